Background: an optimization exercise with open tools, aiming at small area and a short achievable clock period. Do not read the settings as production practice.
RTL that was checked went through simulation tests only; none was proved equivalent to the original.
The runs stand in the order in which they began. Some may have run side by side, so a run need not build on the results above it, and the first need not be the original design.
Not every run is shown, and edits may drop behaviour that the tests do not exercise.
No functional check of the RTL was part of runs 2, 4 and 12.
No activity file was given, so power comes from the tool's default toggle rates.

==> design/flow/run.sh <==
#!/bin/bash
# synth_recipe.tcl (not shown) runs the flow's synth.tcl, then flattens the netlist and writes it again
# the make line also repeats each setting of config.mk as NAME=value (left out here)
make -C /OpenROAD-flow-scripts/flow DESIGN_CONFIG=/design/flow/config.mk WORK_HOME=/design/flow/orfs CLKGATE_MAP_FILE= SYNTH_SCRIPT=/design/flow/synth_recipe.tcl finish
==> design/flow/design.v <==
`default_nettype none
module weight_bank #(
	parameter int num_elements = 8,
	parameter int coef_w = 5,
	parameter int num_slots = 4,
	parameter int elem_w = $clog2(num_elements)
) (
	input  logic                                       clock,
	input  logic                                       reset,
	input  logic                                       wr_en,
	input  logic [elem_w-1:0]                          wr_elem,
	input  logic [1:0]                                 wr_sel,
	input  logic [coef_w-1:0]                          wr_data,
	output logic [num_elements*num_slots*coef_w-1:0]   coefs
);
	logic [coef_w-1:0] bank_r [num_elements*num_slots];
	logic wr_hit;
	assign wr_hit = wr_en && (int'(wr_elem) < num_elements);
	always_ff @(posedge clock) begin
		if (reset) begin
			for (int k = 0; k < num_elements * num_slots; k++) begin
				bank_r[k] <= '0;   
			end
		end else if (wr_hit) begin
			bank_r[{wr_elem, wr_sel}] <= wr_data;   
		end
	end
	for (genvar k = 0; k < num_elements * num_slots; k++) begin : g_drive
		assign coefs[k*coef_w +: coef_w] = bank_r[k];
	end
endmodule
`default_nettype wire
`default_nettype none
module phase_shift #(
	parameter int sample_w = 10,
	parameter int coef_w = 5,
	parameter int shift_w = 15
) (
	input  logic                      clock,
	input  logic                      reset,
	input  logic signed [sample_w-1:0] sample_i,
	input  logic signed [sample_w-1:0] sample_q,
	input  logic signed [coef_w-1:0]   cos_1,
	input  logic signed [coef_w-1:0]   sin_1,
	input  logic signed [coef_w-1:0]   cos_2,
	input  logic signed [coef_w-1:0]   sin_2,
	output logic signed [shift_w-1:0]  out_i,
	output logic signed [shift_w-1:0]  out_q
);
	localparam int prod_w = sample_w + coef_w;
	localparam int term_w = prod_w + 1;
	localparam int sum_w = prod_w + 2;
	localparam logic signed [sum_w-1:0] shift_max = (2 ** (shift_w - 1)) - 1;
	localparam logic signed [sum_w-1:0] shift_min = -(2 ** (shift_w - 1));
	logic signed [prod_w-1:0] ii_1;
	logic signed [prod_w-1:0] iq_1;
	logic signed [prod_w-1:0] qi_1;
	logic signed [prod_w-1:0] qq_1;
	logic signed [prod_w-1:0] ii_2;
	logic signed [prod_w-1:0] iq_2;
	logic signed [prod_w-1:0] qi_2;
	logic signed [prod_w-1:0] qq_2;
	logic signed [term_w-1:0] i_term_1;
	logic signed [term_w-1:0] q_term_1;
	logic signed [term_w-1:0] i_term_2;
	logic signed [term_w-1:0] q_term_2;
	logic signed [sum_w-1:0] sum_i;
	logic signed [sum_w-1:0] sum_q;
	logic signed [shift_w-1:0] clamp_i;
	logic signed [shift_w-1:0] clamp_q;
	assign ii_1 = sample_i * cos_1;
	assign iq_1 = sample_i * sin_1;
	assign qi_1 = sample_q * cos_1;
	assign qq_1 = sample_q * sin_1;
	assign ii_2 = sample_i * cos_2;
	assign iq_2 = sample_i * sin_2;
	assign qi_2 = sample_q * cos_2;
	assign qq_2 = sample_q * sin_2;
	assign i_term_1 = ii_1 + qq_1;
	assign q_term_1 = qi_1 - iq_1;
	assign i_term_2 = ii_2 + qq_2;
	assign q_term_2 = qi_2 - iq_2;
	assign sum_i = i_term_1 + i_term_2;   
	assign sum_q = q_term_1 + q_term_2;
	always_comb begin
		if (sum_i > shift_max) begin
			clamp_i = shift_max[shift_w-1:0];
		end else if (sum_i < shift_min) begin
			clamp_i = shift_min[shift_w-1:0];
		end else begin
			clamp_i = sum_i[shift_w-1:0];
		end
		if (sum_q > shift_max) begin
			clamp_q = shift_max[shift_w-1:0];
		end else if (sum_q < shift_min) begin
			clamp_q = shift_min[shift_w-1:0];
		end else begin
			clamp_q = sum_q[shift_w-1:0];
		end
	end
	always_ff @(posedge clock) begin
		if (reset) begin
			out_i <= '0;
			out_q <= '0;
		end else begin
			out_i <= clamp_i;
			out_q <= clamp_q;
		end
	end
endmodule
`default_nettype wire
`default_nettype none
module beam_combiner #(
	parameter int num_elements = 8,
	parameter int shift_w = 15,
	parameter int beam_w = 16
) (
	input  logic                              clock,
	input  logic                              reset,
	input  logic [num_elements*shift_w-1:0]   elem_i,
	input  logic [num_elements*shift_w-1:0]   elem_q,
	output logic signed [beam_w-1:0]          out_i,
	output logic signed [beam_w-1:0]          out_q
);
	localparam int sum_w = shift_w + 3;
	localparam logic signed [sum_w-1:0] beam_max = (2 ** (beam_w - 1)) - 1;
	localparam logic signed [sum_w-1:0] beam_min = -(2 ** (beam_w - 1));
	logic signed [sum_w-1:0] sum_i;
	logic signed [sum_w-1:0] sum_q;
	logic signed [beam_w-1:0] clamp_i;
	logic signed [beam_w-1:0] clamp_q;
	always_comb begin
		sum_i = '0;
		sum_q = '0;
		for (int e = 0; e < num_elements; e++) begin
			sum_i = sum_i + $signed(elem_i[e*shift_w +: shift_w]);   
			sum_q = sum_q + $signed(elem_q[e*shift_w +: shift_w]);
		end
	end
	always_comb begin
		if (sum_i > beam_max) begin
			clamp_i = beam_max[beam_w-1:0];
		end else if (sum_i < beam_min) begin
			clamp_i = beam_min[beam_w-1:0];
		end else begin
			clamp_i = sum_i[beam_w-1:0];
		end
		if (sum_q > beam_max) begin
			clamp_q = beam_max[beam_w-1:0];
		end else if (sum_q < beam_min) begin
			clamp_q = beam_min[beam_w-1:0];
		end else begin
			clamp_q = sum_q[beam_w-1:0];
		end
	end
	always_ff @(posedge clock) begin
		if (reset) begin
			out_i <= '0;
			out_q <= '0;
		end else begin
			out_i <= clamp_i;
			out_q <= clamp_q;
		end
	end
endmodule
`default_nettype wire
`default_nettype none
module beamformer_top #(
	parameter int num_elements = 8,
	parameter int sample_w = 10,
	parameter int coef_w = 5,
	parameter int shift_w = 15,
	parameter int beam_w = 16,
	parameter int elem_w = $clog2(num_elements)
) (
	input  logic                               clock,
	input  logic                               reset,
	input  logic                               in_valid,
	input  logic [num_elements*sample_w-1:0]   sample_i,
	input  logic [num_elements*sample_w-1:0]   sample_q,
	input  logic                               wr_en,
	input  logic [elem_w-1:0]                  wr_elem,
	input  logic [1:0]                         wr_sel,
	input  logic [coef_w-1:0]                  wr_data,
	output logic                               out_valid,
	output logic [beam_w-1:0]                  out_i,
	output logic [beam_w-1:0]                  out_q
);
	localparam int num_slots = 4;
	logic [num_elements*num_slots*coef_w-1:0] coefs;
	logic [num_elements*shift_w-1:0] elem_i;
	logic [num_elements*shift_w-1:0] elem_q;
	logic [1:0] valid_pipe;
	weight_bank #(
		.num_elements(num_elements),
		.coef_w      (coef_w),
		.num_slots   (num_slots)
	) u_weight_bank (
		.clock  (clock),
		.reset  (reset),
		.wr_en  (wr_en),
		.wr_elem(wr_elem),
		.wr_sel (wr_sel),
		.wr_data(wr_data),
		.coefs  (coefs)
	);
	for (genvar e = 0; e < num_elements; e++) begin : g_elem
		phase_shift #(
			.sample_w(sample_w),
			.coef_w  (coef_w),
			.shift_w (shift_w)
		) u_phase_shift (
			.clock   (clock),
			.reset   (reset),
			.sample_i(sample_i[e*sample_w +: sample_w]),
			.sample_q(sample_q[e*sample_w +: sample_w]),
			.cos_1   (coefs[(num_slots*e+0)*coef_w +: coef_w]),
			.sin_1   (coefs[(num_slots*e+1)*coef_w +: coef_w]),
			.cos_2   (coefs[(num_slots*e+2)*coef_w +: coef_w]),
			.sin_2   (coefs[(num_slots*e+3)*coef_w +: coef_w]),
			.out_i   (elem_i[e*shift_w +: shift_w]),
			.out_q   (elem_q[e*shift_w +: shift_w])
		);
	end
	beam_combiner #(
		.num_elements(num_elements),
		.shift_w     (shift_w),
		.beam_w      (beam_w)
	) u_beam_combiner (
		.clock (clock),
		.reset (reset),
		.elem_i(elem_i),
		.elem_q(elem_q),
		.out_i (out_i),
		.out_q (out_q)
	);
	always_ff @(posedge clock) begin
		if (reset) begin
			valid_pipe <= '0;
		end else begin
			valid_pipe <= {valid_pipe[0], in_valid};
		end
	end
	assign out_valid = valid_pipe[1];
endmodule
`default_nettype wire
==> design/flow/constraint.sdc <==
create_clock -name core_clock -period 9.0 [get_ports {clock}]
set_input_delay 1.8000 -clock core_clock [delete_from_list [all_inputs] [get_ports {clock}]]
set_output_delay 1.8000 -clock core_clock [all_outputs]
set_load 0.01 [all_outputs]
==> design/flow/config.mk <==
export PLATFORM = sky130hd
export DESIGN_NAME = beamformer_top
export DESIGN_NICKNAME = beamformer_top
export VERILOG_FILES = /design/flow/design.v
export SDC_FILE = /design/flow/constraint.sdc
export NUM_CORES = 4
export LEC_CHECK = 0
export CAP_MARGIN = 20
export CORE_MARGIN = 2
export CORE_UTILIZATION = 40
export SLEW_MARGIN = 20
==> summary.txt, run 1 <==
Leaving out fill and tap cells, the most frequent cells in the layout are sky130_fd_sc_hd__inv_1, sky130_fd_sc_hd__fa_1, sky130_fd_sc_hd__and2_1. Aggregate routed wire length: 411 mm. The kind of path behind the tightest hold check was register to register. Across all layers, the routed design uses 103000 vias. The run gives 9020 ps as the data arrival time of the critical path.

The worst setup path is launched from a primary input. The tools report the hold path startpoint as valid_pipe[0]. The slew at the pin with the worst max-slew slack is 1170 ps, and the count of flip-flops with a built-in enable after synthesis is 160. For this run, the total global-route usage over all layers was measured as 22.6%. Setup violations remaining at the end of the flow were counted as 0.

The netlist uses 102 different library cells. TritonCTS built the clock tree. After detailed routing, the number of vias per cell comes to 4.87.

Buffers added to address setup during post-CTS repair amount to 0. The first detailed-routing pass ran for 8 iterations. Count of warnings emitted by yosys: 4.

The flow ran to the end and the layout has no timing, DRC or antenna violations. Relative to the synthesized area, the layout overhead comes to 8.70%. The routed design could run at a clock period as short as 8590 ps.

In the routed design, unresolved DRC markers number 0. For this design the top-level I/O count stands at 207. The slowest stage of the critical path is the sky130_fd_sc_hd__clkdlybuf4s50_1 cell.

The kind of cell with the highest combined delay along the critical path is adder cells. Setup slack on the worst reg-to-reg path comes out at 890 ps. The most common cell after layout, fill and taps aside is sky130_fd_sc_hd__inv_1. Nature of the critical path endpoint: a register. In this run, post-CTS repair resized a total of 0 instances. The tools report the worst slew slack as a fraction of its limit as 21.6%. After filler insertion, the fill cell instance count of the layout stands at 36400.

Most used flip-flop cell after synthesis: sky130_fd_sc_hd__dfxtp_1. Walking the worst path, the cells encountered are clkdlybuf4s50_1 > buf_4 > and2_1 > fa_1 > inv_1 > fa_1 > inv_1 > fa_1 > fa_1 > fa_1 > fa_1 > inv_1 > fa_1 > inv_1 > ha_1 > o21a_1 > a21o_1 > a2111o_1 > and3_1 > o311ai_2 > nand2b_1 > o21ai_0. In this design, the critical path's most frequently occurring cell is sky130_fd_sc_hd__fa_1. The tools report the cell at the root of the clock tree as sky130_fd_sc_hd__clkbuf_16. Across the run, the number of max-cap violations was 0.

The congestion estimate from routability-driven global placement came to 0.905. The start of the worst register-to-register path was u_weight_bank.bank_r[0][4]. The tools report the worst-case hold path end point as valid_pipe[1]. The first global-routing pass estimated 661 mm of wire. Summed over all nets, the half-perimeter wirelength after detailed placement is 340 mm. In this run the worst path has a maximum fanout of 14. In this run the mean area of a mapped cell was 9.43 um2.

In this run, post-CTS hold repair placed 0 buffers. The share of synthesized area occupied by flip-flops and latches was 6.87%; the number of H-tree levels was 2. Clock latency on the worst-skew pair, taken at its later pin, is 660 ps. The number of clock sinks was 434. The floorplan has 224 rows. After synthesis, the share of flip-flops with an asynchronous set or reset is 0%.

The number of slew-limit violations in the final report came out at 0. For the mapped cell area, the log shows 0.150 mm2. For the detailed router's first-iteration violation count, the log shows 6376. For the total congestion overflow, the log shows 0. The delay of the slowest cell on the worst path is 590 ps. The kind of critical path is primary input to register. The die is 616 um tall.

The tools report the layout net count as 21100. The number of clock buffers added by TritonCTS is 48. After clock tree synthesis, the clock-pin slew on the worst setup and hold paths is 60 ps. The tools report the setup skew after layout as 49.9 ps. The core region is 0.373 mm2. Setup repair after global routing left no endpoint under its margin. The final worst hold slack came out at 434 ps. In this run the worst setup path begins at sample_i[23]. Number of port buffers: 206. The worst-case reg-to-reg path depth works out to 23.

Ratio of final minimum period to clock period: 95.4%. The tools report the capture point of the worst reg-to-reg path as g_elem[0].u_phase_shift.out_q[0]. The average detailed-routed wire length per instance works out to 19.5 um. For this run, the top clock speed supported by timing is 0.116 GHz. In the final layout, the share of cells above drive strength 1 is 4.81%. The cell count after synthesis came out at 15900. Together, buffers and inverters on the worst path number 6. The via count of the first global-routing pass is 112000, and the maximum buffer depth of the clock tree is 3. Measured along the x axis, the die boundary spans 616 um.

The worst hold path depth is 1, and the starting utilization of the core area is 40.2%. STA puts the critical path data required time at 9440 ps. The detail route stage leaves a number of antenna-violating nets equal to 0.

In this run, synthesis produced a sequential element count of 434. For the hold violation count in the final report, the log shows 0. The die covers 0.380 mm2. The initial antenna violation count was 33; the largest net degree at the start of global routing was 46.
## metal layers
metal	GRT usage, %	routed length, um	part of all wire [%]
met5	0	90	0.022
met3	2.95	25000	6.1
met4	6.47	13800	3.4
met1	31.2	178000	43
met2	37.1	194000	47
## metrics by stage
step	TNS, ps	cell area, um2	std cells	util, %	setup slack [ps]
final	0	163000	21100	43.7	414
after global routing	0	163000	21100	43.7	143
after CTS	0	163000	21100	43.7	511
after detailed placement	-3810	161000	21000	43.2	-137
after global placement	-2380	161000	21000	43.2	-104
after floorplan	0	150000	15900	-	569
## how the worst max path moves through the flow
stage | to | cells after the start
finish | g_elem[2].u_phase_shift.out_i[5] | 22
detailed placement | g_elem[0].u_phase_shift.out_i[5] | 21
global route | g_elem[7].u_phase_shift.out_q[9] | 22
global placement | g_elem[2].u_phase_shift.out_i[11] | 22
floorplan | g_elem[1].u_phase_shift.out_q[10] | 24
CTS | g_elem[0].u_phase_shift.out_i[5] | 21
## final cells by class
class / instances / area, um2 / area share [%]
well taps: 4972 / 6220 / 3.82
repair buffers: 816 / 7830 / 4.81
flip-flops and latches: 434 / 10300 / 6.32
multi-input cells: 10500 / 121000 / 74.3
inverters: 4204 / 15800 / 9.69
clock buffers: 64 / 1380 / 0.849
diodes: 15 / 37.5 / 0.0230
clock inverters: 26 / 262 / 0.161
## cells by family after synthesis
| group | Yosys count | synth area share [%] |
|---|---|---|
| buf+inv | 4937 | 12.4 |
| mux | 19 | 0.142 |
| simple gates | 4054 | 13.7 |
| xor+xnor | 457 | 2.91 |
| flops | 434 | 6.87 |
| other cells | 1 | 0.00250 |
| fa+ha+maj | 4896 | 59.2 |
| compound gates | 1094 | 4.81 |
## worst reg2reg max path: stages, from the launching register on
cell	delay, ps
sky130_fd_sc_hd__edfxtp_1	830
sky130_fd_sc_hd__inv_1	680
sky130_fd_sc_hd__nor2_1	330
sky130_fd_sc_hd__fa_1	450
sky130_fd_sc_hd__fa_1	510
sky130_fd_sc_hd__inv_1	50
sky130_fd_sc_hd__fa_1	470
sky130_fd_sc_hd__inv_1	50
sky130_fd_sc_hd__fa_1	480
sky130_fd_sc_hd__fa_1	510
sky130_fd_sc_hd__fa_1	490
sky130_fd_sc_hd__inv_1	50
sky130_fd_sc_hd__fa_1	470
sky130_fd_sc_hd__inv_1	40
sky130_fd_sc_hd__ha_1	370
sky130_fd_sc_hd__o21ai_0	140
sky130_fd_sc_hd__o21ai_0	270
sky130_fd_sc_hd__a31oi_1	170
sky130_fd_sc_hd__o31ai_1	390
sky130_fd_sc_hd__a31oi_1	150
sky130_fd_sc_hd__xnor2_1	490
sky130_fd_sc_hd__a22oi_1	210
sky130_fd_sc_hd__buf_4	220
sky130_fd_sc_hd__o21ai_0	210
## cells in the mapped netlist, drive strengths merged (8+ instances only)
| master | number | area share, % |
|---|---|---|
| and2 | 1447 | 6.0 |
| o22ai | 20 | 0.083 |
| o21ai | 284 | 0.96 |
| xnor2 | 294 | 1.7 |
| a211o | 10 | 0.058 |
| a31oi | 39 | 0.18 |
| or3 | 13 | 0.054 |
| o21a | 104 | 0.52 |
| buf | 28 | 0.10 |
| or2 | 13 | 0.054 |
| a211oi | 58 | 0.29 |
| nand2 | 1437 | 3.6 |
| ha | 1246 | 10 |
| o31ai | 29 | 0.16 |
| a21oi | 235 | 0.78 |
| o311ai | 9 | 0.058 |
| a21o | 151 | 0.76 |
| dfxtp | 274 | 3.7 |
| xnor3 | 23 | 0.35 |
| nor2b | 171 | 0.71 |
| xor2 | 140 | 0.82 |
| edfxtp | 160 | 3.2 |
| nor2 | 474 | 1.2 |
| nor4 | 12 | 0.050 |
| o21bai | 42 | 0.21 |
| and3 | 26 | 0.11 |
| nand2b | 265 | 1.1 |
| o211ai | 23 | 0.12 |
| a2111oi | 10 | 0.10 |
| nand3b | 17 | 0.085 |
| o211a | 11 | 0.073 |
| nand3 | 67 | 0.22 |
| mux2 | 12 | 0.095 |
| fa | 3650 | 49 |
| nor3 | 53 | 0.18 |
| inv | 4204 | 11 |
| clkbuf | 705 | 1.8 |
| nand4 | 24 | 0.10 |
| nor3b | 8 | 0.040 |
## sequential cells by signal (all words and copies together) (netlist names)
register	count
u_weight_bank.bank_r	160
g_elem.u_phase_shift.out_i	120
valid_pipe	2
u_beam_combiner.out_q	16
u_beam_combiner.out_i	16
g_elem.u_phase_shift.out_q	120
Power of run 1 is not shown: default switching activity piles up to over one toggle a cycle in this logic, so the estimate is an artifact.
## Run 2: large edit since run 1, in outline
design/flow/design.v: 246 -> 3615 lines; modules unchanged: 0
  beamformer_top: edited, 78 -> 3613 lines, shown in part
  removed: weight_bank, phase_shift, beam_combiner
  code outside the modules changed too, not shown
==> module beamformer_top, changes in run 2, first 53 of 3687 lines <==
@@ -1,78 +1,3613 @@
-module beamformer_top #(
-	parameter int num_elements = 8,
-	parameter int sample_w = 10,
-	parameter int coef_w = 5,
-	parameter int shift_w = 15,
-	parameter int beam_w = 16,
-	parameter int elem_w = $clog2(num_elements)
-) (
-	input  logic                               clock,
-	input  logic                               reset,
-	input  logic                               in_valid,
-	input  logic [num_elements*sample_w-1:0]   sample_i,
-	input  logic [num_elements*sample_w-1:0]   sample_q,
-	input  logic                               wr_en,
-	input  logic [elem_w-1:0]                  wr_elem,
-	input  logic [1:0]                         wr_sel,
-	input  logic [coef_w-1:0]                  wr_data,
-	output logic                               out_valid,
-	output logic [beam_w-1:0]                  out_i,
-	output logic [beam_w-1:0]                  out_q
+module beamformer_top (
+	input  wire         clock,
+	input  wire         reset,
+	input  wire         in_valid,
+	input  wire [79:0]  sample_i,
+	input  wire [79:0]  sample_q,
+	input  wire         wr_en,
+	input  wire [2:0]   wr_elem,
+	input  wire [1:0]   wr_sel,
+	input  wire [4:0]   wr_data,
+	output wire         out_valid,
+	output wire [15:0]  out_i,
+	output wire [15:0]  out_q
 );
-	localparam int num_slots = 4;
-	logic [num_elements*num_slots*coef_w-1:0] coefs;
-	logic [num_elements*shift_w-1:0] elem_i;
-	logic [num_elements*shift_w-1:0] elem_q;
-	logic [1:0] valid_pipe;
-	weight_bank #(
-		.num_elements(num_elements),
-		.coef_w      (coef_w),
-		.num_slots   (num_slots)
-	) u_weight_bank (
-		.clock  (clock),
-		.reset  (reset),
-		.wr_en  (wr_en),
-		.wr_elem(wr_elem),
-		.wr_sel (wr_sel),
-		.wr_data(wr_data),
-		.coefs  (coefs)
-	);
==> run 2 against run 1 <==
Effect of this change:
- die area down 46%
- critical endpoint is now ui_7[12]
- core utilization down 0.13 points
- still clean on timing, DRC and antenna
- highest routed layer is now met4
- sequential share of layout area rose by 13 points
- synthesized cell count is 45% lower
==> summary.txt, run 2 <==
The flow ran to the end and the layout has no timing, DRC or antenna violations. TritonCTS built the clock tree. The vias per cell is 5.42.

The logs give 38.4% for the global routing met2 resource utilization and 0 for the number of design rule violations left after detail routing. The worst endpoint required time was 9580 ps. The detailed router's first-iteration violation count is 5395. The largest registers in the layout are bank: 160 flops, si_r: 80 flops, sq_r: 80 flops. The data arrival time of the critical path came out at 7300 ps. For the finished layout, the period the worst path requires is 6720 ps. The largest single stage delay on the critical path is 970 ps.

Walking the worst path, the cells encountered are inv_1 > xnor2_1 > fa_1 > inv_1 > fa_1 > inv_1 > fa_1 > inv_1 > ha_1 > and3_1 > o21a_1 > a21oi_1 > o31ai_2 > a211oi_1 > nor2_1 > o21ai_0 > a21oi_1. For the largest net degree at the start of global routing, the log shows 33. The floorplan step set the die width to 452 um. The die is 452 um tall.

Ranked by instance count, the synthesized netlist is headed by sky130_fd_sc_hd__inv_1, sky130_fd_sc_hd__xnor2_1, sky130_fd_sc_hd__a22oi_1, sky130_fd_sc_hd__fa_1, sky130_fd_sc_hd__ha_1. Row generation in the floorplan step produced 164 rows. Post-CTS timing repair inserted 0 buffers for setup.

The run gives 0 as the number of buffers added to fix hold violations after cts. Adding up every negative setup slack in the final design gives 0 ps. The run gives 10200 as the layout net count. The hold violation count in the final report came out at 0. Counting the buffers created by CTS gives 87. Slew at the pin with the worst max-slew slack: 1150 ps. In the layout the commonest cells are sky130_fd_sc_hd__inv_1, sky130_fd_sc_hd__xnor2_1, sky130_fd_sc_hd__a22oi_1.

The clock latency of the later-clocked register in the worst-skew pair was 740 ps; the fraction of layout cells with a size suffix above 1 was 3.41%. The netlist uses 94 different library cells. The run gives 1 as the count of warnings emitted by yosys. The register with the most flip-flops in the layout has 160 of them. The synthesized instance count came out at 8796.

The standard cell with the maximum stage delay on the critical path is sky130_fd_sc_hd__dfxtp_1. The tools report the initial antenna violation count as 3. The count of nets left with antenna violations once routing finished came out at 0.

Among all cell types in the netlist, the one instantiated most often is sky130_fd_sc_hd__inv_1. The tools report the maximum clock frequency as 0.149 GHz. The global-route total usage across every layer was 23.4%. For this run, global-route usage on met3 was measured as 3.02%. The ratio of final minimum period to clock period is 74.6%.

In the global route stage, met1 resource usage came out at 31.0%. Once the clock tree was built, the resizer swapped 0 gates to a different size. The starting utilization of the core area is 40.2%, and the worst slew slack as a fraction of its limit is 22.8%.

The logs give 0.204 mm2 for the full die area and 3 for the number of H-tree levels. Summed over all layers, the global routing overflow is 0. The run gives 3 as the maximum buffer depth of the clock tree.

The clock net in this run drives a total of 739 sinks. STA classifies the critical path endpoint as a register. After detailed routing, the average wire length per cell comes to 21.3 um. The number of port buffers is 206. The largest fanout of any net on the critical path was 16. Ranked by flip-flop count, first place goes to bank. STA classifies the critical path startpoint as a register.

The largest area contributor in the netlist was sky130_fd_sc_hd__fa_1. Layer carrying the most global-route usage: met2. The most common cell after layout, fill and taps aside was sky130_fd_sc_hd__inv_1. In the synthesized netlist the dominant register cell turns out to be sky130_fd_sc_hd__dfxtp_1. The path class of the tightest hold or removal check is register to register. Count of maximum capacitance violations: 0. For the length of the first detailed-routing pass in iterations, the log shows 6.

The tools report the cell at the root of the clock tree as sky130_fd_sc_hd__clkbuf_16. The cell that appears most often on the critical path is sky130_fd_sc_hd__inv_1. First-pass GRT wire length: 374 mm. The setup skew after layout came out at 27.5 ps. The routed via count was 61400.

Layout overhead on the synthesized area: 8.35%. The total of endpoints with negative setup slack in the final report is 0, and the I/O pin total is 207. The synthesized area per cell was 9.13 um2; the placed wire-length estimate was 183 mm. Aggregate routed wire length: 241 mm.

Kind of critical path: register to register. The region available for standard cell placement spans 0.200 mm2. Area share of the leading cell type in the synthesized netlist: 21.5%. The via count of the first global-routing pass came out at 62700. The mapped cell area is 0.0803 mm2, and the share of synthesized area occupied by flip-flops and latches is 20.4%. The count of flip-flops with a built-in enable after synthesis works out to 160.

Number of slew-limit violations in the final report: 0. Counting flops and latches in the post-synthesis netlist gives 739. After synthesis, the share of flip-flops with an asynchronous set or reset is 0%. Yosys attributes the largest share of cell area to sky130_fd_sc_hd__fa_1, sky130_fd_sc_hd__dfxtp_1, sky130_fd_sc_hd__xnor2_1. The clock edge transition at the registers on the reported setup and hold paths was 60 ps. Setup repair after global routing left no endpoint under its margin. The global placer's final weighted congestion is 0.935.
run 2: cell types whose count changed in the layout (fill, tap and decap cells not counted), sizes merged, moves of 305 or more:
| cell | previous run | this run |
|---|---|---|
| xnor2 | 294 | 1199 |
| a22oi | 2 | 865 |
| inv | 4209 | 1579 |
| fa | 3650 | 862 |
| buf | 616 | 43 |
| nand2 | 1437 | 308 |
| and2 | 1447 | 176 |
| dfxtp | 274 | 579 |
| ha | 1246 | 602 |
run 2: worst paths after layout:
check,from,to,slack (ps),cells past startpoint
setup / recovery,bs7_1_neg,ui_7[12],2280,17
hold / removal,vld[1],vld[2],440,1
setup reg to reg,bs7_1_neg,ui_7[12],2280,17
hold reg to reg,vld[1],vld[2],440,1
run 2: through the flow:
stage / setup slack (ps) / hold slack [ps] / area, um2 / instances / utilization (%)
final: 2280 / 436 / 87000 / 11300 / 43.6
after detailed placement: 2390 / 426 / 84000 / 11200 / 42.1
after global placement: 2370 / 416 / 84000 / 11200 / 42.1
after CTS: 2370 / 438 / 87000 / 11300 / 43.6
after floorplan: 3760 / 414 / 80300 / 8796 / -
after global routing: 2020 / 457 / 87000 / 11300 / 43.6
run 2: layout make-up:
class	count	area, um2
sequential	739	16400
clock inverter	55	673
clock buffer	106	2350
tap	2656	3320
timing repair buffer	248	2370
multi-input combinational	5966	56000
antenna	3	7.51
inverter	1564	5870
fill	19300	113000
run 2: kinds of logic (layout without fill, tap and decap cells):
family                     Yosys count  after routing  share of synthesized area (%)
xor gates and xnor gates          1361           1361                           14.9
AOI/OAI and AO/OA                 2100           2100                           17.4
and+or+nand+nor                   1030           1030                           6.47
muxes                               11             11                          0.142
adders and majority gates         1464           1464                           30.9
DFF                                739            739                           20.4
other                                0              3                              0
buffers and inverters             2091           1973                           9.85
run 2: worst max-delay path, delay by kind of cell (launching register included):
kind	cells	cell delay [ps]
AOI/OAI and AO/OA	6	1340
adders and majority gates	4	2040
DFF	1	970
buffers and inverters	4	880
and+or+nand+nor	2	1000
xor gates and xnor gates	1	340
run 2: layer usage:
| metal | part of all wire (%) | vias up |
|---|---|---|
| met3 | 6.2 | 478 |
| met1 | 42 | 30300 |
| met4 | 4.6 | 0 |
| met5 | 0 | - |
| li1 | - | 28400 |
| met2 | 47 | 2253 |
Power of run 2 is left out for the same reason.
## Run 3: large edit since run 2, in outline
design/flow/design.v: 3615 -> 3651 lines; modules unchanged: 0
  beamformer_top: edited, 3613 -> 3649 lines, shown in part
==> module beamformer_top, changes in run 3, first 36 of 3707 lines <==
@@ -352,4 +352,4 @@
 	wire pp_66 = ~(((bs0_2_one & xq_0[9]) | (bs0_2_two & xq_0[9])) ^ bs0_2_neg);
-	wire ti0s_67 = bc0_2_neg ^ bs0_2_neg ^ pp_5;
-	wire ti0c_68 = (bc0_2_neg & bs0_2_neg) | (bc0_2_neg & pp_5) | (bs0_2_neg & pp_5);
+	wire ti0s_67, ti0c_68;
+	assign {ti0c_68, ti0s_67} = bc0_2_neg + bs0_2_neg + pp_5;
 	wire ti0s_69 = pp_6 ^ pp_15;
@@ -366,38 +366,38 @@
 	wire ti0c_80 = pp_11 & pp_20;
-	wire ti0s_81 = bc0_1_neg ^ bs0_1_neg ^ pp_3;
-	wire ti0c_82 = (bc0_1_neg & bs0_1_neg) | (bc0_1_neg & pp_3) | (bs0_1_neg & pp_3);
+	wire ti0s_81, ti0c_82;
+	assign {ti0c_82, ti0s_81} = bc0_1_neg + bs0_1_neg + pp_3;
 	wire ti0s_83 = pp_4 ^ pp_13;
 	wire ti0c_84 = pp_4 & pp_13;
-	wire ti0s_85 = pp_14 ^ pp_23 ^ pp_38;
-	wire ti0c_86 = (pp_14 & pp_23) | (pp_14 & pp_38) | (pp_23 & pp_38);
+	wire ti0s_85, ti0c_86;
+	assign {ti0c_86, ti0s_85} = pp_14 + pp_23 + pp_38;
 	wire ti0s_87 = pp_47 ^ pp_56;
 	wire ti0c_88 = pp_47 & pp_56;
-	wire ti0s_89 = pp_24 ^ pp_39 ^ pp_48;
-	wire ti0c_90 = (pp_24 & pp_39) | (pp_24 & pp_48) | (pp_39 & pp_48);
-	wire ti0s_91 = pp_57 ^ ti0s_69 ^ ti0c_68;
-	wire ti0c_92 = (pp_57 & ti0s_69) | (pp_57 & ti0c_68) | (ti0s_69 & ti0c_68);
-	wire ti0s_93 = pp_25 ^ pp_40 ^ pp_49;
-	wire ti0c_94 = (pp_25 & pp_40) | (pp_25 & pp_49) | (pp_40 & pp_49);
-	wire ti0s_95 = pp_58 ^ ti0c_70 ^ ti0s_71;
-	wire ti0c_96 = (pp_58 & ti0c_70) | (pp_58 & ti0s_71) | (ti0c_70 & ti0s_71);
-	wire ti0s_97 = pp_26 ^ pp_41 ^ pp_50;
-	wire ti0c_98 = (pp_26 & pp_41) | (pp_26 & pp_50) | (pp_41 & pp_50);
-	wire ti0s_99 = pp_59 ^ ti0c_72 ^ ti0s_73;
-	wire ti0c_100 = (pp_59 & ti0c_72) | (pp_59 & ti0s_73) | (ti0c_72 & ti0s_73);
-	wire ti0s_101 = pp_27 ^ pp_42 ^ pp_51;
-	wire ti0c_102 = (pp_27 & pp_42) | (pp_27 & pp_51) | (pp_42 & pp_51);
-	wire ti0s_103 = pp_60 ^ ti0c_74 ^ ti0s_75;
--- a/design/flow/config.mk
+++ b/design/flow/config.mk
@@ -9,3 +9,4 @@
 export CORE_MARGIN = 2
-export CORE_UTILIZATION = 40
+export CORE_UTILIZATION = 55
+export SETUP_SLACK_MARGIN = 5
 export SLEW_MARGIN = 20
==> run 3 against run 2 <==
Effect of this change:
- worst hold slack improved by 6.8 ps
- via count rose by 2.8%
- first-iteration DRC count fell by 2.3%
- maximum frequency rose by 77%
==> summary.txt, run 3 <==
The final route contains 63100 vias. Clock-pin slew was measured on the worst setup and hold paths at 60 ps. The top cell types in the final layout, fill and taps aside, are sky130_fd_sc_hd__inv_1, sky130_fd_sc_hd__dfxtp_1, sky130_fd_sc_hd__xnor2_1.

Leaving out fill and tap cells, the most frequent cell in the layout is sky130_fd_sc_hd__inv_1. The tools report the final worst-path setup slack as 5200 ps. The cell at the root of the clock tree was sky130_fd_sc_hd__clkbuf_16. The later pin in the worst-skew pair is clocked with a latency of 810 ps. The fraction of layout cells with a size suffix above 1 was 4.51%; the average detailed-routed wire length per instance was 22.2 um. For met2 alone, demand over resource in global routing was 47.4%.

The largest registers in the layout are bank: 160 flops, si_r: 80 flops, sq_r: 80 flops. Among all cell types in the netlist, the one instantiated most often is sky130_fd_sc_hd__inv_1. The tools report the nature of the critical path endpoint as an output pin. The vias per cell is 5.67. The via count of the first global-routing pass was 63800; the count of warnings emitted by yosys was 1.

The total clock buffers created by CTS is 147. The kind of critical path was register to output pin. The slew at the pin with the worst max-slew slack was 1160 ps; the global placer's final weighted congestion was 0.927.

The run gives 0 as the number of buffers added to fix hold violations after cts. The largest area contributor in the netlist is sky130_fd_sc_hd__dfxtp_1. Ranked by total cell area, the synthesized netlist is headed by sky130_fd_sc_hd__dfxtp_1, sky130_fd_sc_hd__fa_1, sky130_fd_sc_hd__xnor2_1.

The worst slew slack as a fraction of its limit came out at 22.6%. The count of maximum capacitance violations was 0; the first-pass GRT wire length was 382 mm. The floorplan has 148 rows. Clock skew on the completed layout was measured at 26.9 ps. Counting flops with a built-in enable in the synthesized netlist gives 160. The kind of path behind the tightest hold check was register to register. After synthesis the cells add up to 0.0902 mm2.

The starting utilization of the core area was 55.4%. Summed over all failing endpoints, the final setup total negative slack is 0 ps. Counting flops with an async set or reset pin after synthesis yields a share of 0%. Subtracting the final worst setup slack from the clock period gives 3800 ps.

Counting instances in the post-synthesis netlist gives the leading cell types as sky130_fd_sc_hd__inv_1, sky130_fd_sc_hd__dfxtp_1, sky130_fd_sc_hd__xnor2_1, sky130_fd_sc_hd__a22oi_1, sky130_fd_sc_hd__fa_1. In this run the mean area of a mapped cell was 10.1 um2. The worst hold path depth is 1, and the total congestion overflow is 0.

In the global route stage, met1 resource usage came out at 41.4%. STA classifies the critical path startpoint as a register. The largest fanout of any net on the critical path works out to 1. The logs give 7200 ps for the worst endpoint required time and 8954 for the synthesized instance count.

The number of buffers and inverters on the critical path was 1; the largest net degree at the start of global routing was 40. At the end of the flow the core is filled with cells to 60.4%. For this run, the detailed router's first-pass iteration total came to 6.

The number of distinct library cells after synthesis was 91. The cell family contributing the most delay on the critical path is buffers and inverters. Data on the critical path arrives at its endpoint at 2000 ps. The clock drives 1321 sinks. For the share of synthesized area occupied by flip-flops and latches, the log shows 31.1%. After global routing, the most crowded layer is met2. The hold violation count in the final report is 0.

The run gives 0 as the residual antenna-violating net count after detailed routing. For the worst flop-to-flop path, the logic depth is 6. The logs give 0.263 GHz for the maximum clock frequency and 4880 ps for the post-place setup slack. Post-synthesis sequential element count: 1321. Summed over its instances, the top area cell type makes up 25.8% of the synthesized netlist area. After legalization and detailed placement, the total HPWL measured 185 mm.

The number of slew-limit violations in the final report was 0; the ratio of final minimum period to clock period was 42.2%. The buffers inserted during post-CTS setup optimization is 0. From bottom edge to top edge, the die measures 409 um. In the global route stage, met3 resource usage came out at 4.61%.

The delay of the slowest cell on the worst path was 620 ps. The flip-flop count of the largest register after layout was 160. Full die area: 0.167 mm2. For this run, the post-layout net count is 10500.

Setup repair after global routing left no endpoint under its margin. Number of H-tree levels: 4. The flow ran to the end and the layout has no timing, DRC or antenna violations. The register bank with the most flops is bank. Number of design rule violations left after detail routing: 0. Input and output buffers added on the ports amount to 206. Critical path depth: 1.

The logs give 29.6% for the global-route total usage across every layer and 248 mm for the aggregate routed wire length. TritonCTS built the clock tree. The run gives 207 as the I/O pin total. Walking the worst path, the cells encountered are clkdlybuf4s50_1. The width of the chip works out to 409 um.

The tools report the area of the core as 0.163 mm2. From synthesis to final layout, the design area changed by 9.01%. The tools report the initial antenna violation count as 7.

For this design, the slowest cell found on the critical path is sky130_fd_sc_hd__clkdlybuf4s50_1. Counting the fill cells in the layout gives 13800. The detailed router's first-iteration violation count came out at 5270. The tools report the total of endpoints with negative setup slack in the final report as 0. Most used flip-flop cell after synthesis: sky130_fd_sc_hd__dfxtp_1. In this run the register-to-register setup slack is 5360 ps. No sink is reached through more buffers than the 3 on the longest clock path. The tools report the post-cts resize count as 2.
-- run 3: path summary, 6_finish.rpt --
| kind | startpoint | end |
|---|---|---|
| hold / removal | vld[1] | vld[2] |
| setup reg to reg | bs3_2_neg | vi_3b_r[6] |
| hold reg to reg | vld[1] | vld[2] |
| setup / recovery | oi_r[0] | out_i[0] |
-- run 3: cells by family (layout without fill, tap and decap cells) --
kind of cell | count (synthesis) | in the layout | synth area share (%)
compound gates | 2092 | 2092 | 15.3
buf+inv | 1719 | 1714 | 7.20
fa+ha+maj | 1464 | 1464 | 27.5
xor+xnor | 1348 | 1348 | 13.1
flops | 1321 | 1321 | 31.1
simple gates | 992 | 992 | 5.54
mux | 18 | 18 | 0.212
other cells | 0 | 9 | 0
-- run 3: area by class of cell --
cell class,instances,area (um2),area share [%]
Sequential cell,1321,28100,28.5
Tap cell,2175,2720,2.77
Clock inverter,78,918,0.934
Inverter,1197,4490,4.57
Clock buffer,196,4120,4.19
Antenna cell,9,22.5,0.0229
Multi-Input combinational cell,5914,55600,56.6
Timing Repair Buffer,243,2330,2.38
-- run 3: stage by stage --
stage,instances,instance area (um2),hold slack (ps)
after floorplan,8954,90200,414
after global placement,10900,93200,431
after detailed placement,10900,93200,431
after CTS,11100,98200,453
after global routing,11100,98300,463
final,11100,98300,443
-- run 3: per-layer routing --
| metal | vias to the layer above | share of wire [%] |
|---|---|---|
| li1 | 29400 | - |
| met2 | 2148 | 47 |
| met3 | 363 | 6.4 |
| met5 | - | 0.015 |
| met1 | 31200 | 44 |
| met4 | 6 | 2.9 |
Power of run 3 is left out for the same reason.
==> inputs of run 4 (changes only) <==
--- a/design/flow/design.v
+++ b/design/flow/design.v
@@ -16,12 +16,69 @@
 	reg [4:0] bank [0:31];
-	integer k;
-	always @(posedge clock) begin
-		if (reset) begin
-			for (k = 0; k < 32; k = k + 1) bank[k] <= 5'd0;
-		end else if (wr_en) begin
-			bank[{wr_elem, wr_sel}] <= wr_data;
-		end
-	end
-	wire signed [5:0] wc_0 = $signed(bank[0]) + $signed(bank[2]);
-	wire signed [5:0] ws_0 = $signed(bank[1]) + $signed(bank[3]);
+	wire [4:0] wr_slot = {wr_elem, wr_sel};
+	wire [4:0] bnx_0 = reset ? 5'd0 : (wr_en && wr_slot == 5'd0) ? wr_data : bank[0];
+	always @(posedge clock) bank[0] <= bnx_0;
+	wire [4:0] bnx_1 = reset ? 5'd0 : (wr_en && wr_slot == 5'd1) ? wr_data : bank[1];
+	always @(posedge clock) bank[1] <= bnx_1;
+	wire [4:0] bnx_2 = reset ? 5'd0 : (wr_en && wr_slot == 5'd2) ? wr_data : bank[2];
+	always @(posedge clock) bank[2] <= bnx_2;
+	wire [4:0] bnx_3 = reset ? 5'd0 : (wr_en && wr_slot == 5'd3) ? wr_data : bank[3];
+	always @(posedge clock) bank[3] <= bnx_3;
+	wire [4:0] bnx_4 = reset ? 5'd0 : (wr_en && wr_slot == 5'd4) ? wr_data : bank[4];
+	always @(posedge clock) bank[4] <= bnx_4;
+	wire [4:0] bnx_5 = reset ? 5'd0 : (wr_en && wr_slot == 5'd5) ? wr_data : bank[5];
+	always @(posedge clock) bank[5] <= bnx_5;
+	wire [4:0] bnx_6 = reset ? 5'd0 : (wr_en && wr_slot == 5'd6) ? wr_data : bank[6];
+	always @(posedge clock) bank[6] <= bnx_6;
+	wire [4:0] bnx_7 = reset ? 5'd0 : (wr_en && wr_slot == 5'd7) ? wr_data : bank[7];
+	always @(posedge clock) bank[7] <= bnx_7;
+	wire [4:0] bnx_8 = reset ? 5'd0 : (wr_en && wr_slot == 5'd8) ? wr_data : bank[8];
+	always @(posedge clock) bank[8] <= bnx_8;
+	wire [4:0] bnx_9 = reset ? 5'd0 : (wr_en && wr_slot == 5'd9) ? wr_data : bank[9];
+	always @(posedge clock) bank[9] <= bnx_9;
+	wire [4:0] bnx_10 = reset ? 5'd0 : (wr_en && wr_slot == 5'd10) ? wr_data : bank[10];
+	always @(posedge clock) bank[10] <= bnx_10;
+	wire [4:0] bnx_11 = reset ? 5'd0 : (wr_en && wr_slot == 5'd11) ? wr_data : bank[11];
+	always @(posedge clock) bank[11] <= bnx_11;
+	wire [4:0] bnx_12 = reset ? 5'd0 : (wr_en && wr_slot == 5'd12) ? wr_data : bank[12];
+	always @(posedge clock) bank[12] <= bnx_12;
+	wire [4:0] bnx_13 = reset ? 5'd0 : (wr_en && wr_slot == 5'd13) ? wr_data : bank[13];
+	always @(posedge clock) bank[13] <= bnx_13;
+	wire [4:0] bnx_14 = reset ? 5'd0 : (wr_en && wr_slot == 5'd14) ? wr_data : bank[14];
+	always @(posedge clock) bank[14] <= bnx_14;
+	wire [4:0] bnx_15 = reset ? 5'd0 : (wr_en && wr_slot == 5'd15) ? wr_data : bank[15];
+	always @(posedge clock) bank[15] <= bnx_15;
+	wire [4:0] bnx_16 = reset ? 5'd0 : (wr_en && wr_slot == 5'd16) ? wr_data : bank[16];
+	always @(posedge clock) bank[16] <= bnx_16;
+	wire [4:0] bnx_17 = reset ? 5'd0 : (wr_en && wr_slot == 5'd17) ? wr_data : bank[17];
+	always @(posedge clock) bank[17] <= bnx_17;
+	wire [4:0] bnx_18 = reset ? 5'd0 : (wr_en && wr_slot == 5'd18) ? wr_data : bank[18];
+	always @(posedge clock) bank[18] <= bnx_18;
+	wire [4:0] bnx_19 = reset ? 5'd0 : (wr_en && wr_slot == 5'd19) ? wr_data : bank[19];
+	always @(posedge clock) bank[19] <= bnx_19;
+	wire [4:0] bnx_20 = reset ? 5'd0 : (wr_en && wr_slot == 5'd20) ? wr_data : bank[20];
+	always @(posedge clock) bank[20] <= bnx_20;
+	wire [4:0] bnx_21 = reset ? 5'd0 : (wr_en && wr_slot == 5'd21) ? wr_data : bank[21];
+	always @(posedge clock) bank[21] <= bnx_21;
+	wire [4:0] bnx_22 = reset ? 5'd0 : (wr_en && wr_slot == 5'd22) ? wr_data : bank[22];
+	always @(posedge clock) bank[22] <= bnx_22;
+	wire [4:0] bnx_23 = reset ? 5'd0 : (wr_en && wr_slot == 5'd23) ? wr_data : bank[23];
+	always @(posedge clock) bank[23] <= bnx_23;
+	wire [4:0] bnx_24 = reset ? 5'd0 : (wr_en && wr_slot == 5'd24) ? wr_data : bank[24];
+	always @(posedge clock) bank[24] <= bnx_24;
+	wire [4:0] bnx_25 = reset ? 5'd0 : (wr_en && wr_slot == 5'd25) ? wr_data : bank[25];
+	always @(posedge clock) bank[25] <= bnx_25;
+	wire [4:0] bnx_26 = reset ? 5'd0 : (wr_en && wr_slot == 5'd26) ? wr_data : bank[26];
+	always @(posedge clock) bank[26] <= bnx_26;
+	wire [4:0] bnx_27 = reset ? 5'd0 : (wr_en && wr_slot == 5'd27) ? wr_data : bank[27];
+	always @(posedge clock) bank[27] <= bnx_27;
+	wire [4:0] bnx_28 = reset ? 5'd0 : (wr_en && wr_slot == 5'd28) ? wr_data : bank[28];
+	always @(posedge clock) bank[28] <= bnx_28;
+	wire [4:0] bnx_29 = reset ? 5'd0 : (wr_en && wr_slot == 5'd29) ? wr_data : bank[29];
+	always @(posedge clock) bank[29] <= bnx_29;
+	wire [4:0] bnx_30 = reset ? 5'd0 : (wr_en && wr_slot == 5'd30) ? wr_data : bank[30];
+	always @(posedge clock) bank[30] <= bnx_30;
+	wire [4:0] bnx_31 = reset ? 5'd0 : (wr_en && wr_slot == 5'd31) ? wr_data : bank[31];
+	always @(posedge clock) bank[31] <= bnx_31;
+	wire signed [5:0] wc_0 = $signed(bnx_0) + $signed(bnx_2);
+	wire signed [5:0] ws_0 = $signed(bnx_1) + $signed(bnx_3);
 	wire bc0_0_one_n = wc_0[0] ^ 1'b0;
@@ -56,4 +113,4 @@
 	always @(posedge clock) begin bs0_2_one <= bs0_2_one_n; bs0_2_two <= bs0_2_two_n; bs0_2_neg <= bs0_2_neg_n; end
-	wire signed [5:0] wc_1 = $signed(bank[4]) + $signed(bank[6]);
-	wire signed [5:0] ws_1 = $signed(bank[5]) + $signed(bank[7]);
+	wire signed [5:0] wc_1 = $signed(bnx_4) + $signed(bnx_6);
+	wire signed [5:0] ws_1 = $signed(bnx_5) + $signed(bnx_7);
 	wire bc1_0_one_n = wc_1[0] ^ 1'b0;
@@ -88,4 +145,4 @@
 	always @(posedge clock) begin bs1_2_one <= bs1_2_one_n; bs1_2_two <= bs1_2_two_n; bs1_2_neg <= bs1_2_neg_n; end
-	wire signed [5:0] wc_2 = $signed(bank[8]) + $signed(bank[10]);
-	wire signed [5:0] ws_2 = $signed(bank[9]) + $signed(bank[11]);
+	wire signed [5:0] wc_2 = $signed(bnx_8) + $signed(bnx_10);
+	wire signed [5:0] ws_2 = $signed(bnx_9) + $signed(bnx_11);
 	wire bc2_0_one_n = wc_2[0] ^ 1'b0;
@@ -120,4 +177,4 @@
 	always @(posedge clock) begin bs2_2_one <= bs2_2_one_n; bs2_2_two <= bs2_2_two_n; bs2_2_neg <= bs2_2_neg_n; end
-	wire signed [5:0] wc_3 = $signed(bank[12]) + $signed(bank[14]);
-	wire signed [5:0] ws_3 = $signed(bank[13]) + $signed(bank[15]);
+	wire signed [5:0] wc_3 = $signed(bnx_12) + $signed(bnx_14);
+	wire signed [5:0] ws_3 = $signed(bnx_13) + $signed(bnx_15);
 	wire bc3_0_one_n = wc_3[0] ^ 1'b0;
@@ -152,4 +209,4 @@
 	always @(posedge clock) begin bs3_2_one <= bs3_2_one_n; bs3_2_two <= bs3_2_two_n; bs3_2_neg <= bs3_2_neg_n; end
-	wire signed [5:0] wc_4 = $signed(bank[16]) + $signed(bank[18]);
-	wire signed [5:0] ws_4 = $signed(bank[17]) + $signed(bank[19]);
+	wire signed [5:0] wc_4 = $signed(bnx_16) + $signed(bnx_18);
+	wire signed [5:0] ws_4 = $signed(bnx_17) + $signed(bnx_19);
 	wire bc4_0_one_n = wc_4[0] ^ 1'b0;
@@ -184,4 +241,4 @@
 	always @(posedge clock) begin bs4_2_one <= bs4_2_one_n; bs4_2_two <= bs4_2_two_n; bs4_2_neg <= bs4_2_neg_n; end
-	wire signed [5:0] wc_5 = $signed(bank[20]) + $signed(bank[22]);
-	wire signed [5:0] ws_5 = $signed(bank[21]) + $signed(bank[23]);
+	wire signed [5:0] wc_5 = $signed(bnx_20) + $signed(bnx_22);
+	wire signed [5:0] ws_5 = $signed(bnx_21) + $signed(bnx_23);
 	wire bc5_0_one_n = wc_5[0] ^ 1'b0;
@@ -216,4 +273,4 @@
 	always @(posedge clock) begin bs5_2_one <= bs5_2_one_n; bs5_2_two <= bs5_2_two_n; bs5_2_neg <= bs5_2_neg_n; end
-	wire signed [5:0] wc_6 = $signed(bank[24]) + $signed(bank[26]);
-	wire signed [5:0] ws_6 = $signed(bank[25]) + $signed(bank[27]);
+	wire signed [5:0] wc_6 = $signed(bnx_24) + $signed(bnx_26);
+	wire signed [5:0] ws_6 = $signed(bnx_25) + $signed(bnx_27);
 	wire bc6_0_one_n = wc_6[0] ^ 1'b0;
@@ -248,4 +305,4 @@
 	always @(posedge clock) begin bs6_2_one <= bs6_2_one_n; bs6_2_two <= bs6_2_two_n; bs6_2_neg <= bs6_2_neg_n; end
-	wire signed [5:0] wc_7 = $signed(bank[28]) + $signed(bank[30]);
-	wire signed [5:0] ws_7 = $signed(bank[29]) + $signed(bank[31]);
+	wire signed [5:0] wc_7 = $signed(bnx_28) + $signed(bnx_30);
+	wire signed [5:0] ws_7 = $signed(bnx_29) + $signed(bnx_31);
 	wire bc7_0_one_n = wc_7[0] ^ 1'b0;
@@ -280,7 +337,3 @@
 	always @(posedge clock) begin bs7_2_one <= bs7_2_one_n; bs7_2_two <= bs7_2_two_n; bs7_2_neg <= bs7_2_neg_n; end
-	reg [79:0] si_r, sq_r;
-	always @(posedge clock) begin
-		si_r <= sample_i;
-		sq_r <= sample_q;
-	end
+	wire [79:0] si_r = sample_i, sq_r = sample_q;
 	wire [9:0] xi_0 = si_r[9:0];
@@ -3643,8 +3696,8 @@
 	assign out_q = oq_r;
-	reg [4:0] vld;
+	reg [3:0] vld;
 	always @(posedge clock) begin
-		if (reset) vld <= 5'd0;
-		else vld <= {vld[3:0], in_valid};
+		if (reset) vld <= 4'd0;
+		else vld <= {vld[2:0], in_valid};
 	end
-	assign out_valid = vld[4];
+	assign out_valid = vld[3];
 endmodule
--- a/design/flow/config.mk
+++ b/design/flow/config.mk
@@ -9,3 +9,3 @@
 export CORE_MARGIN = 2
-export CORE_UTILIZATION = 55
+export CORE_UTILIZATION = 60
 export SETUP_SLACK_MARGIN = 5
==> run 4 against run 3 <==
Effect of this change:
- first-iteration DRC count grew 0.53%
- critical path type is now primary input to register
- register-to-register slack is essentially flat
- still clean on timing, DRC and antenna
- design area down 2.4%
- clock-buffer cell count shrank 26
- flip-flop and latch count fell by 161
- via count up 1.7%
- maximum frequency decreased by 4.1%
- final cell count is 1.8% lower
==> summary.txt, run 4 <==
The run finished with no timing, DRC or antenna violations. The synthesized instance count is 9035. The via count of the first global-routing pass was 64700; the full die area was 0.147 mm2. In this run the critical register-to-register path is captured at ui_6[7]. The congestion estimate from routability-driven global placement came to 0.923. The most used flip-flop cell after synthesis was sky130_fd_sc_hd__dfxtp_1. Counting flops with an async set or reset pin after synthesis yields a share of 0%. The number of design rule violations left after detail routing was 0. The start of the worst register-to-register path was vi_6a_r[0]. The worst setup path is captured at a register.

Counting I/O delays and the setup requirement, the final critical path takes 3960 ps. Derived from the worst setup path, the maximum achievable clock frequency is 0.253 GHz. The number of port buffers was 206. The number of clock buffers added by TritonCTS is 131.

Vias per cell: 5.88. The aggregate routed wire length is 242 mm, and the largest fanout of any net on the critical path is 12. The hold violation count in the final report was 0; the routed via count was 64200. The first global-routing pass estimated 374 mm of wire. The number of H-tree levels came out at 4.

The fill cell instance count of the final layout is 11700, and the width of the chip is 384 um. Entering global routing, the biggest net connects 76 pins. Traced cell by cell, the critical path runs through clkdlybuf4s50_1 > a22oi_1 > xnor2_1 > fa_1 > fa_1 > fa_1 > inv_1.

The startpoint identified for the worst hold timing path is vld[0]. The first detailed-routing pass ran for 6 iterations. The detailed router's first-iteration violation count came out at 5298. TritonCTS built the clock tree. The number of placement rows is 139.

Yosys mapped a number of flops with a built-in enable equal to 0. Across all register-to-register paths, the minimum setup slack is 5360 ps. By instance count, the cell type seen most on the critical path is sky130_fd_sc_hd__fa_1. For the share of synthesized area occupied by flip-flops and latches, the log shows 26.8%.

Leaving out fill and tap cells, the most frequent cell in the layout is sky130_fd_sc_hd__inv_1. The tools report the launching element type of the critical path as a primary input. The delay of the slowest cell on the worst path is 830 ps, and the worst-case reg-to-reg path depth is 11. For the number of slew-limit violations in the final report, the log shows 0. In the post-synthesis netlist, the biggest area contributors are sky130_fd_sc_hd__dfxtp_1, sky130_fd_sc_hd__fa_1, sky130_fd_sc_hd__xnor2_1.

The worst hold path depth is 1, and the final worst hold slack is 450 ps. The path class of the tightest hold or removal check is register to register. For the count of maximum capacitance violations, the log shows 0. The worst path meets setup with 5040 ps of slack. Summed over all nets, the half-perimeter wirelength after detailed placement is 179 mm. For this run, the post-layout net count is 10600. The clock passes through at most 3 buffers. Post-synthesis sequential element count: 1160. During I/O placement, the number of pins put on the boundary was 207. In the final timing run, aggregate negative setup slack is 0 ps. Across the VDD grid, the largest voltage drop is 0.000467 V. Leaving out fill and tap cells, the most frequent cells in the layout are sky130_fd_sc_hd__inv_1, sky130_fd_sc_hd__dfxtp_1, sky130_fd_sc_hd__xnor2_1.

The slew at the pin with the worst max-slew slack is 1170 ps. Clock latency on the worst-skew pair, taken at its later pin, is 790 ps. The most common cell in the synthesized netlist is sky130_fd_sc_hd__inv_1. The worst path uses 44.0% of the clock period. The critical path is of the primary input to register type. Prior to clock tree synthesis, the placed netlist has a worst setup slack of 3140 ps.

After global routing the overflow that remains totals 0. Ranked by instance count, the synthesized netlist is headed by sky130_fd_sc_hd__inv_1, sky130_fd_sc_hd__xnor2_1, sky130_fd_sc_hd__dfxtp_1, sky130_fd_sc_hd__a22oi_1, sky130_fd_sc_hd__fa_1. For the final database, setup skew stands at 25.8 ps.

The residual antenna-violating net count after detailed routing came out at 0. Summing all non-filler instances in the final layout gives an area of 0.0959 mm2. The tools report the mapped cell area as 0.0865 mm2. Each instance of the synthesized netlist takes up on average 9.57 um2. Setup violations remaining at the end of the flow were counted as 0. The instance area at placement is 0.0907 mm2. The register with the most flip-flops in the layout has 160 of them.

The area share of the leading cell type in the synthesized netlist came out at 26.8%. The largest area contributor in the netlist was sky130_fd_sc_hd__dfxtp_1. Global routing consumed, over all layers together, 32.7% of the routing resources. The register bank with the most flops is bank. Setup repair after global routing could not meet its margin everywhere. The run gives 10600 as the cell count after placement.

At the worst endpoint, the required time is 9680 ps. The worst hold path terminates at vld[1]. For the initial antenna violation count, the log shows 11. The clock drives 1160 sinks. The standard cell with the maximum stage delay on the critical path is sky130_fd_sc_hd__clkdlybuf4s50_1.

Clock edge transition at the registers on the reported setup and hold paths: 60 ps. Headroom to the max-slew limit came out at 21.8%. Once the floorplan was initialized, standard cells occupied 60.4% of the core. The post-route netlist has 8.49% of its cells at a drive strength greater than 1. Yosys printed 2 warnings.

The number of different library cells used by synthesis comes to 80. Layout overhead on the synthesized area: 10.8%. Cell at the root of the clock tree: sky130_fd_sc_hd__clkbuf_16.

Average detailed-routed wire length per instance: 22.1 um. The area of the core was 0.143 mm2. The die height is 384 um, and the total power divided by cell area is 298 mW/mm2. The standby leakage power was 39.5 nW.

The run gives 4640 ps as the data arrival time of the critical path. The finished layout holds 10900 standard cells, fillers aside.
## run 4: cell types whose count changed in the layout (fill, tap and decap cells not counted), sizes merged, moves of 92 or more
| cell | before | now |
|---|---|---|
| edfxtp | 160 | 0 |
| and2 | 175 | 45 |
| nor2 | 168 | 280 |
| mux2i | 9 | 108 |
| nand3 | 46 | 138 |
| clkdlybuf4s50 | 205 | 46 |
| dlygate4sd2 | 0 | 106 |
| a21oi | 377 | 511 |
## run 4: layout make-up
type                            instances  area (um2)  share of cell area, %
Sequential cell                      1160       23200                   24.2
Timing Repair Buffer                  311        2860                   2.98
Tap cell                             1903        2380                   2.48
Clock buffer                          170        3650                   3.80
Antenna cell                            2        5.00                0.00522
Inverter                             1217        4570                   4.76
Clock inverter                         65         958                   1.00
Multi-Input combinational cell       6102       58200                   60.7
## run 4: cells by family after synthesis
family                   after synthesis  synth area share (%)
AO/OA/AOI/OAI                       2127                  16.1
buffers and inverters               1775                  7.76
AND/OR/NAND/NOR                     1032                  5.48
XOR/XNOR                            1367                  13.9
adder cells (fa/ha/maj)             1464                  28.7
flip-flops                          1160                  26.8
multiplexers                         110                  1.30
## run 4: worst max-delay path by stage
stage                             from         end  slack [ps]  depth (start not counted)
after floorplan              wr_sel[1]   bs4_2_two        4730                         13
after global routing        wr_elem[0]   bs4_2_two        4980                         15
final                     sample_q[11]  vq_1b_r[6]        5040                          7
after CTS                   wr_elem[0]   bc4_2_two        4850                         13
after detailed placement     wr_sel[0]   bs6_2_two        3140                         13
after global placement       wr_sel[0]   bs6_2_two        3180                         13
## run 4: power by group
group,total (mW),internal (mW),leakage (nW),switching [mW]
combinational,15.4,5.69,27.7,9.72
sequential,7.47,6.70,9.56,0.777
clock,5.66,3.39,2.25,2.27
total,28.5,15.8,39.5,12.8
## run 4: metal layers
layer / vias to the layer above / track usage (%) / wire length [um]
met5: - / 0 / 49
met4: 8 / 13.6 / 10300
met3: 491 / 5.54 / 19200
met2: 2557 / 52.0 / 111000
met1: 31600 / 44.5 / 101000
li1: 29600 / - / -
## run 4: per-stage QoR
stage	power (mW)	util, %
floorplan	17.2	-
global placement	22.5	63.3
detailed placement	22.8	63.3
CTS	28.5	66.5
global route	30.6	66.9
finish	28.5	66.9
## run 4: worst max-delay path: cells and delay by family
family	cells	cell delay [ps]
adder cells (fa/ha/maj)	3	1580
buffers and inverters	2	870
XOR/XNOR	1	210
AO/OA/AOI/OAI	1	160
## run 4: what timing repair did
action | CTS | global route
endpoints found under the setup margin | 232 | 149
hold buffers | 0 | 0
setup buffers | 15 | 28
resized for setup | 145 | 98
pin swaps | 6 | 6
cloned | 1 | 1
==> inputs of run 5 (changes only) <==
==> design/flow/design.v: back to that of run 3 <==
--- a/design/flow/config.mk
+++ b/design/flow/config.mk
@@ -9,3 +9,5 @@
 export CORE_MARGIN = 2
-export CORE_UTILIZATION = 60
+export CORE_UTILIZATION = 55
+export CTS_BUF_LIST = sky130_fd_sc_hd__clkbuf_8
+export CTS_CLUSTER_SIZE = 20
 export SETUP_SLACK_MARGIN = 5
==> run 5 against run 4 <==
Effect of this change:
- flip-flop and latch count increased by 161
- critical path type is now register to output pin
- maximum frequency up 3.2%
- largest cell class unchanged
- area after synthesis is 4.2% higher
==> summary.txt, run 5 <==
The full die area was 0.167 mm2. The synthesized instance count is 8954. The number of slew-limit violations in the final report was 0. The post-synthesis sequential element count was 1321.

The worst path meets setup with 5160 ps of slack. The maximum buffer depth of the clock tree came out at 3. sky130_fd_sc_hd__inv_1 is the most common cell in the netlist. TritonCTS built the clock tree.

In the finished design, the share of the clock period the worst path needs comes to 42.6%. In the routed design, unresolved DRC markers number 0. The tools report the starting utilization of the core area as 55.4%. The critical path goes through clkdlybuf4s50_1. Sequential elements use 31.1% of the synthesized area.

Setup skew after layout: 44.7 ps. The worst endpoint required time came out at 7200 ps. A synthesized cell averages 10.1 um2.

The run gives 64500 as the via count of the first global-routing pass. The delay of the slowest cell on the worst path is 580 ps. In the layout the commonest cells are sky130_fd_sc_hd__inv_1, sky130_fd_sc_hd__dfxtp_1, sky130_fd_sc_hd__xnor2_1.

The number of port buffers works out to 206. CTS placed an instance of sky130_fd_sc_hd__clkbuf_8 at the clock tree root. By count the netlist is led by sky130_fd_sc_hd__inv_1, sky130_fd_sc_hd__dfxtp_1, sky130_fd_sc_hd__xnor2_1, sky130_fd_sc_hd__a22oi_1, sky130_fd_sc_hd__fa_1. In this run the post-CTS setup repair buffer count came out at 0. The data arrival time of the critical path is 2040 ps. Summed over all instances, the cell type with the most area after synthesis is sky130_fd_sc_hd__dfxtp_1.

Setup repair after global routing left no endpoint under its margin. Summed over all layers, the global routing overflow is 0. The clock edge transition at the registers on the reported setup and hold paths is 60 ps. The startpoint identified for the worst hold timing path is vld[1].

Most used flip-flop cell after synthesis: sky130_fd_sc_hd__dfxtp_1. First-pass GRT wire length: 383 mm. Yosys attributes the largest share of cell area to sky130_fd_sc_hd__dfxtp_1, sky130_fd_sc_hd__fa_1, sky130_fd_sc_hd__xnor2_1.

The worst register-to-register path ends at vi_7b_r[6]. For hold timing, the worst endpoint is vld[2]. The tools report the largest net degree at the start of global routing as 40. In this run the count of I/O pins placed on the die edge is 207.

In the final design database the tool counted 10500 nets. Using the TritonRoute via totals, the vias-per-cell ratio works out to 5.64. The largest registers in the layout are bank: 160 flops, si_r: 80 flops, sq_r: 80 flops. The kind of critical path is register to output pin. Cells with a size suffix above 1 make up 5.39% of the layout. The worst pin sits at a relative slew slack of 22.7%. The die height is 409 um. The register with the most flip-flops in the layout has 160 of them.

The slew at the pin with the worst max-slew slack came out at 1160 ps. The most common cell after layout, fill and taps aside was sky130_fd_sc_hd__inv_1. The utilization after layout is 60.2%, and the layout overhead on the synthesized area is 8.73%.

The synthesized design contains 160 enable-type register cells. The run gives 13900 as the fill cell instance count of the final layout. The flow ran to the end and the layout has no timing, DRC or antenna violations. The run gives 5093 as the detailed router's first-iteration violation count. The number of placement rows was 148; the largest fanout of any net on the critical path was 1.

The run gives 221 as the total clock buffers created by CTS. The congestion estimate from routability-driven global placement came to 0.927. The hold violation count in the final report was 0; the number of distinct library cells after synthesis was 91. Share of async-settable or async-resettable flops after synthesis: 0%. After detailed routing, the average wire length per cell comes to 22.1 um. Number of buffers and inverters on the critical path: 1. The kind of path behind the tightest hold check was register to register. STA classifies the critical path endpoint as an output pin. Counting flops per register, the top entry is bank. CTS built an H-tree with a depth of 4. The launching element type of the critical path is a register.

Summed over all layers, the routed wires come to 249 mm. The run gives 0 as the number of buffers added to fix hold violations after cts. The detail route stage leaves a number of antenna-violating nets equal to 0. The area share of the leading cell type in the synthesized netlist works out to 25.8%. The slowest stage of the critical path is the sky130_fd_sc_hd__clkdlybuf4s50_1 cell. Worst hold path depth: 1.

The tools report the initial antenna violation count as 8. Detailed placement finished with a half-perimeter wire length of 185 mm. For flop-to-flop paths, the worst setup slack is 5340 ps. The worst-case reg-to-reg path depth was 6; the count of maximum capacitance violations was 0. The multi-input combinational cells in the finished layout cover a total of 0.0556 mm2. In this run the horizontal extent of the chip is 409 um.

CTS saw 1321 sinks. In the final layout, flip-flops and latches occupy 0.0281 mm2. The startpoint identified for the worst register-to-register timing path is bs7_2_neg.

Setup violations remaining at the end of the flow were counted as 0. Clock latency of the later-clocked register in the worst-skew pair: 960 ps. Length of the first detailed-routing pass in iterations: 6. OpenSTA, run right after detailed placement, puts the worst setup slack at 4880 ps. Cell family contributing the most delay on the critical path: buffers and inverters. The run gives 1 as the count of warnings emitted by yosys. The time the worst path needs with I/O delays and setup is 3840 ps, and the critical path depth is 1.

The routed layout has 63600 vias. The mapped cell area came out at 0.0902 mm2. For the final routed database, the setup TNS stands at 0 ps.

For this run, the top clock speed supported by timing is 0.261 GHz. Global routing used 29.7% of the available tracks across all layers. The area of the core is 0.163 mm2.
## run 5: routing by layer
layer	vias to the layer above	wire length, um	global-route usage, %	part of all wire [%]
met5	-	19	0	0.0076
met4	4	7970	9.82	3.2
met3	401	16800	5.03	6.8
met2	2230	115000	47.2	46
li1	29600	-	-	-
met1	31400	109000	41.2	44
## run 5: logic make-up (layout without fill, tap and decap cells)
group / after synthesis / count (layout) / synth area share [%]
AOI/OAI and AO/OA: 2092 / 2092 / 15.3
buffers and inverters: 1719 / 1843 / 7.20
adders and majority gates: 1464 / 1464 / 27.5
xor gates and xnor gates: 1348 / 1348 / 13.1
DFF: 1321 / 1321 / 31.1
and+or+nand+nor: 992 / 992 / 5.54
muxes: 18 / 18 / 0.212
other: 0 / 19 / 0
## run 5: area by class of cell
type	count	share of cell area (%)
clock buffers	273	3.83
inverters	1197	4.58
diodes	19	0.0485
repair buffers	243	2.38
flip-flops and latches	1321	28.6
well taps	2175	2.78
multi-input cells	5914	56.7
clock inverters	130	1.02
## run 5: per-stage QoR
step | hold WS (ps) | instance area (um2) | std cells
after global routing | 462 | 98000 | 11300
after CTS | 452 | 98000 | 11300
after global placement | 431 | 93200 | 10900
after detailed placement | 431 | 93200 | 10900
final | 442 | 98000 | 11300
after floorplan | 414 | 90200 | 8954
## run 5: repair_timing
action	CTS	global route
resized for setup	4	4
hold endpoints to repair	0	0
endpoints found under the setup margin	3	7
## run 5: how the worst max path moves through the flow
stage	endpoint	startpoint	slack, ps
floorplan	vi_3b_r[10]	bc3_1_neg	5830
global placement	bank[25][0]	reset	4900
detailed placement	bank[28][0]	reset	4880
CTS	out_i[1]	oi_r[1]	4990
global route	out_i[0]	oi_r[0]	5080
finish	out_i[1]	oi_r[1]	5160
Power of run 5 is not shown: default switching activity piles up to over one toggle a cycle in this logic, so the estimate is an artifact.
==> inputs of run 6 (changes only) <==
==> design/flow/flow/run.sh (new file) <==
#!/bin/bash
set -euo pipefail
R=$PWD/orfs/results/sky130hd/beamformer_top/base
ARGS=(SETUP_SLACK_MARGIN=5.7
	"BUFFER_PORTS_ARGS=-buffer_cell sky130_fd_sc_hd__buf_2"
	"CTS_ARGS=-sink_clustering_enable -repair_clock_nets -dont_use_dummy_load")
bash standard.sh "${ARGS[@]}" "$R/1_2_yosys.v" > synth.log 2>&1
cp "$R/1_2_yosys.v" "$R/1_2_yosys.standard.v"
python3 flow/fixinv.py "$R/1_2_yosys.standard.v" "$R/1_2_yosys.v" > fixinv.log 2>&1
bash standard.sh "${ARGS[@]}" finish > layout.log 2>&1
==> design/flow/flow/fixinv.py (new file) <==
#!/usr/bin/env python3
"""Remove inverters around full-adder cells in a Yosys netlist.

Yosys's extract_fa often builds a full adder on inverted inputs and inverts
its outputs back. A full adder is self-dual, fa(~a,~b,~c) = (~sum, ~cout),
so a cell can swap the polarity of all its pins: where that lets inverters
on its inputs and outputs cancel, this script does so. Registers and every
other cell are left as they are.

usage: fixinv.py IN.v OUT.v
"""
import re
import sys

FA = 'sky130_fd_sc_hd__fa_'
INV = ('sky130_fd_sc_hd__inv_', 'sky130_fd_sc_hd__clkinv_')
OUTPINS = {'X', 'Y', 'Q', 'Q_N', 'SUM', 'COUT', 'HI', 'LO'}

src = open(sys.argv[1]).read()
inst_re = re.compile(r'^(\s*)(sky130_fd_sc_hd__\w+)\s+(\S+)\s*\((.*?)\);\n', re.S | re.M)
pin_re = re.compile(r'\.(\w+)\(\s*(.*?)\s*\)\s*(?:,|$)', re.S)

insts = {}
order = []
for m in inst_re.finditer(src):
    typ, name, body = m.group(2), m.group(3), m.group(4)
    pins = dict((p, n.strip()) for p, n in pin_re.findall(body))
    insts[name] = [typ, pins]
    order.append(name)
rest = inst_re.sub('', src)

m = re.search(r'module\s+\w+\s*\((.*?)\);', src, re.S)
ext_text = '\n'.join(l for l in rest.split(';') if re.match(r'\s*(input|output|inout|assign)\b', l))
ext_names = set(re.findall(r'(\\\S+|[A-Za-z_][\w$]*)', ext_text))
# port names from the header too
ext_names |= set(re.findall(r'(\\\S+|[A-Za-z_][\w$]*)', m.group(1)))


def is_inv(t):
    return t.startswith(INV)


drv = {}
loads = {}


def rebuild():
    drv.clear()
    loads.clear()
    for n, (t, pins) in insts.items():
        for p, net in pins.items():
            if p in OUTPINS:
                drv[net] = (n, p)
            else:
                loads.setdefault(net, []).append((n, p))


rebuild()
cnt = [0]


def newnet():
    cnt[0] += 1
    return '_fixinv_%d_' % cnt[0]


new_wires = []


def external(net):
    return net in ext_names or net.startswith("1'")


def inv_of(net):
    """A net carrying ~net without adding a cell, or None."""
    d = drv.get(net)
    if d and is_inv(insts[d[0]][0]):
        return insts[d[0]][1]['A']
    for (n, p) in loads.get(net, []):
        if is_inv(insts[n][0]) and n in insts:
            return insts[n][1]['Y']
    return None


def gain(name):
    t, pins = insts[name]
    g = 0
    for p in ('A', 'B', 'CIN'):
        net = pins[p]
        d = drv.get(net)
        if d and is_inv(insts[d[0]][0]) and len(loads.get(net, [])) == 1 and not external(net):
            g += 1          # that inverter goes away
        elif inv_of(net) is None:
            g -= 1          # a new inverter is needed
    for p in ('SUM', 'COUT'):
        net = pins[p]
        ls = loads.get(net, [])
        invs = [n for (n, q) in ls if is_inv(insts[n][0]) and not external(insts[n][1]['Y'])]
        others = len(ls) - len(invs) + (1 if external(net) else 0)
        g += len(invs)
        if others:
            g -= 1
    return g


def flip(name):
    t, pins = insts[name]
    for p in ('A', 'B', 'CIN'):
        net = pins[p]
        d = drv.get(net)
        if d and is_inv(insts[d[0]][0]) and len(loads.get(net, [])) == 1 and not external(net):
            a = insts[d[0]][1]['A']
            del insts[d[0]]
            pins[p] = a
        else:
            alt = inv_of(net)
            if alt is None:
                alt = newnet()
                new_wires.append(alt)
                insts['_fixinv_i%d_' % cnt[0]] = ['sky130_fd_sc_hd__inv_1', {'A': net, 'Y': alt}]
                order.append('_fixinv_i%d_' % cnt[0])
            pins[p] = alt
        rebuild()
    for p in ('SUM', 'COUT'):
        net = pins[p]
        ls = loads.get(net, [])
        invs = [n for (n, q) in ls if is_inv(insts[n][0]) and not external(insts[n][1]['Y'])]
        others = [(n, q) for (n, q) in ls if n not in invs]
        nn = newnet()
        new_wires.append(nn)
        pins[p] = nn            # the cell now drives ~old value on nn
        for n in invs:
            y = insts[n][1]['Y']
            del insts[n]
            # loads of y now read nn directly
            for (m2, q2) in loads.get(y, []):
                if m2 in insts:
                    insts[m2][1][q2] = nn
        if others or external(net):
            insts['_fixinv_o%d_' % cnt[0]] = ['sky130_fd_sc_hd__inv_1', {'A': nn, 'Y': net}]
            order.append('_fixinv_o%d_' % cnt[0])
        rebuild()


before = sum(1 for t, _ in insts.values() if is_inv(t))
changed = True
passes = 0
while changed and passes < 20:
    changed = False
    passes += 1
    for name in list(order):
        if name in insts and insts[name][0].startswith(FA) and gain(name) > 0:
            flip(name)
            changed = True
after = sum(1 for t, _ in insts.values() if is_inv(t))

# emit
out = []
ins = []
for name in order:
    if name not in insts:
        continue
    t, pins = insts[name]
    body = ',\n'.join('    .%s(%s%s)' % (p, n, ' ' if n.startswith('\\') else '') for p, n in pins.items())
    ins.append('  %s %s (\n%s\n  );\n' % (t, name, body))
text = rest
idx = text.rindex('endmodule')
wires = ''.join('  wire %s;\n' % w for w in new_wires)
# put new wires after the module header
hdr_end = re.search(r'module\s+\w+\s*\(.*?\);\n', text, re.S).end()
text = text[:hdr_end] + wires + text[hdr_end:]
idx = text.rindex('endmodule')
text = text[:idx] + ''.join(ins) + text[idx:]
open(sys.argv[2], 'w').write(text)
print('inverters: %d -> %d (%d passes)' % (before, after, passes), file=sys.stderr)
==> design/flow/standard.sh (new file) <==
#!/bin/bash
# synth_recipe.tcl (not shown) runs the flow's synth.tcl, then flattens the netlist and writes it again
# the make line also repeats each setting of config.mk as NAME=value (left out here)
make -C /OpenROAD-flow-scripts/flow DESIGN_CONFIG=/design/flow/config.mk WORK_HOME=/design/flow/orfs CLKGATE_MAP_FILE= SYNTH_SCRIPT=/design/flow/synth_recipe.tcl "${@:-finish}"
--- a/design/flow/config.mk
+++ b/design/flow/config.mk
@@ -10,4 +10,2 @@
 export CORE_UTILIZATION = 55
-export CTS_BUF_LIST = sky130_fd_sc_hd__clkbuf_8
-export CTS_CLUSTER_SIZE = 20
 export SETUP_SLACK_MARGIN = 5
removed: design/flow/run.sh
==> run 6 against run 5 <==
Effect of this change:
- clock-buffer cell count decreased by 123
- first-iteration DRC count grew 0.24%
- design area fell by 2.9%
- setup slack better by 570 ps
- routed wire length is 1.7% lower
- core utilization shrank 0.87 points
==> summary.txt, run 6 <==
Timing would allow up to 0.306 GHz. The critical path in this run is classified as primary input to register. TritonCTS built the clock tree.

The mapped netlist covers 0.0887 mm2. The hold violation count in the final report is 0, and the global-route total usage across every layer is 29.9%. The first routing iteration left 5105 violations. The starting utilization of the core area was 55.3%. During placement, the flow inserted port buffers numbering 206. The clock latency of the later-clocked register in the worst-skew pair is 800 ps.

Walking the worst path, the cells encountered are buf_4 > nand2b_1 > or3_1 > nor2_1 > or2_2. The tools report the count of warnings emitted by yosys as 1. More flip-flops sit in one register than any other, and that register is bank. The run finished with no timing, DRC or antenna violations. The first global-routing pass estimated 377 mm of wire. The initial antenna violation count is 6, and the slew at the pin with the worst max-slew slack is 1050 ps.

The area of the multi-input gates is 0.0558 mm2, and the setup skew after layout is 75.3 ps. For the data arrival time of the critical path, the log shows 3780 ps. After global routing, the most crowded layer is met2. The worst setup path is launched from a primary input. Placed wire-length estimate: 181 mm.

For this block, the via count after detailed routing is 61900. STA puts the critical path data required time at 9510 ps. The cell count after synthesis came out at 8574. The final layout contains 10100 nets.

The final critical path takes up 36.3% of the cycle. The via count of the first global-routing pass came out at 62600. The average detailed-routed wire length per instance came out at 22.9 um.

The clock drives 1321 sinks. Area of the core: 0.160 mm2. Max-cap violations in this run came to 0.

Leaving out fill and tap cells, the most frequent cells in the layout are sky130_fd_sc_hd__xnor2_1, sky130_fd_sc_hd__dfxtp_1, sky130_fd_sc_hd__a22oi_1. The number of design rule violations left after detail routing was 0. The tools report the accumulated negative setup slack as 0 ps. The most common cell after layout, fill and taps aside is sky130_fd_sc_hd__xnor2_1. Once detail routing completed, the nets flagged for antenna violations numbered 0.

Wires add up to 244 mm. The tools report the worst slew slack as a fraction of its limit as 29.8%. The delay of the slowest cell on the worst path was 690 ps. The kind of cell with the highest combined delay along the critical path is simple AND/OR/NAND/NOR gates.

At the end of routability-driven placement, the weighted congestion stood at 0.919. The cell sitting at the root of the clock tree is a sky130_fd_sc_hd__clkbuf_16. Setup repair after global routing could not meet its margin everywhere.

The logs give 13800 for the fill cell instance count of the final layout and 147 for the number of placement rows. In the final layout, flip-flops and latches occupy 0.0281 mm2. For this run, global-route usage on met3 was measured as 4.22%. Along the worst path, the maximum fanout reaches 39.

In this run the worst hold path is classified as register to register. Pin placement for this block handled 207 I/O pins. The largest registers in the layout are bank: 160 flops, si_r: 80 flops, sq_r: 80 flops. The flip-flop count of the largest register after layout is 160, and the die height is 406 um. The nature of the critical path endpoint was a register.

The tools report the total clock buffers created by CTS as 150. The total of endpoints with negative setup slack in the final report is 0, and the number of H-tree levels is 4. The width of the chip is 406 um. The synthesized area per cell works out to 10.3 um2. Compared with the post-synthesis result, the final layout area differs by 7.29%. The global routing met2 resource utilization was 47.5%; the time the worst path needs with I/O delays and setup was 3270 ps.

The die covers 0.165 mm2. The number of buffers and inverters on the critical path is 1. Clock-pin slew was measured on the worst setup and hold paths at 60 ps.

Largest net degree at the start of global routing: 40. The largest individual stage delay along the critical path comes from the cell sky130_fd_sc_hd__or3_1. Global routing consumed, on the met1 layer, 41.7% of the routing resources. The logs give 0 for the number of slew-limit violations in the final report and 3 for the maximum buffer depth of the clock tree. Cells with a size suffix above 1 make up 7.86% of the layout. For this run, the detailed router's first-pass iteration total came to 10. Using the TritonRoute via totals, the vias-per-cell ratio works out to 5.81. Global routing finished with a remaining overflow of 0.
-- run 6: cell types whose count changed in the layout (fill, tap and decap cells not counted), sizes merged, moves of 14 or more --
cell	change
buf	+251
bufinv	-14
clkbuf	-123
clkdlybuf4s50	-204
clkinv	-41
inv	-464
-- run 6: area by class of cell --
type | instances | area share (%)
antenna | 6 | 0.0158
clock buffer | 150 | 3.94
inverter | 817 | 3.27
multi-input combinational | 5914 | 58.6
sequential | 1321 | 29.5
tap | 2160 | 2.84
timing repair buffer | 289 | 1.75
-- run 6: final timing paths --
check	startpoint	to	slack, ps	cells after the start
worst max-delay path	reset	bank[16][3]	5730	5
worst min-delay path	vld[3]	vld[4]	440	1
worst max register to register	vq_6a_r[1]	uq_6[6]	5750	9
worst min register to register	vld[3]	vld[4]	440	1
-- run 6: what timing repair did --
item                       4_1_cts  5_1_grt
gates resized for setup         64       78
pin swaps                        1        2
setup endpoints to repair      417      287
hold buffers                     0        0
gates cloned                     0        0
setup buffers                   25       27
-- run 6: metrics by stage --
| stage | utilization (%) | hold WS [ps] | worst slack, ps | cell area, um2 | instances |
|---|---|---|---|---|---|
| global placement | 56.6 | 422 | 4730 | 90700 | 10400 |
| detailed placement | 56.6 | 428 | 4680 | 90700 | 10400 |
| global route | 59.3 | 464 | 5640 | 95200 | 10700 |
| finish | 59.4 | 438 | 5730 | 95200 | 10700 |
| CTS | 59.1 | 442 | 5680 | 94800 | 10600 |
| floorplan | - | 414 | 5770 | 88700 | 8574 |
-- run 6: metal layers --
| layer | routed length, um | part of all wire [%] |
|---|---|---|
| met1 | 108000 | 44 |
| met3 | 15200 | 6.2 |
| met4 | 8680 | 3.6 |
| met2 | 113000 | 46 |
| met5 | 0 | 0 |
Power of run 6 is left out for the same reason.
==> inputs of run 7 (changes only) <==
--- a/design/flow/flow/run.sh
+++ b/design/flow/flow/run.sh
@@ -3,3 +3,3 @@
 R=$PWD/orfs/results/sky130hd/beamformer_top/base
-ARGS=(SETUP_SLACK_MARGIN=5.7
+ARGS=(SETUP_SLACK_MARGIN=6.0
 	"BUFFER_PORTS_ARGS=-buffer_cell sky130_fd_sc_hd__buf_2"
==> run 7 against run 6 <==
Effect of this change:
- still clean
- synthesized cell count is the same
- sequential share of layout area shrank 0.24 points
- area after synthesis is the same
- clock-buffer cell count shrank 1
- design area grew 2.1%
- clock skew shrank 4.4 ps
==> summary.txt, run 7 <==
Buffers inserted to repair hold after CTS numbered 0. The aggregate routed wire length was 247 mm. The run gives 6 as the initial antenna violation count. Full die area: 0.165 mm2. The cell family contributing the most delay on the critical path is flip-flops.

Across all setup checks in the final design, the least slack found is 5940 ps. The flow ran to the end and the layout has no timing, DRC or antenna violations. The total overflow left after global routing is 0.

The tools report the area of the core as 0.160 mm2. The run gives 0 as the count of maximum capacitance violations. The clock edge transition at the registers on the reported setup and hold paths came out at 60 ps. For this run, the detailed router's first-pass iteration total came to 6. For this run, the post-layout net count is 10200. The routed layout has 62400 vias.

The largest fanout of any net on the critical path was 1. The nature of the critical path endpoint is an output pin. The number of buffers and inverters on the critical path works out to 1.

For the maximum buffer depth of the clock tree, the log shows 3. The starting utilization of the core area came out at 55.3%. The clock reaches the later pin of the worst-skew pair after 810 ps.

The worst endpoint required time came out at 7200 ps. In the layout the commonest cells are sky130_fd_sc_hd__xnor2_1, sky130_fd_sc_hd__dfxtp_1, sky130_fd_sc_hd__a22oi_1. The hold violation count in the final report was 0; the number of placement rows was 147.

The H-tree was split into 4 levels. The via count of the first global-routing pass is 63000. Across the routed clock network, the largest skew measured is 70.9 ps.

The register bank with the most flops is bank. Excluding fillers, the count of instances in the completed layout stands at 10700. At the end of routability-driven placement, the weighted congestion stood at 0.917. The average detailed-routed wire length per instance was 23.1 um.

Delay of the slowest cell on the worst path: 370 ps. Setup repair after global routing could not meet its margin everywhere. The worst pin sits at a relative slew slack of 39.0%. At the end of the flow the core is filled with cells to 60.6%.

Buffers placed on the I/O ports in this run total 206. Timing would allow up to 0.326 GHz. For the first-pass GRT wire length, the log shows 379 mm. The run gives 0 as the number of design rule violations left after detail routing. In this run the most critical hold path is launched from vld[0].

The post-route netlist has 12.3% of its cells at a drive strength greater than 1. The number of slew-limit violations in the final report is 0. The residual antenna-violating net count after detailed routing was 0; the count of warnings emitted by yosys was 1.

The global-route total usage across every layer was 30.0%; the synthesized area per cell was 10.3 um2. Using the TritonRoute via totals, the vias-per-cell ratio works out to 5.82. Setup violations remaining at the end of the flow were counted as 0.

CTS placed an instance of sky130_fd_sc_hd__clkbuf_16 at the clock tree root. At the placement stage, the worst setup path has a slack of 4640 ps. The worst setup path is of the register to output pin kind. The area growth from synthesis to layout is 9.59%. For the worst setup path, the data arrival time is 1260 ps. Detailed router's first-iteration violation count: 5471.

The startpoint identified for the worst register-to-register timing path is sq_r[29]. For the pin with the worst max-slew slack, the measured transition is 908 ps. Adding up every negative setup slack in the final design gives 0 ps.

The most common cell after layout, fill and taps aside is sky130_fd_sc_hd__xnor2_1. The number of clock buffers added by TritonCTS is 149. Number of clock sinks: 1321. For this design the top-level I/O count stands at 207. The die is 406 um wide. In the final layout, the registers with the most flip-flops are bank: 160 flops, si_r: 80 flops, sq_r: 80 flops.

The ratio of final minimum period to clock period was 34.0%. Launching element type of the critical path: a register. The tools report the worst setup path startpoint as oi_r[5].

The logs give 8574 for the synthesized instance count and 181 mm for the placed wire-length estimate. Walking the worst path, the cells encountered are buf_6. The standard cell with the maximum stage delay on the critical path was sky130_fd_sc_hd__dfxtp_2. The time the worst path needs with I/O delays and setup is 3060 ps, and the mapped cell area is 0.0887 mm2. From bottom edge to top edge, the die measures 406 um. The kind of path behind the tightest hold check was register to register. TritonCTS built the clock tree. The flip-flop count of the largest register after layout was 160; the cell count after placement was 10400. Entering global routing, the biggest net connects 40 pins.
## run 7: changes by cell type in the layout (fill, tap and decap cells not counted), moves of 19 or more
cell | before | now
sky130_fd_sc_hd__dfxtp_1 | 1101 | 898
sky130_fd_sc_hd__dfxtp_2 | 60 | 216
sky130_fd_sc_hd__dfxtp_4 | 0 | 47
sky130_fd_sc_hd__buf_6 | 0 | 46
sky130_fd_sc_hd__buf_4 | 83 | 114
sky130_fd_sc_hd__o21ai_0 | 414 | 390
sky130_fd_sc_hd__buf_2 | 205 | 182
sky130_fd_sc_hd__a21oi_1 | 357 | 338
## run 7: routing by layer
metal	track usage, %	wire [um]	up-vias	part of all wire, %
met5	0	13	-	0.0053
met1	41.9	108000	31000	44
met2	47.9	114000	2251	46
met4	10.3	8780	2	3.5
met3	4.19	16100	453	6.5
li1	-	-	28700	-
## run 7: layout make-up
class | count | area [um2]
Inverter | 817 | 3180
Clock buffer | 149 | 3730
Multi-Input combinational cell | 5925 | 56600
Fill cell | 13500 | 63100
Antenna cell | 4 | 10.0
Sequential cell | 1321 | 28500
Tap cell | 2160 | 2700
Timing Repair Buffer | 352 | 2480
## run 7: path summary, 6_finish.rpt
check	end	slack, ps	cells after the start
min	vld[1]	460	1
max	out_i[5]	5940	1
min reg2reg	vld[1]	460	1
max reg2reg	vq_2b_r[11]	6040	8
## run 7: per-stage QoR
stage	hold slack [ps]	cell area, um2
5_1_grt	478	97200
2_1_floorplan	414	88800
4_1_cts	458	96100
6_report	458	97200
3_5_place_dp	446	90700
3_3_place_gp	425	90700
## run 7: timing repair
item                       CTS  global route
cloned                       2            10
gates resized for setup    376           252
pin swaps                   11            29
setup endpoints to repair  867           382
setup buffers               91            24
Power of run 7 is left out for the same reason.
==> inputs of run 8 (changes only) <==
--- a/design/flow/flow/run.sh
+++ b/design/flow/flow/run.sh
@@ -5,3 +5,3 @@
 	"BUFFER_PORTS_ARGS=-buffer_cell sky130_fd_sc_hd__buf_2"
-	"CTS_ARGS=-sink_clustering_enable -repair_clock_nets -dont_use_dummy_load")
+	"CTS_ARGS=-sink_clustering_enable -repair_clock_nets -dont_use_dummy_load -sink_clustering_size 25 -sink_clustering_max_diameter 90")
 bash standard.sh "${ARGS[@]}" "$R/1_2_yosys.v" > synth.log 2>&1
==> run 8 against run 7 <==
Effect of this change:
- still clean on timing, DRC and antenna
- synthesized cell count is the same
- sequential share of layout area up 0.50 points
- via count is 0.57% lower
- final cell count is 0.58% lower
- die area did not move
- register-to-register slack got worse by 30 ps
- global-route usage is 0.30 points lower
- clock skew increased by 4.8 ps
- setup slack improved by 50 ps
- flip-flop and latch count stayed put
- area after synthesis did not move
- routed wire length is 0.50% lower
- highest routed layer is now met4
==> summary.txt, run 8 <==
The time the worst path needs with I/O delays and setup came out at 3010 ps. For the worst setup path, the data required time is 7200 ps. The full die area is 0.165 mm2. For this run, design rule violations remaining after detail routing come to 0.

After clock tree synthesis, the clock-pin slew on the worst setup and hold paths is 100 ps. The final worst hold slack is 463 ps, and the starting utilization of the core area is 55.3%. The root buffer cell chosen for the clock tree is sky130_fd_sc_hd__clkbuf_16. The run gives 0 as the total congestion overflow. The critical path is of the register to output pin type. The floorplan step set the die width to 406 um. TritonCTS built the clock tree. For the pin with the worst max-slew slack, the measured transition is 928 ps.

The top cell types in the final layout, fill and taps aside, are sky130_fd_sc_hd__xnor2_1, sky130_fd_sc_hd__dfxtp_1, sky130_fd_sc_hd__a22oi_1. The kind of path behind the tightest hold check is register to register. At the worst endpoint, the arrival time is 1210 ps. The initial antenna violation count is 4, and the routed via count is 62000. Setup violations remaining at the end of the flow were counted as 0.

Pin placement for this block handled 207 I/O pins. STA classifies the critical path endpoint as an output pin. Routability-driven placement finished with a final weighted congestion of 0.917. Entering global routing, the biggest net connects 40 pins. Timing analysis after detailed placement gives a worst setup slack of 4640 ps.

The ratio of final minimum period to clock period was 33.5%. After the first detailed-routing iteration, the DRC count stood at 5235. The standard cell with the maximum stage delay on the critical path was sky130_fd_sc_hd__dfxtp_2. The clock reaches the later pin of the worst-skew pair after 730 ps. The die height was 406 um; the placed wire-length estimate was 181 mm. The logs give 3 for the number of H-tree levels and 8574 for the synthesized instance count. The final layout contains 10100 nets. Register bank with the most flops: bank. The fill cell instance count of the final layout is 13700, and the total clock buffers created by CTS is 75.

The first global-routing pass estimated 375 mm of wire. After routing the design area is 0.0956 mm2. The logs give 6 for the length of the first detailed-routing pass in iterations and 0.0567 mm2 for the area of the multi-input gates. The number of buffers and inverters on the critical path was 1; the setup skew after layout was 75.7 ps. The via count of the first global-routing pass was 62000; the largest fanout of any net on the critical path was 1. After layout, the worst setup slack is 5990 ps. Input and output buffers added on the ports amount to 206.

Cells with a size suffix above 1 make up 11.7% of the layout. The signal on the critical path passes through buf_6. The clock drives 1321 sinks.

The average detailed-routed wire length per instance was 23.1 um; the count of maximum capacitance violations was 0. Accumulated negative setup slack: 0 ps. After detailed placement, the total cell area comes to 0.0907 mm2.

For this run, the top clock speed supported by timing is 0.332 GHz. The flow ran to the end and the layout has no timing, DRC or antenna violations. The launching element type of the critical path was a register. The layout overhead on the synthesized area came out at 7.78%. Setup repair after global routing could not meet its margin everywhere.

The number of hold buffers added after CTS was 0. Vias per cell: 5.82. The sequential cells in the finished layout cover a total of 0.0285 mm2. The most common cell after layout, fill and taps aside was sky130_fd_sc_hd__xnor2_1. The largest single stage delay on the critical path is 380 ps.

After synthesis, the mean cell area works out to 10.3 um2. The global-route total usage across every layer was 29.7%. The core region is 0.160 mm2.

For the mapped cell area, the log shows 0.0887 mm2. The residual antenna-violating net count after detailed routing came out at 0. The cell family contributing the most delay on the critical path is flip-flops.

The logs give 147 for the number of placement rows and 3 for the maximum buffer depth of the clock tree. Measured against its own limit, the worst slew margin works out to 37.7%. The number of slew-limit violations in the final report is 0, and the aggregate routed wire length is 246 mm. The largest registers in the layout are bank: 160 flops, si_r: 80 flops, sq_r: 80 flops.

The tools report the hold violation count in the final report as 0. The flip-flop count of the largest register after layout is 160. The count of warnings emitted by yosys was 1.
-- run 8: worst register-to-register path: cells and delay by family (launching register included) --
kind / cells / cell delay (ps)
flops: 1 / 340
fa+ha+maj: 2 / 490
simple gates: 2 / 330
compound gates: 6 / 1020
buf+inv: 6 / 690
-- run 8: through the flow --
stage | utilization (%) | cells
after CTS | 58.8 | 10600
after detailed placement | 56.5 | 10400
after global routing | 59.6 | 10700
after global placement | 56.5 | 10400
final | 59.6 | 10700
after floorplan | - | 8574
-- run 8: what timing repair did --
action,CTS,global route
cloned,3,9
pin swaps,9,33
setup buffers,85,40
setup endpoints to repair,856,399
resized for setup,397,257
-- run 8: final timing paths --
check / startpoint / to / slack, ps / cells after the start
max: oi_r[5] / out_i[5] / 5990 / 1
min: vld[0] / vld[1] / 460 / 1
max reg2reg: vq_4b_r[0] / uq_4[3] / 6010 / 16
min reg2reg: vld[0] / vld[1] / 460 / 1
-- run 8: final cells by class --
class | count | share of cell area, %
clock buffer | 75 | 1.96
multi-input combinational | 5923 | 59.3
antenna | 6 | 0.0157
timing repair buffer | 364 | 2.78
inverter | 817 | 3.33
tap | 2160 | 2.83
sequential | 1321 | 29.8
-- run 8: routing by layer --
layer,share of wire (%),track usage (%)
met1,44,42.0
met2,46,48.0
met3,5.9,3.39
met4,3.4,8.92
met5,0,0
Power of run 8 is left out for the same reason.
==> inputs of run 9 (changes only) <==
--- a/design/flow/flow/run.sh
+++ b/design/flow/flow/run.sh
@@ -5,3 +5,3 @@
 	"BUFFER_PORTS_ARGS=-buffer_cell sky130_fd_sc_hd__buf_2"
-	"CTS_ARGS=-sink_clustering_enable -repair_clock_nets -dont_use_dummy_load -sink_clustering_size 25 -sink_clustering_max_diameter 90")
+	"CTS_ARGS=-sink_clustering_enable -repair_clock_nets -dont_use_dummy_load")
 bash standard.sh "${ARGS[@]}" "$R/1_2_yosys.v" > synth.log 2>&1
--- a/design/flow/config.mk
+++ b/design/flow/config.mk
@@ -9,3 +9,3 @@
 export CORE_MARGIN = 2
-export CORE_UTILIZATION = 55
+export CORE_UTILIZATION = 65
 export SETUP_SLACK_MARGIN = 5
==> run 9 against run 8 <==
Effect of this change:
- core utilization rose by 11 points
- clock skew is 19 ps lower
- first-iteration DRC count up 21%
==> summary.txt, run 9 <==
The flow ran to the end and the layout has no timing, DRC or antenna violations. CTS built an H-tree with a depth of 4. Entering global routing, the biggest net connects 40 pins.

The number of clock sinks is 1321. Setup violations remaining at the end of the flow were counted as 0. Synthesis produced a netlist whose cell count is 8574. The worst setup path is captured at an output pin. Ratio of final minimum period to clock period: 34.2%. In the final layout, the registers with the most flip-flops are bank: 160 flops, si_r: 80 flops, sq_r: 80 flops. The run gives 0 as the count of maximum capacitance violations. Routability-driven placement finished with a final weighted congestion of 0.919.

The fraction of layout cells with a size suffix above 1 came out at 11.8%. The critical path goes through buf_6. Clock-pin slew was measured on the worst setup and hold paths at 60 ps.

STA classifies the critical path startpoint as a register. Averaged over all synthesized cells, the footprint is 10.3 um2. The tools report the aggregate routed wire length as 240 mm. The full die area came out at 0.139 mm2.

The I/O pin total is 207. The number of slew-limit violations in the final report was 0; the layout overhead on the synthesized area was 8.57%. Kind of critical path: register to output pin. The flip-flop count of the largest register after layout was 160; the die height was 373 um. Buffers placed on the I/O ports in this run total 206. The count of warnings emitted by yosys was 1. The worst pin sits at a relative slew slack of 41.4%. Counting I/O delays and the setup requirement, the final critical path takes 3080 ps.

The mapped cell area is 0.0887 mm2. Setup repair after global routing could not meet its margin everywhere. The first global-routing pass estimated 372 mm of wire.

The number of buffers and inverters on the critical path came out at 1. After global routing the overflow that remains totals 0. The run gives 0 as the residual antenna-violating net count after detailed routing. The largest individual stage delay along the critical path comes from the cell sky130_fd_sc_hd__dfxtp_4. The finished layout holds 10300 standard cells, fillers aside. The worst endpoint required time was 7200 ps; the number of design rule violations left after detail routing was 0. The register bank with the most flops was bank.

For this run, the total global-route usage over all layers was measured as 34.4%. The delay of the slowest cell on the worst path works out to 390 ps. Detailed routing inserted a total of 63400 vias. In the layout the commonest cells are sky130_fd_sc_hd__xnor2_1, sky130_fd_sc_hd__dfxtp_1, sky130_fd_sc_hd__a22oi_1. At the end of the flow, the number of nets in the layout was 10200. Clock skew on the completed layout was measured at 56.8 ps. The maximum clock frequency is 0.325 GHz.

Using the TritonRoute via totals, the vias-per-cell ratio works out to 6.13. The tools report the area of the core as 0.135 mm2. At the pin with the least slew margin, the transition time is 865 ps. The width of the chip was 373 um; the placed wire-length estimate was 175 mm. The cell at the root of the clock tree was sky130_fd_sc_hd__clkbuf_16.

The run gives 13 as the initial antenna violation count. Clock latency on the worst-skew pair, taken at its later pin, is 770 ps. The library cell used most frequently in the layout, excluding fill and tap cells, is sky130_fd_sc_hd__xnor2_1. TritonCTS built the clock tree. The kind of path behind the tightest hold check was register to register. For this configuration, the core starts out at a cell density of 65.5%.

Dividing the detail-routed wire length by the instance count gives 23.2 um. Buffers inserted during clock tree synthesis total 144. The utilization after layout is 71.1%. The hold violation count in the final report was 0. The via count of the first global-routing pass is 64200. The logs give 3 for the maximum buffer depth of the clock tree and 1280 ps for the data arrival time of the critical path.

On the critical path the largest part of the delay comes from flip-flops. For this run, the detailed router's first-pass iteration total came to 9. In the final timing run, aggregate negative setup slack is 0 ps. The largest fanout of any net on the critical path came out at 1.

After floorplanning, the core was divided into 135 placement rows. For the cell count after placement, the log shows 10100. The detailed router's first-iteration violation count was 6348.
## run 9: final timing paths
| path | startpoint | end | slack [ps] | cells after the start |
|---|---|---|---|---|
| min | vld[0] | vld[1] | 440 | 1 |
| min reg2reg | vld[0] | vld[1] | 440 | 1 |
| max | vld[4] | out_valid | 5920 | 1 |
| max reg2reg | bc3_0_neg | vq_3b_r[6] | 6050 | 7 |
## run 9: area by class of cell
| cell class | count | area [um2] |
|---|---|---|
| tap | 1781 | 2230 |
| multi-input combinational | 5922 | 56500 |
| fill | 10100 | 39100 |
| antenna | 12 | 30.0 |
| clock buffer | 144 | 3600 |
| timing repair buffer | 348 | 2320 |
| sequential | 1321 | 28500 |
| inverter | 817 | 3190 |
## run 9: repair_timing
action                                  4_1_cts  5_1_grt
hold buffers                                  0        0
endpoints found under the setup margin      811      462
gates cloned                                  2        7
setup buffers                                93       15
gates resized for setup                     282      286
pin swaps                                    10       30
## run 9: metrics by stage
stage | setup slack [ps] | hold slack [ps] | area (um2)
floorplan | 5930 | 414 | 88800
global placement | 4830 | 424 | 90200
detailed placement | 4840 | 428 | 90200
CTS | 5830 | 440 | 95300
global route | 5880 | 458 | 96300
finish | 5920 | 439 | 96300
## run 9: routing by layer
layer	track usage, %	share of wire [%]
met1	47.8	42
met2	53.7	45
met3	5.66	8.5
met4	14.2	4.5
met5	0	0.021
Power of run 9 is left out for the same reason.
==> inputs of run 10 (changes only) <==
--- a/design/flow/design.v
+++ b/design/flow/design.v
@@ -464,5 +464,7 @@
 	assign {ti0c_177, ti0s_176} = pp_66 + ti0s_147 + ti0c_146;
-	reg [16:0] vi_0a_r, vi_0b_r;
-	always @(posedge clock) begin vi_0a_r <= {1'b1, ti0c_177, ti0c_175, ti0c_173, ti0c_171, ti0c_169, ti0c_167, ti0c_165, ti0c_163, ti0c_161, ti0c_159, ti0c_157, ti0c_155, ti0c_153, ti0c_151, ti0c_149, ti0s_148}; vi_0b_r <= {1'b0, pp_33, ti0s_176, ti0s_174, ti0s_172, ti0s_170, ti0s_168, ti0s_166, ti0s_164, ti0s_162, ti0s_160, ti0s_158, ti0s_156, ti0s_154, ti0s_152, ti0s_150, pp_34}; end
-	wire [16:0] vi_0 = vi_0a_r + vi_0b_r;
+	wire [4:0] vi_0l = {1'b0, ti0c_153, ti0c_151, ti0c_149, ti0s_148} + {1'b0, ti0s_154, ti0s_152, ti0s_150, pp_34};
+	reg [4:0] vi_0l_r;
+	reg [12:0] vi_0a_r, vi_0b_r;
+	always @(posedge clock) begin vi_0l_r <= vi_0l; vi_0a_r <= {1'b1, ti0c_177, ti0c_175, ti0c_173, ti0c_171, ti0c_169, ti0c_167, ti0c_165, ti0c_163, ti0c_161, ti0c_159, ti0c_157, ti0c_155}; vi_0b_r <= {1'b0, pp_33, ti0s_176, ti0s_174, ti0s_172, ti0s_170, ti0s_168, ti0s_166, ti0s_164, ti0s_162, ti0s_160, ti0s_158, ti0s_156}; end
+	wire [16:0] vi_0 = {vi_0a_r + vi_0b_r + vi_0l_r[4], vi_0l_r[3:0]};
 	wire pp_178 = (bc0_0_one & xq_0[0]) ^ bc0_0_neg;
@@ -647,5 +649,7 @@
 	assign {tq0c_357, tq0s_356} = pp_245 + tq0s_327 + tq0c_326;
-	reg [16:0] vq_0a_r, vq_0b_r;
-	always @(posedge clock) begin vq_0a_r <= {1'b1, tq0c_357, tq0c_355, tq0c_353, tq0c_351, tq0c_349, tq0c_347, tq0c_345, tq0c_343, tq0c_341, tq0c_339, tq0c_337, tq0c_335, tq0c_333, tq0c_331, tq0c_329, tq0s_328}; vq_0b_r <= {1'b0, pp_210, tq0s_356, tq0s_354, tq0s_352, tq0s_350, tq0s_348, tq0s_346, tq0s_344, tq0s_342, tq0s_340, tq0s_338, tq0s_336, tq0s_334, tq0s_332, tq0s_330, pp_211}; end
-	wire [16:0] vq_0 = vq_0a_r + vq_0b_r;
+	wire [4:0] vq_0l = {1'b0, tq0c_333, tq0c_331, tq0c_329, tq0s_328} + {1'b0, tq0s_334, tq0s_332, tq0s_330, pp_211};
+	reg [4:0] vq_0l_r;
+	reg [12:0] vq_0a_r, vq_0b_r;
+	always @(posedge clock) begin vq_0l_r <= vq_0l; vq_0a_r <= {1'b1, tq0c_357, tq0c_355, tq0c_353, tq0c_351, tq0c_349, tq0c_347, tq0c_345, tq0c_343, tq0c_341, tq0c_339, tq0c_337, tq0c_335}; vq_0b_r <= {1'b0, pp_210, tq0s_356, tq0s_354, tq0s_352, tq0s_350, tq0s_348, tq0s_346, tq0s_344, tq0s_342, tq0s_340, tq0s_338, tq0s_336}; end
+	wire [16:0] vq_0 = {vq_0a_r + vq_0b_r + vq_0l_r[4], vq_0l_r[3:0]};
 	wire [9:0] xi_1 = si_r[19:10];
@@ -829,5 +833,7 @@
 	assign {ti1c_534, ti1s_533} = pp_423 + ti1s_504 + ti1c_503;
-	reg [16:0] vi_1a_r, vi_1b_r;
-	always @(posedge clock) begin vi_1a_r <= {1'b1, ti1c_534, ti1c_532, ti1c_530, ti1c_528, ti1c_526, ti1c_524, ti1c_522, ti1c_520, ti1c_518, ti1c_516, ti1c_514, ti1c_512, ti1c_510, ti1c_508, ti1c_506, ti1s_505}; vi_1b_r <= {1'b0, pp_390, ti1s_533, ti1s_531, ti1s_529, ti1s_527, ti1s_525, ti1s_523, ti1s_521, ti1s_519, ti1s_517, ti1s_515, ti1s_513, ti1s_511, ti1s_509, ti1s_507, pp_391}; end
-	wire [16:0] vi_1 = vi_1a_r + vi_1b_r;
+	wire [4:0] vi_1l = {1'b0, ti1c_510, ti1c_508, ti1c_506, ti1s_505} + {1'b0, ti1s_511, ti1s_509, ti1s_507, pp_391};
+	reg [4:0] vi_1l_r;
+	reg [12:0] vi_1a_r, vi_1b_r;
+	always @(posedge clock) begin vi_1l_r <= vi_1l; vi_1a_r <= {1'b1, ti1c_534, ti1c_532, ti1c_530, ti1c_528, ti1c_526, ti1c_524, ti1c_522, ti1c_520, ti1c_518, ti1c_516, ti1c_514, ti1c_512}; vi_1b_r <= {1'b0, pp_390, ti1s_533, ti1s_531, ti1s_529, ti1s_527, ti1s_525, ti1s_523, ti1s_521, ti1s_519, ti1s_517, ti1s_515, ti1s_513}; end
+	wire [16:0] vi_1 = {vi_1a_r + vi_1b_r + vi_1l_r[4], vi_1l_r[3:0]};
 	wire pp_535 = (bc1_0_one & xq_1[0]) ^ bc1_0_neg;
@@ -1012,5 +1018,7 @@
 	assign {tq1c_714, tq1s_713} = pp_602 + tq1s_684 + tq1c_683;
-	reg [16:0] vq_1a_r, vq_1b_r;
-	always @(posedge clock) begin vq_1a_r <= {1'b1, tq1c_714, tq1c_712, tq1c_710, tq1c_708, tq1c_706, tq1c_704, tq1c_702, tq1c_700, tq1c_698, tq1c_696, tq1c_694, tq1c_692, tq1c_690, tq1c_688, tq1c_686, tq1s_685}; vq_1b_r <= {1'b0, pp_567, tq1s_713, tq1s_711, tq1s_709, tq1s_707, tq1s_705, tq1s_703, tq1s_701, tq1s_699, tq1s_697, tq1s_695, tq1s_693, tq1s_691, tq1s_689, tq1s_687, pp_568}; end
-	wire [16:0] vq_1 = vq_1a_r + vq_1b_r;
+	wire [4:0] vq_1l = {1'b0, tq1c_690, tq1c_688, tq1c_686, tq1s_685} + {1'b0, tq1s_691, tq1s_689, tq1s_687, pp_568};
+	reg [4:0] vq_1l_r;
+	reg [12:0] vq_1a_r, vq_1b_r;
+	always @(posedge clock) begin vq_1l_r <= vq_1l; vq_1a_r <= {1'b1, tq1c_714, tq1c_712, tq1c_710, tq1c_708, tq1c_706, tq1c_704, tq1c_702, tq1c_700, tq1c_698, tq1c_696, tq1c_694, tq1c_692}; vq_1b_r <= {1'b0, pp_567, tq1s_713, tq1s_711, tq1s_709, tq1s_707, tq1s_705, tq1s_703, tq1s_701, tq1s_699, tq1s_697, tq1s_695, tq1s_693}; end
+	wire [16:0] vq_1 = {vq_1a_r + vq_1b_r + vq_1l_r[4], vq_1l_r[3:0]};
 	wire [9:0] xi_2 = si_r[29:20];
@@ -1194,5 +1202,7 @@
 	assign {ti2c_891, ti2s_890} = pp_780 + ti2s_861 + ti2c_860;
-	reg [16:0] vi_2a_r, vi_2b_r;
-	always @(posedge clock) begin vi_2a_r <= {1'b1, ti2c_891, ti2c_889, ti2c_887, ti2c_885, ti2c_883, ti2c_881, ti2c_879, ti2c_877, ti2c_875, ti2c_873, ti2c_871, ti2c_869, ti2c_867, ti2c_865, ti2c_863, ti2s_862}; vi_2b_r <= {1'b0, pp_747, ti2s_890, ti2s_888, ti2s_886, ti2s_884, ti2s_882, ti2s_880, ti2s_878, ti2s_876, ti2s_874, ti2s_872, ti2s_870, ti2s_868, ti2s_866, ti2s_864, pp_748}; end
-	wire [16:0] vi_2 = vi_2a_r + vi_2b_r;
+	wire [4:0] vi_2l = {1'b0, ti2c_867, ti2c_865, ti2c_863, ti2s_862} + {1'b0, ti2s_868, ti2s_866, ti2s_864, pp_748};
+	reg [4:0] vi_2l_r;
+	reg [12:0] vi_2a_r, vi_2b_r;
+	always @(posedge clock) begin vi_2l_r <= vi_2l; vi_2a_r <= {1'b1, ti2c_891, ti2c_889, ti2c_887, ti2c_885, ti2c_883, ti2c_881, ti2c_879, ti2c_877, ti2c_875, ti2c_873, ti2c_871, ti2c_869}; vi_2b_r <= {1'b0, pp_747, ti2s_890, ti2s_888, ti2s_886, ti2s_884, ti2s_882, ti2s_880, ti2s_878, ti2s_876, ti2s_874, ti2s_872, ti2s_870}; end
+	wire [16:0] vi_2 = {vi_2a_r + vi_2b_r + vi_2l_r[4], vi_2l_r[3:0]};
 	wire pp_892 = (bc2_0_one & xq_2[0]) ^ bc2_0_neg;
@@ -1377,5 +1387,7 @@
 	assign {tq2c_1071, tq2s_1070} = pp_959 + tq2s_1041 + tq2c_1040;
-	reg [16:0] vq_2a_r, vq_2b_r;
-	always @(posedge clock) begin vq_2a_r <= {1'b1, tq2c_1071, tq2c_1069, tq2c_1067, tq2c_1065, tq2c_1063, tq2c_1061, tq2c_1059, tq2c_1057, tq2c_1055, tq2c_1053, tq2c_1051, tq2c_1049, tq2c_1047, tq2c_1045, tq2c_1043, tq2s_1042}; vq_2b_r <= {1'b0, pp_924, tq2s_1070, tq2s_1068, tq2s_1066, tq2s_1064, tq2s_1062, tq2s_1060, tq2s_1058, tq2s_1056, tq2s_1054, tq2s_1052, tq2s_1050, tq2s_1048, tq2s_1046, tq2s_1044, pp_925}; end
-	wire [16:0] vq_2 = vq_2a_r + vq_2b_r;
+	wire [4:0] vq_2l = {1'b0, tq2c_1047, tq2c_1045, tq2c_1043, tq2s_1042} + {1'b0, tq2s_1048, tq2s_1046, tq2s_1044, pp_925};
+	reg [4:0] vq_2l_r;
+	reg [12:0] vq_2a_r, vq_2b_r;
+	always @(posedge clock) begin vq_2l_r <= vq_2l; vq_2a_r <= {1'b1, tq2c_1071, tq2c_1069, tq2c_1067, tq2c_1065, tq2c_1063, tq2c_1061, tq2c_1059, tq2c_1057, tq2c_1055, tq2c_1053, tq2c_1051, tq2c_1049}; vq_2b_r <= {1'b0, pp_924, tq2s_1070, tq2s_1068, tq2s_1066, tq2s_1064, tq2s_1062, tq2s_1060, tq2s_1058, tq2s_1056, tq2s_1054, tq2s_1052, tq2s_1050}; end
+	wire [16:0] vq_2 = {vq_2a_r + vq_2b_r + vq_2l_r[4], vq_2l_r[3:0]};
 	wire [9:0] xi_3 = si_r[39:30];
@@ -1559,5 +1571,7 @@
 	assign {ti3c_1248, ti3s_1247} = pp_1137 + ti3s_1218 + ti3c_1217;
-	reg [16:0] vi_3a_r, vi_3b_r;
-	always @(posedge clock) begin vi_3a_r <= {1'b1, ti3c_1248, ti3c_1246, ti3c_1244, ti3c_1242, ti3c_1240, ti3c_1238, ti3c_1236, ti3c_1234, ti3c_1232, ti3c_1230, ti3c_1228, ti3c_1226, ti3c_1224, ti3c_1222, ti3c_1220, ti3s_1219}; vi_3b_r <= {1'b0, pp_1104, ti3s_1247, ti3s_1245, ti3s_1243, ti3s_1241, ti3s_1239, ti3s_1237, ti3s_1235, ti3s_1233, ti3s_1231, ti3s_1229, ti3s_1227, ti3s_1225, ti3s_1223, ti3s_1221, pp_1105}; end
-	wire [16:0] vi_3 = vi_3a_r + vi_3b_r;
+	wire [4:0] vi_3l = {1'b0, ti3c_1224, ti3c_1222, ti3c_1220, ti3s_1219} + {1'b0, ti3s_1225, ti3s_1223, ti3s_1221, pp_1105};
+	reg [4:0] vi_3l_r;
+	reg [12:0] vi_3a_r, vi_3b_r;
+	always @(posedge clock) begin vi_3l_r <= vi_3l; vi_3a_r <= {1'b1, ti3c_1248, ti3c_1246, ti3c_1244, ti3c_1242, ti3c_1240, ti3c_1238, ti3c_1236, ti3c_1234, ti3c_1232, ti3c_1230, ti3c_1228, ti3c_1226}; vi_3b_r <= {1'b0, pp_1104, ti3s_1247, ti3s_1245, ti3s_1243, ti3s_1241, ti3s_1239, ti3s_1237, ti3s_1235, ti3s_1233, ti3s_1231, ti3s_1229, ti3s_1227}; end
+	wire [16:0] vi_3 = {vi_3a_r + vi_3b_r + vi_3l_r[4], vi_3l_r[3:0]};
 	wire pp_1249 = (bc3_0_one & xq_3[0]) ^ bc3_0_neg;
@@ -1742,5 +1756,7 @@
 	assign {tq3c_1428, tq3s_1427} = pp_1316 + tq3s_1398 + tq3c_1397;
-	reg [16:0] vq_3a_r, vq_3b_r;
-	always @(posedge clock) begin vq_3a_r <= {1'b1, tq3c_1428, tq3c_1426, tq3c_1424, tq3c_1422, tq3c_1420, tq3c_1418, tq3c_1416, tq3c_1414, tq3c_1412, tq3c_1410, tq3c_1408, tq3c_1406, tq3c_1404, tq3c_1402, tq3c_1400, tq3s_1399}; vq_3b_r <= {1'b0, pp_1281, tq3s_1427, tq3s_1425, tq3s_1423, tq3s_1421, tq3s_1419, tq3s_1417, tq3s_1415, tq3s_1413, tq3s_1411, tq3s_1409, tq3s_1407, tq3s_1405, tq3s_1403, tq3s_1401, pp_1282}; end
-	wire [16:0] vq_3 = vq_3a_r + vq_3b_r;
+	wire [4:0] vq_3l = {1'b0, tq3c_1404, tq3c_1402, tq3c_1400, tq3s_1399} + {1'b0, tq3s_1405, tq3s_1403, tq3s_1401, pp_1282};
+	reg [4:0] vq_3l_r;
+	reg [12:0] vq_3a_r, vq_3b_r;
+	always @(posedge clock) begin vq_3l_r <= vq_3l; vq_3a_r <= {1'b1, tq3c_1428, tq3c_1426, tq3c_1424, tq3c_1422, tq3c_1420, tq3c_1418, tq3c_1416, tq3c_1414, tq3c_1412, tq3c_1410, tq3c_1408, tq3c_1406}; vq_3b_r <= {1'b0, pp_1281, tq3s_1427, tq3s_1425, tq3s_1423, tq3s_1421, tq3s_1419, tq3s_1417, tq3s_1415, tq3s_1413, tq3s_1411, tq3s_1409, tq3s_1407}; end
+	wire [16:0] vq_3 = {vq_3a_r + vq_3b_r + vq_3l_r[4], vq_3l_r[3:0]};
 	wire [9:0] xi_4 = si_r[49:40];
@@ -1924,5 +1940,7 @@
 	assign {ti4c_1605, ti4s_1604} = pp_1494 + ti4s_1575 + ti4c_1574;
-	reg [16:0] vi_4a_r, vi_4b_r;
-	always @(posedge clock) begin vi_4a_r <= {1'b1, ti4c_1605, ti4c_1603, ti4c_1601, ti4c_1599, ti4c_1597, ti4c_1595, ti4c_1593, ti4c_1591, ti4c_1589, ti4c_1587, ti4c_1585, ti4c_1583, ti4c_1581, ti4c_1579, ti4c_1577, ti4s_1576}; vi_4b_r <= {1'b0, pp_1461, ti4s_1604, ti4s_1602, ti4s_1600, ti4s_1598, ti4s_1596, ti4s_1594, ti4s_1592, ti4s_1590, ti4s_1588, ti4s_1586, ti4s_1584, ti4s_1582, ti4s_1580, ti4s_1578, pp_1462}; end
-	wire [16:0] vi_4 = vi_4a_r + vi_4b_r;
+	wire [4:0] vi_4l = {1'b0, ti4c_1581, ti4c_1579, ti4c_1577, ti4s_1576} + {1'b0, ti4s_1582, ti4s_1580, ti4s_1578, pp_1462};
+	reg [4:0] vi_4l_r;
+	reg [12:0] vi_4a_r, vi_4b_r;
+	always @(posedge clock) begin vi_4l_r <= vi_4l; vi_4a_r <= {1'b1, ti4c_1605, ti4c_1603, ti4c_1601, ti4c_1599, ti4c_1597, ti4c_1595, ti4c_1593, ti4c_1591, ti4c_1589, ti4c_1587, ti4c_1585, ti4c_1583}; vi_4b_r <= {1'b0, pp_1461, ti4s_1604, ti4s_1602, ti4s_1600, ti4s_1598, ti4s_1596, ti4s_1594, ti4s_1592, ti4s_1590, ti4s_1588, ti4s_1586, ti4s_1584}; end
+	wire [16:0] vi_4 = {vi_4a_r + vi_4b_r + vi_4l_r[4], vi_4l_r[3:0]};
 	wire pp_1606 = (bc4_0_one & xq_4[0]) ^ bc4_0_neg;
@@ -2107,5 +2125,7 @@
 	assign {tq4c_1785, tq4s_1784} = pp_1673 + tq4s_1755 + tq4c_1754;
-	reg [16:0] vq_4a_r, vq_4b_r;
-	always @(posedge clock) begin vq_4a_r <= {1'b1, tq4c_1785, tq4c_1783, tq4c_1781, tq4c_1779, tq4c_1777, tq4c_1775, tq4c_1773, tq4c_1771, tq4c_1769, tq4c_1767, tq4c_1765, tq4c_1763, tq4c_1761, tq4c_1759, tq4c_1757, tq4s_1756}; vq_4b_r <= {1'b0, pp_1638, tq4s_1784, tq4s_1782, tq4s_1780, tq4s_1778, tq4s_1776, tq4s_1774, tq4s_1772, tq4s_1770, tq4s_1768, tq4s_1766, tq4s_1764, tq4s_1762, tq4s_1760, tq4s_1758, pp_1639}; end
-	wire [16:0] vq_4 = vq_4a_r + vq_4b_r;
+	wire [4:0] vq_4l = {1'b0, tq4c_1761, tq4c_1759, tq4c_1757, tq4s_1756} + {1'b0, tq4s_1762, tq4s_1760, tq4s_1758, pp_1639};
+	reg [4:0] vq_4l_r;
+	reg [12:0] vq_4a_r, vq_4b_r;
+	always @(posedge clock) begin vq_4l_r <= vq_4l; vq_4a_r <= {1'b1, tq4c_1785, tq4c_1783, tq4c_1781, tq4c_1779, tq4c_1777, tq4c_1775, tq4c_1773, tq4c_1771, tq4c_1769, tq4c_1767, tq4c_1765, tq4c_1763}; vq_4b_r <= {1'b0, pp_1638, tq4s_1784, tq4s_1782, tq4s_1780, tq4s_1778, tq4s_1776, tq4s_1774, tq4s_1772, tq4s_1770, tq4s_1768, tq4s_1766, tq4s_1764}; end
+	wire [16:0] vq_4 = {vq_4a_r + vq_4b_r + vq_4l_r[4], vq_4l_r[3:0]};
 	wire [9:0] xi_5 = si_r[59:50];
@@ -2289,5 +2309,7 @@
 	assign {ti5c_1962, ti5s_1961} = pp_1851 + ti5s_1932 + ti5c_1931;
-	reg [16:0] vi_5a_r, vi_5b_r;
-	always @(posedge clock) begin vi_5a_r <= {1'b1, ti5c_1962, ti5c_1960, ti5c_1958, ti5c_1956, ti5c_1954, ti5c_1952, ti5c_1950, ti5c_1948, ti5c_1946, ti5c_1944, ti5c_1942, ti5c_1940, ti5c_1938, ti5c_1936, ti5c_1934, ti5s_1933}; vi_5b_r <= {1'b0, pp_1818, ti5s_1961, ti5s_1959, ti5s_1957, ti5s_1955, ti5s_1953, ti5s_1951, ti5s_1949, ti5s_1947, ti5s_1945, ti5s_1943, ti5s_1941, ti5s_1939, ti5s_1937, ti5s_1935, pp_1819}; end
-	wire [16:0] vi_5 = vi_5a_r + vi_5b_r;
+	wire [4:0] vi_5l = {1'b0, ti5c_1938, ti5c_1936, ti5c_1934, ti5s_1933} + {1'b0, ti5s_1939, ti5s_1937, ti5s_1935, pp_1819};
+	reg [4:0] vi_5l_r;
+	reg [12:0] vi_5a_r, vi_5b_r;
+	always @(posedge clock) begin vi_5l_r <= vi_5l; vi_5a_r <= {1'b1, ti5c_1962, ti5c_1960, ti5c_1958, ti5c_1956, ti5c_1954, ti5c_1952, ti5c_1950, ti5c_1948, ti5c_1946, ti5c_1944, ti5c_1942, ti5c_1940}; vi_5b_r <= {1'b0, pp_1818, ti5s_1961, ti5s_1959, ti5s_1957, ti5s_1955, ti5s_1953, ti5s_1951, ti5s_1949, ti5s_1947, ti5s_1945, ti5s_1943, ti5s_1941}; end
+	wire [16:0] vi_5 = {vi_5a_r + vi_5b_r + vi_5l_r[4], vi_5l_r[3:0]};
 	wire pp_1963 = (bc5_0_one & xq_5[0]) ^ bc5_0_neg;
@@ -2472,5 +2494,7 @@
 	assign {tq5c_2142, tq5s_2141} = pp_2030 + tq5s_2112 + tq5c_2111;
-	reg [16:0] vq_5a_r, vq_5b_r;
-	always @(posedge clock) begin vq_5a_r <= {1'b1, tq5c_2142, tq5c_2140, tq5c_2138, tq5c_2136, tq5c_2134, tq5c_2132, tq5c_2130, tq5c_2128, tq5c_2126, tq5c_2124, tq5c_2122, tq5c_2120, tq5c_2118, tq5c_2116, tq5c_2114, tq5s_2113}; vq_5b_r <= {1'b0, pp_1995, tq5s_2141, tq5s_2139, tq5s_2137, tq5s_2135, tq5s_2133, tq5s_2131, tq5s_2129, tq5s_2127, tq5s_2125, tq5s_2123, tq5s_2121, tq5s_2119, tq5s_2117, tq5s_2115, pp_1996}; end
-	wire [16:0] vq_5 = vq_5a_r + vq_5b_r;
+	wire [4:0] vq_5l = {1'b0, tq5c_2118, tq5c_2116, tq5c_2114, tq5s_2113} + {1'b0, tq5s_2119, tq5s_2117, tq5s_2115, pp_1996};
+	reg [4:0] vq_5l_r;
+	reg [12:0] vq_5a_r, vq_5b_r;
+	always @(posedge clock) begin vq_5l_r <= vq_5l; vq_5a_r <= {1'b1, tq5c_2142, tq5c_2140, tq5c_2138, tq5c_2136, tq5c_2134, tq5c_2132, tq5c_2130, tq5c_2128, tq5c_2126, tq5c_2124, tq5c_2122, tq5c_2120}; vq_5b_r <= {1'b0, pp_1995, tq5s_2141, tq5s_2139, tq5s_2137, tq5s_2135, tq5s_2133, tq5s_2131, tq5s_2129, tq5s_2127, tq5s_2125, tq5s_2123, tq5s_2121}; end
+	wire [16:0] vq_5 = {vq_5a_r + vq_5b_r + vq_5l_r[4], vq_5l_r[3:0]};
 	wire [9:0] xi_6 = si_r[69:60];
@@ -2654,5 +2678,7 @@
 	assign {ti6c_2319, ti6s_2318} = pp_2208 + ti6s_2289 + ti6c_2288;
-	reg [16:0] vi_6a_r, vi_6b_r;
-	always @(posedge clock) begin vi_6a_r <= {1'b1, ti6c_2319, ti6c_2317, ti6c_2315, ti6c_2313, ti6c_2311, ti6c_2309, ti6c_2307, ti6c_2305, ti6c_2303, ti6c_2301, ti6c_2299, ti6c_2297, ti6c_2295, ti6c_2293, ti6c_2291, ti6s_2290}; vi_6b_r <= {1'b0, pp_2175, ti6s_2318, ti6s_2316, ti6s_2314, ti6s_2312, ti6s_2310, ti6s_2308, ti6s_2306, ti6s_2304, ti6s_2302, ti6s_2300, ti6s_2298, ti6s_2296, ti6s_2294, ti6s_2292, pp_2176}; end
-	wire [16:0] vi_6 = vi_6a_r + vi_6b_r;
+	wire [4:0] vi_6l = {1'b0, ti6c_2295, ti6c_2293, ti6c_2291, ti6s_2290} + {1'b0, ti6s_2296, ti6s_2294, ti6s_2292, pp_2176};
+	reg [4:0] vi_6l_r;
+	reg [12:0] vi_6a_r, vi_6b_r;
+	always @(posedge clock) begin vi_6l_r <= vi_6l; vi_6a_r <= {1'b1, ti6c_2319, ti6c_2317, ti6c_2315, ti6c_2313, ti6c_2311, ti6c_2309, ti6c_2307, ti6c_2305, ti6c_2303, ti6c_2301, ti6c_2299, ti6c_2297}; vi_6b_r <= {1'b0, pp_2175, ti6s_2318, ti6s_2316, ti6s_2314, ti6s_2312, ti6s_2310, ti6s_2308, ti6s_2306, ti6s_2304, ti6s_2302, ti6s_2300, ti6s_2298}; end
+	wire [16:0] vi_6 = {vi_6a_r + vi_6b_r + vi_6l_r[4], vi_6l_r[3:0]};
 	wire pp_2320 = (bc6_0_one & xq_6[0]) ^ bc6_0_neg;
@@ -2837,5 +2863,7 @@
 	assign {tq6c_2499, tq6s_2498} = pp_2387 + tq6s_2469 + tq6c_2468;
-	reg [16:0] vq_6a_r, vq_6b_r;
-	always @(posedge clock) begin vq_6a_r <= {1'b1, tq6c_2499, tq6c_2497, tq6c_2495, tq6c_2493, tq6c_2491, tq6c_2489, tq6c_2487, tq6c_2485, tq6c_2483, tq6c_2481, tq6c_2479, tq6c_2477, tq6c_2475, tq6c_2473, tq6c_2471, tq6s_2470}; vq_6b_r <= {1'b0, pp_2352, tq6s_2498, tq6s_2496, tq6s_2494, tq6s_2492, tq6s_2490, tq6s_2488, tq6s_2486, tq6s_2484, tq6s_2482, tq6s_2480, tq6s_2478, tq6s_2476, tq6s_2474, tq6s_2472, pp_2353}; end
-	wire [16:0] vq_6 = vq_6a_r + vq_6b_r;
+	wire [4:0] vq_6l = {1'b0, tq6c_2475, tq6c_2473, tq6c_2471, tq6s_2470} + {1'b0, tq6s_2476, tq6s_2474, tq6s_2472, pp_2353};
+	reg [4:0] vq_6l_r;
+	reg [12:0] vq_6a_r, vq_6b_r;
+	always @(posedge clock) begin vq_6l_r <= vq_6l; vq_6a_r <= {1'b1, tq6c_2499, tq6c_2497, tq6c_2495, tq6c_2493, tq6c_2491, tq6c_2489, tq6c_2487, tq6c_2485, tq6c_2483, tq6c_2481, tq6c_2479, tq6c_2477}; vq_6b_r <= {1'b0, pp_2352, tq6s_2498, tq6s_2496, tq6s_2494, tq6s_2492, tq6s_2490, tq6s_2488, tq6s_2486, tq6s_2484, tq6s_2482, tq6s_2480, tq6s_2478}; end
+	wire [16:0] vq_6 = {vq_6a_r + vq_6b_r + vq_6l_r[4], vq_6l_r[3:0]};
 	wire [9:0] xi_7 = si_r[79:70];
@@ -3019,5 +3047,7 @@
 	assign {ti7c_2676, ti7s_2675} = pp_2565 + ti7s_2646 + ti7c_2645;
-	reg [16:0] vi_7a_r, vi_7b_r;
-	always @(posedge clock) begin vi_7a_r <= {1'b1, ti7c_2676, ti7c_2674, ti7c_2672, ti7c_2670, ti7c_2668, ti7c_2666, ti7c_2664, ti7c_2662, ti7c_2660, ti7c_2658, ti7c_2656, ti7c_2654, ti7c_2652, ti7c_2650, ti7c_2648, ti7s_2647}; vi_7b_r <= {1'b0, pp_2532, ti7s_2675, ti7s_2673, ti7s_2671, ti7s_2669, ti7s_2667, ti7s_2665, ti7s_2663, ti7s_2661, ti7s_2659, ti7s_2657, ti7s_2655, ti7s_2653, ti7s_2651, ti7s_2649, pp_2533}; end
-	wire [16:0] vi_7 = vi_7a_r + vi_7b_r;
+	wire [4:0] vi_7l = {1'b0, ti7c_2652, ti7c_2650, ti7c_2648, ti7s_2647} + {1'b0, ti7s_2653, ti7s_2651, ti7s_2649, pp_2533};
+	reg [4:0] vi_7l_r;
+	reg [12:0] vi_7a_r, vi_7b_r;
+	always @(posedge clock) begin vi_7l_r <= vi_7l; vi_7a_r <= {1'b1, ti7c_2676, ti7c_2674, ti7c_2672, ti7c_2670, ti7c_2668, ti7c_2666, ti7c_2664, ti7c_2662, ti7c_2660, ti7c_2658, ti7c_2656, ti7c_2654}; vi_7b_r <= {1'b0, pp_2532, ti7s_2675, ti7s_2673, ti7s_2671, ti7s_2669, ti7s_2667, ti7s_2665, ti7s_2663, ti7s_2661, ti7s_2659, ti7s_2657, ti7s_2655}; end
+	wire [16:0] vi_7 = {vi_7a_r + vi_7b_r + vi_7l_r[4], vi_7l_r[3:0]};
 	wire pp_2677 = (bc7_0_one & xq_7[0]) ^ bc7_0_neg;
@@ -3202,5 +3232,7 @@
 	assign {tq7c_2856, tq7s_2855} = pp_2744 + tq7s_2826 + tq7c_2825;
-	reg [16:0] vq_7a_r, vq_7b_r;
-	always @(posedge clock) begin vq_7a_r <= {1'b1, tq7c_2856, tq7c_2854, tq7c_2852, tq7c_2850, tq7c_2848, tq7c_2846, tq7c_2844, tq7c_2842, tq7c_2840, tq7c_2838, tq7c_2836, tq7c_2834, tq7c_2832, tq7c_2830, tq7c_2828, tq7s_2827}; vq_7b_r <= {1'b0, pp_2709, tq7s_2855, tq7s_2853, tq7s_2851, tq7s_2849, tq7s_2847, tq7s_2845, tq7s_2843, tq7s_2841, tq7s_2839, tq7s_2837, tq7s_2835, tq7s_2833, tq7s_2831, tq7s_2829, pp_2710}; end
-	wire [16:0] vq_7 = vq_7a_r + vq_7b_r;
+	wire [4:0] vq_7l = {1'b0, tq7c_2832, tq7c_2830, tq7c_2828, tq7s_2827} + {1'b0, tq7s_2833, tq7s_2831, tq7s_2829, pp_2710};
+	reg [4:0] vq_7l_r;
+	reg [12:0] vq_7a_r, vq_7b_r;
+	always @(posedge clock) begin vq_7l_r <= vq_7l; vq_7a_r <= {1'b1, tq7c_2856, tq7c_2854, tq7c_2852, tq7c_2850, tq7c_2848, tq7c_2846, tq7c_2844, tq7c_2842, tq7c_2840, tq7c_2838, tq7c_2836, tq7c_2834}; vq_7b_r <= {1'b0, pp_2709, tq7s_2855, tq7s_2853, tq7s_2851, tq7s_2849, tq7s_2847, tq7s_2845, tq7s_2843, tq7s_2841, tq7s_2839, tq7s_2837, tq7s_2835}; end
+	wire [16:0] vq_7 = {vq_7a_r + vq_7b_r + vq_7l_r[4], vq_7l_r[3:0]};
 	wire ui_0_n_ovf = (vi_0[16] != vi_0[15]) || (vi_0[16] != vi_0[14]);
--- a/design/flow/flow/run.sh
+++ b/design/flow/flow/run.sh
@@ -3,5 +3,5 @@
 R=$PWD/orfs/results/sky130hd/beamformer_top/base
-ARGS=(SETUP_SLACK_MARGIN=6.0
+ARGS=(SETUP_SLACK_MARGIN=6.1
 	"BUFFER_PORTS_ARGS=-buffer_cell sky130_fd_sc_hd__buf_2"
-	"CTS_ARGS=-sink_clustering_enable -repair_clock_nets -dont_use_dummy_load")
+	"CTS_ARGS=-sink_clustering_enable -repair_clock_nets -dont_use_dummy_load -sink_clustering_size 25 -sink_clustering_max_diameter 90")
 bash standard.sh "${ARGS[@]}" "$R/1_2_yosys.v" > synth.log 2>&1
--- a/design/flow/config.mk
+++ b/design/flow/config.mk
@@ -9,3 +9,3 @@
 export CORE_MARGIN = 2
-export CORE_UTILIZATION = 65
+export CORE_UTILIZATION = 55
 export SETUP_SLACK_MARGIN = 5
==> run 10 against run 9 <==
Effect of this change:
- sequential share of layout area decreased by 0.37 points
- largest cell class unchanged
- flip-flop and latch count is 48 lower
- area after synthesis decreased by 1.7%
- maximum frequency rose by 1.8%
- via count down 5.3%
- first-iteration DRC count is 16% lower
- final cell count grew 1.0%
- design area decreased by 1.4%
- global-route usage down 5.7 points
- still clean on timing, DRC and antenna
- critical endpoint is now out_i[7]
==> summary.txt, run 10 <==
For the area of the core, the log shows 0.158 mm2. The top cell types in the final layout, fill and taps aside, are sky130_fd_sc_hd__xnor2_1, sky130_fd_sc_hd__fa_1, sky130_fd_sc_hd__a22oi_1. The startpoint identified for the worst hold timing path is vi_2l_r[2]. Cell family contributing the most delay on the critical path: flip-flops.

The area growth from synthesis to layout is 8.84%. The detailed router's first-iteration violation count was 5311. The floorplan has 146 rows. The fill cell instance count of the final layout was 13400; the ratio of final minimum period to clock period was 33.6%.

The global placer's final weighted congestion came out at 0.894. The kind of critical path is register to output pin. Setup violations remaining at the end of the flow were counted as 0.

Traced cell by cell, the critical path runs through buf_6. In this run the critical register-to-register path is captured at vq_5b_r[4]. The tools report the placed wire-length estimate as 172 mm. The tools report the initial antenna violation count as 18. The number of buffers and inverters on the critical path was 1; the length of the first detailed-routing pass in iterations was 8. The starting utilization of the core area was 55.2%; the average detailed-routed wire length per instance was 22.5 um. The largest net degree at the start of global routing is 40.

Setup repair after global routing could not meet its margin everywhere. Of the cells placed in the final design, the portion with a size suffix greater than 1 is 13.3%. For this run, design rule violations remaining after detail routing come to 0.

The start of the worst register-to-register path is bc5_0_two. The mapped netlist covers 0.0873 mm2. The total congestion overflow was 0. The worst-case hold path end point is ui_2[2].

Max-cap violations in this run came to 0. After clock tree synthesis, the flow added hold-fix buffers numbering 0. The largest fanout of any net on the critical path is 1, and the worst slew slack as a fraction of its limit is 32.1%. The register bank with the most flops was bank. STA classifies the critical path startpoint as a register.

The worst hold path was traced through 2 stages. For the residual antenna-violating net count after detailed routing, the log shows 0. The library cell used most frequently in the layout, excluding fill and tap cells, is sky130_fd_sc_hd__xnor2_1. The largest registers in the layout are bank: 160 flops, si_r: 80 flops, sq_r: 80 flops. The layout net count came out at 10000. The slew at the pin with the worst max-slew slack was 1020 ps. For the via count of the first global-routing pass, the log shows 60900. Wires add up to 235 mm.

After technology mapping, the gate count stands at 8393. The die is 402 um wide. The tightest min-delay check is of the register to register type.

The routed layout has 60100 vias. The slowest stage of the critical path is the sky130_fd_sc_hd__dfxtp_4 cell. For the number of slew-limit violations in the final report, the log shows 0. TritonCTS built the clock tree. Measured along the y axis, the die boundary spans 402 um. The clock edge transition at the registers on the reported setup and hold paths is 90 ps, and the first-pass GRT wire length is 360 mm. Area of the multi-input gates: 0.0560 mm2.

The cell at the root of the clock tree is sky130_fd_sc_hd__clkbuf_16. Across all register-to-register paths, the minimum setup slack is 6110 ps. The maximum clock frequency is 0.331 GHz, and the clock latency of the later-clocked register in the worst-skew pair is 710 ps. STA puts the critical path data required time at 7200 ps.

Dividing the detail-routed via count by the number of cells gives 5.75. Full die area: 0.162 mm2. For the hold violation count in the final report, the log shows 0. The tools report the count of warnings emitted by yosys as 1.

Across the whole layout, storage elements account for 0.0277 mm2. Counting every sink on the clock net gives 1273. On the final layout, the worst clock skew is 65.4 ps. In this run the deepest clock path goes through 3 buffers.

For the worst flop-to-flop path, the logic depth is 9. Buffers inserted during clock tree synthesis total 72. STA classifies the critical path endpoint as an output pin.

The register with the most flip-flops in the layout has 160 of them. The flow ran to the end and the layout has no timing, DRC or antenna violations. The largest single stage delay on the critical path is 410 ps. For the final routed database, the setup TNS stands at 0 ps. In this run the tool buffered the top-level ports with 206 buffer cells. Number of H-tree levels: 3. After layout, the minimum clock period comes to 3020 ps. The synthesized area per cell came out at 10.4 um2. Data arrives at the worst endpoint at 1220 ps. Global routing used 28.7% of the available tracks. In this run the count of I/O pins placed on the die edge is 207.
-- run 10: changes by cell type in the layout (fill, tap and decap cells not counted), sizes merged, moves of 26 or more --
cell	delta
fa	+32
clkbuf	-70
nand2	-37
inv	+66
buf	+69
xnor2	-26
a21oi	+153
o21ai	-160
dfxtp	-48
o31ai	-26
-- run 10: worst max-delay path by stage --
stage,from,to,slack (ps),cells past startpoint
after global routing,oi_r[6],out_i[6],5910,1
after CTS,vq_6l_r[4],uq_6[7],5910,10
after detailed placement,reset,bank[29][3],4490,6
final,oi_r[7],out_i[7],5980,1
after global placement,reset,bank[29][0],4520,6
after floorplan,reset,bank[20][0],6020,5
-- run 10: per-stage QoR --
stage	hold slack, ps	worst slack (ps)	utilization (%)	cell area [um2]	cells
6_report	416	5980	60.1	95000	10500
4_1_cts	404	5910	58.7	92800	10300
5_1_grt	441	5910	60.1	95000	10400
3_5_place_dp	421	4490	56.4	89200	10200
2_1_floorplan	410	6020	-	87400	8393
3_3_place_gp	421	4520	56.4	89200	10200
-- run 10: final cells by class --
cell class / instances / area share [%]
multi-input cells: 5724 / 59.0
diodes: 10 / 0.0263
clock buffers: 72 / 1.90
well taps: 2072 / 2.73
inverters: 881 / 3.61
repair buffers: 419 / 3.52
flip-flops and latches: 1273 / 29.2
-- run 10: timing repair --
item                       in CTS  in global routing
setup buffers                  69                116
gates resized for setup       473                251
pin swaps                       5                 41
cloned                          0                  4
setup endpoints to repair     955                417
hold endpoints to repair        0                  0
-- run 10: per-layer routing --
metal	track usage, %	vias up	wire [um]
li1	-	27800	-
met1	40.3	30000	103000
met2	46.2	1914	110000
met3	3.77	335	14700
met4	9.13	14	7770
met5	0	-	95
Power of run 10 is left out for the same reason.
==> inputs of run 11 (changes only) <==
--- a/design/flow/flow/run.sh
+++ b/design/flow/flow/run.sh
@@ -3,3 +3,3 @@
 R=$PWD/orfs/results/sky130hd/beamformer_top/base
-ARGS=(SETUP_SLACK_MARGIN=6.1
+ARGS=(SETUP_SLACK_MARGIN=6.0
 	"BUFFER_PORTS_ARGS=-buffer_cell sky130_fd_sc_hd__buf_2"
==> run 11 against run 10 <==
Effect of this change:
- area after synthesis unchanged
- largest cell class unchanged
- still clean
- critical path type unchanged
- register-to-register slack got worse by 80 ps
- via count is 0.98% lower
==> summary.txt, run 11 <==
On the worst path, the slowest cell contributes a delay of 420 ps. The tools report the start of the worst register-to-register path as vi_0l_r[4]. After clock tree synthesis, the flow added hold-fix buffers numbering 0. The worst-case reg-to-reg path depth is 10.

For the number of slew-limit violations in the final report, the log shows 0. Buffers inserted during clock tree synthesis total 74. The setup skew after layout is 85.8 ps.

The fraction of layout cells with a size suffix above 1 was 11.2%; the starting utilization of the core area was 55.2%. The aggregate routed wire length was 231 mm; the total of endpoints with negative setup slack in the final report was 0. The mapped netlist covers 0.0873 mm2. The register with the most flip-flops in the layout has 160 of them.

Entering global routing, the biggest net connects 40 pins. The cell family contributing the most delay on the critical path is flip-flops. In the final layout, the registers with the most flip-flops are bank: 160 flops, si_r: 80 flops, sq_r: 80 flops. Global routing consumed, over all layers together, 28.6% of the routing resources.

The number of H-tree levels was 3. The layout net count is 9914. In the layout the commonest cells are sky130_fd_sc_hd__xnor2_1, sky130_fd_sc_hd__fa_1, sky130_fd_sc_hd__a22oi_1. The largest fanout of any net on the critical path came out at 1.

In this run the worst setup path begins at oi_r[1]. The library cell used most frequently in the layout, excluding fill and tap cells, is sky130_fd_sc_hd__xnor2_1. At the pin with the least slew margin, the transition time is 1040 ps.

Clock latency on the worst-skew pair, taken at its later pin, is 720 ps. Dividing the detail-routed via count by the number of cells gives 5.75. 207 I/O pins were placed.

The critical path is of the register to output pin type. The cell at the root of the clock tree was sky130_fd_sc_hd__clkbuf_16. In this run the register-to-register setup slack is 6030 ps. The slowest stage of the critical path is the sky130_fd_sc_hd__dfxtp_4 cell.

The tools report the launching element type of the critical path as a register. In this run the tightest slew margin relative to its limit is 30.4%. The instance area at placement was 0.0890 mm2; the maximum clock frequency was 0.329 GHz. Summing all non-filler instances in the final layout gives an area of 0.0932 mm2.

The min-delay analysis places its worst path in the category register to register. The logs give 1 for the count of warnings emitted by yosys and 1240 ps for the data arrival time of the critical path. The number of design rule violations left after detail routing is 0. Setup repair after global routing could not meet its margin everywhere. The full die area was 0.162 mm2; the average detailed-routed wire length per instance was 22.4 um. Max-cap violations in this run came to 0.

The first global-routing pass estimated 358 mm of wire. Clock-pin slew was measured on the worst setup and hold paths at 100 ps. The nature of the critical path endpoint was an output pin. The flow ran to the end and the layout has no timing, DRC or antenna violations. The core region is 0.158 mm2. The routed design could run at a clock period as short as 3040 ps.

Sequential cell area: 0.0276 mm2. Counting the fill cells in the layout gives 13600. The hold violation count in the final report was 0; the number of buffers and inverters on the critical path was 1. More flip-flops sit in one register than any other, and that register is bank. Width of the chip: 402 um. The accumulated negative setup slack came out at 0 ps. The worst hold path depth works out to 2.

The critical path capture point was out_i[1]. The capture point of the worst reg-to-reg path was ui_0[12]. Critical path depth: 1. Traced cell by cell, the critical path runs through buf_6. The final route contains 59500 vias. The tools report the synthesized instance count as 8393.

The worst endpoint required time is 7200 ps, and the length of the first detailed-routing pass in iterations is 7. The number of placement rows was 146; the number of clock sinks was 1273. Summing all multi-input logic gate instances after layout gives 0.0556 mm2.

TritonCTS built the clock tree. The maximum buffer depth of the clock tree was 3; the residual antenna-violating net count after detailed routing was 0. After legalization and detailed placement, the total HPWL measured 172 mm. The number of port buffers works out to 206.

Averaged over all synthesized cells, the footprint is 10.4 um2. After global routing the overflow that remains totals 0. Compared with the post-synthesis result, the final layout area differs by 6.78%. Initial antenna violation count: 20.

Routability-driven placement finished with a final weighted congestion of 0.874. The die height was 402 um; the detailed router's first-iteration violation count was 5116. The worst path uses 33.8% of the clock period. The via count of the first global-routing pass came out at 60500.
## run 11: worst min-delay path by stage
stage	from	endpoint	slack, ps
2_1_floorplan	vi_0l_r[2]	ui_0[2]	410
3_3_place_gp	vq_3l_r[2]	uq_3[2]	420
3_5_place_dp	vi_2l_r[3]	ui_2[3]	420
4_1_cts	vi_2l_r[3]	ui_2[3]	400
5_1_grt	vi_2l_r[3]	ui_2[3]	430
6_report	vi_2l_r[3]	ui_2[3]	410
## run 11: repair_timing
item,CTS,global route
setup endpoints to repair,874,450
setup buffers,57,23
resized for setup,315,245
pin swaps,3,14
gates cloned,0,0
## run 11: tightest hold or removal path, delay by kind of cell (launching register included)
family / cells / cell delay [ps]
flops: 1 / 310
compound gates: 1 / 50
buf+inv: 1 / 40
## run 11: stage by stage
step	setup slack (ps)	cells	util, %	hold slack [ps]
floorplan	5930	8393	-	410
global placement	4420	10200	56.3	420
detailed placement	4430	10200	56.3	423
CTS	5910	10300	58.3	399
global route	5890	10300	59.0	426
finish	5960	10300	59.0	415
## run 11: layer usage
layer	wire [um]	part of all wire, %	vias up	global-route usage [%]
met1	101000	44	29700	39.5
li1	-	-	27500	-
met5	78	0.034	-	0
met4	7620	3.3	12	8.98
met3	14700	6.3	308	4.26
met2	108000	47	1866	46.2
## run 11: final cells by class
| class | instances | share of cell area (%) |
|---|---|---|
| Multi-Input combinational cell | 5720 | 59.7 |
| Antenna cell | 11 | 0.0295 |
| Inverter | 881 | 3.67 |
| Tap cell | 2072 | 2.78 |
| Sequential cell | 1273 | 29.6 |
| Timing Repair Buffer | 310 | 2.24 |
| Clock buffer | 74 | 1.99 |
Power of run 11 is left out for the same reason.
==> inputs of run 12 (changes only) <==
--- a/design/flow/design.v
+++ b/design/flow/design.v
@@ -464,7 +464,7 @@
 	assign {ti0c_177, ti0s_176} = pp_66 + ti0s_147 + ti0c_146;
-	wire [4:0] vi_0l = {1'b0, ti0c_153, ti0c_151, ti0c_149, ti0s_148} + {1'b0, ti0s_154, ti0s_152, ti0s_150, pp_34};
-	reg [4:0] vi_0l_r;
-	reg [12:0] vi_0a_r, vi_0b_r;
-	always @(posedge clock) begin vi_0l_r <= vi_0l; vi_0a_r <= {1'b1, ti0c_177, ti0c_175, ti0c_173, ti0c_171, ti0c_169, ti0c_167, ti0c_165, ti0c_163, ti0c_161, ti0c_159, ti0c_157, ti0c_155}; vi_0b_r <= {1'b0, pp_33, ti0s_176, ti0s_174, ti0s_172, ti0s_170, ti0s_168, ti0s_166, ti0s_164, ti0s_162, ti0s_160, ti0s_158, ti0s_156}; end
-	wire [16:0] vi_0 = {vi_0a_r + vi_0b_r + vi_0l_r[4], vi_0l_r[3:0]};
+	wire [3:0] vi_0l = {1'b0, ti0c_151, ti0c_149, ti0s_148} + {1'b0, ti0s_152, ti0s_150, pp_34};
+	reg [3:0] vi_0l_r;
+	reg [13:0] vi_0a_r, vi_0b_r;
+	always @(posedge clock) begin vi_0l_r <= vi_0l; vi_0a_r <= {1'b1, ti0c_177, ti0c_175, ti0c_173, ti0c_171, ti0c_169, ti0c_167, ti0c_165, ti0c_163, ti0c_161, ti0c_159, ti0c_157, ti0c_155, ti0c_153}; vi_0b_r <= {1'b0, pp_33, ti0s_176, ti0s_174, ti0s_172, ti0s_170, ti0s_168, ti0s_166, ti0s_164, ti0s_162, ti0s_160, ti0s_158, ti0s_156, ti0s_154}; end
+	wire [16:0] vi_0 = {vi_0a_r + vi_0b_r + vi_0l_r[3], vi_0l_r[2:0]};
 	wire pp_178 = (bc0_0_one & xq_0[0]) ^ bc0_0_neg;
@@ -649,7 +649,7 @@
 	assign {tq0c_357, tq0s_356} = pp_245 + tq0s_327 + tq0c_326;
-	wire [4:0] vq_0l = {1'b0, tq0c_333, tq0c_331, tq0c_329, tq0s_328} + {1'b0, tq0s_334, tq0s_332, tq0s_330, pp_211};
-	reg [4:0] vq_0l_r;
-	reg [12:0] vq_0a_r, vq_0b_r;
-	always @(posedge clock) begin vq_0l_r <= vq_0l; vq_0a_r <= {1'b1, tq0c_357, tq0c_355, tq0c_353, tq0c_351, tq0c_349, tq0c_347, tq0c_345, tq0c_343, tq0c_341, tq0c_339, tq0c_337, tq0c_335}; vq_0b_r <= {1'b0, pp_210, tq0s_356, tq0s_354, tq0s_352, tq0s_350, tq0s_348, tq0s_346, tq0s_344, tq0s_342, tq0s_340, tq0s_338, tq0s_336}; end
-	wire [16:0] vq_0 = {vq_0a_r + vq_0b_r + vq_0l_r[4], vq_0l_r[3:0]};
+	wire [3:0] vq_0l = {1'b0, tq0c_331, tq0c_329, tq0s_328} + {1'b0, tq0s_332, tq0s_330, pp_211};
+	reg [3:0] vq_0l_r;
+	reg [13:0] vq_0a_r, vq_0b_r;
+	always @(posedge clock) begin vq_0l_r <= vq_0l; vq_0a_r <= {1'b1, tq0c_357, tq0c_355, tq0c_353, tq0c_351, tq0c_349, tq0c_347, tq0c_345, tq0c_343, tq0c_341, tq0c_339, tq0c_337, tq0c_335, tq0c_333}; vq_0b_r <= {1'b0, pp_210, tq0s_356, tq0s_354, tq0s_352, tq0s_350, tq0s_348, tq0s_346, tq0s_344, tq0s_342, tq0s_340, tq0s_338, tq0s_336, tq0s_334}; end
+	wire [16:0] vq_0 = {vq_0a_r + vq_0b_r + vq_0l_r[3], vq_0l_r[2:0]};
 	wire [9:0] xi_1 = si_r[19:10];
@@ -833,7 +833,7 @@
 	assign {ti1c_534, ti1s_533} = pp_423 + ti1s_504 + ti1c_503;
-	wire [4:0] vi_1l = {1'b0, ti1c_510, ti1c_508, ti1c_506, ti1s_505} + {1'b0, ti1s_511, ti1s_509, ti1s_507, pp_391};
-	reg [4:0] vi_1l_r;
-	reg [12:0] vi_1a_r, vi_1b_r;
-	always @(posedge clock) begin vi_1l_r <= vi_1l; vi_1a_r <= {1'b1, ti1c_534, ti1c_532, ti1c_530, ti1c_528, ti1c_526, ti1c_524, ti1c_522, ti1c_520, ti1c_518, ti1c_516, ti1c_514, ti1c_512}; vi_1b_r <= {1'b0, pp_390, ti1s_533, ti1s_531, ti1s_529, ti1s_527, ti1s_525, ti1s_523, ti1s_521, ti1s_519, ti1s_517, ti1s_515, ti1s_513}; end
-	wire [16:0] vi_1 = {vi_1a_r + vi_1b_r + vi_1l_r[4], vi_1l_r[3:0]};
+	wire [3:0] vi_1l = {1'b0, ti1c_508, ti1c_506, ti1s_505} + {1'b0, ti1s_509, ti1s_507, pp_391};
+	reg [3:0] vi_1l_r;
+	reg [13:0] vi_1a_r, vi_1b_r;
+	always @(posedge clock) begin vi_1l_r <= vi_1l; vi_1a_r <= {1'b1, ti1c_534, ti1c_532, ti1c_530, ti1c_528, ti1c_526, ti1c_524, ti1c_522, ti1c_520, ti1c_518, ti1c_516, ti1c_514, ti1c_512, ti1c_510}; vi_1b_r <= {1'b0, pp_390, ti1s_533, ti1s_531, ti1s_529, ti1s_527, ti1s_525, ti1s_523, ti1s_521, ti1s_519, ti1s_517, ti1s_515, ti1s_513, ti1s_511}; end
+	wire [16:0] vi_1 = {vi_1a_r + vi_1b_r + vi_1l_r[3], vi_1l_r[2:0]};
 	wire pp_535 = (bc1_0_one & xq_1[0]) ^ bc1_0_neg;
@@ -1018,7 +1018,7 @@
 	assign {tq1c_714, tq1s_713} = pp_602 + tq1s_684 + tq1c_683;
-	wire [4:0] vq_1l = {1'b0, tq1c_690, tq1c_688, tq1c_686, tq1s_685} + {1'b0, tq1s_691, tq1s_689, tq1s_687, pp_568};
-	reg [4:0] vq_1l_r;
-	reg [12:0] vq_1a_r, vq_1b_r;
-	always @(posedge clock) begin vq_1l_r <= vq_1l; vq_1a_r <= {1'b1, tq1c_714, tq1c_712, tq1c_710, tq1c_708, tq1c_706, tq1c_704, tq1c_702, tq1c_700, tq1c_698, tq1c_696, tq1c_694, tq1c_692}; vq_1b_r <= {1'b0, pp_567, tq1s_713, tq1s_711, tq1s_709, tq1s_707, tq1s_705, tq1s_703, tq1s_701, tq1s_699, tq1s_697, tq1s_695, tq1s_693}; end
-	wire [16:0] vq_1 = {vq_1a_r + vq_1b_r + vq_1l_r[4], vq_1l_r[3:0]};
+	wire [3:0] vq_1l = {1'b0, tq1c_688, tq1c_686, tq1s_685} + {1'b0, tq1s_689, tq1s_687, pp_568};
+	reg [3:0] vq_1l_r;
+	reg [13:0] vq_1a_r, vq_1b_r;
+	always @(posedge clock) begin vq_1l_r <= vq_1l; vq_1a_r <= {1'b1, tq1c_714, tq1c_712, tq1c_710, tq1c_708, tq1c_706, tq1c_704, tq1c_702, tq1c_700, tq1c_698, tq1c_696, tq1c_694, tq1c_692, tq1c_690}; vq_1b_r <= {1'b0, pp_567, tq1s_713, tq1s_711, tq1s_709, tq1s_707, tq1s_705, tq1s_703, tq1s_701, tq1s_699, tq1s_697, tq1s_695, tq1s_693, tq1s_691}; end
+	wire [16:0] vq_1 = {vq_1a_r + vq_1b_r + vq_1l_r[3], vq_1l_r[2:0]};
 	wire [9:0] xi_2 = si_r[29:20];
@@ -1202,7 +1202,7 @@
 	assign {ti2c_891, ti2s_890} = pp_780 + ti2s_861 + ti2c_860;
-	wire [4:0] vi_2l = {1'b0, ti2c_867, ti2c_865, ti2c_863, ti2s_862} + {1'b0, ti2s_868, ti2s_866, ti2s_864, pp_748};
-	reg [4:0] vi_2l_r;
-	reg [12:0] vi_2a_r, vi_2b_r;
-	always @(posedge clock) begin vi_2l_r <= vi_2l; vi_2a_r <= {1'b1, ti2c_891, ti2c_889, ti2c_887, ti2c_885, ti2c_883, ti2c_881, ti2c_879, ti2c_877, ti2c_875, ti2c_873, ti2c_871, ti2c_869}; vi_2b_r <= {1'b0, pp_747, ti2s_890, ti2s_888, ti2s_886, ti2s_884, ti2s_882, ti2s_880, ti2s_878, ti2s_876, ti2s_874, ti2s_872, ti2s_870}; end
-	wire [16:0] vi_2 = {vi_2a_r + vi_2b_r + vi_2l_r[4], vi_2l_r[3:0]};
+	wire [3:0] vi_2l = {1'b0, ti2c_865, ti2c_863, ti2s_862} + {1'b0, ti2s_866, ti2s_864, pp_748};
+	reg [3:0] vi_2l_r;
+	reg [13:0] vi_2a_r, vi_2b_r;
+	always @(posedge clock) begin vi_2l_r <= vi_2l; vi_2a_r <= {1'b1, ti2c_891, ti2c_889, ti2c_887, ti2c_885, ti2c_883, ti2c_881, ti2c_879, ti2c_877, ti2c_875, ti2c_873, ti2c_871, ti2c_869, ti2c_867}; vi_2b_r <= {1'b0, pp_747, ti2s_890, ti2s_888, ti2s_886, ti2s_884, ti2s_882, ti2s_880, ti2s_878, ti2s_876, ti2s_874, ti2s_872, ti2s_870, ti2s_868}; end
+	wire [16:0] vi_2 = {vi_2a_r + vi_2b_r + vi_2l_r[3], vi_2l_r[2:0]};
 	wire pp_892 = (bc2_0_one & xq_2[0]) ^ bc2_0_neg;
@@ -1387,7 +1387,7 @@
 	assign {tq2c_1071, tq2s_1070} = pp_959 + tq2s_1041 + tq2c_1040;
-	wire [4:0] vq_2l = {1'b0, tq2c_1047, tq2c_1045, tq2c_1043, tq2s_1042} + {1'b0, tq2s_1048, tq2s_1046, tq2s_1044, pp_925};
-	reg [4:0] vq_2l_r;
-	reg [12:0] vq_2a_r, vq_2b_r;
-	always @(posedge clock) begin vq_2l_r <= vq_2l; vq_2a_r <= {1'b1, tq2c_1071, tq2c_1069, tq2c_1067, tq2c_1065, tq2c_1063, tq2c_1061, tq2c_1059, tq2c_1057, tq2c_1055, tq2c_1053, tq2c_1051, tq2c_1049}; vq_2b_r <= {1'b0, pp_924, tq2s_1070, tq2s_1068, tq2s_1066, tq2s_1064, tq2s_1062, tq2s_1060, tq2s_1058, tq2s_1056, tq2s_1054, tq2s_1052, tq2s_1050}; end
-	wire [16:0] vq_2 = {vq_2a_r + vq_2b_r + vq_2l_r[4], vq_2l_r[3:0]};
+	wire [3:0] vq_2l = {1'b0, tq2c_1045, tq2c_1043, tq2s_1042} + {1'b0, tq2s_1046, tq2s_1044, pp_925};
+	reg [3:0] vq_2l_r;
+	reg [13:0] vq_2a_r, vq_2b_r;
+	always @(posedge clock) begin vq_2l_r <= vq_2l; vq_2a_r <= {1'b1, tq2c_1071, tq2c_1069, tq2c_1067, tq2c_1065, tq2c_1063, tq2c_1061, tq2c_1059, tq2c_1057, tq2c_1055, tq2c_1053, tq2c_1051, tq2c_1049, tq2c_1047}; vq_2b_r <= {1'b0, pp_924, tq2s_1070, tq2s_1068, tq2s_1066, tq2s_1064, tq2s_1062, tq2s_1060, tq2s_1058, tq2s_1056, tq2s_1054, tq2s_1052, tq2s_1050, tq2s_1048}; end
+	wire [16:0] vq_2 = {vq_2a_r + vq_2b_r + vq_2l_r[3], vq_2l_r[2:0]};
 	wire [9:0] xi_3 = si_r[39:30];
@@ -1571,7 +1571,7 @@
 	assign {ti3c_1248, ti3s_1247} = pp_1137 + ti3s_1218 + ti3c_1217;
-	wire [4:0] vi_3l = {1'b0, ti3c_1224, ti3c_1222, ti3c_1220, ti3s_1219} + {1'b0, ti3s_1225, ti3s_1223, ti3s_1221, pp_1105};
-	reg [4:0] vi_3l_r;
-	reg [12:0] vi_3a_r, vi_3b_r;
-	always @(posedge clock) begin vi_3l_r <= vi_3l; vi_3a_r <= {1'b1, ti3c_1248, ti3c_1246, ti3c_1244, ti3c_1242, ti3c_1240, ti3c_1238, ti3c_1236, ti3c_1234, ti3c_1232, ti3c_1230, ti3c_1228, ti3c_1226}; vi_3b_r <= {1'b0, pp_1104, ti3s_1247, ti3s_1245, ti3s_1243, ti3s_1241, ti3s_1239, ti3s_1237, ti3s_1235, ti3s_1233, ti3s_1231, ti3s_1229, ti3s_1227}; end
-	wire [16:0] vi_3 = {vi_3a_r + vi_3b_r + vi_3l_r[4], vi_3l_r[3:0]};
+	wire [3:0] vi_3l = {1'b0, ti3c_1222, ti3c_1220, ti3s_1219} + {1'b0, ti3s_1223, ti3s_1221, pp_1105};
+	reg [3:0] vi_3l_r;
+	reg [13:0] vi_3a_r, vi_3b_r;
+	always @(posedge clock) begin vi_3l_r <= vi_3l; vi_3a_r <= {1'b1, ti3c_1248, ti3c_1246, ti3c_1244, ti3c_1242, ti3c_1240, ti3c_1238, ti3c_1236, ti3c_1234, ti3c_1232, ti3c_1230, ti3c_1228, ti3c_1226, ti3c_1224}; vi_3b_r <= {1'b0, pp_1104, ti3s_1247, ti3s_1245, ti3s_1243, ti3s_1241, ti3s_1239, ti3s_1237, ti3s_1235, ti3s_1233, ti3s_1231, ti3s_1229, ti3s_1227, ti3s_1225}; end
+	wire [16:0] vi_3 = {vi_3a_r + vi_3b_r + vi_3l_r[3], vi_3l_r[2:0]};
 	wire pp_1249 = (bc3_0_one & xq_3[0]) ^ bc3_0_neg;
@@ -1756,7 +1756,7 @@
 	assign {tq3c_1428, tq3s_1427} = pp_1316 + tq3s_1398 + tq3c_1397;
-	wire [4:0] vq_3l = {1'b0, tq3c_1404, tq3c_1402, tq3c_1400, tq3s_1399} + {1'b0, tq3s_1405, tq3s_1403, tq3s_1401, pp_1282};
-	reg [4:0] vq_3l_r;
-	reg [12:0] vq_3a_r, vq_3b_r;
-	always @(posedge clock) begin vq_3l_r <= vq_3l; vq_3a_r <= {1'b1, tq3c_1428, tq3c_1426, tq3c_1424, tq3c_1422, tq3c_1420, tq3c_1418, tq3c_1416, tq3c_1414, tq3c_1412, tq3c_1410, tq3c_1408, tq3c_1406}; vq_3b_r <= {1'b0, pp_1281, tq3s_1427, tq3s_1425, tq3s_1423, tq3s_1421, tq3s_1419, tq3s_1417, tq3s_1415, tq3s_1413, tq3s_1411, tq3s_1409, tq3s_1407}; end
-	wire [16:0] vq_3 = {vq_3a_r + vq_3b_r + vq_3l_r[4], vq_3l_r[3:0]};
+	wire [3:0] vq_3l = {1'b0, tq3c_1402, tq3c_1400, tq3s_1399} + {1'b0, tq3s_1403, tq3s_1401, pp_1282};
+	reg [3:0] vq_3l_r;
+	reg [13:0] vq_3a_r, vq_3b_r;
+	always @(posedge clock) begin vq_3l_r <= vq_3l; vq_3a_r <= {1'b1, tq3c_1428, tq3c_1426, tq3c_1424, tq3c_1422, tq3c_1420, tq3c_1418, tq3c_1416, tq3c_1414, tq3c_1412, tq3c_1410, tq3c_1408, tq3c_1406, tq3c_1404}; vq_3b_r <= {1'b0, pp_1281, tq3s_1427, tq3s_1425, tq3s_1423, tq3s_1421, tq3s_1419, tq3s_1417, tq3s_1415, tq3s_1413, tq3s_1411, tq3s_1409, tq3s_1407, tq3s_1405}; end
+	wire [16:0] vq_3 = {vq_3a_r + vq_3b_r + vq_3l_r[3], vq_3l_r[2:0]};
 	wire [9:0] xi_4 = si_r[49:40];
@@ -1940,7 +1940,7 @@
 	assign {ti4c_1605, ti4s_1604} = pp_1494 + ti4s_1575 + ti4c_1574;
-	wire [4:0] vi_4l = {1'b0, ti4c_1581, ti4c_1579, ti4c_1577, ti4s_1576} + {1'b0, ti4s_1582, ti4s_1580, ti4s_1578, pp_1462};
-	reg [4:0] vi_4l_r;
-	reg [12:0] vi_4a_r, vi_4b_r;
-	always @(posedge clock) begin vi_4l_r <= vi_4l; vi_4a_r <= {1'b1, ti4c_1605, ti4c_1603, ti4c_1601, ti4c_1599, ti4c_1597, ti4c_1595, ti4c_1593, ti4c_1591, ti4c_1589, ti4c_1587, ti4c_1585, ti4c_1583}; vi_4b_r <= {1'b0, pp_1461, ti4s_1604, ti4s_1602, ti4s_1600, ti4s_1598, ti4s_1596, ti4s_1594, ti4s_1592, ti4s_1590, ti4s_1588, ti4s_1586, ti4s_1584}; end
-	wire [16:0] vi_4 = {vi_4a_r + vi_4b_r + vi_4l_r[4], vi_4l_r[3:0]};
+	wire [3:0] vi_4l = {1'b0, ti4c_1579, ti4c_1577, ti4s_1576} + {1'b0, ti4s_1580, ti4s_1578, pp_1462};
+	reg [3:0] vi_4l_r;
+	reg [13:0] vi_4a_r, vi_4b_r;
+	always @(posedge clock) begin vi_4l_r <= vi_4l; vi_4a_r <= {1'b1, ti4c_1605, ti4c_1603, ti4c_1601, ti4c_1599, ti4c_1597, ti4c_1595, ti4c_1593, ti4c_1591, ti4c_1589, ti4c_1587, ti4c_1585, ti4c_1583, ti4c_1581}; vi_4b_r <= {1'b0, pp_1461, ti4s_1604, ti4s_1602, ti4s_1600, ti4s_1598, ti4s_1596, ti4s_1594, ti4s_1592, ti4s_1590, ti4s_1588, ti4s_1586, ti4s_1584, ti4s_1582}; end
+	wire [16:0] vi_4 = {vi_4a_r + vi_4b_r + vi_4l_r[3], vi_4l_r[2:0]};
 	wire pp_1606 = (bc4_0_one & xq_4[0]) ^ bc4_0_neg;
@@ -2125,7 +2125,7 @@
 	assign {tq4c_1785, tq4s_1784} = pp_1673 + tq4s_1755 + tq4c_1754;
-	wire [4:0] vq_4l = {1'b0, tq4c_1761, tq4c_1759, tq4c_1757, tq4s_1756} + {1'b0, tq4s_1762, tq4s_1760, tq4s_1758, pp_1639};
-	reg [4:0] vq_4l_r;
-	reg [12:0] vq_4a_r, vq_4b_r;
-	always @(posedge clock) begin vq_4l_r <= vq_4l; vq_4a_r <= {1'b1, tq4c_1785, tq4c_1783, tq4c_1781, tq4c_1779, tq4c_1777, tq4c_1775, tq4c_1773, tq4c_1771, tq4c_1769, tq4c_1767, tq4c_1765, tq4c_1763}; vq_4b_r <= {1'b0, pp_1638, tq4s_1784, tq4s_1782, tq4s_1780, tq4s_1778, tq4s_1776, tq4s_1774, tq4s_1772, tq4s_1770, tq4s_1768, tq4s_1766, tq4s_1764}; end
-	wire [16:0] vq_4 = {vq_4a_r + vq_4b_r + vq_4l_r[4], vq_4l_r[3:0]};
+	wire [3:0] vq_4l = {1'b0, tq4c_1759, tq4c_1757, tq4s_1756} + {1'b0, tq4s_1760, tq4s_1758, pp_1639};
+	reg [3:0] vq_4l_r;
+	reg [13:0] vq_4a_r, vq_4b_r;
+	always @(posedge clock) begin vq_4l_r <= vq_4l; vq_4a_r <= {1'b1, tq4c_1785, tq4c_1783, tq4c_1781, tq4c_1779, tq4c_1777, tq4c_1775, tq4c_1773, tq4c_1771, tq4c_1769, tq4c_1767, tq4c_1765, tq4c_1763, tq4c_1761}; vq_4b_r <= {1'b0, pp_1638, tq4s_1784, tq4s_1782, tq4s_1780, tq4s_1778, tq4s_1776, tq4s_1774, tq4s_1772, tq4s_1770, tq4s_1768, tq4s_1766, tq4s_1764, tq4s_1762}; end
+	wire [16:0] vq_4 = {vq_4a_r + vq_4b_r + vq_4l_r[3], vq_4l_r[2:0]};
 	wire [9:0] xi_5 = si_r[59:50];
@@ -2309,7 +2309,7 @@
 	assign {ti5c_1962, ti5s_1961} = pp_1851 + ti5s_1932 + ti5c_1931;
-	wire [4:0] vi_5l = {1'b0, ti5c_1938, ti5c_1936, ti5c_1934, ti5s_1933} + {1'b0, ti5s_1939, ti5s_1937, ti5s_1935, pp_1819};
-	reg [4:0] vi_5l_r;
-	reg [12:0] vi_5a_r, vi_5b_r;
-	always @(posedge clock) begin vi_5l_r <= vi_5l; vi_5a_r <= {1'b1, ti5c_1962, ti5c_1960, ti5c_1958, ti5c_1956, ti5c_1954, ti5c_1952, ti5c_1950, ti5c_1948, ti5c_1946, ti5c_1944, ti5c_1942, ti5c_1940}; vi_5b_r <= {1'b0, pp_1818, ti5s_1961, ti5s_1959, ti5s_1957, ti5s_1955, ti5s_1953, ti5s_1951, ti5s_1949, ti5s_1947, ti5s_1945, ti5s_1943, ti5s_1941}; end
-	wire [16:0] vi_5 = {vi_5a_r + vi_5b_r + vi_5l_r[4], vi_5l_r[3:0]};
+	wire [3:0] vi_5l = {1'b0, ti5c_1936, ti5c_1934, ti5s_1933} + {1'b0, ti5s_1937, ti5s_1935, pp_1819};
+	reg [3:0] vi_5l_r;
+	reg [13:0] vi_5a_r, vi_5b_r;
+	always @(posedge clock) begin vi_5l_r <= vi_5l; vi_5a_r <= {1'b1, ti5c_1962, ti5c_1960, ti5c_1958, ti5c_1956, ti5c_1954, ti5c_1952, ti5c_1950, ti5c_1948, ti5c_1946, ti5c_1944, ti5c_1942, ti5c_1940, ti5c_1938}; vi_5b_r <= {1'b0, pp_1818, ti5s_1961, ti5s_1959, ti5s_1957, ti5s_1955, ti5s_1953, ti5s_1951, ti5s_1949, ti5s_1947, ti5s_1945, ti5s_1943, ti5s_1941, ti5s_1939}; end
+	wire [16:0] vi_5 = {vi_5a_r + vi_5b_r + vi_5l_r[3], vi_5l_r[2:0]};
 	wire pp_1963 = (bc5_0_one & xq_5[0]) ^ bc5_0_neg;
@@ -2494,7 +2494,7 @@
 	assign {tq5c_2142, tq5s_2141} = pp_2030 + tq5s_2112 + tq5c_2111;
-	wire [4:0] vq_5l = {1'b0, tq5c_2118, tq5c_2116, tq5c_2114, tq5s_2113} + {1'b0, tq5s_2119, tq5s_2117, tq5s_2115, pp_1996};
-	reg [4:0] vq_5l_r;
-	reg [12:0] vq_5a_r, vq_5b_r;
-	always @(posedge clock) begin vq_5l_r <= vq_5l; vq_5a_r <= {1'b1, tq5c_2142, tq5c_2140, tq5c_2138, tq5c_2136, tq5c_2134, tq5c_2132, tq5c_2130, tq5c_2128, tq5c_2126, tq5c_2124, tq5c_2122, tq5c_2120}; vq_5b_r <= {1'b0, pp_1995, tq5s_2141, tq5s_2139, tq5s_2137, tq5s_2135, tq5s_2133, tq5s_2131, tq5s_2129, tq5s_2127, tq5s_2125, tq5s_2123, tq5s_2121}; end
-	wire [16:0] vq_5 = {vq_5a_r + vq_5b_r + vq_5l_r[4], vq_5l_r[3:0]};
+	wire [3:0] vq_5l = {1'b0, tq5c_2116, tq5c_2114, tq5s_2113} + {1'b0, tq5s_2117, tq5s_2115, pp_1996};
+	reg [3:0] vq_5l_r;
+	reg [13:0] vq_5a_r, vq_5b_r;
+	always @(posedge clock) begin vq_5l_r <= vq_5l; vq_5a_r <= {1'b1, tq5c_2142, tq5c_2140, tq5c_2138, tq5c_2136, tq5c_2134, tq5c_2132, tq5c_2130, tq5c_2128, tq5c_2126, tq5c_2124, tq5c_2122, tq5c_2120, tq5c_2118}; vq_5b_r <= {1'b0, pp_1995, tq5s_2141, tq5s_2139, tq5s_2137, tq5s_2135, tq5s_2133, tq5s_2131, tq5s_2129, tq5s_2127, tq5s_2125, tq5s_2123, tq5s_2121, tq5s_2119}; end
+	wire [16:0] vq_5 = {vq_5a_r + vq_5b_r + vq_5l_r[3], vq_5l_r[2:0]};
 	wire [9:0] xi_6 = si_r[69:60];
@@ -2678,7 +2678,7 @@
 	assign {ti6c_2319, ti6s_2318} = pp_2208 + ti6s_2289 + ti6c_2288;
-	wire [4:0] vi_6l = {1'b0, ti6c_2295, ti6c_2293, ti6c_2291, ti6s_2290} + {1'b0, ti6s_2296, ti6s_2294, ti6s_2292, pp_2176};
-	reg [4:0] vi_6l_r;
-	reg [12:0] vi_6a_r, vi_6b_r;
-	always @(posedge clock) begin vi_6l_r <= vi_6l; vi_6a_r <= {1'b1, ti6c_2319, ti6c_2317, ti6c_2315, ti6c_2313, ti6c_2311, ti6c_2309, ti6c_2307, ti6c_2305, ti6c_2303, ti6c_2301, ti6c_2299, ti6c_2297}; vi_6b_r <= {1'b0, pp_2175, ti6s_2318, ti6s_2316, ti6s_2314, ti6s_2312, ti6s_2310, ti6s_2308, ti6s_2306, ti6s_2304, ti6s_2302, ti6s_2300, ti6s_2298}; end
-	wire [16:0] vi_6 = {vi_6a_r + vi_6b_r + vi_6l_r[4], vi_6l_r[3:0]};
+	wire [3:0] vi_6l = {1'b0, ti6c_2293, ti6c_2291, ti6s_2290} + {1'b0, ti6s_2294, ti6s_2292, pp_2176};
+	reg [3:0] vi_6l_r;
+	reg [13:0] vi_6a_r, vi_6b_r;
+	always @(posedge clock) begin vi_6l_r <= vi_6l; vi_6a_r <= {1'b1, ti6c_2319, ti6c_2317, ti6c_2315, ti6c_2313, ti6c_2311, ti6c_2309, ti6c_2307, ti6c_2305, ti6c_2303, ti6c_2301, ti6c_2299, ti6c_2297, ti6c_2295}; vi_6b_r <= {1'b0, pp_2175, ti6s_2318, ti6s_2316, ti6s_2314, ti6s_2312, ti6s_2310, ti6s_2308, ti6s_2306, ti6s_2304, ti6s_2302, ti6s_2300, ti6s_2298, ti6s_2296}; end
+	wire [16:0] vi_6 = {vi_6a_r + vi_6b_r + vi_6l_r[3], vi_6l_r[2:0]};
 	wire pp_2320 = (bc6_0_one & xq_6[0]) ^ bc6_0_neg;
@@ -2863,7 +2863,7 @@
 	assign {tq6c_2499, tq6s_2498} = pp_2387 + tq6s_2469 + tq6c_2468;
-	wire [4:0] vq_6l = {1'b0, tq6c_2475, tq6c_2473, tq6c_2471, tq6s_2470} + {1'b0, tq6s_2476, tq6s_2474, tq6s_2472, pp_2353};
-	reg [4:0] vq_6l_r;
-	reg [12:0] vq_6a_r, vq_6b_r;
-	always @(posedge clock) begin vq_6l_r <= vq_6l; vq_6a_r <= {1'b1, tq6c_2499, tq6c_2497, tq6c_2495, tq6c_2493, tq6c_2491, tq6c_2489, tq6c_2487, tq6c_2485, tq6c_2483, tq6c_2481, tq6c_2479, tq6c_2477}; vq_6b_r <= {1'b0, pp_2352, tq6s_2498, tq6s_2496, tq6s_2494, tq6s_2492, tq6s_2490, tq6s_2488, tq6s_2486, tq6s_2484, tq6s_2482, tq6s_2480, tq6s_2478}; end
-	wire [16:0] vq_6 = {vq_6a_r + vq_6b_r + vq_6l_r[4], vq_6l_r[3:0]};
+	wire [3:0] vq_6l = {1'b0, tq6c_2473, tq6c_2471, tq6s_2470} + {1'b0, tq6s_2474, tq6s_2472, pp_2353};
+	reg [3:0] vq_6l_r;
+	reg [13:0] vq_6a_r, vq_6b_r;
+	always @(posedge clock) begin vq_6l_r <= vq_6l; vq_6a_r <= {1'b1, tq6c_2499, tq6c_2497, tq6c_2495, tq6c_2493, tq6c_2491, tq6c_2489, tq6c_2487, tq6c_2485, tq6c_2483, tq6c_2481, tq6c_2479, tq6c_2477, tq6c_2475}; vq_6b_r <= {1'b0, pp_2352, tq6s_2498, tq6s_2496, tq6s_2494, tq6s_2492, tq6s_2490, tq6s_2488, tq6s_2486, tq6s_2484, tq6s_2482, tq6s_2480, tq6s_2478, tq6s_2476}; end
+	wire [16:0] vq_6 = {vq_6a_r + vq_6b_r + vq_6l_r[3], vq_6l_r[2:0]};
 	wire [9:0] xi_7 = si_r[79:70];
@@ -3047,7 +3047,7 @@
 	assign {ti7c_2676, ti7s_2675} = pp_2565 + ti7s_2646 + ti7c_2645;
-	wire [4:0] vi_7l = {1'b0, ti7c_2652, ti7c_2650, ti7c_2648, ti7s_2647} + {1'b0, ti7s_2653, ti7s_2651, ti7s_2649, pp_2533};
-	reg [4:0] vi_7l_r;
-	reg [12:0] vi_7a_r, vi_7b_r;
-	always @(posedge clock) begin vi_7l_r <= vi_7l; vi_7a_r <= {1'b1, ti7c_2676, ti7c_2674, ti7c_2672, ti7c_2670, ti7c_2668, ti7c_2666, ti7c_2664, ti7c_2662, ti7c_2660, ti7c_2658, ti7c_2656, ti7c_2654}; vi_7b_r <= {1'b0, pp_2532, ti7s_2675, ti7s_2673, ti7s_2671, ti7s_2669, ti7s_2667, ti7s_2665, ti7s_2663, ti7s_2661, ti7s_2659, ti7s_2657, ti7s_2655}; end
-	wire [16:0] vi_7 = {vi_7a_r + vi_7b_r + vi_7l_r[4], vi_7l_r[3:0]};
+	wire [3:0] vi_7l = {1'b0, ti7c_2650, ti7c_2648, ti7s_2647} + {1'b0, ti7s_2651, ti7s_2649, pp_2533};
+	reg [3:0] vi_7l_r;
+	reg [13:0] vi_7a_r, vi_7b_r;
+	always @(posedge clock) begin vi_7l_r <= vi_7l; vi_7a_r <= {1'b1, ti7c_2676, ti7c_2674, ti7c_2672, ti7c_2670, ti7c_2668, ti7c_2666, ti7c_2664, ti7c_2662, ti7c_2660, ti7c_2658, ti7c_2656, ti7c_2654, ti7c_2652}; vi_7b_r <= {1'b0, pp_2532, ti7s_2675, ti7s_2673, ti7s_2671, ti7s_2669, ti7s_2667, ti7s_2665, ti7s_2663, ti7s_2661, ti7s_2659, ti7s_2657, ti7s_2655, ti7s_2653}; end
+	wire [16:0] vi_7 = {vi_7a_r + vi_7b_r + vi_7l_r[3], vi_7l_r[2:0]};
 	wire pp_2677 = (bc7_0_one & xq_7[0]) ^ bc7_0_neg;
@@ -3232,7 +3232,7 @@
 	assign {tq7c_2856, tq7s_2855} = pp_2744 + tq7s_2826 + tq7c_2825;
-	wire [4:0] vq_7l = {1'b0, tq7c_2832, tq7c_2830, tq7c_2828, tq7s_2827} + {1'b0, tq7s_2833, tq7s_2831, tq7s_2829, pp_2710};
-	reg [4:0] vq_7l_r;
-	reg [12:0] vq_7a_r, vq_7b_r;
-	always @(posedge clock) begin vq_7l_r <= vq_7l; vq_7a_r <= {1'b1, tq7c_2856, tq7c_2854, tq7c_2852, tq7c_2850, tq7c_2848, tq7c_2846, tq7c_2844, tq7c_2842, tq7c_2840, tq7c_2838, tq7c_2836, tq7c_2834}; vq_7b_r <= {1'b0, pp_2709, tq7s_2855, tq7s_2853, tq7s_2851, tq7s_2849, tq7s_2847, tq7s_2845, tq7s_2843, tq7s_2841, tq7s_2839, tq7s_2837, tq7s_2835}; end
-	wire [16:0] vq_7 = {vq_7a_r + vq_7b_r + vq_7l_r[4], vq_7l_r[3:0]};
+	wire [3:0] vq_7l = {1'b0, tq7c_2830, tq7c_2828, tq7s_2827} + {1'b0, tq7s_2831, tq7s_2829, pp_2710};
+	reg [3:0] vq_7l_r;
+	reg [13:0] vq_7a_r, vq_7b_r;
+	always @(posedge clock) begin vq_7l_r <= vq_7l; vq_7a_r <= {1'b1, tq7c_2856, tq7c_2854, tq7c_2852, tq7c_2850, tq7c_2848, tq7c_2846, tq7c_2844, tq7c_2842, tq7c_2840, tq7c_2838, tq7c_2836, tq7c_2834, tq7c_2832}; vq_7b_r <= {1'b0, pp_2709, tq7s_2855, tq7s_2853, tq7s_2851, tq7s_2849, tq7s_2847, tq7s_2845, tq7s_2843, tq7s_2841, tq7s_2839, tq7s_2837, tq7s_2835, tq7s_2833}; end
+	wire [16:0] vq_7 = {vq_7a_r + vq_7b_r + vq_7l_r[3], vq_7l_r[2:0]};
 	wire ui_0_n_ovf = (vi_0[16] != vi_0[15]) || (vi_0[16] != vi_0[14]);
==> run 12 against run 11 <==
Effect of this change:
- still clean
- flip-flop and latch count is 16 higher
- worst hold slack worse by 21 ps
- setup slack worse by 42 ps
- via count is 0.56% lower
- sequential share of layout area hardly changed
- area after synthesis is 0.48% lower
- critical endpoint is now out_q[6]
==> summary.txt, run 12 <==
Sequential cell area: 0.0278 mm2. Standard cell with the maximum stage delay on the critical path: sky130_fd_sc_hd__dfxtp_4. The first global-routing pass estimated 363 mm of wire. Traced cell by cell, the critical path runs through buf_6. The kind of path behind the tightest hold check is register to register. The tools report the routed via count as 59100. The logs give 0 for the hold violation count in the final report and 0.161 mm2 for the full die area. The width of the chip came out at 401 um. The worst endpoint required time was 7200 ps.

The tools report the setup skew after layout as 85.0 ps. In this run the vertical extent of the chip is 401 um. The tools report the count of maximum capacitance violations as 0. The number of design rule violations left after detail routing is 0. The run finished with no timing, DRC or antenna violations.

The critical path is of the register to output pin type. The tree is rooted in a sky130_fd_sc_hd__clkbuf_16. The clock edge transition at the registers on the reported setup and hold paths came out at 90 ps. The count of warnings emitted by yosys is 1, and the clock latency of the later-clocked register in the worst-skew pair is 730 ps. Cells fill 60.1% of the core in the end. For the detailed router's first-iteration violation count, the log shows 5112.

TritonCTS built the clock tree. The multi-input combinational cells in the finished layout cover a total of 0.0555 mm2. Broken down by cell family, the worst path's largest delay share belongs to flip-flops. Hold path startpoint: vi_1l_r[2]. The startpoint identified for the worst register-to-register timing path is vi_7l_r[3]. The run gives 5980 ps as the setup slack of the most critical reg-to-reg path. The time the worst path needs with I/O delays and setup is 3080 ps, and the number of slew-limit violations in the final report is 0. The largest single stage delay on the critical path is 430 ps. For the area of the core, the log shows 0.157 mm2.

The worst hold path was traced through 2 stages. Each instance of the synthesized netlist takes up on average 10.5 um2. The via count of the first global-routing pass is 61300.

Setup repair after global routing could not meet its margin everywhere. In the global route stage, overall resource usage came out at 29.1%. The pre-antenna-repair detailed-routing pass consisted of 6 iterations. Placed wire-length estimate: 172 mm. The largest fanout of any net on the critical path was 1. In this run the tool buffered the top-level ports with 206 buffer cells. No sink is reached through more buffers than the 3 on the longest clock path. Based on the critical path, the design can be clocked at up to 0.325 GHz. For this configuration, the core starts out at a cell density of 55.5%.

The number of buffers and inverters on the critical path works out to 1. For this design, the sink count on the clock tree is 1289. The accumulated negative setup slack came out at 0 ps. The slew at the pin with the worst max-slew slack works out to 957 ps.

At the worst endpoint, the arrival time is 1280 ps. The path with the worst hold slack has its endpoint at ui_1[2]. The endpoint identified for the worst register-to-register timing path is ui_7[9].

After detailed placement, the total cell area comes to 0.0887 mm2. Counting tap cells, the placed design contains a total of 10000 instances. The tools report the total of endpoints with negative setup slack in the final report as 0. The total clock buffers created by CTS was 76. The worst setup path is captured at an output pin. Area of all placed cells without fillers: 0.0942 mm2. The residual antenna-violating net count after detailed routing was 0; the fraction of layout cells with a size suffix above 1 was 12.4%. For this run, the number of standard cells in the final layout without fillers is 10300. The tools report the number of H-tree levels as 3. In the synthesized netlist, the number of instances is 8246. The register with the most flip-flops in the final layout is bank. The library cell used most frequently in the layout, excluding fill and tap cells, is sky130_fd_sc_hd__xnor2_1. For the number of placement rows, the log shows 145. The vias per cell is 5.76, and the mapped cell area is 0.0868 mm2. STA classifies the critical path startpoint as a register. For the worst flop-to-flop path, the logic depth is 15. The initial antenna violation count was 7. The layout net count came out at 9857. Leaving out fill and tap cells, the most frequent cells in the layout are sky130_fd_sc_hd__xnor2_1, sky130_fd_sc_hd__dfxtp_1, sky130_fd_sc_hd__fa_1.

The I/O pin total came out at 207. After detailed routing, the average wire length per cell comes to 22.9 um. The final layout contains routed wiring with a total length of 235 mm.

Fill cells in the final layout number 13200. The number of buffers added to fix hold violations after cts came out at 0. For the total congestion overflow, the log shows 0. The largest registers in the layout are bank: 160 flops, si_r: 80 flops, sq_r: 80 flops.

Largest net degree at the start of global routing: 40. The tools report the global placer's final weighted congestion as 0.899. From synthesis to final layout, the design area changed by 8.43%. Headroom to the max-slew limit came out at 36.2%.

Ratio of final minimum period to clock period: 34.2%. The flip-flop count of the largest register after layout works out to 160.
[run 12: final cells by class]
type,instances,share of cell area [%]
antenna,5,0.0133
sequential,1289,29.6
multi-input combinational,5588,58.9
inverter,860,3.55
timing repair buffer,388,3.16
tap,2058,2.73
clock buffer,76,2.02
[run 12: through the flow]
stage	setup WS [ps]	hold WS [ps]
after detailed placement	4560	422
after floorplan	5940	411
after global routing	5880	448
final	5920	393
after CTS	5890	389
after global placement	4630	419
[run 12: repair_timing]
item                       CTS  global route
cloned                       9             5
pin swaps                   58            80
resized for setup          457           268
setup endpoints to repair  948           477
hold endpoints to repair     0             0
setup buffers              109            38
[run 12: worst max path at each step]
| stage | startpoint | to | slack [ps] | cells past startpoint |
|---|---|---|---|---|
| 6_report | oq_r[6] | out_q[6] | 5920 | 1 |
| 5_1_grt | oq_r[6] | out_q[6] | 5880 | 1 |
| 4_1_cts | vi_7b_r[0] | ui_7[7] | 5890 | 15 |
| 3_5_place_dp | reset | bank[16][0] | 4560 | 5 |
| 3_3_place_gp | reset | bank[14][2] | 4630 | 6 |
| 2_1_floorplan | reset | bank[20][0] | 5940 | 5 |
[run 12: per-layer routing]
| layer | up-vias | share of wire, % | track usage (%) |
|---|---|---|---|
| met5 | - | 0 | 0 |
| met4 | 0 | 3.5 | 9.82 |
| met3 | 381 | 6.6 | 4.74 |
| met2 | 1933 | 48 | 48.6 |
| met1 | 29500 | 42 | 38.4 |
| li1 | 27300 | - | - |
Power of run 12 is left out for the same reason.
==> inputs of run 13 (changes only) <==
==> design/flow/design.v: back to that of run 10 <==
--- a/design/flow/flow/run.sh
+++ b/design/flow/flow/run.sh
@@ -5,3 +5,3 @@
 	"BUFFER_PORTS_ARGS=-buffer_cell sky130_fd_sc_hd__buf_2"
-	"CTS_ARGS=-sink_clustering_enable -repair_clock_nets -dont_use_dummy_load -sink_clustering_size 25 -sink_clustering_max_diameter 90")
+	"CTS_ARGS=-sink_clustering_enable -repair_clock_nets -dont_use_dummy_load -sink_clustering_size 30 -sink_clustering_max_diameter 100")
 bash standard.sh "${ARGS[@]}" "$R/1_2_yosys.v" > synth.log 2>&1
==> run 13 against run 12 <==
Effect of this change:
- still clean on timing, DRC and antenna
- global-route usage shrank 0.67 points
- non-clock buffer count shrank 76
- setup slack lost 3.3 ps
- design area shrank 1.5%
- register-to-register slack gained 80 ps
- worst hold slack gained 35 ps
- clock skew grew 12 ps
- first-iteration DRC count grew 0.14%
- routed wire length shrank 1.8%
==> summary.txt, run 13 <==
Initial antenna violation count: 22. The largest individual stage delay along the critical path comes from the cell sky130_fd_sc_hd__dfxtp_4. Entering global routing, the biggest net connects 40 pins. The congestion estimate from routability-driven global placement came to 0.874. The synthesized area per cell works out to 10.4 um2. Launching element type of the critical path: a register. Static timing analysis puts the maximum clock frequency at 0.324 GHz. In this run the worst hold path is classified as register to register. For flop-to-flop paths, the worst setup slack is 6060 ps.

Across the routed clock network, the largest skew measured is 97.1 ps. The register with the most flip-flops in the final layout is bank. On the critical path the largest part of the delay comes from flip-flops. The placed wire-length estimate came out at 172 mm.

The largest single stage delay on the critical path is 420 ps. The hold violation count in the final report was 0; the die height was 402 um. I/O pin total: 207. The floorplan step defined a die boundary enclosing 0.162 mm2.

Once detail routing completed, the nets flagged for antenna violations numbered 0. TritonCTS built the clock tree. The first-pass GRT wire length was 357 mm. The tools report the worst-case hold path end point as ui_5[0]. The met1 track utilization from global routing was 39.5%. The worst hold path was traced through 2 stages. The routed via count was 59300. The hold path startpoint was vi_5l_r[0]. The total of endpoints with negative setup slack in the final report is 0, and the mapped cell area is 0.0873 mm2.

The clock passes through at most 3 buffers. Largest fanout of any net on the critical path: 1. The run gives 0 as the number of slew-limit violations in the final report. The capture point of the worst reg-to-reg path was ui_0[12].

The tools report the fill cell instance count of the final layout as 13700. The tools report the cell at the root of the clock tree as sky130_fd_sc_hd__clkbuf_16. The area growth from synthesis to layout is 6.29%.

Buffers inserted during clock tree synthesis total 56. The signal on the critical path passes through buf_6. The worst-case reg-to-reg path depth is 10. STA puts the critical path data required time at 7200 ps. The finished cells cover 0.0927 mm2.

At the end of the flow the core is filled with cells to 58.7%. By startpoint and endpoint, the worst setup path is classified as register to output pin. The flow ran to the end and the layout has no timing, DRC or antenna violations.

The count of warnings emitted by yosys was 1; the number of H-tree levels was 2. Buffers placed on the I/O ports in this run total 206. Data on the critical path arrives at its endpoint at 1280 ps.

After detailed routing, the number of vias per cell comes to 5.74. The tools report the starting utilization of the core area as 55.2%. The total overflow left after global routing is 0. Setup repair after global routing could not meet its margin everywhere. Leaving out fill and tap cells, the most frequent cell in the layout is sky130_fd_sc_hd__xnor2_1. The number of buffers and inverters on the critical path was 1; the slew at the pin with the worst max-slew slack was 1030 ps. The nature of the critical path endpoint is an output pin. The run gives 0 ps as the accumulated negative setup slack. The largest registers in the layout are bank: 160 flops, si_r: 80 flops, sq_r: 80 flops. The tool flagged a number of max-cap violations equal to 0. In this run the tightest slew margin relative to its limit is 31.6%. The detailed router's first-iteration violation count is 5119. The later pin in the worst-skew pair is clocked with a latency of 750 ps. The startpoint identified for the worst register-to-register timing path is vi_0l_r[4]. Hold repair after CTS inserted 0 buffers.

The instance area at placement was 0.0890 mm2. In this run the standard cell core region covers 0.158 mm2. Clock tree synthesis found a total of 1273 sinks. The fraction of layout cells with a size suffix above 1 was 11.0%; the via count of the first global-routing pass was 60400. The synthesized instance count was 8393.

The clock edge transition at the registers on the reported setup and hold paths was 110 ps. For this run, the detailed router's first-pass iteration total came to 6. The library cells used most frequently in the layout, excluding fill and tap cells, are sky130_fd_sc_hd__xnor2_1, sky130_fd_sc_hd__fa_1, sky130_fd_sc_hd__a22oi_1. The tools report the aggregate routed wire length as 231 mm. The layer flagged by global routing as most heavily used is met2. After detailed routing, the average wire length per cell comes to 22.4 um. The width of the chip was 402 um. The final critical path takes up 34.3% of the cycle.

The flip-flop count of the largest register after layout works out to 160. In the routed design, unresolved DRC markers number 0. Across every metal layer, demand over resource in global routing totals 28.4%. For met2 alone, demand over resource in global routing was 46.0%. In the global route stage, met3 resource usage came out at 3.81%. The logs give 9898 for the layout net count and 146 for the number of placement rows.

The time the worst path needs with I/O delays and setup works out to 3080 ps.
run 13: worst max path at each step:
stage                        to    start  cells after the start  slack (ps)
floorplan           bank[20][0]    reset                      5        5930
global placement     bank[4][0]    reset                      5        4420
detailed placement  bank[28][0]    reset                      5        4430
CTS                    out_i[3]  oi_r[3]                      1        5880
global route           out_i[6]  oi_r[6]                      1        5880
finish                 out_i[1]  oi_r[1]                      1        5920
run 13: layout make-up:
type | instances | area, um2 | area share, %
Tap cell | 2072 | 2590 | 2.80
Antenna cell | 7 | 17.5 | 0.0189
Sequential cell | 1273 | 27600 | 29.7
Timing Repair Buffer | 312 | 2120 | 2.29
Inverter | 881 | 3420 | 3.69
Clock buffer | 56 | 1400 | 1.51
Multi-Input combinational cell | 5720 | 55600 | 60.0
run 13: what timing repair did:
item | 4_1_cts | 5_1_grt
cloned | 0 | 0
pin swaps | 2 | 13
setup endpoints to repair | 873 | 425
hold endpoints to repair | 0 | 0
gates resized for setup | 318 | 242
setup buffers | 57 | 25
run 13: stage by stage:
step	cells	worst slack, ps	hold WS, ps
6_report	10300	5920	428
5_1_grt	10300	5880	449
4_1_cts	10300	5880	428
3_5_place_dp	10200	4430	423
3_3_place_gp	10200	4420	420
2_1_floorplan	8393	5930	410
run 13: routing by layer:
layer | part of all wire (%) | up-vias
met4 | 3.2 | 16
met5 | 0.061 | -
li1 | - | 27500
met1 | 44 | 29600
met2 | 47 | 1838
met3 | 6.4 | 283
Power of run 13 is left out for the same reason.
==> inputs of run 14 (changes only) <==
==> design/flow/flow/run.sh (replaced) <==
#!/bin/bash
set -euo pipefail
R=$PWD/orfs/results/sky130hd/beamformer_top/base
ARGS=(SETUP_SLACK_MARGIN=5.9
	"BUFFER_PORTS_ARGS=-buffer_cell sky130_fd_sc_hd__buf_2"
	"CTS_ARGS=-sink_clustering_enable -repair_clock_nets -dont_use_dummy_load -sink_clustering_size 25 -sink_clustering_max_diameter 90")
bash standard.sh "${ARGS[@]}" "$R/1_2_yosys.v" > synth.log 2>&1
cp "$R/1_2_yosys.v" "$R/1_2_yosys.standard.v"
python3 flow/fixinv.py "$R/1_2_yosys.standard.v" "$R/1_2_yosys.v" > fixinv.log 2>&1
bash standard.sh "${ARGS[@]}" finish > layout.log 2>&1
==> run 14 against run 13 <==
Effect of this change:
- final cell count about the same
- critical endpoint is now uq_4[6]
- sequential share of layout area decreased by 0.096 points
- synthesized cell count did not move
- largest cell class unchanged
==> summary.txt, run 14 <==
The final critical path takes up 35.4% of the cycle. The hold violation count in the final report is 0, and the largest net degree at the start of global routing is 40. TritonCTS built the clock tree.

The via count of the first global-routing pass is 60200, and the placed wire-length estimate is 173 mm. The area of the multi-input gates is 0.0554 mm2. No sink is reached through more buffers than the 3 on the longest clock path. The flip-flop count of the largest register after layout came out at 160. The I/O pin total is 207.

The kind of critical path is register to register. The tools report the number of placement rows as 146. The flow ran to the end and the layout has no timing, DRC or antenna violations.

The layout overhead on the synthesized area is 5.92%, and the worst slew slack as a fraction of its limit is 35.8%. Dividing the detail-routed wire length by the instance count gives 22.3 um. The largest fanout of any net on the critical path works out to 12.

The layout net count came out at 9906. The first detailed-routing pass ran for 6 iterations. The worst hold path was traced through 2 stages. The worst register-to-register path has a depth of 10. Input and output buffers added on the ports amount to 206. In this run, CTS created clock tree buffers numbering 72. The initial antenna violation count is 18. At the pin with the least slew margin, the transition time is 964 ps. Across the whole layout, storage elements account for 0.0274 mm2. For this run, the top clock speed supported by timing is 0.314 GHz. Summing all placed instances gives a cell area of 0.0891 mm2. After routing, the total negative slack on setup checks comes to 0 ps.

In this run the remaining antenna-violating nets after routing total 0. Of the cells placed in the final design, the portion with a size suffix greater than 1 is 9.54%. The tools report the global placer's final weighted congestion as 0.905.

The detailed router placed 59400 vias in this run. The tools report the worst endpoint required time as 9500 ps. The number of H-tree levels is 3. The floorplan step set the die width to 402 um. The mapped cell area was 0.0873 mm2. The most common cell after layout, fill and taps aside is sky130_fd_sc_hd__xnor2_1.

Data on the critical path arrives at its endpoint at 3680 ps. The full die area came out at 0.162 mm2. Dividing the synthesized area by the synthesized cell count gives 10.4 um2. The number of slew-limit violations in the final report is 0, and the total congestion overflow is 0. The core region is 0.158 mm2. The first-pass GRT wire length was 358 mm.

The area of all placed cells without fillers is 0.0924 mm2, and the detailed router's first-iteration violation count is 5151. The clock latency of the later-clocked register in the worst-skew pair came out at 720 ps. STA classifies the critical path endpoint as a register. The count of warnings emitted by yosys was 1.

Register bank with the most flops: bank. In the synthesized netlist, the number of instances is 8393. In the layout the commonest cells are sky130_fd_sc_hd__xnor2_1, sky130_fd_sc_hd__dfxtp_1, sky130_fd_sc_hd__fa_1. The aggregate routed wire length is 230 mm, and the number of design rule violations left after detail routing is 0.

Launching element type of the critical path: a register. The run gives 0 as the count of maximum capacitance violations. The worst hold path belongs to the class register to register. The time the worst path needs with I/O delays and setup works out to 3180 ps.

The logs give 1273 for the number of clock sinks and 0 for the number of buffers added to fix hold violations after cts. The largest registers in the layout are bank: 160 flops, si_r: 80 flops, sq_r: 80 flops. The clock arrives with 82.5 ps of skew. After filler insertion, the fill cell instance count of the layout stands at 13600. The total of endpoints with negative setup slack in the final report is 0, and the global-route total usage across every layer is 28.6%. After clock tree synthesis, the clock-pin slew on the worst setup and hold paths is 90 ps. The root buffer cell chosen for the clock tree is sky130_fd_sc_hd__clkbuf_16. The tightest hold path in the finished design has a slack of 422 ps. In this run the vertical extent of the chip is 402 um.

Setup repair after global routing could not meet its margin everywhere. For this configuration, the core starts out at a cell density of 55.2%. In the routed layout, each cell is associated on average with a via count of 5.75.
run 14: cell types whose count changed in the layout (fill, tap and decap cells not counted), moves of 3 or more:
| cell | previous run | this run |
|---|---|---|
| sky130_fd_sc_hd__buf_12 | 11 | 2 |
| sky130_fd_sc_hd__clkbuf_16 | 56 | 72 |
| sky130_fd_sc_hd__buf_4 | 82 | 94 |
| sky130_fd_sc_hd__dfxtp_1 | 835 | 934 |
| sky130_fd_sc_hd__dfxtp_4 | 57 | 32 |
| sky130_fd_sc_hd__o21ai_4 | 12 | 7 |
| sky130_fd_sc_hd__buf_2 | 189 | 200 |
| sky130_fd_sc_hd__buf_6 | 30 | 8 |
| sky130_fd_sc_hd__a21oi_2 | 66 | 52 |
| sky130_fd_sc_hd__a21oi_1 | 439 | 463 |
| sky130_fd_sc_hd__dfxtp_2 | 221 | 147 |
| sky130_fd_sc_hd__xor2_1 | 185 | 188 |
| sky130_fd_sc_hd__a21oi_4 | 27 | 17 |
run 14: what timing repair did:
| item | in CTS | in global routing |
|---|---|---|
| pin swaps | 0 | 4 |
| gates cloned | 0 | 0 |
| gates resized for setup | 183 | 185 |
| setup buffers | 53 | 16 |
| endpoints found under the setup margin | 785 | 305 |
run 14: area by class of cell:
cell class / instances / share of cell area, %
antenna: 7 / 0.0190
clock buffer: 72 / 1.95
inverter: 881 / 3.71
multi-input combinational: 5720 / 59.9
sequential: 1273 / 29.6
tap: 2072 / 2.81
timing repair buffer: 304 / 1.99
run 14: final timing paths:
kind	start	to	slack (ps)
setup / recovery	vq_4l_r[4]	uq_4[6]	5820
hold / removal	vi_2l_r[3]	ui_2[3]	420
setup reg to reg	vq_4l_r[4]	uq_4[6]	5820
hold reg to reg	vi_2l_r[3]	ui_2[3]	420
run 14: critical path: stages (launching register included):
cell and delay, ps:
sky130_fd_sc_hd__dfxtp_1 340, sky130_fd_sc_hd__fa_1 180, sky130_fd_sc_hd__inv_1 60, sky130_fd_sc_hd__fa_1 400
sky130_fd_sc_hd__nor2b_1 170, sky130_fd_sc_hd__o31a_1 160, sky130_fd_sc_hd__o21ai_1 100, sky130_fd_sc_hd__a21oi_1 410
sky130_fd_sc_hd__a31o_2 370, sky130_fd_sc_hd__o21ai_4 180, sky130_fd_sc_hd__a21oi_1 630
run 14: metrics by stage:
step	util [%]	worst slack, ps	std cells
2_1_floorplan	-	5900	8393
3_5_place_dp	56.4	4600	10200
3_3_place_gp	56.4	4690	10200
5_1_grt	58.5	5780	10300
6_report	58.5	5820	10300
4_1_cts	58.1	5840	10300
run 14: per-layer routing:
metal,vias to the layer above,routed length [um],share of wire [%],GRT usage (%)
met5,-,137,0.060,0
met4,20,7720,3.4,8.80
met3,331,14400,6.3,4.15
met2,1874,108000,47,46.4
met1,29700,100000,44,39.7
li1,27500,-,-,-
Power of run 14 is left out for the same reason.

[static timing again, ports no longer ideal]
Ports are ideal in the flow. The routed layouts listed here were re-timed in OpenROAD. Step 1, drivers: a clkbuf_16 drives clock and a buf_2 each remaining input, both assumed. Step 2 adds t to the input delays and takes it off the output delays; t is the mean of the earliest and latest rising clock arrival at the registers after step 1. Input paths then give back, and output paths get back, about the clock's delay inside the block. Slacks: no drivers / after step 1 / after step 2; pairs: no drivers / after step 1.
run | t (ns) | setup WS [ns] | worst setup path at the end
run 1 | 0.716 | 0.414 / 0.449 / -0.267 | input to register
run 2 | 0.805 | 2.282 / 2.282 / 2.282 | register to register
run 3 | 0.887 | 5.202 / 5.110 / 4.825 | input to register
run 4 | 0.859 | 5.042 / 5.089 / 4.231 | input to register
run 5 | 1.026 | 5.164 / 5.083 / 4.809 | input to register
run 6 | 0.846 | 5.734 / 5.741 / 4.948 | input to register
run 7 | 0.853 | 5.936 / 5.852 / 5.283 | input to register
run 8 | 0.771 | 5.986 / 5.907 / 5.408 | input to register
run 9 | 0.826 | 5.925 / 5.847 / 5.247 | input to register
run 10 | 0.753 | 5.980 / 5.901 / 5.340 | input to register
run 11 | 0.761 | 5.962 / 5.878 / 5.333 | input to register
run 12 | 0.775 | 5.920 / 5.829 / 5.365 | input to register
run 13 | 0.781 | 5.916 / 5.833 / 5.310 | input to register
run 14 | 0.764 | 5.818 / 5.818 / 5.245 | input to register
With both steps, setup timing fails in run 1, where it was met with ideal ports. The setup slack of run 4, which loses most, moves by +0.047 ns with the drivers and by -0.811 ns with both steps.
